Background: an optimization exercise with open tools, aiming at small area and a short achievable clock period. Do not read the settings as production practice. Where RTL was checked, it was by simulation tests only, not by an equivalence proof against the original. Order is by start time. A run may have started before the one above it ended, and the first run may already hold edits. The series may have gaps, and a smaller design here may also do less where the tests do not look. Only the layout flow was run in runs 2, 4 to 7, 9 to 14, 17, 18 and 22; the RTL was not checked for function there. Power and IR drop assume default switching activity.

`config.mk`:
```
export PLATFORM = sky130hd
export DESIGN_NAME = counter_table_top
export DESIGN_NICKNAME = counter_table_top
export VERILOG_FILES = /design/flow/design.v
export SDC_FILE = /design/flow/constraint.sdc
export NUM_CORES = 4
export LEC_CHECK = 0
export CAP_MARGIN = 20
export CORE_MARGIN = 2
export CORE_UTILIZATION = 35
export SLEW_MARGIN = 20
```
`constraint.sdc`:
```
create_clock -name core_clock -period 4.5 [get_ports {clock}]
set_input_delay 0.9000 -clock core_clock [delete_from_list [all_inputs] [get_ports {clock}]]
set_output_delay 0.9000 -clock core_clock [all_outputs]
set_load 0.01 [all_outputs]
```
`design.v`:
```
package counter_pkg;
    localparam int entry_count = 64;
    localparam int lane_count  = 4;
    localparam int lane_width  = 8;
    localparam int entry_bits  = $clog2(entry_count);
    localparam int lane_bits   = $clog2(lane_count);
    localparam int key_bits    = entry_bits + lane_bits;
    typedef logic [entry_bits-1:0]            entry_idx_t;
    typedef logic [lane_bits-1:0]             lane_idx_t;
    typedef logic [key_bits-1:0]              key_t;     
    typedef logic [lane_width-1:0]            count_t;
    typedef logic [lane_count-1:0]            lane_mask_t;
    typedef logic [lane_count*lane_width-1:0] entry_t;   
    typedef logic issue_state_t;
    localparam logic st_clear = 1'b0;
    localparam logic st_run   = 1'b1;
    typedef struct packed {
        logic       valid;   
        logic       clear;   
        entry_idx_t entry;
        lane_idx_t  lane;
        count_t     incr;
    } issued_op_t;
    typedef struct packed {
        entry_idx_t addr;
        lane_mask_t mask;    
        entry_t     data;
    } table_wr_t;
endpackage
`timescale 1ns/1ps
module request_issue (
    input  logic                    clock,
    input  logic                    rst_n,
    input  logic                    upd_valid,
    input  counter_pkg::key_t       upd_key,
    input  counter_pkg::count_t     upd_incr,
    input  logic                    query_valid,
    input  counter_pkg::entry_idx_t query_entry,
    output logic                    init_done,
    output logic                    rd_en_a,
    output counter_pkg::entry_idx_t rd_addr_a,
    output logic                    rd_en_b,
    output counter_pkg::entry_idx_t rd_addr_b,
    output counter_pkg::issued_op_t issued_op,
    output logic                    query_issued
);
    counter_pkg::issue_state_t state;
    counter_pkg::entry_idx_t   clr_idx;
    logic         clearing;
    logic         upd_go;
    logic         qry_go;
    counter_pkg::entry_idx_t   upd_entry;
    counter_pkg::lane_idx_t    upd_lane;
    assign clearing  = (state == counter_pkg::st_clear);
    assign init_done = (state == counter_pkg::st_run);
    always_ff @(posedge clock) begin
        if (!rst_n) begin
            state   <= counter_pkg::st_clear;
            clr_idx <= '0;
        end else begin
            case (state)
                counter_pkg::st_clear: begin
                    clr_idx <= clr_idx + 1'b1;
                    if (clr_idx == (counter_pkg::entry_count - 1)) begin
                        state <= counter_pkg::st_run;   
                    end
                end
                counter_pkg::st_run: begin
                    state <= counter_pkg::st_run;
                end
                default: begin
                    state <= counter_pkg::st_clear;
                end
            endcase
        end
    end
    assign upd_go    = upd_valid && !clearing;
    assign qry_go    = query_valid && !clearing;
    assign upd_entry = upd_key[counter_pkg::lane_bits +: counter_pkg::entry_bits];
    assign upd_lane  = upd_key[counter_pkg::lane_bits-1:0];
    assign rd_en_a   = upd_go;              
    assign rd_addr_a = upd_entry;
    assign rd_en_b   = qry_go;              
    assign rd_addr_b = query_entry;
    assign query_issued = qry_go;           
    always_ff @(posedge clock) begin
        if (!rst_n) begin
            issued_op.valid <= 1'b0;
            issued_op.clear <= 1'b0;
        end else begin
            issued_op.valid <= upd_go;
            issued_op.clear <= clearing;
        end
    end
    always_ff @(posedge clock) begin
        issued_op.entry <= clearing ? clr_idx : upd_entry;
        issued_op.lane  <= upd_lane;
        issued_op.incr  <= upd_incr;
    end
endmodule
`timescale 1ns/1ps
module counter_table_ram #(
    parameter int entries = counter_pkg::entry_count,
    parameter int lanes   = counter_pkg::lane_count
) (
    input  logic                    clock,
    input  logic                    rd_en_a,
    input  counter_pkg::entry_idx_t rd_addr_a,
    input  logic                    rd_en_b,
    input  counter_pkg::entry_idx_t rd_addr_b,
    input  counter_pkg::table_wr_t  wr,
    output counter_pkg::entry_t     rd_data_a,
    output counter_pkg::entry_t     rd_data_b
);
    localparam int lane_w = counter_pkg::lane_count * counter_pkg::lane_width / lanes;
    counter_pkg::entry_t mem [entries];
    counter_pkg::entry_t fwd_a;
    counter_pkg::entry_t fwd_b;
    function automatic counter_pkg::entry_t merge_wr(
        input counter_pkg::entry_t     stored,
        input counter_pkg::entry_idx_t addr,
        input counter_pkg::table_wr_t  w
    );
        counter_pkg::entry_t result;
        result = stored;
        for (int i = 0; i < lanes; i++) begin
            if (w.mask[i] && (w.addr == addr)) begin
                result[i*lane_w +: lane_w] = w.data[i*lane_w +: lane_w];
            end
        end
        merge_wr = result;
    endfunction
    always_ff @(posedge clock) begin
        for (int i = 0; i < lanes; i++) begin
            if (wr.mask[i]) begin
                mem[wr.addr][i*lane_w +: lane_w] <= wr.data[i*lane_w +: lane_w];
            end
        end
    end
    always_comb begin
        fwd_a = merge_wr(mem[rd_addr_a], rd_addr_a, wr);
        fwd_b = merge_wr(mem[rd_addr_b], rd_addr_b, wr);
    end
    always_ff @(posedge clock) begin
        if (rd_en_a) begin
            rd_data_a <= fwd_a;
        end
        if (rd_en_b) begin
            rd_data_b <= fwd_b;   
        end
    end
endmodule
`timescale 1ns/1ps
module result_stage (
    input  logic                    clock,
    input  logic                    rst_n,
    input  counter_pkg::issued_op_t issued_op,
    input  logic                    query_issued,
    input  counter_pkg::entry_t     rd_data_a,
    input  counter_pkg::entry_t     rd_data_b,
    output counter_pkg::table_wr_t  wr,
    output logic                    resp_valid,
    output counter_pkg::entry_t     resp_data
);
    counter_pkg::count_t     cur_count;
    counter_pkg::count_t     new_count;
    counter_pkg::lane_mask_t lane_sel;
    always_comb begin
        cur_count = rd_data_a[issued_op.lane*counter_pkg::lane_width +: counter_pkg::lane_width];
        new_count = cur_count + issued_op.incr;   
    end
    always_comb begin
        lane_sel = '0;
        lane_sel[issued_op.lane] = 1'b1;
    end
    always_comb begin
        wr.addr = issued_op.entry;
        wr.mask = '0;
        wr.data = {counter_pkg::lane_count{new_count}};
        if (issued_op.clear) begin
            wr.mask = '1;
            wr.data = '0;
        end else if (issued_op.valid) begin
            wr.mask = lane_sel;
        end
    end
    always_ff @(posedge clock) begin
        if (!rst_n) begin
            resp_valid <= 1'b0;
        end else begin
            resp_valid <= query_issued;
        end
    end
    assign resp_data = rd_data_b;
endmodule
`timescale 1ns/1ps
module counter_table_top (
    input  logic                    clock,
    input  logic                    rst_n,
    input  logic                    upd_valid,
    input  counter_pkg::key_t       upd_key,
    input  counter_pkg::count_t     upd_incr,
    input  logic                    query_valid,
    input  counter_pkg::entry_idx_t query_entry,
    output logic                    init_done,
    output logic                    resp_valid,
    output counter_pkg::entry_t     resp_data
);
    logic       rd_en_a;
    counter_pkg::entry_idx_t rd_addr_a;
    logic       rd_en_b;
    counter_pkg::entry_idx_t rd_addr_b;
    counter_pkg::entry_t     rd_data_a;
    counter_pkg::entry_t     rd_data_b;
    counter_pkg::issued_op_t issued_op;
    logic       query_issued;
    counter_pkg::table_wr_t  wr;
    request_issue i_issue (
        .clock        (clock),
        .rst_n        (rst_n),
        .upd_valid    (upd_valid),
        .upd_key      (upd_key),
        .upd_incr     (upd_incr),
        .query_valid  (query_valid),
        .query_entry  (query_entry),
        .init_done    (init_done),
        .rd_en_a      (rd_en_a),
        .rd_addr_a    (rd_addr_a),
        .rd_en_b      (rd_en_b),
        .rd_addr_b    (rd_addr_b),
        .issued_op    (issued_op),
        .query_issued (query_issued)
    );
    counter_table_ram #(
        .entries (counter_pkg::entry_count),
        .lanes   (counter_pkg::lane_count)
    ) i_ram (
        .clock     (clock),
        .rd_en_a   (rd_en_a),
        .rd_addr_a (rd_addr_a),
        .rd_en_b   (rd_en_b),
        .rd_addr_b (rd_addr_b),
        .wr        (wr),
        .rd_data_a (rd_data_a),
        .rd_data_b (rd_data_b)
    );
    result_stage i_result (
        .clock        (clock),
        .rst_n        (rst_n),
        .issued_op    (issued_op),
        .query_issued (query_issued),
        .rd_data_a    (rd_data_a),
        .rd_data_b    (rd_data_b),
        .wr           (wr),
        .resp_valid   (resp_valid),
        .resp_data    (resp_data)
    );
endmodule
```
`run.sh`:
```
#!/bin/bash
# synth_recipe.tcl (not shown) runs the flow's synth.tcl, then flattens the netlist and writes it again
# the make line also repeats each setting of config.mk as NAME=value (left out here)
make -C /OpenROAD-flow-scripts/flow DESIGN_CONFIG=/design/flow/config.mk WORK_HOME=/design/flow/orfs CLKGATE_MAP_FILE= SYNTH_SCRIPT=/design/flow/synth_recipe.tcl finish
```
==> summary.md, run 1 <==
| Metric | Value |
|---|---|
| Peak VDD IR | `0.000366 V` |
| Total GRT Usage | `0.294` |
| H-tree depth | `4` |
| DRC | `0` |
| Dpl cells | `9,553` |
| First-pass GRT wire length | `577,000 um` |
| Post-CTS Resized | `0` |
| Synth Flop Type | `edfxtp_1` |
| Slowest stage delay, CP | `0.63 ns` |
| ANT nets after route | `0` |
| Synth top area share | `0.633` |
| Status | `finished clean` |
| Die width | `539 um` |
| Post-CTS setup buffers | `0` |
| Die Span Y | `between 500 and 600 um` |
| Pwr per Cell Area | `400 nW/um^2` |
| Site Rows | `196` |
| Largest net degree at the start of global routing | `between 100 and 150` |
| Final period util | `0.927` |
| Area of the mapped netlist | `100,000 um^2` |
| Non-Filler Instances | `10,000` |
| Dpl hpwl | `306,000 um` |
| Routed WL | `437,000 um` |
| Worst Path Buf+Inv | `2` |
| 1st-iter DRT viols | `~13,000` |
| Proportion of layout cells with a drive suffix above 1 | `0.316` |
| Worst Path Max Fanout | `95` |
| CTS tree | `done` |
| Slowest-stage cell, CP | `edfxtp_1` |
| Post-synth EDFFs | `between 2,000 and 2,500` |
| CTS clk-pin slew, worst paths | `roughly 0.060 ns` |
| Ys Warns | `3` |
| Startpoint Class | `flop` |
| Crit Path Category | `reg2reg` |
| Port bufs | `59` |
| #FFs+latches synth | `2,138` |
| Layout Area Growth over Synthesis | `16.1%` |
| Fin util | `0.409` |
| Most common cell in the synthesized netlist | `edfxtp_1` |
| Number of global-route vias before repair | `63,600` |
| Post-synth top cells | `edfxtp_1 (2,112), mux4_2 (889), mux2i_1 (327)` |
| # Max-Cap Violations | `0` |
| Hold Buf Count CTS | `0` |
| Worst-path cell chain | `mux4_2, ha_1, fa_1, a21o_1, a21oi_2, o21ai_0, nand3_4, buf_12, buf_4` |
| RSZ-0062 raised after global routing | `false` |
| Top area cells in the synthesized netlist | `edfxtp_1 (63%), mux4_2 (20%), mux2i_1 (3.3%)` |
| Drt first pass iters | `6` |
| Hold Path Class | `in2reg` |
| Cts bufs inserted | `224` |
| CP Data Arrival Time | `4.81 ns` |
| Final Hold Viols | `0` |
| Antenna violations before repair | `57` |
| Die area | `roughly 290,000 um^2` |
| Clock Sink Count | `2,138` |
| Synth cell types | `79` |
| Fmax | `240 MHz` |
| Fin. max-slew vios | `0` |
| Final setup skew | `0.0525 ns` |
| Largest area contributor in the netlist | `edfxtp_1` |
| Avg Cell Area, Syn | `roughly 18 um^2` |
| Via count | `~67,000` |
| Fin nets | `6,055` |
| Core box area | `285,000 um^2` |
| Post-synthesis sequential area ratio | `0.638` |
| Final setup violation count | `0` |
| CP top delay family | `buffers and inverters` |
| Rel. slew slack | `0.0829` |
| Routed wire per std cell | `43.6 um` |
| Crit path time final | `4.17 ns` |
| Mapped Nets | `5,566` |
| Synth async-reset ratio | `0` |
| Critical Path RT | `5.14 ns` |
| Worst Max-Slew Pin Slew | `1.36 ns` |
| Placed Area | `109,000 um^2` |
| Starting density of the core | `0.352` |
| Via-to-Cell Ratio | `6.70` |
| Gr ovfl total | `0` |
| Leak | `roughly 38 nW` |
| # IOs | `60` |
| Root buffer cell | `clkbuf_16` |
| Final Wtd Congestion | `1.05` |
| Critical Path End Type | `flop` |
| Synth Instances | `~5,500` |
| Design area | `116,000 um^2` |
| CTS Buffer Depth | `3` |
| Worst skew pair latency | `0.93 ns` |
==> layer usage <==
layer,GRT usage,part of all wire,vias to the layer above
li1,-,-,24400
met1,0.368,0.34,34900
met2,0.415,0.42,6363
met3,0.115,0.15,1433
met4,0.208,0.082,42
met5,0.00773,0.0014,-
==> placed cells by master (no fill, tap or decap), types with 37 or more instances in the layout <==
cell type           n
a21oi_1            81
a22oi_1           201
a31oi_1            37
buf_12             68
buf_4             569
clkbuf_1           48
clkbuf_16         225
clkdlybuf4s50_1    47
clkinv_1           49
clkinv_2           45
diode_2            55
edfxtp_1         2112
mux2i_1           325
mux4_2            889
nand2_1           296
nand3_1            88
nor2_1            295
nor3_1             42
o21ai_0            54
o22ai_1            88
==> logic make-up after synthesis <==
group	share of synthesized area
DFF	0.638
adders and majority gates	0.00120
AOI/OAI and AO/OA	0.0504
xor gates and xnor gates	0.00183
and+or+nand+nor	0.0429
buffers and inverters	0.0268
muxes	0.239
==> flip-flops by register name, indices dropped and copies added, names as in the netlist <==
signal	cells
i_issue.issued_op	18
i_issue.clr_idx	6
i_ram.rd_data_a	32
i_issue.state	1
i_result.resp_valid	1
i_ram.rd_data_b	32
i_ram.mem	2048
==> area by class of cell <==
cell class	instances	area [um^2]
well taps	3762	4710
clock buffers	273	5810
fillers	25400	169000
multi-input cells	2947	33900
inverters	17	90.1
repair buffers	692	6220
flip-flops and latches	2138	63900
clock inverters	145	1610
diodes	55	138
==> worst paths after layout <==
check        cells past startpoint  slack [ns]                    to                 from
max                              9        0.33     i_ram.mem[28][22]  i_ram.rd_data_a[24]
min                              1        0.42  i_issue.issued_op[1]          upd_incr[1]
max reg2reg                      9        0.33     i_ram.mem[28][22]  i_ram.rd_data_a[24]
min reg2reg                      2        0.57    i_issue.clr_idx[1]   i_issue.clr_idx[1]
==> report_power, final <==
group / switching (mW) / leakage (nW) / internal, mW
Clock: 8.29 / 3.61 / 10.8
Sequential: 0.0613 / 19.5 / 22.4
Combinational: 3.43 / 15.0 / 1.59
Total: 11.8 / 38.1 / 34.8
==> through the flow <==
stage / TNS [ns] / setup WS [ns] / power, mW / hold slack, ns
2_1_floorplan: -194.63 / -0.436 / 25.5 / 0.493
3_3_place_gp: -0.0175 / -0.0175 / 27.7 / 0.553
3_5_place_dp: 0 / 0.0203 / 27.7 / 0.559
4_1_cts: 0 / 0.460 / 46.4 / 0.389
5_1_grt: 0 / 0.220 / 47.4 / 0.413
6_report: 0 / 0.330 / 46.6 / 0.417
==> run 2, diff against run 1 <==
==> design.v (replaced) <==
`timescale 1ns/1ps
module counter_table_top (
    input  logic        clock,
    input  logic        rst_n,
    input  logic        upd_valid,
    input  logic [7:0]  upd_key,
    input  logic [7:0]  upd_incr,
    input  logic        query_valid,
    input  logic [5:0]  query_entry,
    output logic        init_done,
    output logic        resp_valid,
    output logic [31:0] resp_data
);
    logic [511:0] tbl [4];
    logic clr;
    always_ff @(posedge clock) begin
        clr       <= !rst_n;
        init_done <= rst_n;
    end
    logic       a_v;
    logic [7:0] a_key, a_inc;
    logic [7:0] a_rq [4];
    logic       a_s1, a_s2;              
    logic [3:0] a_sq;                    
    logic       b_v;
    logic [7:0] b_key, b_nv;
    logic [7:0] c_nv;
    logic       h1, h2;
    assign h1 = a_v && (upd_key == a_key);    
    assign h2 = b_v && (upd_key == b_key);    
    always_ff @(posedge clock) begin
        if (!rst_n) begin
            a_v <= 1'b0;
        end else begin
            a_v <= upd_valid && !clr;
        end
        a_s1  <= h1;
        a_s2  <= !h1 && h2;
        for (int g = 0; g < 4; g++) begin
            a_sq[g] <= !h1 && !h2 && (upd_key[7:6] == g[1:0]);
        end
        a_key <= upd_key;
        a_inc <= upd_incr;
        for (int g = 0; g < 4; g++) begin
            a_rq[g] <= tbl[g][upd_key[5:0]*8 +: 8];
        end
    end
    logic [7:0] a_nv;
    always_comb begin
        a_nv = ({8{a_s1}} & (b_nv + a_inc))
             | ({8{a_s2}} & (c_nv + a_inc));
        for (int g = 0; g < 4; g++) begin
            a_nv = a_nv | ({8{a_sq[g]}} & (a_rq[g] + a_inc));    
        end
    end
    logic [7:0] b_ehi;    
    logic [7:0] b_elo;    
    logic [3:0] b_ln;     
    logic [7:0] b_wd [4];    
    always_ff @(posedge clock) begin
        if (!rst_n) begin
            b_v  <= 1'b0;
            b_ln <= '0;
            for (int g = 0; g < 4; g++) begin
                b_wd[g] <= '0;
            end
        end else begin
            b_v  <= a_v;
            for (int l = 0; l < 4; l++) begin
                b_ln[l] <= a_v && (a_key[1:0] == l[1:0]);
            end
            for (int g = 0; g < 4; g++) begin
                b_wd[g] <= (a_key[7:6] == g[1:0]) ? a_nv : 8'h00;
            end
        end
        for (int i = 0; i < 8; i++) begin
            b_ehi[i] <= (a_key[7:5] == i[2:0]);
            b_elo[i] <= (a_key[4:2] == i[2:0]);
        end
        b_key <= a_key;
        b_nv  <= a_nv;
        c_nv  <= b_nv;
    end
    logic [63:0] wr_entry;
    logic [3:0]  wr_lane;
    always_comb begin
        for (int e = 0; e < 64; e++) begin
            wr_entry[e] = clr || (b_ehi[e / 8] && b_elo[e % 8]);
        end
        for (int l = 0; l < 4; l++) begin
            wr_lane[l] = clr || b_ln[l];
        end
    end
    always_ff @(posedge clock) begin
        for (int c = 0; c < 256; c++) begin
            if (wr_entry[c / 4] && wr_lane[c % 4]) begin
                tbl[c / 64][(c % 64)*8 +: 8] <= b_wd[c / 64];
            end
        end
    end
    logic        q_v;
    logic [1:0]  q_g;
    logic [31:0] q_d [4];
    logic        q_f2h, q_f1h;   
    logic [1:0]  q_f2l, q_f1l;
    logic [7:0]  q_f2d;
    logic [31:0] q_sel;
    always_ff @(posedge clock) begin
        if (!rst_n) begin
            q_v <= 1'b0;
            resp_valid <= 1'b0;
        end else begin
            q_v <= query_valid && !clr;
            resp_valid <= q_v;
        end
        q_g <= query_entry[5:4];
        for (int g = 0; g < 4; g++) begin
            q_d[g] <= tbl[g][query_entry[3:0]*32 +: 32];
        end
        q_f2h <= b_v && (b_key[7:2] == query_entry);
        q_f2l <= b_key[1:0];
        q_f2d <= b_nv;
        q_f1h <= a_v && (a_key[7:2] == query_entry);
        q_f1l <= a_key[1:0];
    end
    always_comb begin
        q_sel = q_d[q_g];
        for (int l = 0; l < 4; l++) begin
            if (q_f1h && (q_f1l == l[1:0])) begin
                q_sel[l*8 +: 8] = b_nv;            
            end else if (q_f2h && (q_f2l == l[1:0])) begin
                q_sel[l*8 +: 8] = q_f2d;           
            end
        end
    end
    always_ff @(posedge clock) begin
        resp_data <= q_sel;
    end
endmodule
--- a/config.mk
+++ b/config.mk
@@ -6,6 +6,10 @@
 export NUM_CORES = 4
 export LEC_CHECK = 0
+export ABC_CLOCK_PERIOD_IN_PS = 2200
 export CAP_MARGIN = 20
 export CORE_MARGIN = 2
-export CORE_UTILIZATION = 35
+export CORE_UTILIZATION = 60
+export CTS_CLUSTER_DIAMETER = 60
+export CTS_CLUSTER_SIZE = 30
+export SETUP_SLACK_MARGIN = 2.25
 export SLEW_MARGIN = 20
==> run 2 against run 1 <==
Compared with the run above:
- critical path depth unchanged
- sequential share of layout area up 2.4 points
- non-clock buffer count down 319
- largest cell class unchanged
- still clean
- clock-buffer cell count down 104
- highest routed layer unchanged
- final cell count down 24%
- via count down 11%
==> summary.md, run 2 <==
| Metric | Value |
|---|---|
| Final Hold Viols | `0` |
| Synth Instances | `5,020` |
| Slowest-stage cell, CP | `dfxtp_4` |
| Root buffer cell | `clkbuf_16` |
| Rel. slew slack | `0.262` |
| RSZ-0062 raised after global routing | `true` |
| Proportion of layout cells with a drive suffix above 1 | `0.428` |
| Complex-gate fraction of the synthesized area | `0.0348` |
| Non-Filler Instances | `~7,600` |
| Crit path time final | `~2.4 ns` |
| Die width | `423 um` |
| Leak | `41.4 nW` |
| Total GRT Usage | `0.404` |
| Worst-path cell chain | `ha_4, fa_2, a211oi_2, o21bai_1, a21oi_2, mux2i_4, nor4_4, buf_4, a21oi_4` |
| Largest family of logic cells by synthesized area | `multiplexers` |
| Placed Area | `109,000 um^2` |
| Site Rows | `153` |
| Die Span Y | `between 400 and 500 um` |
| Regs by FF count | `tbl (2048), q_d (128)` |
| Hold Buf Count CTS | `0` |
| Synth Flop Type | `edfxtp_1` |
| Synth async-reset ratio | `0` |
| Place WS | `0.664 ns` |
| ANT nets after route | `0` |
| Routed WL | `360,000 um` |
| Cts bufs inserted | `153` |
| Post-synth top cells | `edfxtp_1 (2,048), mux4_2 (1,291), dfxtp_1 (302)` |
| Fin nets | `5,195` |
| Layout Area Growth over Synthesis | `12.1%` |
| Post-synthesis adder-cell area fraction | `0.00613` |
| Met3 Usage GRT | `0.100` |
| Max reg flops | `2,048` |
| Final setup violation count | `0` |
| Fin. max-slew vios | `0` |
| Post-synthesis sequential area ratio | `0.641` |
| Peak VDD IR | `0.000417 V` |
| Gr ovfl total | `0` |
| Via-to-Cell Ratio | `between 7 and 8` |
| CP Data Arrival Time | `3.18 ns` |
| Number of global-route vias before repair | `57,400` |
| CTS Buffer Depth | `3` |
| Dpl cells | `7,156` |
| Biggest register | `tbl` |
| Clock Sink Count | `2,350` |
| Simple logic cell fraction of the synthesized area | `0.0129` |
| Critical Path End Type | `flop` |
| Design area | `118,000 um^2` |
| Synth cell types | `56` |
| Largest net degree at the start of global routing | `65` |
| Final period util | `0.536` |
| Commonest non-fill, non-tap cells in the layout | `edfxtp_1 (2,048), mux4_2 (1,291), dfxtp_1 (212)` |
| Mapped Nets | `roughly 5,000` |
| Worst Path Max Fanout | `6` |
| Port bufs | `around 60` |
| Leading cell type in the layout, fill and taps excluded | `edfxtp_1` |
| Hold Worst Slack | `around 0.44 ns` |
| Status | `finished clean` |
| Drt first pass iters | `6` |
| GR peak layer | `met2` |
| CTS tree | `done` |
| Dpl hpwl | `243,000 um` |
| Final setup skew | `0.0455 ns` |
| Post-synth EDFFs | `2,048` |
| Met2 usage | `0.607` |
| Starting density of the core | `0.605` |
| Synth top area share | `0.584` |
| H-tree depth | `4` |
| Ys Warns | `5` |
| Via count | `60,000` |
| Area of the mapped netlist | `105,000 um^2` |
| Hold Path Class | `reg2reg` |
| Die area | `179,000 um^2` |
| 1st-iter DRT viols | `10,900` |
| Startpoint Class | `flop` |
| Routed wire per std cell | `47.4 um` |
| Worst Max-Slew Pin Slew | `1.10 ns` |
| CTS clk-pin slew, worst paths | `~0.090 ns` |
| Mux contribution to synthesized area | `0.283` |
| Avg Cell Area, Syn | `21.0 um^2` |
| Worst skew pair latency | `0.86 ns` |
| Slowest stage delay, CP | `0.44 ns` |
| DRC | `0` |
| Top area cells in the synthesized netlist | `edfxtp_1 (58%), mux4_2 (28%), dfxtp_1 (5.7%)` |
| Final Wtd Congestion | `0.970` |
| Design Power | `50.4 mW` |
| Core box area | `roughly 170,000 um^2` |
| Critical Path RT | `5.27 ns` |
| Largest area contributor in the netlist | `edfxtp_1` |
| Worst reg2reg setup slack | `2.09 ns` |
| Most common cell in the synthesized netlist | `edfxtp_1` |
| # Max-Cap Violations | `0` |
| #FFs+latches synth | `2,350` |
| Fin util | `0.678` |
| Met1 global-route usage | `0.562` |
| XOR/XNOR share of the synthesized area | `0.00449` |
| First-pass GRT wire length | `487,000 um` |
| Setup Total Neg Slack | `0 ns` |
| # IOs | `60` |
| Fmax | `414 MHz` |
| Antenna violations before repair | `36` |
| Setup ws final | `roughly 2.1 ns` |
| Pwr per Cell Area | `roughly 430 nW/um^2` |
| Crit Path Category | `reg2reg` |
==> run 2: changes by cell type after synthesis, moves of 80 or more <==
cell / before / now
mux4_2: 889 / 1291
dfxtp_1: 26 / 302
nor2_1: 318 / 54
mux2i_1: 327 / 64
nand2_1: 296 / 64
a21o_1: 4 / 209
a22oi_1: 201 / 58
clkbuf_1: 106 / 233
nand3_1: 89 / 7
o22ai_1: 88 / 8
==> run 2: critical path: cells and delay by family (launching register included) <==
family / cells / cell delay, ns
muxes: 1 / 0.32
and+or+nand+nor: 1 / 0.08
adders and majority gates: 2 / 0.61
DFF: 1 / 0.44
buffers and inverters: 1 / 0.18
AOI/OAI and AO/OA: 4 / 0.71
==> run 2: final timing paths <==
kind	from	to	cells after the start
max	a_inc[0]	b_wd[1][6]	9
min	b_nv[2]	q_f2d[2]	0
max reg2reg	a_inc[0]	b_wd[1][6]	9
min reg2reg	b_nv[2]	q_f2d[2]	0
==> run 2: metal layers <==
layer	up-vias	part of all wire	wire length, um
li1	22100	-	-
met1	32200	0.35	125000
met2	4868	0.46	166000
met3	798	0.13	45800
met4	14	0.064	22900
met5	-	0.00025	91
==> run 2: cells by family after synthesis <==
family,after synthesis
compound gates,510
fa+ha+maj,48
simple gates,259
buf+inv,438
mux,1361
flops,2350
xor+xnor,54
==> run 2: repair_timing <==
| action | 4_1_cts | 5_1_grt |
|---|---|---|
| pin swaps | 30 | 37 |
| setup endpoints to repair | 1636 | 312 |
| gates cloned | 21 | 15 |
| gates resized for setup | 391 | 128 |
| endpoints found under the hold margin | 0 | 0 |
| setup buffers | 43 | 56 |
==> run 2: power breakdown <==
group / internal (mW) / total (mW) / leakage [nW] / switching [mW]
Clock: 7.44 / 16.0 / 2.68 / 8.54
Combinational: 3.33 / 7.22 / 15.0 / 3.90
Sequential: 25.6 / 27.2 / 23.7 / 1.64
Total: 36.3 / 50.4 / 41.4 / 14.1
==> run 2: area by class of cell <==
| cell class | count | area (um^2) |
|---|---|---|
| Sequential cell | 2350 | 67800 |
| Inverter | 11 | 41.3 |
| Fill cell | 11000 | 56100 |
| Multi-Input combinational cell | 2232 | 36800 |
| Timing Repair Buffer | 373 | 5000 |
| Tap cell | 2325 | 2910 |
| Clock inverter | 117 | 1470 |
| Clock buffer | 169 | 4080 |
| Antenna cell | 16 | 40.0 |
==> run 3, diff against run 2 <==
--- a/design.v
+++ b/design.v
@@ -14,8 +14,10 @@
     logic [511:0] tbl [4];
     logic clr;
+    logic run;
     always_ff @(posedge clock) begin
-        clr       <= !rst_n;
-        init_done <= rst_n;
+        clr <= !rst_n;
     end
+    assign init_done = !clr;
+    assign run       = rst_n && !clr;    
     logic       a_v;
     logic [7:0] a_key, a_inc;
@@ -57,19 +59,12 @@
     logic [7:0] b_elo;    
     logic [3:0] b_ln;     
-    logic [7:0] b_wd [4];    
     always_ff @(posedge clock) begin
         if (!rst_n) begin
             b_v  <= 1'b0;
             b_ln <= '0;
-            for (int g = 0; g < 4; g++) begin
-                b_wd[g] <= '0;
-            end
         end else begin
             b_v  <= a_v;
             for (int l = 0; l < 4; l++) begin
                 b_ln[l] <= a_v && (a_key[1:0] == l[1:0]);
-            end
-            for (int g = 0; g < 4; g++) begin
-                b_wd[g] <= (a_key[7:6] == g[1:0]) ? a_nv : 8'h00;
             end
         end
@@ -84,4 +79,5 @@
     logic [63:0] wr_entry;
     logic [3:0]  wr_lane;
+    logic [7:0]  wr_data;
     always_comb begin
         for (int e = 0; e < 64; e++) begin
@@ -91,9 +87,10 @@
             wr_lane[l] = clr || b_ln[l];
         end
+        wr_data = clr ? 8'h00 : b_nv;
     end
     always_ff @(posedge clock) begin
         for (int c = 0; c < 256; c++) begin
             if (wr_entry[c / 4] && wr_lane[c % 4]) begin
-                tbl[c / 64][(c % 64)*8 +: 8] <= b_wd[c / 64];
+                tbl[c / 64][(c % 64)*8 +: 8] <= wr_data;
             end
         end
==> run 3 against run 2 <==
Compared with the run above:
- global-route usage shrank 0.23 points
- total power grew 14%
- combinational power up about 50%
- critical path type unchanged
- via count grew 0.69%
- still clean on timing, DRC and antenna
==> summary.md, run 3 <==
| Metric | Value |
|---|---|
| Synth Flop Type | `edfxtp_1` |
| Cts bufs inserted | `161` |
| Worst Path Max Fanout | `160` |
| Fin util | `0.670` |
| Synth async-reset ratio | `0` |
| Biggest register | `tbl` |
| Proportion of layout cells with a drive suffix above 1 | `0.360` |
| CTS Buffer Depth | `3` |
| CP Data Arrival Time | `2.72 ns` |
| Worst Hold Endpoint | `a_key[5]` |
| Worst Max-Slew Pin Slew | `1.35 ns` |
| Final setup violation count | `0` |
| Total GRT Usage | `0.402` |
| Commonest non-fill, non-tap cells in the layout | `edfxtp_1 (2,048), mux4_2 (1,242), nand2_1 (463)` |
| #FFs+latches synth | `2,317` |
| Mapped Nets | `5,422` |
| Fin nets | `5,475` |
| Die Span Y | `422 um` |
| Number of global-route vias before repair | `approximately 57,000` |
| Slowest stage delay, CP | `roughly 0.44 ns` |
| Post-synthesis sequential area ratio | `0.638` |
| Layout Area Growth over Synthesis | `11.0%` |
| Placed Area | `109,000 um^2` |
| Post-synth EDFFs | `2,048` |
| Dpl cells | `about 7,500` |
| CTS tree | `done` |
| Place WS | `0.669 ns` |
| Startpoint Class | `flop` |
| Antenna violations before repair | `45` |
| Die area | `178,000 um^2` |
| Via count | `60,400` |
| Design area | `~120,000 um^2` |
| Hold Worst Slack | `0.366 ns` |
| ANT nets after route | `0` |
| Root buffer cell | `clkbuf_16` |
| CTS clk-pin slew, worst paths | `~0.090 ns` |
| Routed WL | `358,000 um` |
| Critical R2R Launch | `clr` |
| Port bufs | `59` |
| Worst reg2reg setup slack | `2.03 ns` |
| Final period util | `0.550` |
| Synth Instances | `5,348` |
| Die width | `422 um` |
| Synth top area share | `0.587` |
| Via-to-Cell Ratio | `7.66` |
| Final Wtd Congestion | `0.987` |
| Area of the mapped netlist | `105,000 um^2` |
| Leak | `40.2 nW` |
| Worst Path Buf+Inv | `3` |
| Clock Sink Count | `2,317` |
| Post-synth top cells | `edfxtp_1 (2,048), mux4_2 (1,242), nand2_1 (496)` |
| Design Power | `57.5 mW` |
| R2R cell count | `4` |
| Status | `finished clean` |
| Final setup skew | `0.0341 ns` |
| Fillers | `around 11,000` |
| Site Rows | `153` |
| Crit Path Category | `reg2reg` |
| Non-Filler Instances | `just under 8,000` |
| First-pass GRT wire length | `roughly 480,000 um` |
| RSZ-0062 raised after global routing | `true` |
| Critical Path End Type | `flop` |
| CP top delay family | `buffers and inverters` |
| Most used cell, CP | `buf_4` |
| Leading cell type in the layout, fill and taps excluded | `edfxtp_1` |
| DRC | `0` |
| 1st-iter DRT viols | `10,700` |
| Largest area contributor in the netlist | `edfxtp_1` |
| Most common cell in the synthesized netlist | `edfxtp_1` |
| Rel. slew slack | `0.0971` |
| Hold Path Class | `in2reg` |
| Final Hold Viols | `0` |
| Drt first pass iters | `8` |
| Fin. max-slew vios | `0` |
| Regs by FF count | `tbl (2048), q_d (128)` |
| Core box area | `174,000 um^2` |
| Starting density of the core | `0.604` |
| Peak VDD IR | `about 0.00049 V` |
| Pwr per Cell Area | `494 nW/um^2` |
| Setup Total Neg Slack | `0 ns` |
| Ys Warns | `4` |
| Avg Cell Area, Syn | `19.6 um^2` |
| Worst-path cell chain | `buf_4, buf_4, nor2b_4, buf_12` |
| Crit path time final | `2.47 ns` |
| Synth cell types | `53` |
| # IOs | `60` |
| Slowest-stage cell, CP | `dfxtp_4` |
| H-tree depth | `4` |
| Fmax | `404 MHz` |
| Gr ovfl total | `0` |
| FF-to-FF End | `tbl[2][65]` |
| Dpl hpwl | `240,000 um` |
| Hold Path Cell Cnt | `1` |
| Routed wire per std cell | `45.4 um` |
| Critical Path RT | `between 4 and 5 ns` |
| Worst skew pair latency | `0.85 ns` |
| Setup ws final | `2.03 ns` |
| Max reg flops | `just over 2,000` |
| Hold path startpoint | `upd_key[5]` |
| Largest net degree at the start of global routing | `161` |
| Top area cells in the synthesized netlist | `edfxtp_1 (59%), mux4_2 (27%), dfxtp_1 (5.1%)` |
| # Max-Cap Violations | `0` |
run 3: cell count changes after synthesis, moves of 22 or more:
cell,delta
a21o_1,-198
o211ai_1,+22
nand2b_1,+29
a31o_2,-59
mux4_2,-49
dfxtp_1,-33
nand3_1,+85
nand2_1,+432
mux2i_1,+70
o22ai_1,+48
run 3: how the worst max path moves through the flow:
stage / start / to / slack [ns] / depth (start not counted)
after global placement: upd_key[2] / a_rq[1][7] / 0.67 / 7
after detailed placement: upd_key[0] / a_rq[1][1] / 0.67 / 7
final: clr / tbl[2][65] / 2.03 / 4
after global routing: clr / init_done / 2.03 / 2
after CTS: clr / tbl[2][236] / 1.94 / 4
after floorplan: clr / tbl[0][0] / 1.38 / 1
run 3: repair_timing:
item	in CTS	in global routing
setup buffers	9	24
hold buffers	0	0
endpoints found under the hold margin	0	0
pin swaps	2	11
cloned	19	7
endpoints found under the setup margin	882	1071
resized for setup	280	82
run 3: final cells by class:
type / instances / area [um^2] / area share
diodes: 17 / 42.5 / 0.000366
clock buffers: 184 / 4300 / 0.0369
clock inverters: 117 / 1520 / 0.0131
inverters: 14 / 78.8 / 0.000677
multi-input cells: 2583 / 36300 / 0.312
flip-flops and latches: 2317 / 67000 / 0.576
well taps: 2325 / 2910 / 0.0250
repair buffers: 322 / 4190 / 0.0360
repair inverters: 2 / 20.0 / 0.000172
run 3: cell families after synthesis:
group	count (synthesis)	share of synthesized area
AOI/OAI and AO/OA	289	0.0177
xor gates and xnor gates	57	0.00476
adders and majority gates	48	0.00616
buffers and inverters	450	0.0194
DFF	2317	0.638
muxes	1378	0.280
and+or+nand+nor	809	0.0341
run 3: power by group:
part	switching [mW]	total (mW)	internal, mW
Sequential	2.27	30.2	28.0
Clock	8.59	16.4	7.84
Combinational	6.15	10.8	4.64
Total	17.0	57.5	40.5
run 3: routing by layer:
| layer | vias to the layer above | part of all wire | GRT usage |
|---|---|---|---|
| met5 | - | 0.00077 | 0 |
| met4 | 40 | 0.064 | 0.197 |
| met3 | 848 | 0.12 | 0.0998 |
| met2 | 4796 | 0.46 | 0.612 |
| met1 | 32000 | 0.35 | 0.553 |
| li1 | 22700 | - | - |
==> run 4, diff against run 3 <==
--- a/design.v
+++ b/design.v
@@ -14,10 +14,8 @@
     logic [511:0] tbl [4];
     logic clr;
-    logic run;
     always_ff @(posedge clock) begin
-        clr <= !rst_n;
+        clr       <= !rst_n;
+        init_done <= rst_n;
     end
-    assign init_done = !clr;
-    assign run       = rst_n && !clr;    
     logic       a_v;
     logic [7:0] a_key, a_inc;
@@ -59,12 +57,19 @@
     logic [7:0] b_elo;    
     logic [3:0] b_ln;     
+    logic [7:0] b_wd [4];    
     always_ff @(posedge clock) begin
         if (!rst_n) begin
             b_v  <= 1'b0;
             b_ln <= '0;
+            for (int g = 0; g < 4; g++) begin
+                b_wd[g] <= '0;
+            end
         end else begin
             b_v  <= a_v;
             for (int l = 0; l < 4; l++) begin
                 b_ln[l] <= a_v && (a_key[1:0] == l[1:0]);
+            end
+            for (int g = 0; g < 4; g++) begin
+                b_wd[g] <= (a_key[7:6] == g[1:0]) ? a_nv : 8'h00;
             end
         end
@@ -79,5 +84,4 @@
     logic [63:0] wr_entry;
     logic [3:0]  wr_lane;
-    logic [7:0]  wr_data;
     always_comb begin
         for (int e = 0; e < 64; e++) begin
@@ -87,16 +91,14 @@
             wr_lane[l] = clr || b_ln[l];
         end
-        wr_data = clr ? 8'h00 : b_nv;
     end
     always_ff @(posedge clock) begin
         for (int c = 0; c < 256; c++) begin
             if (wr_entry[c / 4] && wr_lane[c % 4]) begin
-                tbl[c / 64][(c % 64)*8 +: 8] <= wr_data;
+                tbl[c / 64][(c % 64)*8 +: 8] <= b_wd[c / 64];
             end
         end
     end
     logic        q_v;
-    logic [1:0]  q_g;
-    logic [31:0] q_d [4];
+    logic [31:0] q_d;
     logic        q_f2h, q_f1h;   
     logic [1:0]  q_f2l, q_f1l;
@@ -111,8 +113,5 @@
             resp_valid <= q_v;
         end
-        q_g <= query_entry[5:4];
-        for (int g = 0; g < 4; g++) begin
-            q_d[g] <= tbl[g][query_entry[3:0]*32 +: 32];
-        end
+        q_d <= tbl[query_entry[5:4]][query_entry[3:0]*32 +: 32];
         q_f2h <= b_v && (b_key[7:2] == query_entry);
         q_f2l <= b_key[1:0];
@@ -122,5 +121,5 @@
     end
     always_comb begin
-        q_sel = q_d[q_g];
+        q_sel = q_d;
         for (int l = 0; l < 4; l++) begin
             if (q_f1h && (q_f1l == l[1:0])) begin
==> run 4 against run 3 <==
Compared with the run above:
- synthesized area about the same
- die area about the same
- wire length rose by 48%
- clock skew up 0.013 ns
- critical endpoint is now q_d[18]
- final cell count up 12%
- critical path depth up 6
- non-clock buffer count rose by 439
- still clean on timing, DRC and antenna
- core utilization up 3.9 points
- global-route usage rose by 18 points
- hold slack gained 0.059 ns
- sequential share of layout area is 4.1 points lower
- setup slack worse by 0.28 ns
==> summary.md, run 4 <==
| Metric | Value |
|---|---|
| Cts bufs inserted | `158` |
| CTS clk-pin slew, worst paths | `0.10 ns` |
| Design Power | `52.4 mW` |
| Crit Path Category | `in2reg` |
| ANT nets after route | `0` |
| Post-synthesis sequential area ratio | `0.626` |
| RSZ-0062 raised after global routing | `true` |
| Routed wire per std cell | `roughly 60 um` |
| Final setup skew | `0.0470 ns` |
| Via count | `about 78,000` |
| Die Span Y | `422 um` |
| FF-to-FF End | `q_d[18]` |
| Critical Path RT | `roughly 5.2 ns` |
| Largest area contributor in the netlist | `edfxtp_1` |
| Most common cell in the synthesized netlist | `edfxtp_1` |
| Status | `finished clean` |
| Dpl hpwl | `363,000 um` |
| Hold Buf Count CTS | `0` |
| Commonest non-fill, non-tap cells in the layout | `edfxtp_1 (2,048), mux4_2 (1,019), buf_4 (411)` |
| Synth top area share | `0.587` |
| Post-synth EDFFs | `2,048` |
| # IOs | `60` |
| Number of global-route vias before repair | `67,400` |
| Site Rows | `153` |
| Avg Cell Area, Syn | `around 18 um^2` |
| Ys Warns | `4` |
| Worst Hold Endpoint | `c_nv[0]` |
| Hold path startpoint | `b_nv[0]` |
| Startpoint Class | `input port` |
| Final setup violation count | `0` |
| # Max-Cap Violations | `0` |
| Synth Flop Type | `edfxtp_1` |
| Starting density of the core | `0.604` |
| Hold Path Cell Cnt | `0` |
| Worst skew pair latency | `about 0.9 ns` |
| Proportion of layout cells with a drive suffix above 1 | `0.408` |
| Critical Path End Type | `flop` |
| Mapped Nets | `5,908` |
| Gr ovfl total | `0` |
| Rel. slew slack | `0.147` |
| Final Wtd Congestion | `1.13` |
| Root buffer cell | `clkbuf_16` |
| Crit path time final | `approximately 2.7 ns` |
| Biggest register | `tbl` |
| Final period util | `0.611` |
| Core box area | `174,000 um^2` |
| Synth Instances | `5,834` |
| Fin util | `0.709` |
| Area of the mapped netlist | `105,000 um^2` |
| Routed WL | `between 500,000 and 600,000 um` |
| #FFs+latches synth | `2,252` |
| H-tree depth | `4` |
| 1st-iter DRT viols | `18,900` |
| Leak | `44.4 nW` |
| Via-to-Cell Ratio | `between 8 and 9` |
| Die area | `178,000 um^2` |
| CTS tree | `done` |
| Synth async-reset ratio | `0` |
| Fin nets | `roughly 6,300` |
| Worst Max-Slew Pin Slew | `around 1.3 ns` |
| Antenna violations before repair | `115` |
| Setup Total Neg Slack | `0 ns` |
| Clock Sink Count | `2,252` |
| Drt first pass iters | `12` |
| Post-synth top cells | `edfxtp_1 (2,048), mux4_2 (1,019), mux2i_1 (320)` |
| Port bufs | `59` |
| Hold Worst Slack | `roughly 0.42 ns` |
| Top area cells in the synthesized netlist | `edfxtp_1 (59%), mux4_2 (22%), dfxtp_1 (3.9%)` |
| Worst reg2reg setup slack | `1.84 ns` |
| Critical R2R Launch | `tbl[0][274]` |
| Fmax | `364 MHz` |
| First-pass GRT wire length | `667,000 um` |
| Hold Path Class | `reg2reg` |
| Synth cell types | `69` |
| Pwr per Cell Area | `approximately 430 nW/um^2` |
| Leading cell type in the layout, fill and taps excluded | `edfxtp_1` |
| Largest net degree at the start of global routing | `84` |
| Die width | `~420 um` |
| CTS Buffer Depth | `3` |
| Max reg flops | `2,048` |
| Peak VDD IR | `0.000632 V` |
| Layout Area Growth over Synthesis | `17.5%` |
| Final Hold Viols | `0` |
| DRC | `0` |
| R2R cell count | `4` |
| Fin. max-slew vios | `0` |
| Total GRT Usage | `0.582` |
| CP Data Arrival Time | `~3.5 ns` |
| Worst Path Max Fanout | `11` |
-- run 4: cell type report --
class | instances | area [um^2]
Antenna cell | 87 | 218
Clock buffer | 177 | 4250
Clock inverter | 116 | 1370
Fill cell | 10600 | 50500
Inverter | 14 | 53.8
Multi-Input combinational cell | 3066 | 39000
Sequential cell | 2252 | 65800
Tap cell | 2325 | 2910
Timing Repair Buffer | 761 | 9570
-- run 4: cells by family after synthesis --
family,count (synthesis),synth area share
buf+inv,516,0.0230
fa+ha+maj,48,0.00616
simple gates,642,0.0274
xor+xnor,51,0.00426
flops,2252,0.626
compound gates,974,0.0627
mux,1351,0.251
-- run 4: metal layers --
metal / GRT usage / share of wire / wire (um)
met2: 0.756 / 0.38 / 203000
met5: 0.0712 / 0.0060 / 3200
met1: 0.685 / 0.30 / 157000
met4: 0.401 / 0.10 / 55500
met3: 0.391 / 0.21 / 112000
-- run 4: power by group --
group	switching (mW)	internal, mW
logic	5.85	3.69
clock network	8.69	7.47
registers	2.05	24.6
total	16.6	35.8
-- run 4: what timing repair did --
action | 4_1_cts | 5_1_grt
gates cloned | 52 | 16
setup buffers | 170 | 121
endpoints found under the setup margin | 1581 | 459
pin swaps | 71 | 98
resized for setup | 686 | 283
-- run 4: worst max-delay path by stage --
stage / startpoint / to / slack [ns] / cells past startpoint
3_5_place_dp: query_entry[0] / q_d[2] / 0.06 / 6
6_report: query_entry[0] / q_d[18] / 1.75 / 10
2_1_floorplan: query_entry[5] / q_d[23] / 1.78 / 8
3_3_place_gp: query_entry[0] / q_d[2] / 0.03 / 6
5_1_grt: query_entry[0] / q_d[22] / 1.95 / 10
4_1_cts: tbl[0][194] / q_d[2] / 1.93 / 4
-- run 4: stage by stage --
| stage | cells | instance area (um^2) | setup WS, ns |
|---|---|---|---|
| final | 8798 | 123000 | 1.75 |
| after CTS | 8574 | 120000 | 1.93 |
| after global routing | 8746 | 123000 | 1.95 |
| after floorplan | 5834 | 106000 | 1.78 |
| after detailed placement | 8059 | 109000 | 0.0557 |
| after global placement | 8058 | 109000 | 0.0328 |
-- run 4: critical path, stage by stage --
cell,delay (ns)
buf_16,0.16
buf_12,0.19
clkinv_2,0.32
clkbuf_16,0.39
nand2_1,0.10
buf_4,0.26
o22ai_1,0.16
buf_4,0.20
a211oi_4,0.59
o21ai_2,0.17
==> run 5, diff against run 4 <==
--- a/config.mk
+++ b/config.mk
@@ -9,5 +9,5 @@
 export CAP_MARGIN = 20
 export CORE_MARGIN = 2
-export CORE_UTILIZATION = 60
+export CORE_UTILIZATION = 70
 export CTS_CLUSTER_DIAMETER = 60
 export CTS_CLUSTER_SIZE = 30
==> run 5 against run 4 <==
Compared with the run above:
- the flow now stops in global routing
- synthesized cell count did not move
- synthesized area unchanged
==> summary.md, run 5 <==
| Metric | Value |
|---|---|
| Ys Warns | `4` |
| Stop err | `[ERROR GRT-0232] Routing congestion too high. Check the congestion heatmap in the GUI.` |
| Die Span Y | `slightly below 400 um` |
| Dpl cells | `7,614` |
| Synth cell types | `69` |
| Avg Cell Area, Syn | `18.0 um^2` |
| Largest net degree at the start of global routing | `between 100 and 150` |
| Mapped Nets | `5,908` |
| Site Rows | `142` |
| Clock Sink Count | `approximately 2,300` |
| Gr ovfl total | `66` |
| #FFs+latches synth | `roughly 2,300` |
| Starting density of the core | `0.702` |
| Antenna violations before repair | `about 160` |
| Top area cells in the synthesized netlist | `edfxtp_1 (59%), mux4_2 (22%), dfxtp_1 (3.9%)` |
| Root buffer cell | `clkbuf_16` |
| Synth top area share | `0.587` |
| H-tree depth | `4` |
| Largest area contributor in the netlist | `edfxtp_1` |
| Cts bufs inserted | `about 150` |
| Die width | `391 um` |
| Dpl hpwl | `342,000 um` |
| Synth Flop Type | `edfxtp_1` |
| Area of the mapped netlist | `105,000 um^2` |
| Post-synth top cells | `edfxtp_1 (2,048), mux4_2 (1,019), mux2i_1 (320)` |
| Synth Instances | `approximately 5,800` |
| Post-synthesis sequential area ratio | `0.626` |
| Most common cell in the synthesized netlist | `edfxtp_1` |
| CTS Buffer Depth | `3` |
| Hold Buf Count CTS | `0` |
| Synth async-reset ratio | `0` |
| Status | `aborted with a tool error` |
| Post-synth EDFFs | `2,048` |
| Worst endpoint after global-route timing repair | `a_rq[2][6]$_DFF_P_/D` |
| Total GRT Usage | `0.822` |
| Port bufs | `59` |
| # IOs | `60` |
| Placed Area | `roughly 110,000 um^2` |
| Final Wtd Congestion | `around 1.2` |
| WEP type | `sequential cell input` |
| Halt Stage | `global routing` |
## run 5: cell counts after synthesis
No cell type changed its count.
## run 5: metal layers
metal  track usage  overflow
met1         0.832         0
met2         0.912        35
met3         0.760         3
met4         0.761        28
met5         0.582         0
## run 5: worst min path at each step
stage                   from        to  slack (ns)  cells after the start
CTS                 b_key[0]  q_f2l[0]        0.42                      0
detailed placement  b_key[0]  q_f2l[0]        0.41                      0
global placement    b_key[0]  q_f2l[0]        0.41                      0
floorplan           a_key[2]  b_key[2]        0.33                      0
## run 5: power groups by stage
stage	Sequential [mW]	Clock, mW	Combinational [mW]
after floorplan	25.6	0	4.22
after global placement	26.6	0	7.09
after detailed placement	26.7	0	7.20
after CTS	26.3	15.2	8.29
## run 5: stage by stage
| stage | hold WS [ns] | total power [mW] | util | setup slack, ns |
|---|---|---|---|---|
| after floorplan | 0.329 | 29.9 | - | 1.78 |
| after global placement | 0.410 | 33.7 | 0.727 | 0.335 |
| after detailed placement | 0.414 | 33.9 | 0.727 | 0.277 |
| after CTS | 0.423 | 49.7 | 0.803 | 2.00 |
## run 5: cell families after synthesis
group,Yosys count,synth area share
flops,2252,0.626
mux,1351,0.251
compound gates,974,0.0627
simple gates,642,0.0274
buf+inv,516,0.0230
xor+xnor,51,0.00426
fa+ha+maj,48,0.00616
## run 5: what timing repair did
item / CTS
setup buffers: 193
gates cloned: 68
pin swaps: 70
endpoints found under the setup margin: 1593
resized for setup: 688
==> run 6, diff against run 5 <==
--- a/design.v
+++ b/design.v
@@ -23,4 +23,5 @@
     logic       a_s1, a_s2;              
     logic [3:0] a_sq;                    
+    logic [3:0] a_s1q, a_s2q;            
     logic       b_v;
     logic [7:0] b_key, b_nv;
@@ -38,5 +39,7 @@
         a_s2  <= !h1 && h2;
         for (int g = 0; g < 4; g++) begin
-            a_sq[g] <= !h1 && !h2 && (upd_key[7:6] == g[1:0]);
+            a_sq[g]  <= !h1 && !h2 && (upd_key[7:6] == g[1:0]);
+            a_s1q[g] <= h1 && (upd_key[7:6] == g[1:0]);
+            a_s2q[g] <= !h1 && h2 && (upd_key[7:6] == g[1:0]);
         end
         a_key <= upd_key;
@@ -47,9 +50,19 @@
     end
     logic [7:0] a_nv;
+    logic [7:0] a_nq [4];      
+    logic [7:0] a_sum1, a_sum2;
+    logic [7:0] a_sumq [4];
     always_comb begin
-        a_nv = ({8{a_s1}} & (b_nv + a_inc))
-             | ({8{a_s2}} & (c_nv + a_inc));
+        a_sum1 = b_nv + a_inc;                  
+        a_sum2 = c_nv + a_inc;
         for (int g = 0; g < 4; g++) begin
-            a_nv = a_nv | ({8{a_sq[g]}} & (a_rq[g] + a_inc));    
+            a_sumq[g] = a_rq[g] + a_inc;
+        end
+        a_nv = ({8{a_s1}} & a_sum1) | ({8{a_s2}} & a_sum2);
+        for (int g = 0; g < 4; g++) begin
+            a_nv = a_nv | ({8{a_sq[g]}} & a_sumq[g]);
+            a_nq[g] = ({8{a_sq[g]}} & a_sumq[g])
+                    | ({8{a_s1q[g]}} & a_sum1)
+                    | ({8{a_s2q[g]}} & a_sum2);
         end
     end
@@ -71,5 +84,5 @@
             end
             for (int g = 0; g < 4; g++) begin
-                b_wd[g] <= (a_key[7:6] == g[1:0]) ? a_nv : 8'h00;
+                b_wd[g] <= a_nq[g];
             end
         end
@@ -100,5 +113,6 @@
     end
     logic        q_v;
-    logic [31:0] q_d;
+    logic [1:0]  q_g;
+    logic [31:0] q_d [4];
     logic        q_f2h, q_f1h;   
     logic [1:0]  q_f2l, q_f1l;
@@ -113,5 +127,8 @@
             resp_valid <= q_v;
         end
-        q_d <= tbl[query_entry[5:4]][query_entry[3:0]*32 +: 32];
+        q_g <= query_entry[5:4];
+        for (int g = 0; g < 4; g++) begin
+            q_d[g] <= tbl[g][query_entry[3:0]*32 +: 32];
+        end
         q_f2h <= b_v && (b_key[7:2] == query_entry);
         q_f2l <= b_key[1:0];
@@ -121,5 +138,5 @@
     end
     always_comb begin
-        q_sel = q_d;
+        q_sel = q_d[q_g];
         for (int l = 0; l < 4; l++) begin
             if (q_f1h && (q_f1l == l[1:0])) begin
--- a/config.mk
+++ b/config.mk
@@ -9,5 +9,5 @@
 export CAP_MARGIN = 20
 export CORE_MARGIN = 2
-export CORE_UTILIZATION = 70
+export CORE_UTILIZATION = 60
 export CTS_CLUSTER_DIAMETER = 60
 export CTS_CLUSTER_SIZE = 30
==> run 6 against run 5 <==
Compared with the run above:
- the run now finishes clean
- synthesized area increased by 1.1%
- synthesized cell count down 11%
==> summary.md, run 6 <==
| Metric | Value |
|---|---|
| First-pass GRT wire length | `481,000 um` |
| Most common cell in the synthesized netlist | `edfxtp_1` |
| Antenna violations before repair | `50` |
| Leak | `between 40 and 50 nW` |
| Slowest stage delay, CP | `~0.56 ns` |
| Avg Cell Area, Syn | `20.5 um^2` |
| Critical Path RT | `~5.2 ns` |
| Setup ws final | `2.05 ns` |
| Root buffer cell | `clkbuf_16` |
| Via count | `about 60,000` |
| Final setup violation count | `0` |
| Final period util | `0.544` |
| #FFs+latches synth | `2,358` |
| Routed wire per std cell | `46.3 um` |
| 1st-iter DRT viols | `~10,000` |
| Seq. cell area | `67,900 um^2` |
| CP Data Arrival Time | `3.17 ns` |
| GR peak layer | `met2` |
| Synth top area share | `0.580` |
| CTS tree | `done` |
| Fmax | `409 MHz` |
| Slowest-stage cell, CP | `a222oi_1` |
| Die area | `180,000 um^2` |
| Largest net degree at the start of global routing | `90` |
| Core box area | `around 180,000 um^2` |
| Met3 Usage GRT | `0.0971` |
| Worst Path Buf+Inv | `1` |
| Regs by FF count | `tbl (2048), q_d (128)` |
| DRC | `0` |
| Post-synth EDFFs | `2,048` |
| Fillers | `11,300` |
| Gr ovfl total | `0` |
| Top area cells in the synthesized netlist | `edfxtp_1 (58%), mux4_2 (27%), dfxtp_1 (5.9%)` |
| Total GRT Usage | `0.397` |
| CTS Buffer Depth | `3` |
| CTS clk-pin slew, worst paths | `0.10 ns` |
| Dpl hpwl | `243,000 um` |
| CP top delay family | `compound AO/OA/AOI/OAI gates` |
| Worst-path cell chain | `buf_6, ha_2, o21ai_0, a21oi_1, o41ai_4, xnor2_2, a222oi_1, nand4_1` |
| Critical Path End Type | `flop` |
| RSZ-0062 raised after global routing | `true` |
| Worst skew pair latency | `between 0.8 and 0.9 ns` |
| Post-synth top cells | `edfxtp_1 (2,048), mux4_2 (1,253), dfxtp_1 (310)` |
| Rel. slew slack | `0.206` |
| Multi-input logic area | `around 37,000 um^2` |
| Setup Total Neg Slack | `0 ns` |
| Met2 usage | `0.586` |
| Final setup skew | `0.0383 ns` |
| Largest area contributor in the netlist | `edfxtp_1` |
| Cts bufs inserted | `157` |
| ANT nets after route | `0` |
| Hold Path Class | `in2reg` |
| Final Hold Viols | `0` |
| Startpoint Class | `flop` |
| Number of global-route vias before repair | `57,200` |
| Hold Buf Count CTS | `0` |
| Synth cell types | `59` |
| Crit path time final | `2.45 ns` |
| Area of the mapped netlist | `106,000 um^2` |
| Pwr per Cell Area | `436 nW/um^2` |
| Max reg flops | `2,048` |
| Crit Path Category | `reg2reg` |
| Status | `finished clean` |
| Mapped Nets | `~5,300` |
| Worst Path Max Fanout | `3` |
| Place WS | `between 0.8 and 0.9 ns` |
| Synth async-reset ratio | `0` |
| Worst Max-Slew Pin Slew | `roughly 1.2 ns` |
| Synth Instances | `5,179` |
| Port bufs | `between 50 and 60` |
| Final Wtd Congestion | `a little under 1` |
| Drt first pass iters | `9` |
| Die width | `around 420 um` |
| Synth Flop Type | `edfxtp_1` |
| Fin. max-slew vios | `0` |
| Met1 global-route usage | `0.557` |
| H-tree depth | `4` |
| Clock Sink Count | `2,358` |
| Fin nets | `5,290` |
| # Max-Cap Violations | `0` |
| Leading cell type in the layout, fill and taps excluded | `edfxtp_1` |
| Layout Area Growth over Synthesis | `10.5%` |
| Site Rows | `154` |
| # IOs | `60` |
| Starting density of the core | `0.603` |
| Proportion of layout cells with a drive suffix above 1 | `0.391` |
| Commonest non-fill, non-tap cells in the layout | `edfxtp_1 (2,048), mux4_2 (1,253), dfxtp_1 (239)` |
| Ys Warns | `7` |
| Biggest register | `tbl` |
| Peak VDD IR | `between 0.0004 and 0.0005 V` |
| Routed WL | `about 360,000 um` |
| Die Span Y | `424 um` |
| Post-synthesis sequential area ratio | `0.639` |
| Via-to-Cell Ratio | `slightly below 8` |
==> run 6: cell types whose count changed after synthesis, sizes merged, moves of 14 or more <==
| cell | before | now |
|---|---|---|
| mux4 | 1019 | 1253 |
| dfxtp | 204 | 310 |
| a21oi | 215 | 62 |
| buf | 311 | 204 |
| a211oi | 122 | 14 |
| nand2 | 184 | 54 |
| nand2b | 18 | 32 |
| clkbuf | 191 | 244 |
| nor2 | 273 | 83 |
| o21ai | 126 | 31 |
| o221ai | 15 | 0 |
| nor3 | 24 | 8 |
| mux2i | 320 | 116 |
==> run 6: worst register-to-register path, cell delays in order (launching register included) <==
cell      delay (ns)
dfxtp_4         0.40
buf_6           0.17
ha_2            0.33
o21ai_0         0.09
a21oi_1         0.25
o41ai_4         0.14
xnor2_2         0.20
a222oi_1        0.56
nand4_1         0.19
==> run 6: where the power goes <==
part	leakage (nW)	internal [mW]	switching, mW
Combinational	14.7	3.40	4.29
Clock	2.69	7.59	8.29
Sequential	23.7	25.9	1.63
Total	41.1	36.9	14.2
==> run 6: cell type report <==
type | count | share of cell area
tap | 2340 | 0.0250
sequential | 2358 | 0.579
clock inverter | 112 | 0.0114
antenna | 18 | 0.000384
inverter | 14 | 0.000459
clock buffer | 180 | 0.0358
multi-input combinational | 2359 | 0.314
timing repair buffer | 326 | 0.0334
==> run 6: path summary, 6_finish.rpt <==
| path | start | end | slack (ns) | cells after the start |
|---|---|---|---|---|
| worst max register to register | a_inc[4] | b_nv[7] | 2.05 | 8 |
| worst min register to register | a_key[0] | b_key[0] | 0.44 | 0 |
| worst max-delay path | a_inc[4] | b_nv[7] | 2.05 | 8 |
| worst min-delay path | upd_key[3] | a_key[3] | 0.41 | 1 |
==> run 6: stage by stage <==
step | instance area, um^2 | std cells | util | power (mW) | hold WS [ns]
after global placement | 110000 | 7323 | 0.624 | 34.9 | 0.413
after CTS | 116000 | 7645 | 0.661 | 50.6 | 0.374
final | 117000 | 7707 | 0.666 | 51.1 | 0.414
after global routing | 117000 | 7690 | 0.666 | 52.1 | 0.374
after detailed placement | 110000 | 7327 | 0.625 | 35.0 | 0.419
after floorplan | 107000 | 5179 | - | 31.5 | 0.329
==> run 6: cells by family after synthesis <==
kind of cell	share of synthesized area
compound gates	0.0388
xor+xnor	0.00487
fa+ha+maj	0.00609
buf+inv	0.0191
flops	0.639
mux	0.277
simple gates	0.0153
==> run 6: routing by layer <==
metal / vias to the layer above / share of wire / wire length, um
li1: 22500 / - / -
met1: 32200 / 0.35 / 126000
met2: 4773 / 0.45 / 161000
met3: 842 / 0.13 / 45100
met4: 38 / 0.067 / 24000
met5: - / 0.00074 / 264
==> run 6: what timing repair did <==
item | in CTS | in global routing
gates cloned | 11 | 8
setup buffers | 15 | 34
gates resized for setup | 265 | 90
pin swaps | 15 | 31
endpoints found under the setup margin | 1492 | 301
hold endpoints to repair | 0 | 0
==> run 7, diff against run 6 <==
--- a/config.mk
+++ b/config.mk
@@ -12,4 +12,4 @@
 export CTS_CLUSTER_DIAMETER = 60
 export CTS_CLUSTER_SIZE = 30
-export SETUP_SLACK_MARGIN = 2.25
+export SETUP_SLACK_MARGIN = 2.4
 export SLEW_MARGIN = 20
==> run 7 against run 6 <==
Compared with the run above:
- clock power rose by 3%
- wire length grew 3.3%
- sequential power barely moved
- still clean on timing, DRC and antenna
- highest routed layer unchanged
- largest cell class unchanged
- die area did not move
==> summary.md, run 7 <==
| Metric | Value |
|---|---|
| Synth Instances | `5,179` |
| Slowest stage delay, CP | `slightly below 0.4 ns` |
| Area of the mapped netlist | `106,000 um^2` |
| Die area | `180,000 um^2` |
| CTS Buffer Depth | `3` |
| Status | `finished clean` |
| Largest net degree at the start of global routing | `74` |
| Proportion of layout cells with a drive suffix above 1 | `0.427` |
| Critical Path RT | `5.23 ns` |
| Post-synthesis sequential area ratio | `0.639` |
| Number of global-route vias before repair | `between 50,000 and 60,000` |
| Dpl cells | `about 7,300` |
| Die Span Y | `about 420 um` |
| Hold Path Class | `in2reg` |
| CP Data Arrival Time | `roughly 3.2 ns` |
| Final Wtd Congestion | `about 1` |
| Post-synth EDFFs | `2,048` |
| Leak | `42.5 nW` |
| Drt first pass iters | `9` |
| Final Hold Viols | `0` |
| Cts bufs inserted | `157` |
| 1st-iter DRT viols | `10,700` |
| Layout Area Growth over Synthesis | `13.6%` |
| Worst skew pair latency | `between 0.8 and 0.9 ns` |
| DRC | `0` |
| H-tree depth | `4` |
| Commonest non-fill, non-tap cells in the layout | `edfxtp_1 (2,048), mux4_2 (1,253), dfxtp_1 (220)` |
| ANT nets after route | `0` |
| Regs by FF count | `tbl (2048), q_d (128)` |
| Most common cell in the synthesized netlist | `edfxtp_1` |
| Core box area | `~180,000 um^2` |
| Avg Cell Area, Syn | `20.5 um^2` |
| Site Rows | `about 150` |
| Routed WL | `roughly 370,000 um` |
| Slowest-stage cell, CP | `dfxtp_4` |
| Peak VDD IR | `0.000368 V` |
| Biggest register | `tbl` |
| Startpoint Class | `flop` |
| Synth cell types | `59` |
| Root buffer cell | `clkbuf_16` |
| Via-to-Cell Ratio | `7.86` |
| Mapped Nets | `5,253` |
| Top area cells in the synthesized netlist | `edfxtp_1 (58%), mux4_2 (27%), dfxtp_1 (5.9%)` |
| Via count | `61,700` |
| Non-Filler Instances | `7,845` |
| RSZ-0062 raised after global routing | `true` |
| Total GRT Usage | `0.407` |
| Final period util | `0.558` |
| Ys Warns | `7` |
| Synth Flop Type | `edfxtp_1` |
| First-pass GRT wire length | `around 490,000 um` |
| #FFs+latches synth | `roughly 2,400` |
| Crit path time final | `~2.5 ns` |
| Antenna violations before repair | `52` |
| Die width | `424 um` |
| Leading cell type in the layout, fill and taps excluded | `edfxtp_1` |
| Port bufs | `just under 60` |
| CTS tree | `done` |
| CTS clk-pin slew, worst paths | `0.10 ns` |
| Rel. slew slack | `0.207` |
| Fmax | `approximately 400 MHz` |
| Worst-path cell chain | `buf_12, ha_4, fa_2, a21o_1, a21oi_4, or4_1, nand4_1, buf_6, and3_4, a311o_1` |
| Fin. max-slew vios | `0` |
| Final setup violation count | `0` |
| Synth top area share | `0.580` |
| Critical Path End Type | `flop` |
| Max reg flops | `2,048` |
| # IOs | `60` |
| Final setup skew | `0.0435 ns` |
| Crit Path Category | `reg2reg` |
| Dpl hpwl | `241,000 um` |
| Routed wire per std cell | `47.0 um` |
| # Max-Cap Violations | `0` |
| Largest area contributor in the netlist | `edfxtp_1` |
| Clock Sink Count | `2,358` |
| Starting density of the core | `0.603` |
| Post-synth top cells | `edfxtp_1 (2,048), mux4_2 (1,253), dfxtp_1 (310)` |
| Worst Path Max Fanout | `3` |
| Synth async-reset ratio | `0` |
| Worst Max-Slew Pin Slew | `1.19 ns` |
| Fin nets | `~5,400` |
| Setup Total Neg Slack | `0 ns` |
| Pwr per Cell Area | `433 nW/um^2` |
| Gr ovfl total | `0` |
| Hold Buf Count CTS | `0` |
==> run 7: cells by family (layout without fill, tap and decap cells) <==
kind of cell / after synthesis / count (layout) / synth area share
and+or+nand+nor: 312 / 312 / 0.0153
muxes: 1370 / 1370 / 0.277
buffers and inverters: 462 / 753 / 0.0191
other: 0 / 35 / 0
xor gates and xnor gates: 59 / 59 / 0.00487
adders and majority gates: 48 / 48 / 0.00609
DFF: 2358 / 2358 / 0.639
AOI/OAI and AO/OA: 570 / 570 / 0.0388
==> run 7: layout make-up <==
type,instances,area (um^2)
fill,11100,55400
sequential,2358,67900
clock inverter,116,1530
inverter,14,52.6
clock buffer,176,4220
tap,2340,2930
antenna,35,87.6
multi-input combinational,2359,37300
timing repair buffer,447,6420
==> run 7: worst paths after layout <==
check        startpoint    endpoint  slack (ns)  depth (start not counted)
max reg2reg    a_inc[0]  b_wd[2][6]        1.99                         10
min          upd_key[3]    a_key[3]        0.40                          1
min reg2reg    a_key[1]    b_key[1]        0.44                          0
max            a_inc[0]  b_wd[2][6]        1.99                         10
==> run 7: stage by stage <==
step	hold slack (ns)	worst slack, ns	area [um^2]	utilization	total power [mW]
after floorplan	0.329	1.92	107000	-	31.5
final	0.400	1.99	120000	0.685	52.2
after CTS	0.372	2.10	119000	0.674	51.5
after global routing	0.373	1.97	120000	0.685	53.1
after detailed placement	0.417	0.668	110000	0.623	35.0
after global placement	0.413	0.689	110000	0.623	34.9
==> run 7: worst max-delay path: cells and delay by family (launching register included) <==
family,cells,cell delay (ns)
buffers and inverters,2,0.34
adder cells (fa/ha/maj),2,0.55
flip-flops,1,0.39
AND/OR/NAND/NOR,3,0.46
AO/OA/AOI/OAI,3,0.67
==> run 7: metal layers <==
metal / wire, um / global-route usage
met4: 25000 / 0.218
met1: 128000 / 0.559
met5: 223 / 0
met3: 46600 / 0.104
met2: 169000 / 0.610
==> run 7: what timing repair did <==
action / CTS / global route
hold endpoints to repair: 0 / 0
resized for setup: 447 / 172
setup buffers: 76 / 69
gates cloned: 43 / 18
endpoints found under the setup margin: 1832 / 1035
pin swaps: 49 / 63
==> run 7: where the power goes <==
group / total [mW] / internal (mW) / leakage [nW] / switching [mW]
sequential: 27.5 / 25.9 / 23.7 / 1.64
combinational: 8.34 / 3.79 / 16.0 / 4.55
clock: 16.3 / 7.81 / 2.79 / 8.53
total: 52.2 / 37.5 / 42.5 / 14.7
==> run 8, diff against run 7 <==
==> design.v: back to that of run 3 <==
--- a/config.mk
+++ b/config.mk
@@ -12,4 +12,5 @@
 export CTS_CLUSTER_DIAMETER = 60
 export CTS_CLUSTER_SIZE = 30
-export SETUP_SLACK_MARGIN = 2.4
+export SETUP_SLACK_MARGIN = 2.25
 export SLEW_MARGIN = 20
+export TNS_END_PERCENT = 10
==> run 8 against run 7 <==
Compared with the run above:
- synthesized area is 1.1% lower
- die area shrank 1.1%
- flip-flop and latch count down 41
- hold slack worse by 0.055 ns
- clock-buffer cell count increased by 8
- setup slack improved by 0.042 ns
- critical path type unchanged
- synthesized cell count grew 3.3%
- combinational power is 28% higher
- total power up 9.8%
- still clean on timing, DRC and antenna
- core utilization is 1.8 points lower
- global-route usage fell by 0.62 points
- critical endpoint is now tbl[2][72]
==> summary.md, run 8 <==
| Metric | Value |
|---|---|
| Port bufs | `59` |
| Largest area contributor in the netlist | `edfxtp_1` |
| Largest net degree at the start of global routing | `161` |
| ANT nets after route | `0` |
| Site Rows | `between 150 and 200` |
| Placed Area | `109,000 um^2` |
| Most used cell, CP | `buf_4` |
| Fmax | `405 MHz` |
| Drt first pass iters | `8` |
| Synth async-reset ratio | `0` |
| Routed WL | `355,000 um` |
| Design Power | `57.3 mW` |
| Worst skew pair latency | `about 0.86 ns` |
| CTS Buffer Depth | `3` |
| Pwr per Cell Area | `around 500 nW/um^2` |
| Number of global-route vias before repair | `57,300` |
| Crit path time final | `around 2.5 ns` |
| Starting density of the core | `0.604` |
| Antenna violations before repair | `46` |
| Peak VDD IR | `0.000494 V` |
| Layout Area Growth over Synthesis | `10.4%` |
| Avg Cell Area, Syn | `19.6 um^2` |
| Setup Total Neg Slack | `0 ns` |
| Top area cells in the synthesized netlist | `edfxtp_1 (59%), mux4_2 (27%), dfxtp_1 (5.1%)` |
| Hold Worst Slack | `0.345 ns` |
| CP top delay family | `buffers and inverters` |
| Post-synth EDFFs | `2,048` |
| Via count | `60,400` |
| Fin. max-slew vios | `0` |
| Critical Path RT | `just over 5 ns` |
| CTS tree | `done` |
| Rel. slew slack | `0.231` |
| CTS clk-pin slew, worst paths | `0.09 ns` |
| Non-Filler Instances | `just under 8,000` |
| Routed wire per std cell | `~45 um` |
| Biggest register | `tbl` |
| Hold Buf Count CTS | `0` |
| Post-synth top cells | `edfxtp_1 (2,048), mux4_2 (1,242), nand2_1 (496)` |
| Ys Warns | `4` |
| Worst Path Buf+Inv | `3` |
| Cts bufs inserted | `between 150 and 200` |
| Commonest non-fill, non-tap cells in the layout | `edfxtp_1 (2,048), mux4_2 (1,242), nand2_1 (494)` |
| Hold Path Class | `in2reg` |
| Post-synthesis sequential area ratio | `0.638` |
| RSZ-0062 raised after global routing | `true` |
| Die Span Y | `422 um` |
| Final period util | `0.548` |
| 1st-iter DRT viols | `around 11,000` |
| Gr ovfl total | `0` |
| Startpoint Class | `flop` |
| Synth cell types | `53` |
| #FFs+latches synth | `about 2,300` |
| First-pass GRT wire length | `483,000 um` |
| Proportion of layout cells with a drive suffix above 1 | `0.347` |
| Dpl cells | `7,503` |
| Die area | `178,000 um^2` |
| Final Wtd Congestion | `0.987` |
| Design area | `116,000 um^2` |
| Root buffer cell | `clkbuf_16` |
| Leading cell type in the layout, fill and taps excluded | `edfxtp_1` |
| # IOs | `60` |
| Total GRT Usage | `0.401` |
| Critical Path End Type | `flop` |
| Crit Path Category | `reg2reg` |
| Worst Path Max Fanout | `128` |
| Die width | `422 um` |
| Status | `finished clean` |
| Slowest-stage cell, CP | `nor2b_4` |
| Final setup violation count | `0` |
| Leak | `~40 nW` |
| Mapped Nets | `5,422` |
| Final setup skew | `0.0424 ns` |
| Synth top area share | `0.587` |
| Clock Sink Count | `~2,300` |
| Via-to-Cell Ratio | `a little under 8` |
| Regs by FF count | `tbl (2048), q_d (128)` |
| Worst Max-Slew Pin Slew | `1.15 ns` |
| Final Hold Viols | `0` |
| Dpl hpwl | `240,000 um` |
| Max reg flops | `2,048` |
| Core box area | `174,000 um^2` |
| H-tree depth | `4` |
| # Max-Cap Violations | `0` |
| Area of the mapped netlist | `105,000 um^2` |
| CP Data Arrival Time | `3.00 ns` |
| Fin nets | `5,453` |
| Synth Instances | `5,348` |
| Slowest stage delay, CP | `a little under 0.6 ns` |
| Fillers | `11,400` |
| Worst-path cell chain | `buf_4, buf_4, nor2b_4, buf_12` |
| Synth Flop Type | `edfxtp_1` |
| DRC | `0` |
| Most common cell in the synthesized netlist | `edfxtp_1` |
==> run 8: through the flow <==
step            util  setup WS [ns]
5_1_grt        0.666           2.02
4_1_cts        0.665           1.94
6_report       0.667           2.03
3_5_place_dp   0.627          0.669
3_3_place_gp   0.627          0.669
2_1_floorplan      -           1.38
==> run 8: logic make-up after synthesis <==
family | synth area share
flops | 0.638
mux | 0.280
simple gates | 0.0341
fa+ha+maj | 0.00616
compound gates | 0.0177
buf+inv | 0.0194
xor+xnor | 0.00476
==> run 8: area by class of cell <==
type | instances | area [um^2] | area share
antenna | 22 | 55.1 | 0.000476
clock buffer | 184 | 4300 | 0.0371
clock inverter | 117 | 1520 | 0.0132
inverter | 14 | 78.8 | 0.000681
multi-input combinational | 2583 | 36100 | 0.312
sequential | 2317 | 67000 | 0.579
tap | 2325 | 2910 | 0.0251
timing repair buffer | 300 | 3750 | 0.0324
timing repair inverter | 2 | 20.0 | 0.000173
==> run 8: power breakdown <==
part	switching, mW	internal (mW)	leakage (nW)	total (mW)
combinational	6.09	4.57	14.0	10.7
sequential	2.27	28.0	23.2	30.2
clock	8.57	7.84	2.82	16.4
total	16.9	40.4	40.0	57.3
==> run 8: layer usage <==
metal / global-route usage / share of wire
met5: 0 / 0.00052
met4: 0.192 / 0.060
met3: 0.0917 / 0.12
met2: 0.613 / 0.47
met1: 0.556 / 0.35
==> run 8: timing repair <==
action | in CTS | in global routing
pin swaps | 2 | 0
resized for setup | 260 | 9
cloned | 16 | 3
setup endpoints to repair | 882 | 1345
setup buffers | 9 | 9
==> run 8: worst paths after layout <==
kind | from | cells past startpoint | slack, ns | end
max | clr | 4 | 2.03 | tbl[2][72]
min | upd_key[5] | 1 | 0.34 | a_key[5]
max reg2reg | clr | 4 | 2.03 | tbl[2][72]
min reg2reg | b_key[0] | 0 | 0.43 | q_f2l[0]
==> run 8: worst register-to-register path, stage by stage (launching register included) <==
cell	delay (ns)
dfxtp_4	0.40
buf_4	0.22
buf_4	0.27
nor2b_4	0.59
buf_12	0.40
==> run 9, diff against run 8 <==
--- a/design.v
+++ b/design.v
@@ -14,15 +14,14 @@
     logic [511:0] tbl [4];
     logic clr;
-    logic run;
     always_ff @(posedge clock) begin
-        clr <= !rst_n;
+        clr       <= !rst_n;
+        init_done <= rst_n;
     end
-    assign init_done = !clr;
-    assign run       = rst_n && !clr;    
     logic       a_v;
     logic [7:0] a_key, a_inc;
-    logic [7:0] a_rq [4];
+    logic [7:0] a_rq [8];                
     logic       a_s1, a_s2;              
-    logic [3:0] a_sq;                    
+    logic [7:0] a_sq;                    
+    logic [3:0] a_s1q, a_s2q;            
     logic       b_v;
     logic [7:0] b_key, b_nv;
@@ -39,19 +38,36 @@
         a_s1  <= h1;
         a_s2  <= !h1 && h2;
+        for (int j = 0; j < 8; j++) begin
+            a_sq[j]  <= !h1 && !h2 && (upd_key[7:5] == j[2:0]);
+        end
         for (int g = 0; g < 4; g++) begin
-            a_sq[g] <= !h1 && !h2 && (upd_key[7:6] == g[1:0]);
+            a_s1q[g] <= h1 && (upd_key[7:6] == g[1:0]);
+            a_s2q[g] <= !h1 && h2 && (upd_key[7:6] == g[1:0]);
         end
         a_key <= upd_key;
         a_inc <= upd_incr;
-        for (int g = 0; g < 4; g++) begin
-            a_rq[g] <= tbl[g][upd_key[5:0]*8 +: 8];
+        for (int j = 0; j < 8; j++) begin
+            a_rq[j] <= tbl[j / 2][{j[0], upd_key[4:0]}*8 +: 8];
         end
     end
     logic [7:0] a_nv;
+    logic [7:0] a_nq [4];      
+    logic [7:0] a_sum1, a_sum2;
+    logic [7:0] a_sumq [8];
     always_comb begin
-        a_nv = ({8{a_s1}} & (b_nv + a_inc))
-             | ({8{a_s2}} & (c_nv + a_inc));
+        a_sum1 = b_nv + a_inc;                  
+        a_sum2 = c_nv + a_inc;
+        for (int j = 0; j < 8; j++) begin
+            a_sumq[j] = a_rq[j] + a_inc;
+        end
+        a_nv = ({8{a_s1}} & a_sum1) | ({8{a_s2}} & a_sum2);
+        for (int j = 0; j < 8; j++) begin
+            a_nv = a_nv | ({8{a_sq[j]}} & a_sumq[j]);
+        end
         for (int g = 0; g < 4; g++) begin
-            a_nv = a_nv | ({8{a_sq[g]}} & (a_rq[g] + a_inc));    
+            a_nq[g] = ({8{a_sq[2*g]}} & a_sumq[2*g])
+                    | ({8{a_sq[2*g+1]}} & a_sumq[2*g+1])
+                    | ({8{a_s1q[g]}} & a_sum1)
+                    | ({8{a_s2q[g]}} & a_sum2);
         end
     end
@@ -59,12 +75,19 @@
     logic [7:0] b_elo;    
     logic [3:0] b_ln;     
+    logic [7:0] b_wd [4];    
     always_ff @(posedge clock) begin
         if (!rst_n) begin
             b_v  <= 1'b0;
             b_ln <= '0;
+            for (int g = 0; g < 4; g++) begin
+                b_wd[g] <= '0;
+            end
         end else begin
             b_v  <= a_v;
             for (int l = 0; l < 4; l++) begin
                 b_ln[l] <= a_v && (a_key[1:0] == l[1:0]);
+            end
+            for (int g = 0; g < 4; g++) begin
+                b_wd[g] <= a_nq[g];
             end
         end
@@ -79,5 +102,4 @@
     logic [63:0] wr_entry;
     logic [3:0]  wr_lane;
-    logic [7:0]  wr_data;
     always_comb begin
         for (int e = 0; e < 64; e++) begin
@@ -87,10 +109,9 @@
             wr_lane[l] = clr || b_ln[l];
         end
-        wr_data = clr ? 8'h00 : b_nv;
     end
     always_ff @(posedge clock) begin
         for (int c = 0; c < 256; c++) begin
             if (wr_entry[c / 4] && wr_lane[c % 4]) begin
-                tbl[c / 64][(c % 64)*8 +: 8] <= wr_data;
+                tbl[c / 64][(c % 64)*8 +: 8] <= b_wd[c / 64];
             end
         end
--- a/config.mk
+++ b/config.mk
@@ -14,3 +14,2 @@
 export SETUP_SLACK_MARGIN = 2.25
 export SLEW_MARGIN = 20
-export TNS_END_PERCENT = 10
==> run 9 against run 8 <==
Compared with the run above:
- still clean on timing, DRC and antenna
- register-to-register slack worse by 0.08 ns
- critical path depth is 5 higher
- global-route usage is 1.0 points lower
- non-clock buffer count is 26 lower
- fmax is 3.3% lower
- clock skew is 0.0043 ns lower
- synthesized cell count is 2.3% lower
- flip-flop and latch count is 77 higher
- die area is 2.7% higher
- combinational power is 27% lower
- setup slack worse by 0.084 ns
- sequential power is 6% lower
- critical path type unchanged
- critical endpoint is now b_nv[6]
- largest cell class unchanged
- largest power group unchanged
- highest routed layer unchanged
==> summary.md, run 9 <==
| Metric | Value |
|---|---|
| Via-to-Cell Ratio | `7.84` |
| Worst Path Max Fanout | `6` |
| RSZ-0062 raised after global routing | `true` |
| Worst Max-Slew Pin Slew | `1.22 ns` |
| Final setup skew | `0.0381 ns` |
| Worst Path Buf+Inv | `0` |
| Starting density of the core | `0.604` |
| Slowest-stage cell, CP | `dfxtp_4` |
| Leading cell type in the layout, fill and taps excluded | `edfxtp_1` |
| Design area | `119,000 um^2` |
| Via count | `60,500` |
| Root buffer cell | `clkbuf_16` |
| Startpoint Class | `flop` |
| Commonest non-fill, non-tap cells in the layout | `edfxtp_1 (2,048), mux4_2 (1,295), dfxtp_1 (267)` |
| Gr ovfl total | `0` |
| Fin. max-slew vios | `0` |
| Top area cells in the synthesized netlist | `edfxtp_1 (57%), mux4_2 (27%), dfxtp_1 (6.4%)` |
| Fmax | `392 MHz` |
| Setup Total Neg Slack | `0 ns` |
| Ys Warns | `7` |
| CP Data Arrival Time | `3.26 ns` |
| #FFs+latches synth | `2,394` |
| Post-synth top cells | `edfxtp_1 (2,048), mux4_2 (1,295), dfxtp_1 (346)` |
| Worst skew pair latency | `0.85 ns` |
| Synth Flop Type | `edfxtp_1` |
| Clock Sink Count | `2,394` |
| Regs by FF count | `tbl (2048), q_d (128), a_rq (64)` |
| Crit path time final | `2.55 ns` |
| Routed WL | `354,000 um` |
| Crit Path Category | `reg2reg` |
| Highest Signal Layer | `met5` |
| Avg Cell Area, Syn | `20.6 um^2` |
| Largest net degree at the start of global routing | `83` |
| Drt first pass iters | `5` |
| Critical Path End Type | `flop` |
| Largest area contributor in the netlist | `edfxtp_1` |
| Routed wire per std cell | `45.9 um` |
| Hold Path Cell Cnt | `1` |
| CTS clk-pin slew, worst paths | `0.10 ns` |
| Synth top area share | `0.571` |
| Mapped Nets | `about 5,300` |
| Rel. slew slack | `0.189` |
| Status | `finished clean` |
| Die Span Y | `428 um` |
| Synth async-reset ratio | `0` |
| Final setup violation count | `0` |
| Fin nets | `approximately 5,300` |
| Synth Instances | `5,224` |
| Critical Path RT | `approximately 5.2 ns` |
| Wire length on met3 | `41,500 um` |
| Post-synth EDFFs | `roughly 2,000` |
| Worst-path cell chain | `ha_4, fa_2, a21o_1, a21oi_4, nor4bb_1, a211o_1, a221oi_4, and3_4, nand4_1` |
| Pwr per Cell Area | `438 nW/um^2` |
| Biggest register | `tbl` |
| Leak | `41.5 nW` |
| Peak VDD IR | `0.000441 V` |
| Final Hold Viols | `0` |
| 1st-iter DRT viols | `10,700` |
| Port bufs | `59` |
| Die area | `183,000 um^2` |
| Total GRT Usage | `0.391` |
| Cts bufs inserted | `approximately 150` |
| Final Wtd Congestion | `a little under 1` |
| M1 wire length | `128,000 um` |
| R2R cell count | `9` |
| Layout Area Growth over Synthesis | `10.3%` |
| Max reg flops | `2,048` |
| Met2 wire len | `163,000 um` |
| Die width | `428 um` |
| Most common cell in the synthesized netlist | `edfxtp_1` |
| Area of the mapped netlist | `around 110,000 um^2` |
| ANT nets after route | `0` |
| DRC | `0` |
| Core box area | `178,000 um^2` |
| H-tree depth | `4` |
| CTS Buffer Depth | `3` |
| Post-synthesis sequential area ratio | `0.635` |
| First-pass GRT wire length | `about 480,000 um` |
| CTS tree | `done` |
| # Max-Cap Violations | `0` |
| Placed Area | `111,000 um^2` |
| Slowest stage delay, CP | `0.44 ns` |
| CP top delay family | `compound AO/OA/AOI/OAI gates` |
| # IOs | `60` |
| Proportion of layout cells with a drive suffix above 1 | `0.407` |
| WP depth | `9` |
| Antenna violations before repair | `40` |
| Dpl hpwl | `240,000 um` |
| Synth cell types | `55` |
| Number of global-route vias before repair | `57,700` |
| Final period util | `0.567` |
| Hold Path Class | `in2reg` |
| Site Rows | `~160` |
run 9: cell count changes in the layout (fill, tap and decap cells not counted), moves of 50 or more:
| cell | before | now |
|---|---|---|
| a31o_2 | 1 | 65 |
| mux2_2 | 2 | 65 |
| nand2_1 | 494 | 42 |
| nand3_1 | 92 | 16 |
| mux4_2 | 1242 | 1295 |
| a21o_1 | 11 | 217 |
| mux2i_1 | 133 | 51 |
| dfxtp_1 | 217 | 267 |
run 9: final cells by class:
class	count	area (um^2)
inverters	11	41.3
well taps	2355	2950
flip-flops and latches	2394	68600
clock buffers	175	4160
fillers	11600	59600
diodes	15	37.5
repair buffers	274	3330
multi-input cells	2380	38300
clock inverters	106	1360
run 9: path summary, 6_finish.rpt:
| path | from | end | slack (ns) |
|---|---|---|---|
| min reg2reg | a_key[1] | b_key[1] | 0.43 |
| min | upd_key[4] | a_key[4] | 0.34 |
| max | a_inc[0] | b_nv[6] | 1.95 |
| max reg2reg | a_inc[0] | b_nv[6] | 1.95 |
run 9: stage by stage:
stage / power, mW / setup slack (ns) / util / instances / hold WS (ns)
floorplan: 32.3 / 1.82 / - / 5224 / 0.329
global placement: 35.7 / 1.09 / 0.624 / 7347 / 0.416
detailed placement: 35.8 / 1.06 / 0.624 / 7348 / 0.415
CTS: 51.6 / 1.94 / 0.661 / 7660 / 0.294
global route: 53.2 / 1.89 / 0.666 / 7697 / 0.323
finish: 52.1 / 1.95 / 0.666 / 7710 / 0.344
run 9: kinds of logic (layout without fill, tap and decap cells):
group / count (synthesis) / count (layout) / synth area share
compound gates: 541 / 541 / 0.0357
flops: 2394 / 2394 / 0.635
buf+inv: 450 / 566 / 0.0173
simple gates: 269 / 269 / 0.0130
xor+xnor: 78 / 78 / 0.00634
other cells: 0 / 15 / 0
mux: 1412 / 1412 / 0.282
fa+ha+maj: 80 / 80 / 0.00999
run 9: power by group:
group,internal (mW),switching [mW]
Combinational,3.73,4.06
Sequential,26.3,2.11
Clock,7.42,8.46
Total,37.5,14.6
run 9: per-layer routing:
layer / track usage / vias up
met5: 0 / -
met4: 0.194 / 38
met3: 0.0994 / 789
met2: 0.581 / 4591
met1: 0.547 / 32500
li1: - / 22600
run 9: timing repair:
item,CTS,global route
setup buffers,24,30
gates resized for setup,339,77
cloned,7,4
setup endpoints to repair,2049,114
hold buffers,0,0
pin swaps,35,45
==> run 10, diff against run 9 <==
==> design.v (replaced) <==
`timescale 1ns/1ps
module counter_table_top (
    input  logic        clock,
    input  logic        rst_n,
    input  logic        upd_valid,
    input  logic [7:0]  upd_key,
    input  logic [7:0]  upd_incr,
    input  logic        query_valid,
    input  logic [5:0]  query_entry,
    output logic        init_done,
    output logic        resp_valid,
    output logic [31:0] resp_data
);
    logic [511:0] tbl [4];
    logic clr;
    always_ff @(posedge clock) begin
        clr       <= !rst_n;
        init_done <= rst_n;
    end
    logic       a_v;
    logic [7:0] a_key, a_inc;
    logic [7:0] a_rq [4];
    logic       a_s1, a_s2;              
    logic [3:0] a_sq;                    
    logic       b_v;
    logic [7:0] b_key;
    logic [7:0] b_op, b_inc;             
    logic [7:0] b_sum;                   
    logic [7:0] c_nv;                    
    logic       h1, h2;
    assign h1 = a_v && (upd_key == a_key);    
    assign h2 = b_v && (upd_key == b_key);    
    always_ff @(posedge clock) begin
        if (!rst_n) begin
            a_v <= 1'b0;
        end else begin
            a_v <= upd_valid && !clr;
        end
        a_s1  <= h1;
        a_s2  <= !h1 && h2;
        for (int g = 0; g < 4; g++) begin
            a_sq[g] <= !h1 && !h2 && (upd_key[7:6] == g[1:0]);
        end
        a_key <= upd_key;
        a_inc <= upd_incr;
        for (int g = 0; g < 4; g++) begin
            a_rq[g] <= tbl[g][upd_key[5:0]*8 +: 8];
        end
    end
    logic [7:0] a_op;
    always_comb begin
        a_op = ({8{a_s1}} & b_sum) | ({8{a_s2}} & c_nv);
        for (int g = 0; g < 4; g++) begin
            a_op = a_op | ({8{a_sq[g]}} & a_rq[g]);
        end
    end
    logic [7:0] b_ehi;    
    logic [7:0] b_elo;    
    logic [3:0] b_ln;     
    always_ff @(posedge clock) begin
        if (!rst_n) begin
            b_v   <= 1'b0;
            b_ln  <= '0;
            b_op  <= '0;
            b_inc <= '0;
        end else begin
            b_v   <= a_v;
            for (int l = 0; l < 4; l++) begin
                b_ln[l] <= a_v && (a_key[1:0] == l[1:0]);
            end
            b_op  <= a_op;
            b_inc <= a_inc;
        end
        for (int i = 0; i < 8; i++) begin
            b_ehi[i] <= (a_key[7:5] == i[2:0]);
            b_elo[i] <= (a_key[4:2] == i[2:0]);
        end
        b_key <= a_key;
        c_nv  <= b_sum;
    end
    logic [63:0] wr_entry;
    logic [3:0]  wr_lane;
    always_comb begin
        b_sum = b_op + b_inc;           
        for (int e = 0; e < 64; e++) begin
            wr_entry[e] = clr || (b_ehi[e / 8] && b_elo[e % 8]);
        end
        for (int l = 0; l < 4; l++) begin
            wr_lane[l] = clr || b_ln[l];
        end
    end
    always_ff @(posedge clock) begin
        for (int c = 0; c < 256; c++) begin
            if (wr_entry[c / 4] && wr_lane[c % 4]) begin
                tbl[c / 64][(c % 64)*8 +: 8] <= b_sum;
            end
        end
    end
    logic        q_v;
    logic [1:0]  q_g;
    logic [31:0] q_d [4];
    logic        q_f2h, q_f1h;   
    logic [1:0]  q_f2l, q_f1l;
    logic [7:0]  q_f2d;
    logic [31:0] q_sel;
    always_ff @(posedge clock) begin
        if (!rst_n) begin
            q_v <= 1'b0;
            resp_valid <= 1'b0;
        end else begin
            q_v <= query_valid && !clr;
            resp_valid <= q_v;
        end
        q_g <= query_entry[5:4];
        for (int g = 0; g < 4; g++) begin
            q_d[g] <= tbl[g][query_entry[3:0]*32 +: 32];
        end
        q_f2h <= b_v && (b_key[7:2] == query_entry);
        q_f2l <= b_key[1:0];
        q_f2d <= b_sum;
        q_f1h <= a_v && (a_key[7:2] == query_entry);
        q_f1l <= a_key[1:0];
    end
    always_comb begin
        q_sel = q_d[q_g];
        for (int l = 0; l < 4; l++) begin
            if (q_f1h && (q_f1l == l[1:0])) begin
                q_sel[l*8 +: 8] = b_sum;           
            end else if (q_f2h && (q_f2l == l[1:0])) begin
                q_sel[l*8 +: 8] = q_f2d;           
            end
        end
    end
    always_ff @(posedge clock) begin
        resp_data <= q_sel;
    end
endmodule
==> run 10 against run 9 <==
Compared with the run above:
- global-route usage increased by 5.0 points
- combinational power rose by about 60%
- first-iteration DRC count rose by 16%
- core utilization rose by 2.2 points
- final area fell by 0.80%
- synthesized area fell by 4.1%
- largest cell class unchanged
==> summary.md, run 10 <==
| Metric | Value |
|---|---|
| Proportion of layout cells with a drive suffix above 1 | `0.414` |
| Drt first pass iters | `7` |
| CTS clk-pin slew, worst paths | `0.09 ns` |
| Area of the mapped netlist | `103,000 um^2` |
| Worst Max-Slew Pin Slew | `1.11 ns` |
| Met2 usage | `0.618` |
| Int Power | `41.4 mW` |
| Critical Path RT | `a little over 5 ns` |
| Total GRT Usage | `0.441` |
| RSZ-0062 raised after global routing | `true` |
| Fin nets | `roughly 5,300` |
| Starting density of the core | `0.603` |
| Final Wtd Congestion | `approximately 1.0` |
| Die area | `176,000 um^2` |
| Synth top area share | `0.595` |
| Worst Path Buf+Inv | `6` |
| Via-to-Cell Ratio | `8.12` |
| Ys Warns | `4` |
| Final setup skew | `0.0470 ns` |
| Fillers | `10,600` |
| Clock share of power | `0.278` |
| Clock Sink Count | `approximately 2,300` |
| Fmax | `377 MHz` |
| # IOs | `60` |
| Avg Cell Area, Syn | `between 20 and 25 um^2` |
| Largest net degree at the start of global routing | `129` |
| Setup ws final | `1.85 ns` |
| Core box area | `about 170,000 um^2` |
| Slowest stage delay, CP | `0.34 ns` |
| CP top delay family | `buffers and inverters` |
| Routed WL | `395,000 um` |
| Commonest non-fill, non-tap cells in the layout | `edfxtp_1 (2,048), mux4_2 (1,163), dfxtp_1 (244)` |
| Site Rows | `roughly 150` |
| Combinational Power Share | `0.209` |
| Die width | `419 um` |
| Via count | `62,800` |
| Sequential group share of total power | `0.513` |
| # Max-Cap Violations | `0` |
| Slowest-stage cell, CP | `dfxtp_2` |
| Fin util | `0.688` |
| Number of global-route vias before repair | `57,200` |
| CP Data Arrival Time | `3.27 ns` |
| Startpoint Class | `flop` |
| First-pass GRT wire length | `roughly 510,000 um` |
| Most common cell in the synthesized netlist | `edfxtp_1` |
| CTS Buffer Depth | `3` |
| Net switching component of the power | `~18 mW` |
| Worst-path cell chain | `ha_4, buf_4, a21oi_2, o211ai_1, nor4_2, nor3_2, xnor2_2, clkinvlp_4, buf_12, buf_12, buf_12, clkbuf_16` |
| Antenna violations before repair | `55` |
| Setup Total Neg Slack | `0 ns` |
| Crit Path Category | `reg2reg` |
| Gr ovfl total | `0` |
| Synth cell types | `58` |
| #FFs+latches synth | `2,326` |
| Cts bufs inserted | `157` |
| Post-synth EDFFs | `2,048` |
| Top area cells in the synthesized netlist | `edfxtp_1 (60%), mux4_2 (25%), dfxtp_1 (5.4%)` |
| Final period util | `0.590` |
| Die Span Y | `between 400 and 500 um` |
| Synth async-reset ratio | `0` |
| Regs by FF count | `tbl (2048), q_d (128)` |
| Switching fraction of total power | `0.305` |
| Routed wire per std cell | `51.0 um` |
| H-tree depth | `4` |
| Biggest register | `tbl` |
| Post-synthesis sequential area ratio | `0.649` |
| Max reg flops | `2,048` |
| Leading cell type in the layout, fill and taps excluded | `edfxtp_1` |
| DRC | `0` |
| Met3 Usage GRT | `0.155` |
| Dpl hpwl | `255,000 um` |
| Fin. max-slew vios | `0` |
| Final setup violation count | `0` |
| Crit path time final | `2.65 ns` |
| Pwr per Cell Area | `506 nW/um^2` |
| Port bufs | `59` |
| Rel. slew slack | `0.254` |
| ANT nets after route | `0` |
| CTS tree | `done` |
| Worst reg2reg setup slack | `1.85 ns` |
| Status | `finished clean` |
| Peak VDD IR | `0.000413 V` |
| Final Hold Viols | `0` |
| Mapped Nets | `5,081` |
| Root buffer cell | `clkbuf_16` |
| Layout Area Growth over Synthesis | `14.1%` |
| Hold Path Class | `in2reg` |
| Met1 global-route usage | `0.601` |
| Most used cell, CP | `buf_12` |
| Largest area contributor in the netlist | `edfxtp_1` |
| Post-synth top cells | `edfxtp_1 (2,048), mux4_2 (1,163), dfxtp_1 (278)` |
| GR peak layer | `met2` |
| Worst Path Max Fanout | `7` |
| Place WS | `0.452 ns` |
| Leak | `slightly above 40 nW` |
| Critical Path End Type | `flop` |
| 1st-iter DRT viols | `12,400` |
| Worst skew pair latency | `0.89 ns` |
| Synth Flop Type | `edfxtp_1` |
| Synth Instances | `5,047` |
## run 10: changes by cell type in the layout (fill, tap and decap cells not counted), sizes merged, moves of 25 or more
cell / delta
mux4: -132
a221oi: +35
mux2i: +56
o221ai: +31
a21o: -25
nand2: +30
o22ai: +39
buf: +193
mux2: -47
xnor2: -30
ha: -63
nor2: -25
dfxtp: -68
clkbuf: +31
## run 10: stage by stage
step	cell area, um^2	power (mW)	hold WS, ns	instances
finish	118000	59.6	0.412	7744
global route	118000	60.3	0.373	7716
CTS	116000	57.7	0.379	7604
detailed placement	108000	40.6	0.417	7219
global placement	108000	40.5	0.418	7219
floorplan	103000	35.4	0.329	5047
## run 10: power groups by stage
stage / combinational, mW / sequential (mW) / clock (mW)
after detailed placement: 9.83 / 30.8 / 0
after global placement: 9.80 / 30.7 / 0
after floorplan: 5.74 / 29.7 / 0
after CTS: 11.0 / 30.3 / 16.5
after global routing: 12.4 / 30.7 / 17.2
final: 12.5 / 30.6 / 16.6
## run 10: cell type report
class | count | area, um^2 | area share
clock buffers | 171 | 4160 | 0.0353
diodes | 30 | 75.1 | 0.000637
well taps | 2310 | 2890 | 0.0245
clock inverters | 123 | 1670 | 0.0142
repair inverters | 2 | 15.0 | 0.000127
flip-flops and latches | 2326 | 67100 | 0.569
multi-input cells | 2269 | 34900 | 0.296
repair buffers | 505 | 6990 | 0.0593
inverters | 8 | 40.0 | 0.000340
## run 10: path summary, 6_finish.rpt
check,startpoint,endpoint,cells after the start
worst max-delay path,b_op[0],tbl[2][223],12
worst min-delay path,upd_key[4],a_key[4],1
worst max register to register,b_op[0],tbl[2][223],12
worst min register to register,a_key[1],b_key[1],0
## run 10: metal layers
layer  vias up  part of all wire
met3      1247              0.16
met4        33             0.084
met5         -            0.0013
met2      6246              0.43
li1      22400                 -
met1     32900              0.33
## run 10: timing repair
action | CTS | global route
gates resized for setup | 418 | 131
hold buffers | 0 | 0
cloned | 36 | 58
endpoints found under the setup margin | 3158 | 1600
setup buffers | 55 | 52
pin swaps | 19 | 11
## run 10: cells by family after synthesis
logic type	Yosys count	synth area share
flip-flops	2326	0.649
AND/OR/NAND/NOR	283	0.0142
buffers and inverters	453	0.0210
multiplexers	1289	0.266
AO/OA/AOI/OAI	653	0.0457
XOR/XNOR	35	0.00297
adder cells (fa/ha/maj)	8	0.00104
==> run 11, diff against run 10 <==
--- a/design.v
+++ b/design.v
@@ -98,10 +98,14 @@
     end
     logic        q_v;
-    logic [1:0]  q_g;
+    logic [3:0]  q_g;            
     logic [31:0] q_d [4];
-    logic        q_f2h, q_f1h;   
-    logic [1:0]  q_f2l, q_f1l;
+    logic [3:0]  q_o1, q_o2;     
+    logic [3:0]  q_o0;           
     logic [7:0]  q_f2d;
+    logic [31:0] q_tbl;
     logic [31:0] q_sel;
+    logic        f1, f2;
+    assign f1 = a_v && (a_key[7:2] == query_entry);    
+    assign f2 = b_v && (b_key[7:2] == query_entry);    
     always_ff @(posedge clock) begin
         if (!rst_n) begin
@@ -112,22 +116,24 @@
             resp_valid <= q_v;
         end
-        q_g <= query_entry[5:4];
         for (int g = 0; g < 4; g++) begin
+            q_g[g] <= (query_entry[5:4] == g[1:0]);
             q_d[g] <= tbl[g][query_entry[3:0]*32 +: 32];
         end
-        q_f2h <= b_v && (b_key[7:2] == query_entry);
-        q_f2l <= b_key[1:0];
+        for (int l = 0; l < 4; l++) begin
+            q_o1[l] <= f1 && (a_key[1:0] == l[1:0]);
+            q_o2[l] <= !(f1 && (a_key[1:0] == l[1:0])) && f2 && (b_key[1:0] == l[1:0]);
+            q_o0[l] <= !(f1 && (a_key[1:0] == l[1:0])) && !(f2 && (b_key[1:0] == l[1:0]));
+        end
         q_f2d <= b_sum;
-        q_f1h <= a_v && (a_key[7:2] == query_entry);
-        q_f1l <= a_key[1:0];
     end
     always_comb begin
-        q_sel = q_d[q_g];
+        q_tbl = '0;
+        for (int g = 0; g < 4; g++) begin
+            q_tbl = q_tbl | ({32{q_g[g]}} & q_d[g]);
+        end
         for (int l = 0; l < 4; l++) begin
-            if (q_f1h && (q_f1l == l[1:0])) begin
-                q_sel[l*8 +: 8] = b_sum;           
-            end else if (q_f2h && (q_f2l == l[1:0])) begin
-                q_sel[l*8 +: 8] = q_f2d;           
-            end
+            q_sel[l*8 +: 8] = ({8{q_o1[l]}} & b_sum)       
+                            | ({8{q_o2[l]}} & q_f2d)       
+                            | ({8{q_o0[l]}} & q_tbl[l*8 +: 8]);
         end
     end
==> run 11 against run 10 <==
Compared with the run above:
- sequential share of layout area grew 0.39 points
- largest power group unchanged
- critical path depth shrank 5
- flip-flop and latch count grew 10
- core utilization shrank 0.43 points
- still clean
- clock power shrank 4%
- combinational power shrank 5%
- non-clock buffer count shrank 81
- critical endpoint is now resp_data[20]
- hold slack gained 0.0062 ns
- clock skew shrank 0.0016 ns
- register-to-register slack lost 0.08 ns
- setup slack lost 0.082 ns
==> summary.md, run 11 <==
| Metric | Value |
|---|---|
| CTS clk-pin slew, worst paths | `0.09 ns` |
| Die Span Y | `420 um` |
| Post-synth EDFFs | `2,048` |
| Critical Path End Type | `flop` |
| Simple logic cell fraction of the synthesized area | `0.0128` |
| Largest area contributor in the netlist | `edfxtp_1` |
| Final period util | `0.608` |
| Avg Cell Area, Syn | `20.6 um^2` |
| Commonest non-fill, non-tap cells in the layout | `edfxtp_1 (2,048), mux4_2 (1,193), dfxtp_1 (262)` |
| Startpoint Class | `flop` |
| Post-synthesis adder-cell area fraction | `0.00104` |
| Leading cell type in the layout, fill and taps excluded | `edfxtp_1` |
| Dpl hpwl | `230,000 um` |
| Mapped Nets | `between 5,000 and 6,000` |
| Final setup violation count | `0` |
| Regs by FF count | `tbl (2048), q_d (128)` |
| Synth top area share | `0.592` |
| Leak | `approximately 41 nW` |
| XOR/XNOR share of the synthesized area | `0.00287` |
| Hold Path Cell Cnt | `1` |
| Int Power | `41.3 mW` |
| Drt first pass iters | `8` |
| Largest net degree at the start of global routing | `between 100 and 150` |
| First-pass GRT wire length | `roughly 480,000 um` |
| Worst Max-Slew Pin Slew | `1.32 ns` |
| Fin nets | `between 5,000 and 6,000` |
| Total GRT Usage | `0.407` |
| Cts bufs inserted | `154` |
| Number of global-route vias before repair | `about 57,000` |
| Fillers | `around 11,000` |
| Peak VDD IR | `0.000439 V` |
| Routed wire per std cell | `approximately 48 um` |
| Root buffer cell | `clkbuf_16` |
| Setup Total Neg Slack | `0 ns` |
| Area of the mapped netlist | `approximately 100,000 um^2` |
| Rel. slew slack | `0.118` |
| Port bufs | `59` |
| Synth Instances | `~5,000` |
| Ys Warns | `4` |
| Hold Path Class | `in2reg` |
| Top area cells in the synthesized netlist | `edfxtp_1 (59%), mux4_2 (26%), dfxtp_1 (5.6%)` |
| Post-synthesis sequential area ratio | `0.648` |
| Final Hold Viols | `0` |
| Synth async-reset ratio | `0` |
| Crit path time final | `2.74 ns` |
| ANT nets after route | `0` |
| Final setup skew | `0.0454 ns` |
| CTS Buffer Depth | `3` |
| Routed WL | `~360,000 um` |
| Switching fraction of total power | `0.293` |
| Worst skew pair latency | `0.89 ns` |
| Mux contribution to synthesized area | `0.273` |
| Clock share of power | `0.274` |
| Largest family of logic cells by synthesized area | `multiplexers` |
| Layout Area Growth over Synthesis | `13.0%` |
| Critical R2R Launch | `b_op[0]` |
| Pwr per Cell Area | `around 500 nW/um^2` |
| RSZ-0062 raised after global routing | `true` |
| Critical Path RT | `~5.2 ns` |
| Die area | `~180,000 um^2` |
| Gr ovfl total | `0` |
| Biggest register | `tbl` |
| R2R cell count | `7` |
| Combinational Power Share | `0.204` |
| Starting density of the core | `0.605` |
| # IOs | `60` |
| Final Wtd Congestion | `0.992` |
| Antenna violations before repair | `32` |
| Seq. cell area | `67,300 um^2` |
| #FFs+latches synth | `2,336` |
| Dpl cells | `7,140` |
| Hold Buf Count CTS | `0` |
| Max reg flops | `~2,000` |
| Worst Path Max Fanout | `6` |
| Post-synth top cells | `edfxtp_1 (2,048), mux4_2 (1,193), dfxtp_1 (288)` |
| # Max-Cap Violations | `0` |
| Via count | `60,300` |
| CP Data Arrival Time | `approximately 3.4 ns` |
| Core box area | `172,000 um^2` |
| Synth cell types | `56` |
| Crit Path Category | `reg2reg` |
| CTS tree | `done` |
| Net switching component of the power | `~17 mW` |
| Most common cell in the synthesized netlist | `edfxtp_1` |
| Hold path startpoint | `upd_key[1]` |
| Multi-input logic area | `35,100 um^2` |
| H-tree depth | `4` |
| Worst setup path start | `b_op[0]` |
| Synth Flop Type | `edfxtp_1` |
| Status | `finished clean` |
| 1st-iter DRT viols | `11,200` |
| Fmax | `about 370 MHz` |
| DRC | `0` |
| Die width | `420 um` |
| Fin. max-slew vios | `0` |
| Non-Filler Instances | `roughly 7,600` |
| Clock Sink Count | `2,336` |
| Complex-gate fraction of the synthesized area | `0.0414` |
| Site Rows | `152` |
| Proportion of layout cells with a drive suffix above 1 | `0.400` |
| Sequential group share of total power | `0.522` |
| Via-to-Cell Ratio | `7.91` |
==> run 11: per-layer routing <==
metal	global-route usage	wire, um	vias up
met5	0	132	-
met4	0.226	24600	20
met3	0.107	48900	945
met2	0.601	165000	5356
met1	0.560	124000	31900
li1	-	-	22100
==> run 11: area by class of cell <==
| cell class | instances | share of cell area |
|---|---|---|
| Multi-Input combinational cell | 2217 | 0.299 |
| Clock inverter | 115 | 0.0117 |
| Clock buffer | 174 | 0.0356 |
| Timing Repair Buffer | 424 | 0.0543 |
| Antenna cell | 13 | 0.000277 |
| Inverter | 32 | 0.00113 |
| Tap cell | 2310 | 0.0246 |
| Sequential cell | 2336 | 0.573 |
==> run 11: path summary, 6_finish.rpt <==
path | to | slack, ns
worst min-delay path | a_key[1] | 0.42
worst max register to register | resp_data[20] | 1.76
worst max-delay path | resp_data[20] | 1.76
worst min register to register | b_inc[6] | 0.44
==> run 11: timing repair <==
item | in CTS | in global routing
pin swaps | 34 | 15
gates resized for setup | 337 | 126
endpoints found under the setup margin | 2861 | 1422
setup buffers | 67 | 26
cloned | 46 | 39
==> run 11: cell families after synthesis <==
group,after synthesis
buf+inv,482
mux,1340
fa+ha+maj,8
flops,2336
compound gates,573
simple gates,258
xor+xnor,34
==> run 11: critical path: stages, from the launching register on <==
cell,delay [ns]
dfxtp_2,0.34
ha_4,0.16
fa_4,0.43
a21o_1,0.20
a21oi_4,0.25
xnor2_4,0.17
a222oi_1,0.92
inv_1,0.10
==> run 11: power by group through the flow <==
stage / logic (mW) / clock network (mW) / registers, mW
after global placement: 9.59 / 0 / 30.7
after global routing: 12.1 / 16.7 / 30.7
final: 11.9 / 16.0 / 30.5
after detailed placement: 9.68 / 0 / 30.8
after floorplan: 5.90 / 0 / 29.9
after CTS: 11.0 / 16.0 / 30.3
==> run 11: through the flow <==
step,cell area (um^2),setup WS (ns),hold slack (ns),util,power (mW)
final,117000,1.76,0.418,0.684,58.4
after global routing,117000,1.79,0.379,0.684,59.5
after CTS,116000,1.82,0.331,0.675,57.3
after detailed placement,108000,0.647,0.423,0.627,40.5
after global placement,108000,0.652,0.420,0.627,40.3
after floorplan,104000,0.0688,0.329,-,35.8
==> run 12, diff against run 11 <==
--- a/design.v
+++ b/design.v
@@ -20,7 +20,7 @@
     logic       a_v;
     logic [7:0] a_key, a_inc;
-    logic [7:0] a_rq [4];
+    logic [7:0] a_rq [8];                
     logic       a_s1, a_s2;              
-    logic [3:0] a_sq;                    
+    logic [7:0] a_sq;                    
     logic       b_v;
     logic [7:0] b_key;
@@ -39,11 +39,11 @@
         a_s1  <= h1;
         a_s2  <= !h1 && h2;
-        for (int g = 0; g < 4; g++) begin
-            a_sq[g] <= !h1 && !h2 && (upd_key[7:6] == g[1:0]);
+        for (int j = 0; j < 8; j++) begin
+            a_sq[j] <= !h1 && !h2 && (upd_key[7:5] == j[2:0]);
         end
         a_key <= upd_key;
         a_inc <= upd_incr;
-        for (int g = 0; g < 4; g++) begin
-            a_rq[g] <= tbl[g][upd_key[5:0]*8 +: 8];
+        for (int j = 0; j < 8; j++) begin
+            a_rq[j] <= tbl[j / 2][{j[0], upd_key[4:0]}*8 +: 8];
         end
     end
@@ -51,6 +51,6 @@
     always_comb begin
         a_op = ({8{a_s1}} & b_sum) | ({8{a_s2}} & c_nv);
-        for (int g = 0; g < 4; g++) begin
-            a_op = a_op | ({8{a_sq[g]}} & a_rq[g]);
+        for (int j = 0; j < 8; j++) begin
+            a_op = a_op | ({8{a_sq[j]}} & a_rq[j]);
         end
     end
@@ -58,4 +58,7 @@
     logic [7:0] b_elo;    
     logic [3:0] b_ln;     
+    logic [7:0] b_opq [4];    
+    logic [7:0] b_incq [4];   
+    logic [7:0] b_sumq [4];
     always_ff @(posedge clock) begin
         if (!rst_n) begin
@@ -64,4 +67,8 @@
             b_op  <= '0;
             b_inc <= '0;
+            for (int g = 0; g < 4; g++) begin
+                b_opq[g]  <= '0;
+                b_incq[g] <= '0;
+            end
         end else begin
             b_v   <= a_v;
@@ -71,4 +78,8 @@
             b_op  <= a_op;
             b_inc <= a_inc;
+            for (int g = 0; g < 4; g++) begin
+                b_opq[g]  <= (a_key[7:6] == g[1:0]) ? a_op : 8'h00;
+                b_incq[g] <= (a_key[7:6] == g[1:0]) ? a_inc : 8'h00;
+            end
         end
         for (int i = 0; i < 8; i++) begin
@@ -83,4 +94,7 @@
     always_comb begin
         b_sum = b_op + b_inc;           
+        for (int g = 0; g < 4; g++) begin
+            b_sumq[g] = b_opq[g] + b_incq[g];
+        end
         for (int e = 0; e < 64; e++) begin
             wr_entry[e] = clr || (b_ehi[e / 8] && b_elo[e % 8]);
@@ -93,5 +107,5 @@
         for (int c = 0; c < 256; c++) begin
             if (wr_entry[c / 4] && wr_lane[c % 4]) begin
-                tbl[c / 64][(c % 64)*8 +: 8] <= b_sum;
+                tbl[c / 64][(c % 64)*8 +: 8] <= b_sumq[c / 64];
             end
         end
==> run 12 against run 11 <==
Compared with the run above:
- still clean on timing, DRC and antenna
- core utilization decreased by 0.87 points
- via count rose by 11%
- clock skew is 0.00077 ns lower
- flip-flop and latch count increased by 100
- final area is 2.5% higher
- clock power barely moved
- fmax rose by 11%
- combinational power decreased by 43%
- largest power group unchanged
==> summary.md, run 12 <==
| Metric | Value |
|---|---|
| Critical Path End Type | `flop` |
| First-pass GRT wire length | `532,000 um` |
| Proportion of layout cells with a drive suffix above 1 | `0.301` |
| Final Hold Viols | `0` |
| Fmax | `406 MHz` |
| Site Rows | `155` |
| Via-to-Cell Ratio | `7.82` |
| Port bufs | `59` |
| Crit path time final | `2.47 ns` |
| Complex-gate fraction of the synthesized area | `0.0646` |
| Commonest non-fill, non-tap cells in the layout | `edfxtp_1 (2,048), mux4_2 (891), mux2i_1 (458)` |
| Ys Warns | `7` |
| Synth top area share | `0.572` |
| DRC | `0` |
| CTS Buffer Depth | `3` |
| Worst reg2reg setup slack | `2.03 ns` |
| Die Span Y | `427 um` |
| #FFs+latches synth | `between 2,000 and 2,500` |
| Fin. max-slew vios | `0` |
| Avg Cell Area, Syn | `18.0 um^2` |
| Rel. slew slack | `0.245` |
| Place WS | `0.667 ns` |
| Root buffer cell | `clkbuf_16` |
| Dpl hpwl | `264,000 um` |
| Mux contribution to synthesized area | `0.230` |
| Status | `finished clean` |
| Core box area | `about 180,000 um^2` |
| Final Wtd Congestion | `1.04` |
| Cts bufs inserted | `158` |
| Final setup violation count | `0` |
| Setup Total Neg Slack | `0 ns` |
| Clock Sink Count | `2,436` |
| Most common cell in the synthesized netlist | `edfxtp_1` |
| Synth Instances | `5,971` |
| Hold Buf Count CTS | `0` |
| Leading cell type in the layout, fill and taps excluded | `edfxtp_1` |
| 1st-iter DRT viols | `12,100` |
| RSZ-0062 raised after global routing | `true` |
| CP Data Arrival Time | `3.18 ns` |
| Worst Path Max Fanout | `5` |
| H-tree depth | `4` |
| Setup ws final | `a little over 2 ns` |
| Area of the mapped netlist | `107,000 um^2` |
| Total GRT Usage | `0.436` |
| Via count | `67,200` |
| Starting density of the core | `0.603` |
| Top area cells in the synthesized netlist | `edfxtp_1 (57%), mux4_2 (19%), dfxtp_1 (7.2%)` |
| Die area | `183,000 um^2` |
| # Max-Cap Violations | `0` |
| XOR/XNOR share of the synthesized area | `0.00432` |
| Synth async-reset ratio | `0` |
| Routed wire per std cell | `46.4 um` |
| Pwr per Cell Area | `426 nW/um^2` |
| Startpoint Class | `flop` |
| Largest family of logic cells by synthesized area | `multiplexers` |
| ANT nets after route | `0` |
| Synth cell types | `55` |
| Largest area contributor in the netlist | `edfxtp_1` |
| Routed WL | `398,000 um` |
| Worst skew pair latency | `around 0.9 ns` |
| Die width | `427 um` |
| Synth Flop Type | `edfxtp_1` |
| Sequential group share of total power | `0.549` |
| Critical Path RT | `~5.2 ns` |
| Gr ovfl total | `0` |
| Worst Max-Slew Pin Slew | `roughly 1.1 ns` |
| Drt first pass iters | `9` |
| Antenna violations before repair | `36` |
| Net switching component of the power | `roughly 14 mW` |
| Regs by FF count | `tbl (2048), q_d (128), a_rq (64)` |
| Crit Path Category | `reg2reg` |
| Fin nets | `just over 6,000` |
| Post-synth EDFFs | `2,048` |
| Layout Area Growth over Synthesis | `11.9%` |
| # IOs | `60` |
| Largest net degree at the start of global routing | `95` |
| Leak | `43.4 nW` |
| Post-synthesis sequential area ratio | `0.644` |
| Final setup skew | `0.0446 ns` |
| Hold Path Class | `in2reg` |
| Combinational Power Share | `0.133` |
| CTS clk-pin slew, worst paths | `0.09 ns` |
| Mapped Nets | `6,037` |
| Clock share of power | `0.318` |
| Max reg flops | `2,048` |
| Post-synth top cells | `edfxtp_1 (2,048), mux4_2 (891), mux2i_1 (465)` |
| Int Power | `36.9 mW` |
| CTS tree | `done` |
| Final period util | `0.548` |
| Peak VDD IR | `0.000332 V` |
| Simple logic cell fraction of the synthesized area | `0.0274` |
| Biggest register | `tbl` |
| Number of global-route vias before repair | `62,500` |
| Post-synthesis adder-cell area fraction | `0.00501` |
| Switching fraction of total power | `0.279` |
==> run 12: area by class of cell <==
cell class / count / area [um^2]
Antenna cell: 27 / 67.6
Inverter: 70 / 272
Clock inverter: 114 / 1340
Timing Repair inverter: 1 / 7.51
Tap cell: 2355 / 2950
Fill cell: 11700 / 57900
Clock buffer: 182 / 4240
Multi-Input combinational cell: 2992 / 37500
Sequential cell: 2436 / 69300
Timing Repair Buffer: 405 / 4600
==> run 12: through the flow <==
step	cells	total power, mW	hold WS [ns]	util	cell area, um^2
2_1_floorplan	5971	31.4	0.329	-	109000
3_3_place_gp	8137	34.6	0.417	0.627	112000
3_5_place_dp	8138	34.7	0.432	0.627	112000
4_1_cts	8523	50.8	0.339	0.670	119000
5_1_grt	8564	52.1	0.370	0.675	120000
6_report	8582	51.2	0.386	0.675	120000
==> run 12: power groups by stage <==
stage | Sequential, mW | Combinational (mW) | Clock (mW)
after floorplan | 27.5 | 3.87 | 0
after global placement | 28.4 | 6.19 | 0
after global routing | 28.2 | 6.95 | 17.0
final | 28.1 | 6.83 | 16.3
after CTS | 28.0 | 6.56 | 16.3
after detailed placement | 28.5 | 6.22 | 0
==> run 12: path summary, 6_finish.rpt <==
path,cells past startpoint,from,endpoint
setup / recovery,7,b_op[0],resp_data[14]
hold / removal,1,upd_key[4],a_key[4]
setup reg to reg,7,b_op[0],resp_data[14]
hold reg to reg,1,q_v,resp_valid
==> run 12: routing by layer <==
metal  track usage  share of wire
met1         0.596           0.35
met2         0.618           0.43
met3         0.140           0.14
met4         0.260          0.073
met5       0.00476         0.0010
==> run 12: worst max-delay path: stages (launching register included) <==
cell and delay [ns]:
dfxtp_2 0.34, ha_4 0.16, fa_2 0.39, a21o_1 0.19, a211o_1 0.30, and3_4 0.19, a211o_4 0.33, a221o_1 0.41
==> run 12: kinds of logic (layout without fill, tap and decap cells) <==
group                      count (synthesis)  after routing
and+or+nand+nor                          575            599
xor gates and xnor gates                  53             57
buffers and inverters                    571            772
adders and majority gates                 40             40
muxes                                   1356           1356
DFF                                     2436           2436
other                                      0             27
AOI/OAI and AO/OA                        940            940
==> run 12: timing repair <==
item                                    in CTS  in global routing
gates cloned                                34                 11
endpoints found under the setup margin    1951               1138
pin swaps                                   48                 59
resized for setup                          364                 98
setup buffers                               55                 21
==> run 13, diff against run 12 <==
--- a/design.v
+++ b/design.v
@@ -20,12 +20,10 @@
     logic       a_v;
     logic [7:0] a_key, a_inc;
-    logic [7:0] a_rq [8];                
+    logic [7:0] a_rq [4];
     logic       a_s1, a_s2;              
-    logic [7:0] a_sq;                    
+    logic [3:0] a_sq;                    
     logic       b_v;
-    logic [7:0] b_key;
-    logic [7:0] b_op, b_inc;             
-    logic [7:0] b_sum;                   
-    logic [7:0] c_nv;                    
+    logic [7:0] b_key, b_nv;
+    logic [7:0] c_nv;
     logic       h1, h2;
     assign h1 = a_v && (upd_key == a_key);    
@@ -39,18 +37,19 @@
         a_s1  <= h1;
         a_s2  <= !h1 && h2;
-        for (int j = 0; j < 8; j++) begin
-            a_sq[j] <= !h1 && !h2 && (upd_key[7:5] == j[2:0]);
+        for (int g = 0; g < 4; g++) begin
+            a_sq[g] <= !h1 && !h2 && (upd_key[7:6] == g[1:0]);
         end
         a_key <= upd_key;
         a_inc <= upd_incr;
-        for (int j = 0; j < 8; j++) begin
-            a_rq[j] <= tbl[j / 2][{j[0], upd_key[4:0]}*8 +: 8];
+        for (int g = 0; g < 4; g++) begin
+            a_rq[g] <= tbl[g][upd_key[5:0]*8 +: 8];
         end
     end
-    logic [7:0] a_op;
+    logic [7:0] a_nv;
     always_comb begin
-        a_op = ({8{a_s1}} & b_sum) | ({8{a_s2}} & c_nv);
-        for (int j = 0; j < 8; j++) begin
-            a_op = a_op | ({8{a_sq[j]}} & a_rq[j]);
+        a_nv = ({8{a_s1}} & (b_nv + a_inc))
+             | ({8{a_s2}} & (c_nv + a_inc));
+        for (int g = 0; g < 4; g++) begin
+            a_nv = a_nv | ({8{a_sq[g]}} & (a_rq[g] + a_inc));    
         end
     end
@@ -58,27 +57,19 @@
     logic [7:0] b_elo;    
     logic [3:0] b_ln;     
-    logic [7:0] b_opq [4];    
-    logic [7:0] b_incq [4];   
-    logic [7:0] b_sumq [4];
+    logic [7:0] b_wd [4];    
     always_ff @(posedge clock) begin
         if (!rst_n) begin
-            b_v   <= 1'b0;
-            b_ln  <= '0;
-            b_op  <= '0;
-            b_inc <= '0;
+            b_v  <= 1'b0;
+            b_ln <= '0;
             for (int g = 0; g < 4; g++) begin
-                b_opq[g]  <= '0;
-                b_incq[g] <= '0;
+                b_wd[g] <= '0;
             end
         end else begin
-            b_v   <= a_v;
+            b_v  <= a_v;
             for (int l = 0; l < 4; l++) begin
                 b_ln[l] <= a_v && (a_key[1:0] == l[1:0]);
             end
-            b_op  <= a_op;
-            b_inc <= a_inc;
             for (int g = 0; g < 4; g++) begin
-                b_opq[g]  <= (a_key[7:6] == g[1:0]) ? a_op : 8'h00;
-                b_incq[g] <= (a_key[7:6] == g[1:0]) ? a_inc : 8'h00;
+                b_wd[g] <= (a_key[7:6] == g[1:0]) ? a_nv : 8'h00;
             end
         end
@@ -88,13 +79,10 @@
         end
         b_key <= a_key;
-        c_nv  <= b_sum;
+        b_nv  <= a_nv;
+        c_nv  <= b_nv;
     end
     logic [63:0] wr_entry;
     logic [3:0]  wr_lane;
     always_comb begin
-        b_sum = b_op + b_inc;           
-        for (int g = 0; g < 4; g++) begin
-            b_sumq[g] = b_opq[g] + b_incq[g];
-        end
         for (int e = 0; e < 64; e++) begin
             wr_entry[e] = clr || (b_ehi[e / 8] && b_elo[e % 8]);
@@ -107,5 +95,5 @@
         for (int c = 0; c < 256; c++) begin
             if (wr_entry[c / 4] && wr_lane[c % 4]) begin
-                tbl[c / 64][(c % 64)*8 +: 8] <= b_sumq[c / 64];
+                tbl[c / 64][(c % 64)*8 +: 8] <= b_wd[c / 64];
             end
         end
@@ -139,5 +127,5 @@
             q_o0[l] <= !(f1 && (a_key[1:0] == l[1:0])) && !(f2 && (b_key[1:0] == l[1:0]));
         end
-        q_f2d <= b_sum;
+        q_f2d <= b_nv;
     end
     always_comb begin
@@ -147,5 +135,5 @@
         end
         for (int l = 0; l < 4; l++) begin
-            q_sel[l*8 +: 8] = ({8{q_o1[l]}} & b_sum)       
+            q_sel[l*8 +: 8] = ({8{q_o1[l]}} & b_nv)       
                             | ({8{q_o2[l]}} & q_f2d)       
                             | ({8{q_o0[l]}} & q_tbl[l*8 +: 8]);
==> run 13 against run 12 <==
Compared with the run above:
- total power is 0.70% lower
- core utilization is 0.17 points lower
- wire length is 13% lower
- clock-buffer cell count is 9 lower
- fmax is 0.54% lower
- clock power hardly changed
- flip-flop and latch count is 76 lower
- combinational power is 5.4% higher
- global-route usage is 4.8 points lower
- die area is 1.9% lower
- critical path type unchanged
- final cell count is 12% lower
==> summary.md, run 13 <==
| Metric | Value |
|---|---|
| Status | `finished clean` |
| Site Rows | `between 150 and 200` |
| Final setup skew | `0.0346 ns` |
| Most used cell, CP | `a21oi_4` |
| Worst Path Buf+Inv | `1` |
| Post-synth EDFFs | `2,048` |
| Top area cells in the synthesized netlist | `edfxtp_1 (58%), mux4_2 (27%), dfxtp_1 (5.9%)` |
| CP Data Arrival Time | `~3.2 ns` |
| Hold Path Class | `reg2reg` |
| Number of global-route vias before repair | `56,300` |
| 1st-iter DRT viols | `10,700` |
| Slowest stage delay, CP | `0.44 ns` |
| H-tree depth | `4` |
| Area of the mapped netlist | `105,000 um^2` |
| Hold Path Cell Cnt | `1` |
| Total GRT Usage | `0.388` |
| Critical R2R Launch | `a_inc[0]` |
| #FFs+latches synth | `2,360` |
| Worst-path cell chain | `ha_4, fa_2, a21oi_4, o21ai_2, mux2i_2, a22o_1, a2111oi_4, buf_6, a21oi_4` |
| Gr ovfl total | `0` |
| Via-to-Cell Ratio | `between 7 and 8` |
| CP top delay family | `compound AO/OA/AOI/OAI gates` |
| Core box area | `approximately 170,000 um^2` |
| Startpoint Class | `flop` |
| Leak | `roughly 41 nW` |
| Dpl cells | `about 7,200` |
| Port bufs | `59` |
| Cts bufs inserted | `around 160` |
| Worst Path Max Fanout | `6` |
| # IOs | `60` |
| Crit path time final | `2.48 ns` |
| Root buffer cell | `clkbuf_16` |
| Synth Flop Type | `edfxtp_1` |
| Final setup violation count | `0` |
| Routed wire per std cell | `45.6 um` |
| Starting density of the core | `0.605` |
| CTS clk-pin slew, worst paths | `0.09 ns` |
| Die area | `179,000 um^2` |
| Largest net degree at the start of global routing | `78` |
| ANT nets after route | `0` |
| Hold path startpoint | `q_v` |
| Fin. max-slew vios | `0` |
| RSZ-0062 raised after global routing | `true` |
| CTS tree | `done` |
| Via count | `59,500` |
| Worst reg2reg setup slack | `about 2 ns` |
| Fillers | `between 10,000 and 15,000` |
| Seq. cell area | `between 60,000 and 70,000 um^2` |
| Worst Max-Slew Pin Slew | `roughly 1.1 ns` |
| Rel. slew slack | `0.285` |
| Slowest-stage cell, CP | `dfxtp_4` |
| Final Wtd Congestion | `between 0.9 and 1` |
| Synth top area share | `0.583` |
| Synth async-reset ratio | `0` |
| Worst Hold Endpoint | `resp_valid` |
| Layout Area Growth over Synthesis | `11.3%` |
| Ys Warns | `5` |
| Crit Path Category | `reg2reg` |
| FF-to-FF End | `b_wd[2][6]` |
| Critical Path RT | `between 5 and 6 ns` |
| Final period util | `0.551` |
| Avg Cell Area, Syn | `20.8 um^2` |
| Place WS | `0.632 ns` |
| Die Span Y | `around 420 um` |
| DRC | `0` |
| Pwr per Cell Area | `434 nW/um^2` |
| Mapped Nets | `5,143` |
| Regs by FF count | `tbl (2048), q_d (128)` |
| Worst skew pair latency | `0.87 ns` |
| Max reg flops | `between 2,000 and 2,500` |
| Antenna violations before repair | `31` |
| Setup ws final | `about 2 ns` |
| R2R cell count | `9` |
| Routed WL | `approximately 350,000 um` |
| Setup Total Neg Slack | `0 ns` |
| Most common cell in the synthesized netlist | `edfxtp_1` |
| Synth cell types | `65` |
| Critical Path End Type | `flop` |
| Die width | `423 um` |
| Synth Instances | `5,069` |
| Design area | `117,000 um^2` |
| Post-synthesis sequential area ratio | `0.643` |
| Post-synth top cells | `edfxtp_1 (2,048), mux4_2 (1,267), dfxtp_1 (312)` |
| Clock Sink Count | `approximately 2,400` |
| Final Hold Viols | `0` |
| Biggest register | `tbl` |
| Fin nets | `5,176` |
| Proportion of layout cells with a drive suffix above 1 | `0.407` |
| Placed Area | `between 100,000 and 150,000 um^2` |
| Largest area contributor in the netlist | `edfxtp_1` |
| # Max-Cap Violations | `0` |
| Drt first pass iters | `7` |
| Fmax | `403 MHz` |
| Non-Filler Instances | `approximately 7,600` |
| Hold Worst Slack | `0.447 ns` |
| CTS Buffer Depth | `3` |
| Dpl hpwl | `236,000 um` |
| Multi-input logic area | `36,500 um^2` |
| Commonest non-fill, non-tap cells in the layout | `edfxtp_1 (2,048), mux4_2 (1,267), dfxtp_1 (225)` |
| Leading cell type in the layout, fill and taps excluded | `edfxtp_1` |
| First-pass GRT wire length | `473,000 um` |
| Peak VDD IR | `0.000414 V` |
## run 13: cell types whose count changed after synthesis, sizes merged, moves of 41 or more
cell | previous run | this run
nor2b | 82 | 24
nand4 | 47 | 6
a22oi | 350 | 126
mux2i | 465 | 20
nand3 | 131 | 6
a21oi | 111 | 45
dfxtp | 388 | 312
a211oi | 64 | 22
buf | 266 | 195
mux4 | 891 | 1267
nor2 | 113 | 41
## run 13: routing by layer
layer	track usage	routed length (um)	vias to the layer above
li1	-	-	22100
met1	0.559	127000	32100
met2	0.577	159000	4606
met3	0.0967	41900	635
met4	0.160	17600	12
met5	0	65	-
## run 13: what timing repair did
action	4_1_cts	5_1_grt
hold buffers	0	0
gates resized for setup	373	72
setup endpoints to repair	755	154
endpoints found under the hold margin	0	0
gates cloned	11	7
setup buffers	40	18
pin swaps	47	28
## run 13: worst max-delay path by stage
stage	slack (ns)	startpoint	to	cells after the start
floorplan	1.88	upd_key[0]	a_rq[2][3]	7
global placement	0.65	upd_key[0]	a_rq[1][1]	7
detailed placement	0.63	upd_key[0]	a_rq[1][1]	7
CTS	2.07	a_inc[0]	b_wd[2][6]	8
global route	1.98	a_inc[0]	b_wd[2][6]	9
finish	2.02	a_inc[0]	b_wd[2][6]	9
## run 13: layout make-up
cell class              instances  share of cell area
flip-flops and latches       2360               0.579
multi-input cells            2228               0.311
clock buffers                 173              0.0359
repair buffers                309              0.0330
well taps                    2325              0.0248
clock inverters               119              0.0138
inverters                      45             0.00166
diodes                         11            0.000235
repair inverters                2            0.000149
## run 13: per-stage QoR
stage / total power, mW / util
3_3_place_gp: 33.9 / 0.626
4_1_cts: 50.5 / 0.669
3_5_place_dp: 33.9 / 0.626
2_1_floorplan: 30.9 / -
5_1_grt: 51.9 / 0.673
6_report: 50.9 / 0.673
## run 13: cell families (layout without fill, tap and decap cells)
logic type | Yosys count | in the layout | synth area share
and+or+nand+nor | 261 | 261 | 0.0127
AOI/OAI and AO/OA | 577 | 577 | 0.0412
DFF | 2360 | 2360 | 0.643
adders and majority gates | 48 | 48 | 0.00612
buffers and inverters | 481 | 648 | 0.0200
xor gates and xnor gates | 53 | 53 | 0.00440
other | 0 | 11 | 0
muxes | 1289 | 1289 | 0.273
## run 13: report_power, final
part	internal [mW]	switching, mW
Combinational	3.26	3.93
Clock	7.96	8.63
Sequential	25.6	1.46
Total	36.9	14.0
==> run 14, diff against run 13 <==
--- a/design.v
+++ b/design.v
@@ -100,14 +100,10 @@
     end
     logic        q_v;
-    logic [3:0]  q_g;            
-    logic [31:0] q_d [4];
-    logic [3:0]  q_o1, q_o2;     
-    logic [3:0]  q_o0;           
-    logic [7:0]  q_f2d;
+    logic [63:0] q_oh;           
+    logic [3:0]  q_o1;           
     logic [31:0] q_tbl;
     logic [31:0] q_sel;
-    logic        f1, f2;
+    logic        f1;
     assign f1 = a_v && (a_key[7:2] == query_entry);    
-    assign f2 = b_v && (b_key[7:2] == query_entry);    
     always_ff @(posedge clock) begin
         if (!rst_n) begin
@@ -118,24 +114,18 @@
             resp_valid <= q_v;
         end
-        for (int g = 0; g < 4; g++) begin
-            q_g[g] <= (query_entry[5:4] == g[1:0]);
-            q_d[g] <= tbl[g][query_entry[3:0]*32 +: 32];
+        for (int e = 0; e < 64; e++) begin
+            q_oh[e] <= (query_entry == e[5:0]);
         end
         for (int l = 0; l < 4; l++) begin
             q_o1[l] <= f1 && (a_key[1:0] == l[1:0]);
-            q_o2[l] <= !(f1 && (a_key[1:0] == l[1:0])) && f2 && (b_key[1:0] == l[1:0]);
-            q_o0[l] <= !(f1 && (a_key[1:0] == l[1:0])) && !(f2 && (b_key[1:0] == l[1:0]));
         end
-        q_f2d <= b_nv;
     end
     always_comb begin
         q_tbl = '0;
-        for (int g = 0; g < 4; g++) begin
-            q_tbl = q_tbl | ({32{q_g[g]}} & q_d[g]);
+        for (int e = 0; e < 64; e++) begin
+            q_tbl = q_tbl | ({32{q_oh[e]}} & tbl[e / 16][(e % 16)*32 +: 32]);
         end
         for (int l = 0; l < 4; l++) begin
-            q_sel[l*8 +: 8] = ({8{q_o1[l]}} & b_nv)       
-                            | ({8{q_o2[l]}} & q_f2d)       
-                            | ({8{q_o0[l]}} & q_tbl[l*8 +: 8]);
+            q_sel[l*8 +: 8] = q_o1[l] ? b_nv : q_tbl[l*8 +: 8];    
         end
     end
==> run 14 against run 13 <==
Compared with the run above:
- the run now fails in global routing
- synthesized cell count is 12% higher
- synthesized area is 6.3% lower
==> summary.md, run 14 <==
| Metric | Value |
|---|---|
| Dpl cells | `7,734` |
| #FFs+latches synth | `2,284` |
| Area of the mapped netlist | `98,800 um^2` |
| Top area cells in the synthesized netlist | `edfxtp_1 (62%), mux4_2 (14%), a22oi_1 (6.2%)` |
| Port bufs | `59` |
| Status | `aborted with a tool error` |
| Ys Warns | `4` |
| Post-synth top cells | `edfxtp_1 (2,048), a22oi_1 (813), mux4_2 (632)` |
| Gr ovfl total | `13` |
| Stop err | `[ERROR GRT-0232] Routing congestion too high. Check the congestion heatmap in the GUI.` |
| Final Wtd Congestion | `1.35` |
| Synth Instances | `5,675` |
| Halt Stage | `global routing` |
| Cts bufs inserted | `152` |
| Root buffer cell | `clkbuf_16` |
| Die Span Y | `410 um` |
| Avg Cell Area, Syn | `between 15 and 20 um^2` |
| Largest net degree at the start of global routing | `94` |
| Dpl hpwl | `484,000 um` |
| Post-synthesis sequential area ratio | `0.670` |
| Most common cell in the synthesized netlist | `edfxtp_1` |
| Starting density of the core | `0.605` |
| Synth top area share | `0.623` |
| Placed Area | `103,000 um^2` |
| Mapped Nets | `5,749` |
| Site Rows | `around 150` |
| Die width | `410 um` |
| Synth cell types | `58` |
| Total GRT Usage | `0.836` |
| Post-synth EDFFs | `between 2,000 and 2,500` |
| Largest area contributor in the netlist | `edfxtp_1` |
| Synth async-reset ratio | `0` |
| Synth Flop Type | `edfxtp_1` |
| # IOs | `60` |
| Clock Sink Count | `2,284` |
| CTS Buffer Depth | `3` |
| H-tree depth | `4` |
[run 14: cell types whose count changed after synthesis, moves of 43 or more]
cell      previous run  this run
nor3_1              10        53
buf_2              132        48
mux4_2            1267       632
a22oi_1            126       813
nor2_1              41       110
dfxtp_1            312       236
a221oi_1             3       123
a22o_1               1        87
clkbuf_1           240       327
nand4_1              6       209
a21oi_1             45       110
[run 14: power groups by stage]
stage	sequential (mW)	combinational, mW	clock, mW
2_1_floorplan	25.9	2.74	0
3_3_place_gp	27.5	5.31	0
3_5_place_dp	27.5	5.35	0
4_1_cts	27.1	5.78	15.8
[run 14: worst min path at each step]
stage | to | slack (ns) | depth (start not counted)
2_1_floorplan | b_key[2] | 0.33 | 0
3_3_place_gp | resp_valid | 0.42 | 1
3_5_place_dp | resp_valid | 0.42 | 1
4_1_cts | a_key[0] | 0.37 | 1
[run 14: layer usage]
metal | track usage | overflow
met1 | 0.860 | 4
met4 | 0.760 | 5
met2 | 0.895 | 3
met3 | 0.793 | 1
met5 | 0.669 | 0
[run 14: through the flow]
stage	hold slack (ns)	worst slack [ns]
after CTS	0.368	2.03
after detailed placement	0.424	0.461
after global placement	0.421	0.456
after floorplan	0.329	1.86
[run 14: cells by family after synthesis]
group                    count (synthesis)  synth area share
AO/OA/AOI/OAI                         1504             0.116
XOR/XNOR                                49           0.00435
adder cells (fa/ha/maj)                 48           0.00654
buffers and inverters                  483            0.0212
flip-flops                            2284             0.670
multiplexers                           648             0.146
AND/OR/NAND/NOR                        659            0.0361
[run 14: repair_timing]
item                                     CTS
pin swaps                                 89
gates cloned                              23
setup buffers                            130
endpoints found under the setup margin  1368
hold buffers                               0
resized for setup                        628
endpoints found under the hold margin      0
==> run 15, diff against run 14 <==
==> design.v: back to that of run 3 <==
--- a/config.mk
+++ b/config.mk
@@ -9,7 +9,7 @@
 export CAP_MARGIN = 20
 export CORE_MARGIN = 2
-export CORE_UTILIZATION = 60
+export CORE_UTILIZATION = 55
 export CTS_CLUSTER_DIAMETER = 60
 export CTS_CLUSTER_SIZE = 30
-export SETUP_SLACK_MARGIN = 2.25
+export SETUP_SLACK_MARGIN = 2.1
 export SLEW_MARGIN = 20
==> run 15 against run 14 <==
Compared with the run above:
- the run now finishes clean
- synthesized area grew 6.1%
- synthesized cell count fell by 5.8%
==> summary.md, run 15 <==
| Metric | Value |
|---|---|
| Avg Cell Area, Syn | `19.6 um^2` |
| Total GRT Usage | `0.376` |
| Die Span Y | `roughly 440 um` |
| CTS tree | `done` |
| Worst Path Max Fanout | `98` |
| Largest family of logic cells by synthesized area | `multiplexers` |
| Site Rows | `160` |
| Via-to-Cell Ratio | `7.40` |
| R2R cell count | `5` |
| Biggest register | `tbl` |
| Routed WL | `362,000 um` |
| Combinational Power Share | `0.184` |
| Worst setup path start | `clr` |
| Sequential group share of total power | `0.524` |
| Most common cell in the synthesized netlist | `edfxtp_1` |
| CP Data Arrival Time | `2.94 ns` |
| Area of the mapped netlist | `105,000 um^2` |
| Critical Path RT | `roughly 4.9 ns` |
| Critical R2R Launch | `clr` |
| # Max-Cap Violations | `0` |
| Peak VDD IR | `0.000409 V` |
| Mapped Nets | `5,422` |
| Crit path to | `tbl[0][138]` |
| Die area | `between 150,000 and 200,000 um^2` |
| Leak | `39.9 nW` |
| Root buffer cell | `clkbuf_16` |
| Core box area | `about 190,000 um^2` |
| CP top delay family | `buffers and inverters` |
| Final Hold Viols | `0` |
| Proportion of layout cells with a drive suffix above 1 | `0.343` |
| Fillers | `13,300` |
| Synth Flop Type | `edfxtp_1` |
| Simple logic cell fraction of the synthesized area | `0.0341` |
| Max reg flops | `2,048` |
| Switching fraction of total power | `0.297` |
| Synth top area share | `0.587` |
| FF-to-FF End | `tbl[0][138]` |
| # IOs | `60` |
| Routed wire per std cell | `44.9 um` |
| Synth Instances | `~5,300` |
| Antenna violations before repair | `45` |
| Dpl hpwl | `247,000 um` |
| Most used cell, CP | `buf_12` |
| Fin nets | `5,456` |
| Largest net degree at the start of global routing | `between 150 and 200` |
| Clock Sink Count | `2,317` |
| Cts bufs inserted | `169` |
| Final period util | `0.558` |
| Worst reg2reg setup slack | `1.99 ns` |
| Crit path time final | `2.51 ns` |
| Hold Path Class | `in2reg` |
| Die width | `441 um` |
| #FFs+latches synth | `roughly 2,300` |
| Post-synth top cells | `edfxtp_1 (2,048), mux4_2 (1,242), nand2_1 (496)` |
| Starting density of the core | `0.552` |
| Worst Max-Slew Pin Slew | `1.24 ns` |
| Slowest-stage cell, CP | `nand2_1` |
| Startpoint Class | `flop` |
| XOR/XNOR share of the synthesized area | `0.00476` |
| Net switching component of the power | `17.2 mW` |
| Critical Path End Type | `flop` |
| Final Wtd Congestion | `0.982` |
| Fin util | `0.611` |
| Largest area contributor in the netlist | `edfxtp_1` |
| Complex-gate fraction of the synthesized area | `0.0177` |
| ANT nets after route | `0` |
| Worst Path Buf+Inv | `4` |
| Mux contribution to synthesized area | `0.280` |
| Hold Buf Count CTS | `0` |
| Worst-path cell chain | `buf_12, inv_16, buf_4, buf_12, nand2_1` |
| Pwr per Cell Area | `499 nW/um^2` |
| DRC | `0` |
| WP depth | `5` |
| Number of global-route vias before repair | `57,000` |
| 1st-iter DRT viols | `between 9,000 and 10,000` |
| Design Power | `57.9 mW` |
| Final setup skew | `about 0.044 ns` |
| Gr ovfl total | `0` |
| Regs by FF count | `tbl (2048), q_d (128)` |
| Post-synth EDFFs | `2,048` |
| First-pass GRT wire length | `489,000 um` |
| Drt first pass iters | `8` |
| CTS Buffer Depth | `3` |
| Slowest stage delay, CP | `0.59 ns` |
| Hold Worst Slack | `0.254 ns` |
| Clock share of power | `0.292` |
| Fmax | `399 MHz` |
| Crit Path Category | `reg2reg` |
| Int Power | `40.7 mW` |
| Commonest non-fill, non-tap cells in the layout | `edfxtp_1 (2,048), mux4_2 (1,242), nand2_1 (480)` |
| Post-synthesis adder-cell area fraction | `0.00616` |
| RSZ-0062 raised after global routing | `true` |
| Leading cell type in the layout, fill and taps excluded | `edfxtp_1` |
| Final setup violation count | `0` |
| Synth async-reset ratio | `0` |
| Port bufs | `59` |
| Rel. slew slack | `0.176` |
| Synth cell types | `53` |
| CTS clk-pin slew, worst paths | `~0.09 ns` |
| Layout Area Growth over Synthesis | `10.6%` |
| Via count | `59,700` |
| Top area cells in the synthesized netlist | `edfxtp_1 (59%), mux4_2 (27%), dfxtp_1 (5.1%)` |
| Worst skew pair latency | `approximately 0.90 ns` |
| Fin. max-slew vios | `0` |
| H-tree depth | `4` |
| Setup Total Neg Slack | `0 ns` |
| Ys Warns | `4` |
| Status | `finished clean` |
| Post-synthesis sequential area ratio | `0.638` |
[run 15: power groups by stage]
stage	combinational, mW	sequential, mW	clock [mW]
6_report	10.6	30.3	16.9
5_1_grt	10.9	30.5	17.7
4_1_cts	10.4	30.2	16.9
3_5_place_dp	10.3	30.6	0
3_3_place_gp	10.2	30.6	0
2_1_floorplan	6.17	29.4	0
[run 15: worst register-to-register path: stages (launching register included)]
cell and delay (ns):
dfxtp_4 0.36, buf_12 0.13, inv_16 0.08, buf_4 0.34, buf_12 0.40, nand2_1 0.74
[run 15: worst min path at each step]
stage                     from  endpoint  cells after the start
floorplan             a_key[2]  b_key[2]                      0
global placement      b_key[1]  q_f2l[1]                      0
detailed placement    b_key[1]  q_f2l[1]                      0
CTS                 upd_key[3]  a_key[3]                      1
global route        upd_key[3]  a_key[3]                      1
finish              upd_key[3]  a_key[3]                      1
[run 15: per-stage QoR]
| step | setup WS (ns) | std cells | instance area, um^2 |
|---|---|---|---|
| floorplan | 1.38 | 5348 | 105000 |
| global placement | 0.518 | 7682 | 109000 |
| detailed placement | 0.541 | 7683 | 109000 |
| CTS | 1.94 | 8024 | 116000 |
| global route | 2.02 | 8043 | 116000 |
| finish | 1.99 | 8065 | 116000 |
[run 15: cells by family (layout without fill, tap and decap cells)]
kind of cell,after synthesis,count (layout)
DFF,2317,2317
AOI/OAI and AO/OA,289,289
and+or+nand+nor,809,813
muxes,1378,1378
xor gates and xnor gates,57,57
other,0,24
adders and majority gates,48,48
buffers and inverters,450,628
[run 15: final cells by class]
class | instances | area, um^2 | share of cell area
flip-flops and latches | 2317 | 67000 | 0.577
inverters | 14 | 68.8 | 0.000593
repair inverters | 3 | 26.3 | 0.000227
diodes | 24 | 60.1 | 0.000518
well taps | 2511 | 3140 | 0.0271
multi-input cells | 2585 | 36200 | 0.312
clock buffers | 189 | 4430 | 0.0382
repair buffers | 292 | 3490 | 0.0301
clock inverters | 130 | 1630 | 0.0141
[run 15: layer usage]
layer,vias to the layer above,wire length (um),share of wire,GRT usage
met5,-,230,0.00063,0
met4,36,23100,0.064,0.201
met3,796,39300,0.11,0.0871
met2,4129,169000,0.47,0.573
met1,32100,131000,0.36,0.509
li1,22600,-,-,-
[run 15: repair_timing]
action / in CTS / in global routing
gates cloned: 11 / 3
setup buffers: 11 / 14
setup endpoints to repair: 838 / 1141
gates resized for setup: 141 / 39
pin swaps: 1 / 1
==> run 16, diff against run 15 <==
--- a/config.mk
+++ b/config.mk
@@ -9,7 +9,7 @@
 export CAP_MARGIN = 20
 export CORE_MARGIN = 2
-export CORE_UTILIZATION = 55
-export CTS_CLUSTER_DIAMETER = 60
-export CTS_CLUSTER_SIZE = 30
-export SETUP_SLACK_MARGIN = 2.1
+export CORE_UTILIZATION = 60
+export CTS_CLUSTER_DIAMETER = 70
+export CTS_CLUSTER_SIZE = 38
+export SETUP_SLACK_MARGIN = 2.25
 export SLEW_MARGIN = 20
==> run 16 against run 15 <==
Compared with the run above:
- clock skew down 0.013 ns
- clock-buffer cell count shrank 33
- core utilization up 5.4 points
- total power fell by 3.5%
- clock power shrank 12%
- global-route usage increased by 2.6 points
- critical path depth fell by 3
- critical endpoint is now init_done
- highest routed layer unchanged
==> summary.md, run 16 <==
| Metric | Value |
|---|---|
| Fmax | `412 MHz` |
| First-pass GRT wire length | `483,000 um` |
| Synth Instances | `approximately 5,300` |
| Final Hold Viols | `0` |
| Root buffer cell | `clkbuf_16` |
| Drt first pass iters | `6` |
| # IOs | `60` |
| Dpl hpwl | `between 200,000 and 250,000 um` |
| Max reg flops | `2,048` |
| Number of global-route vias before repair | `roughly 57,000` |
| Fin. max-slew vios | `0` |
| Synth Flop Type | `edfxtp_1` |
| Final setup violation count | `0` |
| Regs by FF count | `tbl (2048), q_d (128)` |
| Ys Warns | `4` |
| #FFs+latches synth | `between 2,000 and 2,500` |
| Total GRT Usage | `0.401` |
| Routed wire per std cell | `45.5 um` |
| Leak | `between 30 and 40 nW` |
| Routed WL | `357,000 um` |
| Dpl cells | `7,503` |
| Most common cell in the synthesized netlist | `edfxtp_1` |
| Final setup skew | `0.0319 ns` |
| Worst Path Max Fanout | `5` |
| Largest area contributor in the netlist | `edfxtp_1` |
| Proportion of layout cells with a drive suffix above 1 | `0.354` |
| Biggest register | `tbl` |
| ANT nets after route | `0` |
| Die Span Y | `422 um` |
| Leading cell type in the layout, fill and taps excluded | `edfxtp_1` |
| Antenna violations before repair | `42` |
| Commonest non-fill, non-tap cells in the layout | `edfxtp_1 (2,048), mux4_2 (1,242), nand2_1 (470)` |
| Post-synth top cells | `edfxtp_1 (2,048), mux4_2 (1,242), nand2_1 (496)` |
| Setup ws final | `around 2.1 ns` |
| H-tree depth | `4` |
| CP Data Arrival Time | `1.53 ns` |
| Synth async-reset ratio | `0` |
| 1st-iter DRT viols | `10,500` |
| Core box area | `174,000 um^2` |
| Hold Path Class | `in2reg` |
| Die width | `around 420 um` |
| Avg Cell Area, Syn | `~20 um^2` |
| Critical Path End Type | `primary output` |
| Synth cell types | `53` |
| Crit Path Category | `reg2out` |
| CTS clk-pin slew, worst paths | `0.08 ns` |
| Port bufs | `59` |
| RSZ-0062 raised after global routing | `true` |
| Final period util | `0.540` |
| Non-Filler Instances | `7,834` |
| Die area | `178,000 um^2` |
| # Max-Cap Violations | `0` |
| Place WS | `0.669 ns` |
| Post-synth EDFFs | `2,048` |
| Synth top area share | `0.587` |
| Mapped Nets | `around 5,400` |
| Peak VDD IR | `0.000461 V` |
| Worst skew pair latency | `0.85 ns` |
| Largest net degree at the start of global routing | `161` |
| Worst Max-Slew Pin Slew | `1.23 ns` |
| Layout Area Growth over Synthesis | `10.2%` |
| Rel. slew slack | `0.181` |
| DRC | `0` |
| Post-synthesis sequential area ratio | `0.638` |
| CTS Buffer Depth | `3` |
| Status | `finished clean` |
| Site Rows | `153` |
| Via-to-Cell Ratio | `just under 8` |
| Setup Total Neg Slack | `0 ns` |
| Cts bufs inserted | `approximately 140` |
| CTS tree | `done` |
| Startpoint Class | `flop` |
| Gr ovfl total | `0` |
| Crit path time final | `about 2.4 ns` |
| Fin nets | `approximately 5,500` |
| Pwr per Cell Area | `484 nW/um^2` |
| Clock Sink Count | `2,317` |
| Starting density of the core | `0.604` |
| Critical Path RT | `3.60 ns` |
| Top area cells in the synthesized netlist | `edfxtp_1 (59%), mux4_2 (27%), dfxtp_1 (5.1%)` |
| Final Wtd Congestion | `between 0.9 and 1` |
| Area of the mapped netlist | `~100,000 um^2` |
| Via count | `~60,000` |
==> run 16: cell counts after synthesis <==
No cell type changed its count.
==> run 16: per-layer routing <==
layer	track usage	vias to the layer above	share of wire
met5	0	-	0.00071
met4	0.190	28	0.062
met3	0.0936	799	0.12
met2	0.613	4876	0.46
met1	0.557	32100	0.35
li1	-	22600	-
==> run 16: critical path, cell delays in order (launching register included) <==
cell and delay (ns):
dfxtp_4 0.44, clkinv_16 0.11, buf_6 0.14
==> run 16: where the power goes <==
| group | leakage, nW | switching (mW) | internal [mW] | total (mW) |
|---|---|---|---|---|
| sequential | 23.2 | 2.28 | 28.0 | 30.2 |
| clock | 2.40 | 8.02 | 6.79 | 14.8 |
| combinational | 14.2 | 6.15 | 4.63 | 10.8 |
| total | 39.8 | 16.4 | 39.4 | 55.8 |
==> run 16: worst paths after layout <==
check        startpoint          end  slack, ns  cells past startpoint
max                 clr    init_done       2.07                      2
min          upd_key[5]     a_key[5]       0.37                      1
max reg2reg         clr  tbl[0][273]       2.08                      4
min reg2reg    a_key[1]     b_key[1]       0.42                      0
==> run 16: cell type report <==
type	count	area, um^2
clock inverter	98	1180
antenna	19	47.5
sequential	2317	67000
fill	11500	58200
timing repair buffer	319	4080
multi-input combinational	2583	36400
tap	2325	2910
clock buffer	156	3770
inverter	14	78.8
timing repair inverter	3	31.3
==> run 16: kinds of logic after synthesis <==
kind of cell / after synthesis / synth area share
flip-flops: 2317 / 0.638
AND/OR/NAND/NOR: 809 / 0.0341
AO/OA/AOI/OAI: 289 / 0.0177
adder cells (fa/ha/maj): 48 / 0.00616
multiplexers: 1378 / 0.280
buffers and inverters: 450 / 0.0194
XOR/XNOR: 57 / 0.00476
==> run 16: what timing repair did <==
item	4_1_cts	5_1_grt
setup buffers	10	21
hold buffers	0	0
resized for setup	262	80
endpoints found under the setup margin	753	932
pin swaps	2	12
cloned	20	6
endpoints found under the hold margin	0	0
==> run 16: metrics by stage <==
step                      instance area [um^2]  utilization  power (mW)  hold WS, ns
after global placement                  109000        0.627        40.6        0.409
after detailed placement                109000        0.627        40.8        0.414
after CTS                               115000        0.661        55.3        0.338
after floorplan                         105000            -        35.5        0.329
final                                   115000        0.665        55.8        0.368
after global routing                    115000        0.665        57.0        0.347
==> run 17, diff against run 16 <==
--- a/design.v
+++ b/design.v
@@ -14,10 +14,8 @@
     logic [511:0] tbl [4];
     logic clr;
-    logic run;
     always_ff @(posedge clock) begin
-        clr <= !rst_n;
+        clr       <= !rst_n;
+        init_done <= rst_n;
     end
-    assign init_done = !clr;
-    assign run       = rst_n && !clr;    
     logic       a_v;
     logic [7:0] a_key, a_inc;
@@ -59,12 +57,19 @@
     logic [7:0] b_elo;    
     logic [3:0] b_ln;     
+    logic [7:0] b_wd [4];    
     always_ff @(posedge clock) begin
         if (!rst_n) begin
             b_v  <= 1'b0;
             b_ln <= '0;
+            for (int g = 0; g < 4; g++) begin
+                b_wd[g] <= '0;
+            end
         end else begin
             b_v  <= a_v;
             for (int l = 0; l < 4; l++) begin
                 b_ln[l] <= a_v && (a_key[1:0] == l[1:0]);
+            end
+            for (int g = 0; g < 4; g++) begin
+                b_wd[g] <= (a_key[7:6] == g[1:0]) ? a_nv : 8'h00;
             end
         end
@@ -79,5 +84,4 @@
     logic [63:0] wr_entry;
     logic [3:0]  wr_lane;
-    logic [7:0]  wr_data;
     always_comb begin
         for (int e = 0; e < 64; e++) begin
@@ -87,10 +91,9 @@
             wr_lane[l] = clr || b_ln[l];
         end
-        wr_data = clr ? 8'h00 : b_nv;
     end
     always_ff @(posedge clock) begin
         for (int c = 0; c < 256; c++) begin
             if (wr_entry[c / 4] && wr_lane[c % 4]) begin
-                tbl[c / 64][(c % 64)*8 +: 8] <= wr_data;
+                tbl[c / 64][(c % 64)*8 +: 8] <= b_wd[c / 64];
             end
         end
==> run 17 against run 16 <==
Compared with the run above:
- flip-flop and latch count grew 33
- wire length grew 0.41%
- critical endpoint is now b_wd[2][6]
- setup slack gained 0.0096 ns
- total power shrank 11%
- combinational power shrank 34%
- final cell count shrank 3.8%
- non-clock buffer count grew 28
- final area grew 1.3%
- highest routed layer unchanged
- die area grew 0.54%
- global-route usage grew 0.12 points
==> summary.md, run 17 <==
| Metric | Value |
|---|---|
| RSZ-0062 raised after global routing | `true` |
| ANT nets after route | `0` |
| Number of global-route vias before repair | `57,000` |
| Slowest-stage cell, CP | `dfxtp_4` |
| Starting density of the core | `0.605` |
| Peak VDD IR | `between 0.0004 and 0.0005 V` |
| Biggest register | `tbl` |
| Proportion of layout cells with a drive suffix above 1 | `0.415` |
| Setup ws final | `2.08 ns` |
| Pwr per Cell Area | `423 nW/um^2` |
| # IOs | `60` |
| CTS Buffer Depth | `3` |
| Antenna violations before repair | `38` |
| Final Hold Viols | `0` |
| Root buffer cell | `clkbuf_16` |
| Slowest stage delay, CP | `0.44 ns` |
| Critical Path RT | `roughly 5.3 ns` |
| Via-to-Cell Ratio | `7.90` |
| Sequential group share of total power | `0.550` |
| Fillers | `between 10,000 and 15,000` |
| CTS clk-pin slew, worst paths | `0.09 ns` |
| Final period util | `0.538` |
| H-tree depth | `4` |
| Net switching component of the power | `13.5 mW` |
| Total GRT Usage | `0.403` |
| Final setup skew | `~0.029 ns` |
| Worst Path Max Fanout | `6` |
| Largest net degree at the start of global routing | `65` |
| Routed wire per std cell | `47.5 um` |
| Post-synth top cells | `edfxtp_1 (2,048), mux4_2 (1,291), dfxtp_1 (302)` |
| Most common cell in the synthesized netlist | `edfxtp_1` |
| Worst-path cell chain | `ha_4, fa_2, a211oi_2, o21bai_1, a21oi_2, mux2i_4, nor4_4, buf_6, a21oi_4` |
| Synth async-reset ratio | `0` |
| Design Power | `49.5 mW` |
| Commonest non-fill, non-tap cells in the layout | `edfxtp_1 (2,048), mux4_2 (1,291), dfxtp_1 (213)` |
| Crit path time final | `2.42 ns` |
| Setup Total Neg Slack | `0 ns` |
| Layout Area Growth over Synthesis | `11.0%` |
| Mapped Nets | `approximately 5,000` |
| Regs by FF count | `tbl (2048), q_d (128)` |
| CP Data Arrival Time | `3.17 ns` |
| Worst skew pair latency | `0.85 ns` |
| Int Power | `35.9 mW` |
| Area of the mapped netlist | `105,000 um^2` |
| Die width | `423 um` |
| Avg Cell Area, Syn | `21.0 um^2` |
| Startpoint Class | `flop` |
| 1st-iter DRT viols | `10,600` |
| Final setup violation count | `0` |
| Synth Flop Type | `edfxtp_1` |
| Top area cells in the synthesized netlist | `edfxtp_1 (58%), mux4_2 (28%), dfxtp_1 (5.7%)` |
| Crit Path Category | `reg2reg` |
| Status | `finished clean` |
| Switching fraction of total power | `0.273` |
| Hold Path Class | `reg2reg` |
| Placed Area | `about 110,000 um^2` |
| Post-synth EDFFs | `around 2,000` |
| Final Wtd Congestion | `0.970` |
| Worst Max-Slew Pin Slew | `around 1.0 ns` |
| First-pass GRT wire length | `484,000 um` |
| #FFs+latches synth | `2,350` |
| Ys Warns | `5` |
| Leading cell type in the layout, fill and taps excluded | `edfxtp_1` |
| Routed WL | `between 300,000 and 400,000 um` |
| Post-synthesis sequential area ratio | `0.641` |
| Clock share of power | `0.306` |
| Die Span Y | `423 um` |
| Die area | `179,000 um^2` |
| Place WS | `roughly 0.66 ns` |
| Fin. max-slew vios | `0` |
| Critical Path End Type | `flop` |
| Synth Instances | `5,020` |
| Hold Buf Count CTS | `0` |
| Gr ovfl total | `0` |
| CTS tree | `done` |
| Hold Worst Slack | `approximately 0.44 ns` |
| Rel. slew slack | `0.300` |
| Design area | `between 100,000 and 150,000 um^2` |
| Synth top area share | `0.584` |
| Cts bufs inserted | `approximately 140` |
| Fin nets | `about 5,200` |
| Core box area | `174,000 um^2` |
| Leak | `40.9 nW` |
| Fmax | `roughly 410 MHz` |
| Multi-input logic area | `36,700 um^2` |
| Combinational Power Share | `0.144` |
| Site Rows | `~150` |
| Drt first pass iters | `6` |
| Seq. cell area | `67,800 um^2` |
| Largest area contributor in the netlist | `edfxtp_1` |
| Port bufs | `between 50 and 60` |
| Via count | `59,600` |
| # Max-Cap Violations | `0` |
| Synth cell types | `56` |
| Max reg flops | `a little over 2,000` |
| Clock Sink Count | `2,350` |
| DRC | `0` |
| Dpl hpwl | `roughly 240,000 um` |
## run 17: final cells by class
cell class / instances / share of cell area
inverter: 11 / 0.000353
timing repair buffer: 347 / 0.0386
antenna: 23 / 0.000492
clock inverter: 94 / 0.0110
multi-input combinational: 2232 / 0.313
tap: 2325 / 0.0249
clock buffer: 158 / 0.0321
sequential: 2350 / 0.579
## run 17: logic make-up after synthesis
| logic type | share of synthesized area |
|---|---|
| flip-flops | 0.641 |
| adder cells (fa/ha/maj) | 0.00613 |
| XOR/XNOR | 0.00449 |
| AND/OR/NAND/NOR | 0.0129 |
| AO/OA/AOI/OAI | 0.0348 |
| multiplexers | 0.283 |
| buffers and inverters | 0.0182 |
## run 17: power by group through the flow
stage | sequential, mW | clock (mW) | combinational (mW)
2_1_floorplan | 26.7 | 0 | 4.19
3_3_place_gp | 27.5 | 0 | 6.47
3_5_place_dp | 27.6 | 0 | 6.49
4_1_cts | 27.1 | 15.1 | 6.81
5_1_grt | 27.3 | 15.8 | 7.26
6_report | 27.2 | 15.1 | 7.13
## run 17: path summary, 6_finish.rpt
| kind | startpoint | to | slack (ns) | cells past startpoint |
|---|---|---|---|---|
| hold reg to reg | b_nv[2] | q_f2d[2] | 0.44 | 0 |
| setup reg to reg | a_inc[0] | b_wd[2][6] | 2.08 | 9 |
| hold / removal | b_nv[2] | q_f2d[2] | 0.44 | 0 |
| setup / recovery | a_inc[0] | b_wd[2][6] | 2.08 | 9 |
## run 17: per-layer routing
metal,global-route usage,share of wire,up-vias
met5,0,0.00039,-
met4,0.195,0.062,24
met3,0.0983,0.12,798
met2,0.610,0.46,4705
met1,0.558,0.35,32100
li1,-,-,22000
## run 17: through the flow
stage | cells | util
floorplan | 5020 | -
global route | 7519 | 0.671
detailed placement | 7156 | 0.626
CTS | 7458 | 0.664
global placement | 7153 | 0.626
finish | 7540 | 0.671
## run 17: critical path: cells and delay by family (launching register included)
kind | cells | cell delay (ns)
compound gates | 4 | 0.71
fa+ha+maj | 2 | 0.63
flops | 1 | 0.44
mux | 1 | 0.32
buf+inv | 1 | 0.15
simple gates | 1 | 0.08
## run 17: what timing repair did
action	4_1_cts	5_1_grt
gates resized for setup	366	102
pin swaps	24	21
setup endpoints to repair	1597	483
setup buffers	33	47
cloned	17	12
==> run 18, diff against run 17 <==
--- a/design.v
+++ b/design.v
@@ -100,10 +100,14 @@
     end
     logic        q_v;
-    logic [1:0]  q_g;
+    logic [3:0]  q_g;            
     logic [31:0] q_d [4];
-    logic        q_f2h, q_f1h;   
-    logic [1:0]  q_f2l, q_f1l;
+    logic [3:0]  q_o1, q_o2;     
+    logic [3:0]  q_o0;           
     logic [7:0]  q_f2d;
+    logic [31:0] q_tbl;
     logic [31:0] q_sel;
+    logic        f1, f2;
+    assign f1 = a_v && (a_key[7:2] == query_entry);    
+    assign f2 = b_v && (b_key[7:2] == query_entry);    
     always_ff @(posedge clock) begin
         if (!rst_n) begin
@@ -114,22 +118,24 @@
             resp_valid <= q_v;
         end
-        q_g <= query_entry[5:4];
         for (int g = 0; g < 4; g++) begin
+            q_g[g] <= (query_entry[5:4] == g[1:0]);
             q_d[g] <= tbl[g][query_entry[3:0]*32 +: 32];
         end
-        q_f2h <= b_v && (b_key[7:2] == query_entry);
-        q_f2l <= b_key[1:0];
+        for (int l = 0; l < 4; l++) begin
+            q_o1[l] <= f1 && (a_key[1:0] == l[1:0]);
+            q_o2[l] <= !(f1 && (a_key[1:0] == l[1:0])) && f2 && (b_key[1:0] == l[1:0]);
+            q_o0[l] <= !(f1 && (a_key[1:0] == l[1:0])) && !(f2 && (b_key[1:0] == l[1:0]));
+        end
         q_f2d <= b_nv;
-        q_f1h <= a_v && (a_key[7:2] == query_entry);
-        q_f1l <= a_key[1:0];
     end
     always_comb begin
-        q_sel = q_d[q_g];
+        q_tbl = '0;
+        for (int g = 0; g < 4; g++) begin
+            q_tbl = q_tbl | ({32{q_g[g]}} & q_d[g]);
+        end
         for (int l = 0; l < 4; l++) begin
-            if (q_f1h && (q_f1l == l[1:0])) begin
-                q_sel[l*8 +: 8] = b_nv;            
-            end else if (q_f2h && (q_f2l == l[1:0])) begin
-                q_sel[l*8 +: 8] = q_f2d;           
-            end
+            q_sel[l*8 +: 8] = ({8{q_o1[l]}} & b_nv)       
+                            | ({8{q_o2[l]}} & q_f2d)       
+                            | ({8{q_o0[l]}} & q_tbl[l*8 +: 8]);
         end
     end
==> run 18 against run 17 <==
Compared with the run above:
- still clean
- register-to-register slack got worse by 0.08 ns
- hold slack gained 0.0084 ns
- core utilization is 0.24 points lower
- sequential share of layout area is 0.36 points higher
- fmax decreased by 3.2%
- global-route usage decreased by 1.6 points
- setup slack worse by 0.080 ns
==> summary.md, run 18 <==
| Metric | Value |
|---|---|
| Avg Cell Area, Syn | `20.8 um^2` |
| Root buffer cell | `clkbuf_16` |
| Synth top area share | `0.583` |
| Die Span Y | `423 um` |
| # Max-Cap Violations | `0` |
| Port bufs | `59` |
| Final period util | `0.555` |
| Routed WL | `346,000 um` |
| Clock Sink Count | `2,360` |
| Synth async-reset ratio | `0` |
| Fin util | `0.669` |
| Routed wire per std cell | `45.8 um` |
| CTS Buffer Depth | `3` |
| Gr ovfl total | `0` |
| Worst skew pair latency | `0.84 ns` |
| Pwr per Cell Area | `424 nW/um^2` |
| Final Hold Viols | `0` |
| Design area | `117,000 um^2` |
| Post-synth top cells | `edfxtp_1 (2,048), mux4_2 (1,267), dfxtp_1 (312)` |
| Total GRT Usage | `0.386` |
| Synth Flop Type | `edfxtp_1` |
| Fin. max-slew vios | `0` |
| Ys Warns | `5` |
| Crit Path Category | `reg2reg` |
| Commonest non-fill, non-tap cells in the layout | `edfxtp_1 (2,048), mux4_2 (1,267), dfxtp_1 (235)` |
| Worst Path Max Fanout | `6` |
| Via count | `59,500` |
| Switching fraction of total power | `0.276` |
| Place WS | `roughly 0.63 ns` |
| CP Data Arrival Time | `3.18 ns` |
| Leading cell type in the layout, fill and taps excluded | `edfxtp_1` |
| Antenna violations before repair | `29` |
| Startpoint Class | `flop` |
| Rel. slew slack | `0.222` |
| 1st-iter DRT viols | `between 10,000 and 15,000` |
| Number of global-route vias before repair | `56,100` |
| Setup Total Neg Slack | `0 ns` |
| Synth cell types | `65` |
| Biggest register | `tbl` |
| Regs by FF count | `tbl (2048), q_d (128)` |
| Hold Buf Count CTS | `0` |
| CTS tree | `done` |
| Worst Max-Slew Pin Slew | `1.17 ns` |
| Largest net degree at the start of global routing | `about 80` |
| ANT nets after route | `0` |
| DRC | `0` |
| Site Rows | `approximately 150` |
| Clock share of power | `0.307` |
| Top area cells in the synthesized netlist | `edfxtp_1 (58%), mux4_2 (27%), dfxtp_1 (5.9%)` |
| Sequential group share of total power | `0.548` |
| Final setup skew | `0.0402 ns` |
| Max reg flops | `2,048` |
| Placed Area | `about 110,000 um^2` |
| Post-synth EDFFs | `2,048` |
| Setup ws final | `2.00 ns` |
| Critical Path End Type | `flop` |
| Die width | `423 um` |
| Die area | `179,000 um^2` |
| Starting density of the core | `0.605` |
| Synth Instances | `5,069` |
| Critical Path RT | `5.18 ns` |
| Combinational Power Share | `0.145` |
| Crit path time final | `2.50 ns` |
| First-pass GRT wire length | `471,000 um` |
| Peak VDD IR | `~0.0004 V` |
| Mapped Nets | `5,143` |
| Drt first pass iters | `10` |
| Fin nets | `5,168` |
| H-tree depth | `4` |
| Fmax | `400 MHz` |
| CTS clk-pin slew, worst paths | `~0.11 ns` |
| Fillers | `approximately 11,000` |
| # IOs | `60` |
| #FFs+latches synth | `2,360` |
| Proportion of layout cells with a drive suffix above 1 | `0.401` |
| Int Power | `35.8 mW` |
| Status | `finished clean` |
| Area of the mapped netlist | `105,000 um^2` |
| Net switching component of the power | `13.6 mW` |
| Leak | `40.7 nW` |
| Core box area | `174,000 um^2` |
| Dpl hpwl | `around 240,000 um` |
| Post-synthesis sequential area ratio | `0.643` |
| Layout Area Growth over Synthesis | `10.6%` |
| Most common cell in the synthesized netlist | `edfxtp_1` |
| Cts bufs inserted | `142` |
| Final Wtd Congestion | `0.963` |
| Via-to-Cell Ratio | `7.89` |
| RSZ-0062 raised after global routing | `true` |
| Largest area contributor in the netlist | `edfxtp_1` |
| Hold Path Class | `reg2reg` |
| Final setup violation count | `0` |
## run 18: path summary, 6_finish.rpt
path / start / end / slack [ns] / cells after the start
setup / recovery: a_inc[0] / b_wd[2][6] / 2.00 / 9
hold / removal: q_v / resp_valid / 0.45 / 1
setup reg to reg: a_inc[0] / b_wd[2][6] / 2.00 / 9
hold reg to reg: q_v / resp_valid / 0.45 / 1
## run 18: kinds of logic (layout without fill, tap and decap cells)
| group | Yosys count | after routing | share of synthesized area |
|---|---|---|---|
| buffers and inverters | 481 | 616 | 0.0200 |
| multiplexers | 1289 | 1289 | 0.273 |
| XOR/XNOR | 53 | 53 | 0.00440 |
| other | 0 | 12 | 0 |
| AND/OR/NAND/NOR | 261 | 261 | 0.0127 |
| AO/OA/AOI/OAI | 577 | 577 | 0.0412 |
| flip-flops | 2360 | 2360 | 0.643 |
| adder cells (fa/ha/maj) | 48 | 48 | 0.00612 |
## run 18: final cells by class
class / instances / area, um^2 / area share
flip-flops and latches: 2360 / 67900 / 0.583
repair buffers: 315 / 3890 / 0.0334
multi-input cells: 2228 / 36500 / 0.313
repair inverters: 2 / 17.5 / 0.000150
inverters: 45 / 195 / 0.00167
well taps: 2325 / 2910 / 0.0250
clock inverters: 100 / 1420 / 0.0121
clock buffers: 154 / 3700 / 0.0318
diodes: 12 / 30.0 / 0.000258
## run 18: power by group through the flow
stage	sequential [mW]	clock, mW	combinational [mW]
floorplan	26.7	0	4.14
global placement	27.4	0	6.45
detailed placement	27.5	0	6.47
CTS	27.0	15.2	6.82
global route	27.2	16.0	7.28
finish	27.1	15.2	7.14
## run 18: metrics by stage
step	cells	power [mW]	hold WS, ns
finish	7541	49.4	0.450
global route	7531	50.4	0.447
CTS	7492	49.0	0.454
detailed placement	7192	33.9	0.432
global placement	7189	33.9	0.416
floorplan	5069	30.9	0.329
## run 18: layer usage
layer | vias to the layer above | share of wire | global-route usage
met1 | 32100 | 0.37 | 0.560
met5 | - | 0.00028 | 0
met4 | 14 | 0.048 | 0.153
met2 | 4752 | 0.46 | 0.579
met3 | 595 | 0.12 | 0.0911
li1 | 22100 | - | -
## run 18: what timing repair did
| action | in CTS | in global routing |
|---|---|---|
| setup endpoints to repair | 770 | 123 |
| pin swaps | 45 | 37 |
| gates resized for setup | 333 | 92 |
| setup buffers | 36 | 25 |
| gates cloned | 10 | 12 |
## run 18: worst max-delay path, cell delays in order (launching register included)
cell       delay, ns
dfxtp_4         0.46
ha_4            0.20
fa_2            0.37
a21oi_4         0.16
o21ai_2         0.09
mux2i_2         0.19
a22o_1          0.27
a2111oi_4       0.29
buf_4           0.22
a21oi_4         0.07
==> run 19, diff against run 18 <==
==> design.v: back to that of run 3 <==
--- a/config.mk
+++ b/config.mk
@@ -9,5 +9,5 @@
 export CAP_MARGIN = 20
 export CORE_MARGIN = 2
-export CORE_UTILIZATION = 60
+export CORE_UTILIZATION = 65
 export CTS_CLUSTER_DIAMETER = 70
 export CTS_CLUSTER_SIZE = 38
==> run 19 against run 18 <==
Compared with the run above:
- register-to-register slack better by 0.07 ns
- synthesized cell count up 5.5%
- die area down 8.1%
- still clean on timing, DRC and antenna
- wire length up 1.9%
- final cell count up 1.4%
- non-clock buffer count down 12
- first-iteration DRC count up 12%
- sequential share of layout area down 0.10 points
==> summary.md, run 19 <==
| Metric | Value |
|---|---|
| Status | `finished clean` |
| Port bufs | `59` |
| Critical Path End Type | `flop` |
| Final Wtd Congestion | `around 0.98` |
| #FFs+latches synth | `2,317` |
| Final setup skew | `0.0517 ns` |
| Placed Area | `roughly 110,000 um^2` |
| Sequential group share of total power | `0.545` |
| Routed WL | `352,000 um` |
| Die Span Y | `406 um` |
| Proportion of layout cells with a drive suffix above 1 | `0.358` |
| Synth cell types | `53` |
| Leak | `about 40 nW` |
| Fin nets | `5,432` |
| Hold Worst Slack | `0.441 ns` |
| Post-synth EDFFs | `between 2,000 and 2,500` |
| Synth top area share | `0.587` |
| CTS clk-pin slew, worst paths | `0.12 ns` |
| Drt first pass iters | `6` |
| Fillers | `9,652` |
| Routed wire per std cell | `between 40 and 50 um` |
| Fmax | `412 MHz` |
| Largest net degree at the start of global routing | `between 150 and 200` |
| Layout Area Growth over Synthesis | `9.85%` |
| Final Hold Viols | `0` |
| Worst Path Max Fanout | `102` |
| CTS tree | `done` |
| Max reg flops | `2,048` |
| Crit Path Category | `reg2reg` |
| Avg Cell Area, Syn | `19.6 um^2` |
| FF-to-FF End | `tbl[3][327]` |
| Worst Max-Slew Pin Slew | `1.30 ns` |
| Rel. slew slack | `0.132` |
| Int Power | `between 30 and 40 mW` |
| # Max-Cap Violations | `0` |
| Crit path time final | `2.43 ns` |
| Biggest register | `tbl` |
| Fin. max-slew vios | `0` |
| Worst-path cell chain | `inv_16, buf_4, buf_12, nand2_1` |
| Post-synth top cells | `edfxtp_1 (2,048), mux4_2 (1,242), nand2_1 (496)` |
| Net switching component of the power | `16.6 mW` |
| Via-to-Cell Ratio | `7.99` |
| Worst skew pair latency | `0.84 ns` |
| Synth async-reset ratio | `0` |
| Die area | `164,000 um^2` |
| H-tree depth | `4` |
| Core box area | `160,000 um^2` |
| Regs by FF count | `tbl (2048), q_d (128)` |
| Largest area contributor in the netlist | `edfxtp_1` |
| Worst Hold Endpoint | `q_f2d[0]` |
| Synth Instances | `5,348` |
| Mapped Nets | `~5,400` |
| Hold Buf Count CTS | `0` |
| Via count | `61,100` |
| CP Data Arrival Time | `2.85 ns` |
| Pwr per Cell Area | `484 nW/um^2` |
| Site Rows | `147` |
| Hold path startpoint | `b_nv[0]` |
| Combinational Power Share | `0.193` |
| Root buffer cell | `clkbuf_16` |
| Area of the mapped netlist | `105,000 um^2` |
| Cts bufs inserted | `136` |
| Final period util | `0.539` |
| Clock share of power | `0.263` |
| Final setup violation count | `0` |
| Peak VDD IR | `0.000468 V` |
| Antenna violations before repair | `30` |
| 1st-iter DRT viols | `11,900` |
| # IOs | `60` |
| Starting density of the core | `0.654` |
| Startpoint Class | `flop` |
| Slowest-stage cell, CP | `nand2_1` |
| Top area cells in the synthesized netlist | `edfxtp_1 (59%), mux4_2 (27%), dfxtp_1 (5.1%)` |
| Setup ws final | `2.07 ns` |
| CTS Buffer Depth | `3` |
| Commonest non-fill, non-tap cells in the layout | `edfxtp_1 (2,048), mux4_2 (1,242), nand2_1 (420)` |
| Leading cell type in the layout, fill and taps excluded | `edfxtp_1` |
| Critical Path RT | `4.92 ns` |
| Number of global-route vias before repair | `approximately 57,000` |
| Synth Flop Type | `edfxtp_1` |
| Setup Total Neg Slack | `0 ns` |
| Slowest stage delay, CP | `0.59 ns` |
| Design area | `115,000 um^2` |
| Critical R2R Launch | `clr` |
| Die width | `406 um` |
| DRC | `0` |
| Dpl hpwl | `237,000 um` |
| Hold Path Cell Cnt | `0` |
| Post-synthesis sequential area ratio | `0.638` |
| Gr ovfl total | `0` |
| Clock Sink Count | `2,317` |
| Total GRT Usage | `0.431` |
| Hold Path Class | `reg2reg` |
| Worst reg2reg setup slack | `2.07 ns` |
| Place WS | `0.756 ns` |
| RSZ-0062 raised after global routing | `true` |
| ANT nets after route | `0` |
| Most common cell in the synthesized netlist | `edfxtp_1` |
| Ys Warns | `4` |
| Switching fraction of total power | `0.298` |
| First-pass GRT wire length | `475,000 um` |
| R2R cell count | `4` |
==> run 19: repair_timing <==
action,4_1_cts,5_1_grt
endpoints found under the setup margin,1719,1114
gates resized for setup,277,88
gates cloned,19,12
pin swaps,9,7
setup buffers,20,18
==> run 19: cells by family after synthesis <==
kind of cell / share of synthesized area
buf+inv: 0.0194
flops: 0.638
simple gates: 0.0341
fa+ha+maj: 0.00616
xor+xnor: 0.00476
compound gates: 0.0177
mux: 0.280
==> run 19: metal layers <==
layer	share of wire	track usage
met5	0.00074	0
met4	0.061	0.204
met3	0.16	0.142
met2	0.44	0.612
met1	0.34	0.617
==> run 19: worst max path at each step <==
| stage | start | depth (start not counted) | to | slack [ns] |
|---|---|---|---|---|
| after floorplan | clr | 1 | tbl[0][0] | 1.38 |
| final | clr | 4 | tbl[3][327] | 2.07 |
| after global routing | clr | 2 | init_done | 2.11 |
| after detailed placement | upd_key[2] | 8 | a_rq[0][7] | 0.76 |
| after CTS | clr | 2 | init_done | 2.07 |
| after global placement | upd_key[2] | 8 | a_rq[0][7] | 0.77 |
==> run 19: stage by stage <==
step | total power [mW] | cells | utilization
2_1_floorplan | 35.5 | 5348 | -
3_3_place_gp | 40.5 | 7311 | 0.676
3_5_place_dp | 40.7 | 7311 | 0.676
4_1_cts | 55.0 | 7604 | 0.714
5_1_grt | 56.8 | 7635 | 0.718
6_report | 55.8 | 7643 | 0.718
==> run 19: final cells by class <==
type	instances	area (um^2)	share of cell area
diodes	9	22.5	0.000196
well taps	2160	2700	0.0235
clock inverters	102	1260	0.0109
repair inverters	2	17.5	0.000152
multi-input cells	2584	36400	0.317
flip-flops and latches	2317	67000	0.582
repair buffers	303	3970	0.0344
clock buffers	152	3660	0.0318
inverters	14	68.8	0.000598
==> run 19: power by group through the flow <==
stage	combinational (mW)	clock, mW	sequential (mW)
floorplan	6.17	0	29.4
global placement	10.0	0	30.4
finish	10.7	14.6	30.4
detailed placement	10.1	0	30.6
CTS	10.3	14.6	30.1
global route	10.9	15.3	30.5
==> run 19: worst max-delay path, delay by kind of cell (launching register included) <==
family / cells / cell delay [ns]
simple gates: 1 / 0.59
flops: 1 / 0.41
buf+inv: 3 / 0.81
==> run 20, diff against run 19 <==
--- a/config.mk
+++ b/config.mk
@@ -9,6 +9,6 @@
 export CAP_MARGIN = 20
 export CORE_MARGIN = 2
-export CORE_UTILIZATION = 65
-export CTS_CLUSTER_DIAMETER = 70
+export CORE_UTILIZATION = 60
+export CTS_CLUSTER_DIAMETER = 50
 export CTS_CLUSTER_SIZE = 38
 export SETUP_SLACK_MARGIN = 2.25
==> run 20 against run 19 <==
Compared with the run above:
- sequential power hardly changed
- still clean
- register-to-register slack worse by 0.04 ns
- hold slack got worse by 0.098 ns
- synthesized area unchanged
- largest power group unchanged
- synthesized cell count did not move
- total power grew 6.9%
- via count decreased by 0.26%
- sequential share of layout area fell by 1.3 points
- critical endpoint is now tbl[0][297]
==> summary.md, run 20 <==
| Metric | Value |
|---|---|
| Design Power | `59.6 mW` |
| Design area | `about 120,000 um^2` |
| Final setup violation count | `0` |
| Final setup skew | `0.0335 ns` |
| Commonest non-fill, non-tap cells in the layout | `edfxtp_1 (2,048), mux4_2 (1,242), nand2_1 (469)` |
| Max reg flops | `2,048` |
| Proportion of layout cells with a drive suffix above 1 | `0.368` |
| Leak | `40.9 nW` |
| H-tree depth | `4` |
| Drt first pass iters | `6` |
| #FFs+latches synth | `~2,300` |
| Worst Max-Slew Pin Slew | `roughly 1.3 ns` |
| Critical Path End Type | `flop` |
| Leading cell type in the layout, fill and taps excluded | `edfxtp_1` |
| Fin nets | `5,515` |
| CTS Buffer Depth | `3` |
| Post-synthesis sequential area ratio | `0.638` |
| Synth top area share | `0.587` |
| Synth async-reset ratio | `0` |
| Ys Warns | `4` |
| Final Wtd Congestion | `0.987` |
| # Max-Cap Violations | `0` |
| Via-to-Cell Ratio | `7.66` |
| Total GRT Usage | `0.404` |
| Routed WL | `360,000 um` |
| Antenna violations before repair | `38` |
| Worst skew pair latency | `0.88 ns` |
| Slowest stage delay, CP | `between 0.4 and 0.5 ns` |
| Synth Instances | `5,348` |
| CP top delay family | `buffers and inverters` |
| Dpl hpwl | `240,000 um` |
| Clock Sink Count | `2,317` |
| Post-synth EDFFs | `2,048` |
| CTS clk-pin slew, worst paths | `0.08 ns` |
| Worst Path Buf+Inv | `3` |
| Layout Area Growth over Synthesis | `12.4%` |
| Pwr per Cell Area | `~510 nW/um^2` |
| Root buffer cell | `clkbuf_16` |
| Peak VDD IR | `0.000484 V` |
| Hold Path Class | `in2reg` |
| Site Rows | `about 150` |
| CTS tree | `done` |
| DRC | `0` |
| Synth cell types | `53` |
| Most used cell, CP | `buf_4` |
| Worst-path cell chain | `buf_4, buf_4, nor2b_4, buf_12` |
| Largest area contributor in the netlist | `edfxtp_1` |
| Setup Total Neg Slack | `0 ns` |
| Largest net degree at the start of global routing | `161` |
| Top area cells in the synthesized netlist | `edfxtp_1 (59%), mux4_2 (27%), dfxtp_1 (5.1%)` |
| Synth Flop Type | `edfxtp_1` |
| Fin. max-slew vios | `0` |
| Die Span Y | `approximately 420 um` |
| Status | `finished clean` |
| Cts bufs inserted | `192` |
| Placed Area | `109,000 um^2` |
| Number of global-route vias before repair | `57,600` |
| ANT nets after route | `0` |
| Worst Path Max Fanout | `160` |
| Most common cell in the synthesized netlist | `edfxtp_1` |
| Routed wire per std cell | `45.3 um` |
| Avg Cell Area, Syn | `about 20 um^2` |
| Via count | `60,900` |
| Regs by FF count | `tbl (2048), q_d (128)` |
| Post-synth top cells | `edfxtp_1 (2,048), mux4_2 (1,242), nand2_1 (496)` |
| Critical Path RT | `between 4 and 5 ns` |
| Gr ovfl total | `0` |
| # IOs | `60` |
| CP Data Arrival Time | `2.75 ns` |
| Biggest register | `tbl` |
| Rel. slew slack | `0.123` |
| Final period util | `0.549` |
| Crit Path Category | `reg2reg` |
| Worst reg2reg setup slack | `2.03 ns` |
| Crit path time final | `2.47 ns` |
| Startpoint Class | `flop` |
| Final Hold Viols | `0` |
| Slowest-stage cell, CP | `dfxtp_4` |
| Area of the mapped netlist | `105,000 um^2` |
| RSZ-0062 raised after global routing | `true` |
| Mapped Nets | `5,422` |
| Port bufs | `59` |
| 1st-iter DRT viols | `10,300` |
| Die area | `about 180,000 um^2` |
| Fmax | `405 MHz` |
| First-pass GRT wire length | `a little under 500,000 um` |
| Starting density of the core | `0.604` |
| Die width | `422 um` |
| Core box area | `about 170,000 um^2` |
## run 20: cell counts after synthesis
No cell type changed its count.
## run 20: worst paths after layout
| kind | cells past startpoint | end | from |
|---|---|---|---|
| setup / recovery | 4 | tbl[0][297] | clr |
| hold / removal | 1 | a_key[5] | upd_key[5] |
| setup reg to reg | 4 | tbl[0][297] | clr |
| hold reg to reg | 0 | q_f2l[1] | b_key[1] |
## run 20: timing repair
action	CTS	global route
endpoints found under the setup margin	760	1030
gates cloned	21	9
setup buffers	4	34
resized for setup	289	81
hold buffers	0	0
pin swaps	2	11
## run 20: worst reg2reg max path: stages (launching register included)
cell and delay [ns]:
dfxtp_4 0.44, buf_4 0.28, buf_4 0.38, nor2b_4 0.10, buf_12 0.19
## run 20: cell families after synthesis
group | after synthesis | share of synthesized area
AO/OA/AOI/OAI | 289 | 0.0177
buffers and inverters | 450 | 0.0194
AND/OR/NAND/NOR | 809 | 0.0341
XOR/XNOR | 57 | 0.00476
adder cells (fa/ha/maj) | 48 | 0.00616
flip-flops | 2317 | 0.638
multiplexers | 1378 | 0.280
## run 20: stage by stage
| stage | std cells | util | hold WS [ns] | worst slack [ns] |
|---|---|---|---|---|
| 3_5_place_dp | 7503 | 0.627 | 0.414 | 0.669 |
| 5_1_grt | 7934 | 0.678 | 0.313 | 2.01 |
| 4_1_cts | 7889 | 0.673 | 0.304 | 1.93 |
| 6_report | 7954 | 0.679 | 0.343 | 2.03 |
| 3_3_place_gp | 7503 | 0.627 | 0.409 | 0.669 |
| 2_1_floorplan | 5348 | - | 0.329 | 1.38 |
## run 20: layer usage
| layer | GRT usage | vias up | wire length, um |
|---|---|---|---|
| met4 | 0.194 | 28 | 22000 |
| met1 | 0.551 | 32200 | 124000 |
| met3 | 0.103 | 888 | 46400 |
| li1 | - | 22800 | - |
| met2 | 0.617 | 5053 | 167000 |
| met5 | 0 | - | 172 |
## run 20: layout make-up
| cell class | instances | area, um^2 |
|---|---|---|
| flip-flops and latches | 2317 | 67000 |
| fillers | 11200 | 55800 |
| multi-input cells | 2583 | 36300 |
| clock buffers | 208 | 5090 |
| repair buffers | 330 | 4440 |
| well taps | 2325 | 2910 |
| clock inverters | 153 | 1920 |
| inverters | 14 | 78.8 |
| diodes | 21 | 52.6 |
| repair inverters | 3 | 31.3 |
## run 20: report_power, final
part	internal (mW)	switching [mW]
combinational	4.70	6.18
sequential	28.0	2.28
clock	9.21	9.26
total	41.9	17.7
==> run 21, diff against run 20 <==
--- a/config.mk
+++ b/config.mk
@@ -6,9 +6,9 @@
 export NUM_CORES = 4
 export LEC_CHECK = 0
-export ABC_CLOCK_PERIOD_IN_PS = 2200
+export ABC_CLOCK_PERIOD_IN_PS = 2000
 export CAP_MARGIN = 20
 export CORE_MARGIN = 2
 export CORE_UTILIZATION = 60
-export CTS_CLUSTER_DIAMETER = 50
+export CTS_CLUSTER_DIAMETER = 70
 export CTS_CLUSTER_SIZE = 38
 export SETUP_SLACK_MARGIN = 2.25
==> run 21 against run 20 <==
Compared with the run above:
- still clean on timing, DRC and antenna
- synthesized cell count unchanged
- clock-buffer cell count down 52
- non-clock buffer count down 11
- global-route usage down 0.23 points
- synthesized area unchanged
- largest cell class unchanged
- largest power group unchanged
==> summary.md, run 21 <==
| Metric | Value |
|---|---|
| Final setup skew | `0.0319 ns` |
| Dpl hpwl | `~240,000 um` |
| Commonest non-fill, non-tap cells in the layout | `edfxtp_1 (2,048), mux4_2 (1,242), nand2_1 (470)` |
| Gr ovfl total | `0` |
| Max reg flops | `2,048` |
| Starting density of the core | `0.604` |
| Switching fraction of total power | `0.295` |
| RSZ-0062 raised after global routing | `true` |
| Critical Path End Type | `primary output` |
| Setup Total Neg Slack | `0 ns` |
| #FFs+latches synth | `2,317` |
| Post-synth top cells | `edfxtp_1 (2,048), mux4_2 (1,242), nand2_1 (496)` |
| Antenna violations before repair | `42` |
| Largest area contributor in the netlist | `edfxtp_1` |
| Proportion of layout cells with a drive suffix above 1 | `0.354` |
| CP Data Arrival Time | `1.53 ns` |
| Synth cell types | `53` |
| Worst skew pair latency | `0.85 ns` |
| Routed wire per std cell | `45.5 um` |
| Fin. max-slew vios | `0` |
| Most common cell in the synthesized netlist | `edfxtp_1` |
| Via-to-Cell Ratio | `7.71` |
| Peak VDD IR | `0.000461 V` |
| First-pass GRT wire length | `483,000 um` |
| Post-synthesis sequential area ratio | `0.638` |
| Drt first pass iters | `6` |
| Worst Max-Slew Pin Slew | `1.23 ns` |
| Crit path time final | `approximately 2.4 ns` |
| Critical R2R Launch | `clr` |
| Layout Area Growth over Synthesis | `10.2%` |
| Die width | `422 um` |
| Avg Cell Area, Syn | `19.6 um^2` |
| Port bufs | `a little under 60` |
| Pwr per Cell Area | `roughly 480 nW/um^2` |
| Fmax | `412 MHz` |
| Final setup violation count | `0` |
| Design Power | `roughly 56 mW` |
| Hold Buf Count CTS | `0` |
| H-tree depth | `4` |
| Crit Path Category | `reg2out` |
| Net switching component of the power | `16.4 mW` |
| Clock Sink Count | `2,317` |
| DRC | `0` |
| Site Rows | `roughly 150` |
| # Max-Cap Violations | `0` |
| Final Wtd Congestion | `between 0.9 and 1` |
| Hold path startpoint | `upd_key[5]` |
| Clock share of power | `0.265` |
| Cts bufs inserted | `143` |
| Final period util | `0.540` |
| Worst Path Max Fanout | `5` |
| Int Power | `39.4 mW` |
| Routed WL | `roughly 360,000 um` |
| Synth async-reset ratio | `0` |
| 1st-iter DRT viols | `10,500` |
| Synth top area share | `0.587` |
| Number of global-route vias before repair | `57,000` |
| Dpl cells | `7,503` |
| Die area | `178,000 um^2` |
| Root buffer cell | `clkbuf_16` |
| Mapped Nets | `5,422` |
| Fin nets | `5,455` |
| CTS Buffer Depth | `3` |
| ANT nets after route | `0` |
| Synth Instances | `5,348` |
| CTS clk-pin slew, worst paths | `0.08 ns` |
| Critical Path RT | `~3.6 ns` |
| Status | `finished clean` |
| CTS tree | `done` |
| Total GRT Usage | `0.401` |
| Non-Filler Instances | `7,834` |
| Synth Flop Type | `edfxtp_1` |
| Leading cell type in the layout, fill and taps excluded | `edfxtp_1` |
| Startpoint Class | `flop` |
| Biggest register | `tbl` |
| Rel. slew slack | `0.181` |
| Die Span Y | `between 400 and 500 um` |
| Hold Path Class | `in2reg` |
| Regs by FF count | `tbl (2048), q_d (128)` |
| Area of the mapped netlist | `105,000 um^2` |
| Sequential group share of total power | `0.542` |
| Largest net degree at the start of global routing | `161` |
| Leak | `39.8 nW` |
| Ys Warns | `4` |
| Core box area | `174,000 um^2` |
| # IOs | `60` |
| Worst setup path start | `clr` |
| Post-synth EDFFs | `2,048` |
| Via count | `60,400` |
| Final Hold Viols | `0` |
| Combinational Power Share | `0.193` |
| Top area cells in the synthesized netlist | `edfxtp_1 (59%), mux4_2 (27%), dfxtp_1 (5.1%)` |
==> run 21: final cells by class <==
cell class,count,area [um^2]
Antenna cell,19,47.5
Clock buffer,156,3770
Clock inverter,98,1180
Fill cell,11500,58200
Inverter,14,78.8
Multi-Input combinational cell,2583,36400
Sequential cell,2317,67000
Tap cell,2325,2910
Timing Repair Buffer,319,4080
Timing Repair inverter,3,31.3
==> run 21: kinds of logic (layout without fill, tap and decap cells) <==
family	Yosys count	in the layout	synth area share
adders and majority gates	48	48	0.00616
other	0	19	0
DFF	2317	2317	0.638
and+or+nand+nor	809	811	0.0341
xor gates and xnor gates	57	57	0.00476
AOI/OAI and AO/OA	289	289	0.0177
muxes	1378	1378	0.280
buffers and inverters	450	590	0.0194
==> run 21: final timing paths <==
| kind | end | slack [ns] | depth (start not counted) |
|---|---|---|---|
| setup / recovery | init_done | 2.07 | 2 |
| hold / removal | a_key[5] | 0.37 | 1 |
| setup reg to reg | tbl[0][273] | 2.08 | 4 |
| hold reg to reg | b_key[1] | 0.42 | 0 |
==> run 21: per-layer routing <==
metal / global-route usage / part of all wire / up-vias
li1: - / - / 22600
met1: 0.557 / 0.35 / 32100
met2: 0.613 / 0.46 / 4876
met3: 0.0936 / 0.12 / 799
met4: 0.190 / 0.062 / 28
met5: 0 / 0.00071 / -
==> run 21: worst max-delay path, cell delays in order, from the launching register on <==
cell       delay (ns)
dfxtp_4          0.44
clkinv_16        0.11
buf_6            0.14
==> run 21: timing repair <==
| action | in CTS | in global routing |
|---|---|---|
| setup buffers | 10 | 21 |
| cloned | 20 | 6 |
| setup endpoints to repair | 753 | 932 |
| pin swaps | 2 | 12 |
| resized for setup | 262 | 80 |
==> run 21: power groups by stage <==
stage                     clock network (mW)  registers, mW  logic [mW]
after global routing                    15.6           30.4        11.0
final                                   14.8           30.2        10.8
after detailed placement                   0           30.5        10.3
after floorplan                            0           29.4        6.17
after global placement                     0           30.4        10.2
after CTS                               14.8           30.1        10.4
==> run 21: through the flow <==
stage / worst slack, ns / hold slack (ns) / util / instance area [um^2]
global route: 2.04 / 0.347 / 0.665 / 115000
global placement: 0.669 / 0.409 / 0.627 / 109000
CTS: 1.94 / 0.338 / 0.661 / 115000
finish: 2.07 / 0.368 / 0.665 / 115000
floorplan: 1.38 / 0.329 / - / 105000
detailed placement: 0.669 / 0.414 / 0.627 / 109000
==> run 22, diff against run 21 <==
--- a/design.v
+++ b/design.v
@@ -14,10 +14,8 @@
     logic [511:0] tbl [4];
     logic clr;
-    logic run;
     always_ff @(posedge clock) begin
-        clr <= !rst_n;
+        clr       <= !rst_n;
+        init_done <= rst_n;
     end
-    assign init_done = !clr;
-    assign run       = rst_n && !clr;    
     logic       a_v;
     logic [7:0] a_key, a_inc;
@@ -63,6 +61,8 @@
             b_v  <= 1'b0;
             b_ln <= '0;
+            b_nv <= '0;
         end else begin
             b_v  <= a_v;
+            b_nv <= a_nv;
             for (int l = 0; l < 4; l++) begin
                 b_ln[l] <= a_v && (a_key[1:0] == l[1:0]);
@@ -74,10 +74,8 @@
         end
         b_key <= a_key;
-        b_nv  <= a_nv;
         c_nv  <= b_nv;
     end
     logic [63:0] wr_entry;
     logic [3:0]  wr_lane;
-    logic [7:0]  wr_data;
     always_comb begin
         for (int e = 0; e < 64; e++) begin
@@ -87,10 +85,9 @@
             wr_lane[l] = clr || b_ln[l];
         end
-        wr_data = clr ? 8'h00 : b_nv;
     end
     always_ff @(posedge clock) begin
         for (int c = 0; c < 256; c++) begin
             if (wr_entry[c / 4] && wr_lane[c % 4]) begin
-                tbl[c / 64][(c % 64)*8 +: 8] <= wr_data;
+                tbl[c / 64][(c % 64)*8 +: 8] <= b_nv;
             end
         end
--- a/config.mk
+++ b/config.mk
@@ -6,5 +6,5 @@
 export NUM_CORES = 4
 export LEC_CHECK = 0
-export ABC_CLOCK_PERIOD_IN_PS = 2000
+export ABC_CLOCK_PERIOD_IN_PS = 2200
 export CAP_MARGIN = 20
 export CORE_MARGIN = 2
==> run 22 against run 21 <==
Compared with the run above:
- still clean on timing, DRC and antenna
- clock power hardly changed
- non-clock buffer count rose by 4
- total power rose by 0.62%
- clock-buffer cell count is 6 lower
- hold slack better by 0.018 ns
- global-route usage decreased by 0.051 points
- fmax up 2.4%
- register-to-register slack better by 0.08 ns
- die area grew 0.21%
- via count shrank 0.76%
- first-iteration DRC count grew 0.23%
- clock skew rose by 0.0088 ns
- critical path type is now in2reg
==> summary.md, run 22 <==
| Metric | Value |
|---|---|
| Hold path startpoint | `upd_key[4]` |
| Synth Flop Type | `edfxtp_1` |
| Number of global-route vias before repair | `56,700` |
| Critical Path End Type | `flop` |
| Crit path to | `a_rq[1][4]` |
| Mapped Nets | `5,190` |
| Top area cells in the synthesized netlist | `edfxtp_1 (59%), mux4_2 (27%), dfxtp_1 (5.1%)` |
| R2R cell count | `7` |
| Seq. cell area | `approximately 67,000 um^2` |
| H-tree depth | `4` |
| Setup Total Neg Slack | `0 ns` |
| Drt first pass iters | `6` |
| Via-to-Cell Ratio | `7.89` |
| Layout Area Growth over Synthesis | `10.2%` |
| CP Data Arrival Time | `roughly 3.1 ns` |
| Rel. slew slack | `0.232` |
| Final Hold Viols | `0` |
| Peak VDD IR | `0.000473 V` |
| Commonest non-fill, non-tap cells in the layout | `edfxtp_1 (2,048), mux4_2 (1,244), dfxtp_1 (207)` |
| Routed WL | `between 300,000 and 400,000 um` |
| Design Power | `roughly 56 mW` |
| Ys Warns | `4` |
| Fin. max-slew vios | `0` |
| Most common cell in the synthesized netlist | `edfxtp_1` |
| Place WS | `0.718 ns` |
| CTS Buffer Depth | `3` |
| Final Wtd Congestion | `0.990` |
| Die Span Y | `422 um` |
| Final setup skew | `0.0407 ns` |
| Critical R2R Launch | `a_inc[6]` |
| Gr ovfl total | `0` |
| 1st-iter DRT viols | `10,500` |
| Crit Path Category | `in2reg` |
| Die width | `422 um` |
| Dpl cells | `7,267` |
| #FFs+latches synth | `2,318` |
| Fmax | `421 MHz` |
| Area of the mapped netlist | `105,000 um^2` |
| Root buffer cell | `clkbuf_16` |
| Placed Area | `roughly 110,000 um^2` |
| Max reg flops | `2,048` |
| Crit path time final | `2.37 ns` |
| Cts bufs inserted | `140` |
| Leading cell type in the layout, fill and taps excluded | `edfxtp_1` |
| Via count | `59,900` |
| Hold Path Class | `in2reg` |
| ANT nets after route | `0` |
| Core box area | `174,000 um^2` |
| Startpoint Class | `input port` |
| Post-synth top cells | `edfxtp_1 (2,048), mux4_2 (1,244), dfxtp_1 (270)` |
| Avg Cell Area, Syn | `20.5 um^2` |
| Setup ws final | `2.13 ns` |
| Routed wire per std cell | `47.0 um` |
| # IOs | `60` |
| DRC | `0` |
| Proportion of layout cells with a drive suffix above 1 | `0.381` |
| Clock Sink Count | `2,318` |
| Synth cell types | `slightly below 60` |
| Starting density of the core | `0.604` |
| Synth top area share | `0.585` |
| Port bufs | `59` |
| Final period util | `0.527` |
| CTS tree | `done` |
| Antenna violations before repair | `32` |
| Worst skew pair latency | `~0.85 ns` |
| Design area | `~120,000 um^2` |
| FF-to-FF End | `b_nv[6]` |
| Biggest register | `tbl` |
| Multi-input logic area | `36,500 um^2` |
| Largest area contributor in the netlist | `edfxtp_1` |
| Post-synthesis sequential area ratio | `0.637` |
| Post-synth EDFFs | `2,048` |
| Fin nets | `roughly 5,200` |
| First-pass GRT wire length | `483,000 um` |
| Critical Path RT | `5.25 ns` |
| Synth Instances | `5,116` |
| Fillers | `11,300` |
| Dpl hpwl | `243,000 um` |
| Status | `finished clean` |
| Pwr per Cell Area | `485 nW/um^2` |
| Largest net degree at the start of global routing | `157` |
| Die area | `178,000 um^2` |
| Synth async-reset ratio | `0` |
| Leak | `40.2 nW` |
| Final setup violation count | `0` |
| Regs by FF count | `tbl (2048), q_d (128)` |
| Worst Max-Slew Pin Slew | `1.15 ns` |
| Non-Filler Instances | `7,593` |
| RSZ-0062 raised after global routing | `true` |
| Site Rows | `153` |
| Hold Buf Count CTS | `0` |
| CTS clk-pin slew, worst paths | `roughly 0.090 ns` |
| # Max-Cap Violations | `0` |
| Worst Path Max Fanout | `38` |
| Total GRT Usage | `0.401` |
| Worst setup path start | `upd_key[3]` |
| Worst reg2reg setup slack | `between 2 and 2.5 ns` |
[run 22: cell types whose count changed after synthesis, moves of 9 or more]
cell	before	now
nand2_1	496	51
a21o_1	11	210
nor2b_1	33	22
nor2_1	64	73
a31o_2	1	60
buf_1	27	41
nand3_1	92	25
a211oi_1	18	38
clkbuf_1	226	214
xnor2_1	31	18
buf_4	32	20
[run 22: area by class of cell]
class,count,share of cell area
multi-input cells,2349,0.315
clock buffers,150,0.0315
well taps,2325,0.0251
diodes,17,0.000368
inverters,10,0.000324
repair buffers,323,0.0357
clock inverters,101,0.0119
flip-flops and latches,2318,0.580
[run 22: logic make-up after synthesis]
| logic type | share of synthesized area |
|---|---|
| multiplexers | 0.280 |
| AO/OA/AOI/OAI | 0.0381 |
| buffers and inverters | 0.0195 |
| adder cells (fa/ha/maj) | 0.00615 |
| XOR/XNOR | 0.00384 |
| AND/OR/NAND/NOR | 0.0157 |
| flip-flops | 0.637 |
[run 22: per-stage QoR]
step,utilization,hold WS [ns]
floorplan,-,0.329
global placement,0.626,0.410
detailed placement,0.627,0.408
CTS,0.662,0.352
global route,0.665,0.348
finish,0.666,0.386
[run 22: metal layers]
layer | global-route usage | routed length, um | vias up
met3 | 0.106 | 45700 | 769
met1 | 0.563 | 127000 | 31900
met5 | 0 | 169 | -
li1 | - | - | 22200
met2 | 0.596 | 163000 | 4983
met4 | 0.191 | 20800 | 24
[run 22: how the worst min path moves through the flow]
stage / to / slack, ns / depth (start not counted)
after floorplan: b_key[2] / 0.33 / 0
after global placement: q_f2l[0] / 0.41 / 0
after detailed placement: q_f2l[0] / 0.41 / 0
after CTS: a_key[4] / 0.35 / 1
after global routing: a_key[4] / 0.35 / 1
final: a_key[4] / 0.39 / 1
[run 22: where the power goes]
group | internal [mW] | total, mW | switching, mW | leakage (nW)
Clock | 6.62 | 14.9 | 8.32 | 2.43
Combinational | 4.69 | 10.7 | 6.00 | 14.6
Sequential | 28.0 | 30.5 | 2.49 | 23.2
[run 22: repair_timing]
action	in CTS	in global routing
endpoints found under the setup margin	1083	148
pin swaps	11	10
hold endpoints to repair	0	0
cloned	9	10
resized for setup	324	47
setup buffers	22	17
[run 22: critical path, stage by stage]
cell and delay [ns]:
buf_6 0.42, buf_12 0.34, nand2b_1 0.31, o211ai_1 0.64, o22ai_1 0.20, nor2_1 0.11

## port drivers added, routing unchanged
Ports are ideal in the flow. The routed layouts listed here were re-timed in OpenROAD. Step 1 sets driving cells, clkbuf_16 on the clock port and buf_2 on the other inputs (assumed; they add their load-dependent delay and slew). Step 2 adds t to the input delays and takes it off the output delays; t is the mean of the earliest and latest rising clock arrival at the registers after step 1. Input paths then give back, and output paths get back, about the clock's delay inside the block. a / b / c = no drivers / after step 1 / after step 2; a / b = the first two.
run | t, ns | setup WS [ns] | worst setup path at the end | pins driven straight from the clock port
run 1 | 0.998 | 0.330 / 0.330 / -0.164 | input to register | 1
run 2 | 0.931 | 2.086 / 1.906 / 0.975 | input to register | 1
run 3 | 0.935 | 2.025 / 1.968 / 1.041 | input to register | 1
run 4 | 0.967 | 1.750 / 1.246 / 0.279 | input to register | 1
run 6 | 0.948 | 2.052 / 1.972 / 1.024 | input to register | 1
run 7 | 0.924 | 1.990 / 1.986 / 1.062 | input to register | 1
run 8 | 0.938 | 2.032 / 1.933 / 0.996 | input to register | 1
run 9 | 0.928 | 1.948 / 1.948 / 1.175 | input to register | 1
run 10 | 0.959 | 1.847 / 1.847 / 1.062 | input to register | 1
run 11 | 0.953 | 1.765 / 1.765 / 1.179 | input to register | 1
run 12 | 0.943 | 2.034 / 2.034 / 1.105 | input to register | 1
run 13 | 0.943 | 2.021 / 2.021 / 1.139 | input to register | 1
run 15 | 0.972 | 1.991 / 1.881 / 0.908 | input to register | 1
run 16 | 0.915 | 2.071 / 1.984 / 1.077 | input to register | 1
run 17 | 0.919 | 2.081 / 1.860 / 0.942 | input to register | 1
run 18 | 0.907 | 2.001 / 2.001 / 1.142 | input to register | 1
run 19 | 0.901 | 2.073 / 2.013 / 1.112 | input to register | 1
run 20 | 0.951 | 2.031 / 1.950 / 1.057 | input to register | 1
run 21 | 0.915 | 2.071 / 1.984 / 1.077 | input to register | 1
run 22 | 0.916 | 2.127 / 1.964 / 1.048 | input to register | 1
Met with ideal ports but missed after step 2: setup timing in run 1. For run 4, which loses most, drivers alone change the setup slack by -0.504 ns; drivers and shift together by -1.471 ns.
